This is an optimization exercise on Yosys and OpenROAD, whose aim is small area, a short achievable clock period and few clock cycles per item, not a production implementation. Where RTL was checked, it was by simulation tests only, not by an equivalence proof against the original. Runs are listed by start time; runs that overlapped did not see each other's results, and the first one shown may already differ from the original design. The series may have gaps, and a smaller design here may also do less where the tests do not look. Only the layout flow was run in runs 2, 9, 10 and 19; the RTL was not checked for function there. Power figures rest on the tool's default switching activity, not on a simulated workload.

[config.mk]
export PLATFORM = sky130hd
export DESIGN_NAME = matvec_top
export DESIGN_NICKNAME = matvec_top
export VERILOG_FILES = /design/flow/design.v
export SDC_FILE = /design/flow/constraint.sdc
export NUM_CORES = 4
export LEC_CHECK = 0
export CAP_MARGIN = 20
export CORE_MARGIN = 2
export CORE_UTILIZATION = 40
export SLEW_MARGIN = 20
[constraint.sdc]
create_clock -name core_clock -period 10.0 [get_ports {CLOCK_50}]
set_input_delay 2.0000 -clock core_clock [delete_from_list [all_inputs] [get_ports {CLOCK_50}]]
set_output_delay 2.0000 -clock core_clock [all_outputs]
set_load 0.01 [all_outputs]
[design.v]
`default_nettype none
package matvec_pkg;
  typedef enum logic [2:0] {
    PH_IDLE    = 3'd0,
    PH_READ    = 3'd1,
    PH_WAIT    = 3'd2,
    PH_UNPACK  = 3'd3,
    PH_COMPUTE = 3'd4,
    PH_DONE    = 3'd5
  } phase_t;
  typedef struct packed {
    logic                      rd;
    logic [32-1:0] addr;
  } mem_req_t;
  typedef struct packed {
    logic                      valid;
    logic [64-1:0] data;
  } mem_rsp_t;
  typedef struct packed {
    logic [8:0]        we;
    logic [8-1:0] data;
  } fifo_push_t;
  typedef logic [8-1:0][8-1:0] lane_bytes_t;
  typedef logic [8-1:0][24-1:0]  lane_acc_t;
endpackage
`default_nettype wire
`timescale 1ns/100ps
`default_nettype none
module matvec_loader (
  input  logic                  CLOCK_50,
  input  logic                  KEY,
  output matvec_pkg::mem_req_t  mem_req,
  input  matvec_pkg::mem_rsp_t  mem_rsp,
  output matvec_pkg::fifo_push_t push,
  input  logic                  all_empty,
  output matvec_pkg::phase_t    phase
);
  logic [3:0] word_cnt;
  logic [2:0] byte_cnt;
  logic [8-1:0][8-1:0] word_q;
  always_ff @(posedge CLOCK_50 or negedge KEY) begin
    if (!KEY) begin
      phase    <= matvec_pkg::PH_IDLE;
      word_cnt <= '0;
      byte_cnt <= '0;
      mem_req  <= '0;
    end else begin
      mem_req.rd <= 1'b0;
      case (phase)
        matvec_pkg::PH_IDLE: begin
          word_cnt <= '0;
          phase    <= matvec_pkg::PH_READ;
        end
        matvec_pkg::PH_READ: begin
          mem_req.rd   <= 1'b1;
          mem_req.addr <= 32'(0) + 32'(word_cnt);
          phase        <= matvec_pkg::PH_WAIT;
        end
        matvec_pkg::PH_WAIT: begin
          if (mem_rsp.valid) begin
            byte_cnt <= '0;
            phase    <= matvec_pkg::PH_UNPACK;
          end
        end
        matvec_pkg::PH_UNPACK: begin
          byte_cnt <= byte_cnt + 3'd1;
          if (byte_cnt == 3'(8 - 1)) begin
            if (word_cnt == 4'(8)) begin
              phase <= matvec_pkg::PH_COMPUTE;
            end else begin
              word_cnt <= word_cnt + 4'd1;
              phase    <= matvec_pkg::PH_READ;
            end
          end
        end
        matvec_pkg::PH_COMPUTE: begin
          if (all_empty) begin
            phase <= matvec_pkg::PH_DONE;
          end
        end
        matvec_pkg::PH_DONE: begin
          phase <= matvec_pkg::PH_DONE;
        end
        default: begin
          phase <= matvec_pkg::PH_IDLE;
        end
      endcase
    end
  end
  always_ff @(posedge CLOCK_50) begin
    if (phase == matvec_pkg::PH_WAIT && mem_rsp.valid) begin
      word_q <= mem_rsp.data;
    end
  end
  always_comb begin
    push      = '0;
    push.data = word_q[3'(8 - 1) - byte_cnt];
    if (phase == matvec_pkg::PH_UNPACK) begin
      if (word_cnt == 4'd0) begin
        push.we[8] = 1'b1;
      end else begin
        push.we[word_cnt - 4'd1] = 1'b1;
      end
    end
  end
endmodule
`default_nettype wire
`timescale 1ns/100ps
`default_nettype none
module byte_fifo #(
  parameter int DEPTH = 8
) (
  input  logic                      CLOCK_50,
  input  logic                      KEY,
  input  logic                      wr,
  input  logic [8-1:0] din,
  input  logic                      rd,
  output logic [8-1:0] dout,
  output logic                      empty,
  output logic                      full
);
  localparam int PTR_W = $clog2(DEPTH);
  logic [8-1:0] mem [DEPTH];
  logic [PTR_W-1:0]          wr_ptr;
  logic [PTR_W-1:0]          rd_ptr;
  logic [PTR_W:0]            count;
  logic                      do_wr;
  logic                      do_rd;
  assign do_wr = wr && !full;
  assign do_rd = rd && !empty;
  always_ff @(posedge CLOCK_50 or negedge KEY) begin
    if (!KEY) begin
      wr_ptr <= '0;
      rd_ptr <= '0;
      count  <= '0;
    end else begin
      if (do_wr) wr_ptr <= wr_ptr + PTR_W'(1);
      if (do_rd) rd_ptr <= rd_ptr + PTR_W'(1);
      case ({do_wr, do_rd})
        2'b10:   count <= count + (PTR_W+1)'(1);
        2'b01:   count <= count - (PTR_W+1)'(1);
        default: count <= count;
      endcase
    end
  end
  always_ff @(posedge CLOCK_50) begin
    if (do_wr) mem[wr_ptr] <= din;
  end
  assign dout  = mem[rd_ptr];
  assign empty = (count == '0);
  assign full  = (count == DEPTH[PTR_W:0]);
endmodule
`default_nettype wire
`timescale 1ns/100ps
`default_nettype none
module mac_array (
  input  logic                      CLOCK_50,
  input  logic                      KEY,
  input  matvec_pkg::phase_t        phase,
  input  logic [8-1:0][8-1:0] a_head,
  input  logic [8-1:0] b_head,
  input  logic [8-1:0]      a_empty,
  input  logic                      b_empty,
  output logic                      pop,
  output logic                      all_empty,
  output logic [8-1:0][24-1:0] acc
);
  logic in_compute_q;
  logic first_cycle;
  logic lanes_ready;
  always_ff @(posedge CLOCK_50 or negedge KEY) begin
    if (!KEY) begin
      in_compute_q <= 1'b0;
    end else begin
      in_compute_q <= (phase == matvec_pkg::PH_COMPUTE);
    end
  end
  assign first_cycle = (phase == matvec_pkg::PH_COMPUTE) && !in_compute_q;
  assign lanes_ready = !b_empty && !(|a_empty);
  assign pop         = (phase == matvec_pkg::PH_COMPUTE) && !first_cycle && lanes_ready;
  assign all_empty   = b_empty && (&a_empty);
  for (genvar g = 0; g < 8; g++) begin : g_lane
    logic [2*8-1:0] prod;
    logic [24-1:0]    sum;
    assign prod = (2*8)'(a_head[g]) * (2*8)'(b_head);
    always_ff @(posedge CLOCK_50) begin
      if (first_cycle) begin
        sum <= '0;
      end else if (pop) begin
        sum <= sum + 24'(prod);
      end
    end
    assign acc[g] = sum;
  end
endmodule
`default_nettype wire
`timescale 1ns/100ps
`default_nettype none
module hex_display (
  input  matvec_pkg::phase_t    phase,
  input  logic [9:0]            SW,
  input  logic [8-1:0][24-1:0] acc,
  output logic [6:0]            HEX0,
  output logic [6:0]            HEX1,
  output logic [6:0]            HEX2,
  output logic [6:0]            HEX3,
  output logic [6:0]            HEX4,
  output logic [6:0]            HEX5
);
  logic [24-1:0] sel_acc;
  logic                     show;
  function automatic logic [6:0] seg_decode(input logic [3:0] nib);
    case (nib)
      4'h0:    seg_decode = 7'b1000000;
      4'h1:    seg_decode = 7'b1111001;
      4'h2:    seg_decode = 7'b0100100;
      4'h3:    seg_decode = 7'b0110000;
      4'h4:    seg_decode = 7'b0011001;
      4'h5:    seg_decode = 7'b0010010;
      4'h6:    seg_decode = 7'b0000010;
      4'h7:    seg_decode = 7'b1111000;
      4'h8:    seg_decode = 7'b0000000;
      4'h9:    seg_decode = 7'b0011000;
      4'ha:    seg_decode = 7'b0001000;
      4'hb:    seg_decode = 7'b0000011;
      4'hc:    seg_decode = 7'b1000110;
      4'hd:    seg_decode = 7'b0100001;
      4'he:    seg_decode = 7'b0000110;
      default: seg_decode = 7'b0001110;
    endcase
  endfunction
  assign sel_acc = acc[SW[3:1]];
  assign show    = (phase == matvec_pkg::PH_DONE) && SW[0];
  assign HEX0 = show ? seg_decode(sel_acc[3:0])   : 7'b1111111;
  assign HEX1 = show ? seg_decode(sel_acc[7:4])   : 7'b1111111;
  assign HEX2 = show ? seg_decode(sel_acc[11:8])  : 7'b1111111;
  assign HEX3 = show ? seg_decode(sel_acc[15:12]) : 7'b1111111;
  assign HEX4 = show ? seg_decode(sel_acc[19:16]) : 7'b1111111;
  assign HEX5 = show ? seg_decode(sel_acc[23:20]) : 7'b1111111;
endmodule
`default_nettype wire
`timescale 1ns/100ps
`default_nettype none
module matvec_top (
  input  logic                 CLOCK_50,
  input  logic                 KEY,
  input  logic [9:0]           SW,
  output logic [9:0]           LEDR,
  output logic [6:0]           HEX0,
  output logic [6:0]           HEX1,
  output logic [6:0]           HEX2,
  output logic [6:0]           HEX3,
  output logic [6:0]           HEX4,
  output logic [6:0]           HEX5,
  output logic                 mem_rd,
  output logic [31:0]          mem_addr,
  input  logic                 mem_rsp_valid,
  input  logic [63:0]          mem_rsp_data
);
  matvec_pkg::phase_t     phase;
  matvec_pkg::fifo_push_t push;
  logic       pop;
  logic       all_empty;
  logic [8-1:0][24-1:0] acc;
  matvec_pkg::mem_req_t   mem_req;
  matvec_pkg::mem_rsp_t   mem_rsp;
  assign mem_rd            = mem_req.rd;
  assign mem_addr          = mem_req.addr;
  assign mem_rsp.valid     = mem_rsp_valid;
  assign mem_rsp.data      = mem_rsp_data;
  logic [8:0][8-1:0] fifo_dout;
  logic [8:0]                     fifo_empty;
  logic [8:0]                     fifo_full;
  matvec_loader matvec_loader_inst (
    .CLOCK_50  (CLOCK_50),
    .KEY       (KEY),
    .mem_req   (mem_req),
    .mem_rsp   (mem_rsp),
    .push      (push),
    .all_empty (all_empty),
    .phase     (phase)
  );
  for (genvar i = 0; i <= 8; i++) begin : g_fifo
    byte_fifo #(
      .DEPTH (8)
    ) byte_fifo_inst (
      .CLOCK_50 (CLOCK_50),
      .KEY      (KEY),
      .wr       (push.we[i]),
      .din      (push.data),
      .rd       (pop),
      .dout     (fifo_dout[i]),
      .empty    (fifo_empty[i]),
      .full     (fifo_full[i])
    );
  end
  mac_array mac_array_inst (
    .CLOCK_50  (CLOCK_50),
    .KEY       (KEY),
    .phase     (phase),
    .a_head    (fifo_dout[8-1:0]),
    .b_head    (fifo_dout[8]),
    .a_empty   (fifo_empty[8-1:0]),
    .b_empty   (fifo_empty[8]),
    .pop       (pop),
    .all_empty (all_empty),
    .acc       (acc)
  );
  hex_display hex_display_inst (
    .phase (phase),
    .SW    (SW),
    .acc   (acc),
    .HEX0  (HEX0),
    .HEX1  (HEX1),
    .HEX2  (HEX2),
    .HEX3  (HEX3),
    .HEX4  (HEX4),
    .HEX5  (HEX5)
  );
  assign LEDR = {7'd0, phase};
endmodule
`default_nettype wire
[run.sh]
#!/bin/bash
# synth_recipe.tcl (not shown) runs the flow's synth.tcl, then flattens the netlist and writes it again
# the make line also repeats each setting of config.mk as NAME=value (left out here)
make -C /OpenROAD-flow-scripts/flow DESIGN_CONFIG=/design/flow/config.mk WORK_HOME=/design/flow/orfs CLKGATE_MAP_FILE= SYNTH_SCRIPT=/design/flow/synth_recipe.tcl finish
==> results of run 1 <==
worst paths after layout:
check	to	slack, ps	cells past startpoint
min in group asynchronous	g_fifo[8].byte_fifo_inst.wr_ptr[1]	1260	1
max	HEX1[4]	2280	10
max in group asynchronous	matvec_loader_inst.word_cnt[1]	7500	2
max reg2reg	mac_array_inst.g_lane[1].sum[19]	2850	19
min	mac_array_inst.g_lane[1].sum[23]	460	1
min reg2reg	mac_array_inst.g_lane[1].sum[23]	460	1
layout by cell type, fill, tap and decap left out, types with 21 or more instances in the layout:
cell type / count
or2_2: 68
buf_4: 104
ha_1: 411
a211oi_1: 35
a21o_1: 42
nand3_1: 68
inv_1: 851
nand2_1: 485
nor2_1: 473
mux4_2: 208
mux2_2: 57
fa_1: 409
clkdlybuf4s50_1: 117
nor2b_1: 45
o211ai_1: 22
nor3b_1: 25
xnor2_1: 103
o21ai_0: 101
nand2b_1: 49
mux2i_1: 105
a21oi_1: 215
clkbuf_16: 103
o221ai_1: 26
clkbuf_1: 21
edfxtp_1: 640
xor2_1: 64
dfrtp_1: 105
conb_1: 35
dfxtp_1: 192
nor3_1: 70
logic make-up after synthesis:
family,count (synthesis)
mux,388
buf+inv,1093
xor+xnor,167
fa+ha+maj,820
simple gates,1400
compound gates,576
other cells,1
flops,938
power breakdown:
group | internal, W | switching (W)
logic | 0.00344 | 0.00527
clock network | 0.00222 | 0.00167
registers | 0.00509 | 0.000207
routing by layer:
layer | GRT usage | vias to the layer above | routed length (µm)
met1 | 0.271 | 19815 | 68200
li1 | - | 18489 | -
met5 | 0 | - | 27
met2 | 0.297 | 961 | 66300
met3 | 0.0246 | 170 | 7970
met4 | 0.0475 | 4 | 3110
stage by stage:
step | utilization | hold slack, ps
5_1_grt | 0.452 | 476
4_1_cts | 0.452 | 467
6_report | 0.452 | 465
2_1_floorplan | - | 429
3_3_place_gp | 0.428 | 442
3_5_place_dp | 0.428 | 458
state kept, by name, indices dropped and copies added (netlist names), 4 cells and up:
signal,flops
g_fifo.byte_fifo_inst.count,36
g_fifo.byte_fifo_inst.mem,576
g_fifo.byte_fifo_inst.rd_ptr,27
g_fifo.byte_fifo_inst.wr_ptr,27
mac_array_inst.g_lane.sum,192
matvec_loader_inst.mem_req,5
matvec_loader_inst.word_cnt,4
matvec_loader_inst.word_q,64
area by class of cell:
| cell class | count | area, µm² | area share |
|---|---|---|---|
| tap | 2030 | 2540 | 0.0370 |
| clock buffer | 132 | 2770 | 0.0402 |
| multi-input combinational | 3386 | 31700 | 0.460 |
| sequential | 938 | 25700 | 0.374 |
| timing repair buffer | 230 | 2090 | 0.0305 |
| inverter | 854 | 3210 | 0.0467 |
| antenna | 4 | 10.0 | 0.000146 |
| clock inverter | 64 | 751 | 0.0109 |
==> impl_metrics.toml, run 1 <==
[worst_setup_path]
cp_slowest_cell = "mux2i_1"
crit_type = "in2out"
critical_path_buf_inv_count = 4
crit_required_ps = 8000
path_max_fanout = 30
startpoint = "SW[2]"
crit_family = "buffers and inverters"
slowest_delay_ps = 720
start_kind = "input port"
r2r-start = "g_fifo[8].byte_fifo_inst.rd_ptr[1]"
worstPathCellList = "buf_2, buf_4, mux4_2, mux2i_1, inv_1, ha_1, mux2_2, nand2_1, o211ai_1, clkdlybuf4s50_1"
end_kind = "output port"
worstPathArrival_ps = 5720

[job]
maxCapViolCount = 0

[clocking]
hold_buffers = 0
postCtsSetupBuffers = 0
clock_latency_ps = 770
cts_root_buf = "clkbuf_16"
htreeDepth = 3
cts_sinks = 938
cts_tree = "done"
clock_path_buffers = 3
cts_resized = 0
clkSlewWorstSetupHoldPaths_ps = 50
cts_made_buffers = 103

[yosys]
post_synth_instance_area_um2 = 61400
yosys.area.top_type = "edfxtp_1"
synth_xor_xnor_area_share = 0.0238
ys_warn_count = 4
synth_compound_area_frac = 0.0601
synth_comb_area_leader = "adder cells"
yosys.area.top_type_share = 0.313
synth_cells = 5383
synth_commonest_cells = "851 x inv_1, 640 x edfxtp_1, 485 x nand2_1, 474 x nor2_1, 411 x ha_1"
ys_types = 80
synth-adder-area-share = 0.217
synth.area.top_cells = "edfxtp_1 31%, fa_1 13%, ha_1 8.4%"
synthFlopType = "edfxtp_1"
synth_most_common_cell = "inv_1"
synth_seq_cells = 938
synth_simple_gate_area_frac = 0.103
async_flop_share = 0.113
avgSynthCellArea_um2 = 11.4
synth-edff-count = 640
yosysSeqAreaShare = 0.419
synth_mux_area_frac = 0.107

[placement]
post-dp-hpwl_um = 104000
dp.cells = 7436
pre_cts_slack_ps = 2260
gp_congestion = 0.880
io_buffers = 120
placed_area_um2 = 65200

[cells_and_area]
areaGrowthSynthToFinish_pct = 12.0
post_layout_nonfiller_instances = 7638
finish.instance_area_um2 = 68700
nNetsFinal = 6410
filler_cell_count = 14000
final_layout_size_suffix_gt1_frac = 0.117

[power_and_ir_drop]
vdd.ir_drop.worst_v = 0.000197
power_density_nw_per_um2 = 260
p_leak_nw = 28.5
p_total_w = 0.0179

[sta]
finClkSkew_ps = 88.8
drv_slew = 0
tns_ps = 0
rsz0062_at_grt = "false"
worst_pin_slew_ps = 1150
min_period_ps = 7720
setup_viol = 0
fmax_mhz = 130
hold_viol = 0
max_slew_margin = 0.219
period_share = 0.772
setup_ws_ps = 2280

[detailed_routing]
wirelength_um = 146000
drc = 0
vias = 39439
antenna_left = 0
drt-wirelength-per-cell_um = 19.1
viasPerCell = 5.16
dr.pass1.iters = 5
drtIter0Drc = 2648

[die]
rows = 143
fp.dieArea_um2 = 157000
core_area_um2 = 152000
die_x_um = 396
die_h_um = 396
io_pins = 162
initial_core_util = 0.404

[global_route]
first_global_vias = 40064
grt_usage = 0.187
grt_pass1_wl_um = 230000
grt_remaining_overflow = 0
antenna_found_initial = 3
grt_max_degree = 127

[min_path]
hold_class = "reg2reg"
min_from = "mac_array_inst.g_lane[1].sum[23]"

[run_status]
status = "finished clean"
Testbench counts, summed over its fixed seeds: cycles 31,879, items 256.
## Run 2: large edit since run 1, in outline
design.v: 322 -> 1676 lines; modules unchanged: 0
  dot_s1: new, 1458 lines, shown in part
  dot_s2: new, 127 lines
  matvec_top: edited, 78 -> 86 lines
  removed: matvec_loader, byte_fifo, mac_array, hex_display
  code outside the modules changed too, not shown
==> module dot_s1 as of run 2, first 5 of 1458 lines <==
module dot_s1 (
  input  wire [63:0] a,
  input  wire [63:0] b,
  output wire [84:0] s
);
==> module dot_s2 as of run 2 <==
module dot_s2 (
  input  wire [84:0] s,
  output wire [18:0] y
);
  wire ys855, yc856, ys857, yc858, ys859, yc860, ys861, yc862, ys863, yc864, ys865, yc866, ys867, yc868, ys869, yc870, ys871, yc872, ys873, yc874, ys875, yc876, ys877, yc878, ys879, yc880, ys881, yc882, ys883, yc884, ys885, yc886, ys887, yc888, ys889, yc890, ys891, yc892, ys893, yc894, ys895, yc896, ys897, yc898, ys899, yc900, ys901, yc902, ys903, yc904, ys905, yc906, ys907, yc908, ys909, yc910, ys911, yc912, ys913, yc914, ys915, yc916, ys917, yc918, ys919, yc920, ys921, yc922, ys923, yc924, ys925, yc926, ys927, yc928, ys929, yc930, ys931, yc932, ys933, yc934, ys935, yc936, ys937, yc938, ys939, yc940, ys941, yc942, ys943, yc944, ys945, yc946, ys947, yc948, ys949, yc950, ys951, yc952, ys953, yc954, ys955, yc956, ys957, yc958, ys959, yc960, ys961, yc962, ys963, yc964, ys965, yc966, ys967, yc968, ys969, yc970, ys971, yc972;
  assign ys855 = s[6] ^ s[7] ^ s[8];
  assign yc856 = (s[6] & s[7]) | (s[6] & s[8]) | (s[7] & s[8]);
  assign ys857 = s[10] ^ s[11] ^ s[12];
  assign yc858 = (s[10] & s[11]) | (s[10] & s[12]) | (s[11] & s[12]);
  assign ys859 = s[13] ^ s[14] ^ s[9];
  assign yc860 = (s[13] & s[14]) | (s[13] & s[9]) | (s[14] & s[9]);
  assign ys861 = yc856 ^ ys857 ^ ys859;
  assign yc862 = (yc856 & ys857) | (yc856 & ys859) | (ys857 & ys859);
  assign ys863 = s[15] ^ s[16] ^ s[17];
  assign yc864 = (s[15] & s[16]) | (s[15] & s[17]) | (s[16] & s[17]);
  assign ys865 = s[18] ^ s[19] ^ s[20];
  assign yc866 = (s[18] & s[19]) | (s[18] & s[20]) | (s[19] & s[20]);
  assign ys867 = yc858 ^ yc860 ^ ys863;
  assign yc868 = (yc858 & yc860) | (yc858 & ys863) | (yc860 & ys863);
  assign ys869 = ys865 ^ yc862 ^ ys867;
  assign yc870 = (ys865 & yc862) | (ys865 & ys867) | (yc862 & ys867);
  assign ys871 = s[21] ^ s[22] ^ s[23];
  assign yc872 = (s[21] & s[22]) | (s[21] & s[23]) | (s[22] & s[23]);
  assign ys873 = s[24] ^ s[25] ^ s[26];
  assign yc874 = (s[24] & s[25]) | (s[24] & s[26]) | (s[25] & s[26]);
  assign ys875 = s[27] ^ yc864 ^ yc866;
  assign yc876 = (s[27] & yc864) | (s[27] & yc866) | (yc864 & yc866);
  assign ys877 = ys871 ^ ys873 ^ yc868;
  assign yc878 = (ys871 & ys873) | (ys871 & yc868) | (ys873 & yc868);
  assign ys879 = ys875 ^ yc870 ^ ys877;
  assign yc880 = (ys875 & yc870) | (ys875 & ys877) | (yc870 & ys877);
  assign ys881 = s[28] ^ s[29] ^ s[30];
  assign yc882 = (s[28] & s[29]) | (s[28] & s[30]) | (s[29] & s[30]);
  assign ys883 = s[31] ^ s[32] ^ s[33];
  assign yc884 = (s[31] & s[32]) | (s[31] & s[33]) | (s[32] & s[33]);
  assign ys885 = s[34] ^ s[35] ^ yc872;
  assign yc886 = (s[34] & s[35]) | (s[34] & yc872) | (s[35] & yc872);
  assign ys887 = yc874 ^ ys881 ^ ys883;
  assign yc888 = (yc874 & ys881) | (yc874 & ys883) | (ys881 & ys883);
  assign ys889 = yc876 ^ ys885 ^ ys887;
  assign yc890 = (yc876 & ys885) | (yc876 & ys887) | (ys885 & ys887);
  assign ys891 = yc878 ^ ys889 ^ yc880;
  assign yc892 = (yc878 & ys889) | (yc878 & yc880) | (ys889 & yc880);
  assign ys893 = s[36] ^ s[37] ^ s[38];
  assign yc894 = (s[36] & s[37]) | (s[36] & s[38]) | (s[37] & s[38]);
  assign ys895 = s[39] ^ s[40] ^ s[41];
  assign yc896 = (s[39] & s[40]) | (s[39] & s[41]) | (s[40] & s[41]);
  assign ys897 = s[42] ^ yc882 ^ yc884;
  assign yc898 = (s[42] & yc882) | (s[42] & yc884) | (yc882 & yc884);
  assign ys899 = ys893 ^ ys895 ^ yc886;
  assign yc900 = (ys893 & ys895) | (ys893 & yc886) | (ys895 & yc886);
  assign ys901 = yc888 ^ ys897 ^ ys899;
  assign yc902 = (yc888 & ys897) | (yc888 & ys899) | (ys897 & ys899);
  assign ys903 = yc890 ^ ys901 ^ yc892;
  assign yc904 = (yc890 & ys901) | (yc890 & yc892) | (ys901 & yc892);
  assign ys905 = s[43] ^ s[44] ^ s[45];
  assign yc906 = (s[43] & s[44]) | (s[43] & s[45]) | (s[44] & s[45]);
  assign ys907 = s[46] ^ s[47] ^ s[48];
  assign yc908 = (s[46] & s[47]) | (s[46] & s[48]) | (s[47] & s[48]);
  assign ys909 = s[49] ^ s[50] ^ s[51];
  assign yc910 = (s[49] & s[50]) | (s[49] & s[51]) | (s[50] & s[51]);
  assign ys911 = yc894 ^ yc896 ^ ys905;
  assign yc912 = (yc894 & yc896) | (yc894 & ys905) | (yc896 & ys905);
  assign ys913 = ys907 ^ ys909 ^ yc898;
  assign yc914 = (ys907 & ys909) | (ys907 & yc898) | (ys909 & yc898);
  assign ys915 = ys911 ^ yc900 ^ ys913;
  assign yc916 = (ys911 & yc900) | (ys911 & ys913) | (yc900 & ys913);
  assign ys917 = yc902 ^ ys915 ^ yc904;
  assign yc918 = (yc902 & ys915) | (yc902 & yc904) | (ys915 & yc904);
  assign ys919 = s[52] ^ s[53] ^ s[54];
  assign yc920 = (s[52] & s[53]) | (s[52] & s[54]) | (s[53] & s[54]);
  assign ys921 = s[55] ^ s[56] ^ s[57];
  assign yc922 = (s[55] & s[56]) | (s[55] & s[57]) | (s[56] & s[57]);
  assign ys923 = s[58] ^ s[59] ^ yc906;
  assign yc924 = (s[58] & s[59]) | (s[58] & yc906) | (s[59] & yc906);
  assign ys925 = yc908 ^ yc910 ^ ys919;
  assign yc926 = (yc908 & yc910) | (yc908 & ys919) | (yc910 & ys919);
  assign ys927 = ys921 ^ yc912 ^ ys923;
  assign yc928 = (ys921 & yc912) | (ys921 & ys923) | (yc912 & ys923);
  assign ys929 = ys925 ^ yc914 ^ ys927;
  assign yc930 = (ys925 & yc914) | (ys925 & ys927) | (yc914 & ys927);
  assign ys931 = yc916 ^ ys929 ^ yc918;
  assign yc932 = (yc916 & ys929) | (yc916 & yc918) | (ys929 & yc918);
  assign ys933 = s[60] ^ s[61] ^ s[62];
  assign yc934 = (s[60] & s[61]) | (s[60] & s[62]) | (s[61] & s[62]);
  assign ys935 = s[63] ^ s[64] ^ s[65];
  assign yc936 = (s[63] & s[64]) | (s[63] & s[65]) | (s[64] & s[65]);
  assign ys937 = s[66] ^ yc920 ^ yc922;
  assign yc938 = (s[66] & yc920) | (s[66] & yc922) | (yc920 & yc922);
  assign ys939 = ys933 ^ ys935 ^ yc924;
  assign yc940 = (ys933 & ys935) | (ys933 & yc924) | (ys935 & yc924);
  assign ys941 = yc926 ^ ys937 ^ yc928;
  assign yc942 = (yc926 & ys937) | (yc926 & yc928) | (ys937 & yc928);
  assign ys943 = ys939 ^ yc930 ^ ys941;
  assign yc944 = (ys939 & yc930) | (ys939 & ys941) | (yc930 & ys941);
  assign ys945 = s[67] ^ s[68] ^ s[69];
  assign yc946 = (s[67] & s[68]) | (s[67] & s[69]) | (s[68] & s[69]);
  assign ys947 = s[70] ^ s[71] ^ s[72];
  assign yc948 = (s[70] & s[71]) | (s[70] & s[72]) | (s[71] & s[72]);
  assign ys949 = yc934 ^ yc936 ^ ys945;
  assign yc950 = (yc934 & yc936) | (yc934 & ys945) | (yc936 & ys945);
  assign ys951 = ys947 ^ yc938 ^ ys949;
  assign yc952 = (ys947 & yc938) | (ys947 & ys949) | (yc938 & ys949);
  assign ys953 = yc940 ^ ys951 ^ yc942;
  assign yc954 = (yc940 & ys951) | (yc940 & yc942) | (ys951 & yc942);
  assign ys955 = s[73] ^ s[74] ^ s[75];
  assign yc956 = (s[73] & s[74]) | (s[73] & s[75]) | (s[74] & s[75]);
  assign ys957 = s[76] ^ s[77] ^ yc946;
  assign yc958 = (s[76] & s[77]) | (s[76] & yc946) | (s[77] & yc946);
  assign ys959 = yc948 ^ ys955 ^ yc950;
  assign yc960 = (yc948 & ys955) | (yc948 & yc950) | (ys955 & yc950);
  assign ys961 = ys957 ^ yc952 ^ ys959;
  assign yc962 = (ys957 & yc952) | (ys957 & ys959) | (yc952 & ys959);
  assign ys963 = s[78] ^ s[79] ^ s[80];
  assign yc964 = (s[78] & s[79]) | (s[78] & s[80]) | (s[79] & s[80]);
  assign ys965 = s[81] ^ yc956 ^ ys963;
  assign yc966 = (s[81] & yc956) | (s[81] & ys963) | (yc956 & ys963);
  assign ys967 = yc958 ^ ys965 ^ yc960;
  assign yc968 = (yc958 & ys965) | (yc958 & yc960) | (ys965 & yc960);
  assign ys969 = s[82] ^ s[83] ^ s[84];
  assign yc970 = (s[82] & s[83]) | (s[82] & s[84]) | (s[83] & s[84]);
  assign ys971 = yc964 ^ ys969 ^ yc966;
  assign yc972 = (yc964 & ys969) | (yc964 & yc966) | (ys969 & yc966);
  wire [18:0] ra = {1'b0, yc970, ys971, yc962, ys961, yc944, ys943, ys931, ys917, ys903, ys891, ys879, ys869, ys861, ys855, s[4], s[3], s[2], s[0]};
  wire [18:0] rb = {1'b0, yc972, yc968, ys967, yc954, ys953, yc932, 1'b0, 1'b0, 1'b0, 1'b0, 1'b0, 1'b0, 1'b0, 1'b0, s[5], 1'b0, 1'b0, s[1]};
  assign y = ra + rb;
endmodule
==> module matvec_top as of run 2 <==
module matvec_top (
  input  logic                 CLOCK_50,
  input  logic                 KEY,
  input  logic [9:0]           SW,
  output logic [9:0]           LEDR,
  output logic [6:0]           HEX0,
  output logic [6:0]           HEX1,
  output logic [6:0]           HEX2,
  output logic [6:0]           HEX3,
  output logic [6:0]           HEX4,
  output logic [6:0]           HEX5,
  output logic                 mem_rd,
  output logic [31:0]          mem_addr,
  input  logic                 mem_rsp_valid,
  input  logic [63:0]          mem_rsp_data
);
  localparam int S1_W = 85;
  logic [3:0]  cnt;
  logic        vld_q;
  logic [3:0]  tag_q;
  logic [S1_W-1:0] s1_q;
  logic [63:0] b_q;
  logic [18:0] y_q [8];
  logic        done;
  assign mem_rd   = KEY && ((cnt == 4'd0) || (mem_rsp_valid && cnt != 4'd9));
  assign mem_addr = {28'd0, cnt};
  always_ff @(posedge CLOCK_50 or negedge KEY) begin
    if (!KEY) begin
      cnt   <= 4'd0;
      vld_q <= 1'b0;
      tag_q <= 4'd0;
      done  <= 1'b0;
    end else begin
      if (mem_rd) cnt <= cnt + 4'd1;
      vld_q <= mem_rsp_valid;
      tag_q <= cnt;
      if (vld_q && tag_q == 4'd9) done <= 1'b1;
    end
  end
  always_ff @(posedge CLOCK_50) begin
    if (mem_rsp_valid && cnt == 4'd1) b_q <= mem_rsp_data;
  end
  logic [S1_W-1:0] s1;
  logic [18:0]     dot;
  dot_s1 dot_s1_inst (.a(mem_rsp_data), .b(b_q), .s(s1));
  always_ff @(posedge CLOCK_50) begin
    s1_q <= s1;
  end
  dot_s2 dot_s2_inst (.s(s1_q), .y(dot));
  for (genvar r = 0; r < 8; r++) begin : g_y
    always_ff @(posedge CLOCK_50) begin
      if (vld_q && tag_q == 4'(r + 2)) y_q[r] <= dot;
    end
  end
  assign LEDR = {7'd0, done, 1'b0, done};
  logic [23:0] sel;
  logic        show;
  assign sel  = {5'd0, y_q[SW[3:1]]};
  assign show = done && SW[0];
  function automatic logic [6:0] seg(input logic [3:0] n);
    case (n)
      4'h0: seg = 7'b1000000;
      4'h1: seg = 7'b1111001;
      4'h2: seg = 7'b0100100;
      4'h3: seg = 7'b0110000;
      4'h4: seg = 7'b0011001;
      4'h5: seg = 7'b0010010;
      4'h6: seg = 7'b0000010;
      4'h7: seg = 7'b1111000;
      4'h8: seg = 7'b0000000;
      4'h9: seg = 7'b0011000;
      4'ha: seg = 7'b0001000;
      4'hb: seg = 7'b0000011;
      4'hc: seg = 7'b1000110;
      4'hd: seg = 7'b0100001;
      4'he: seg = 7'b0000110;
      default: seg = 7'b0001110;
    endcase
  endfunction
  assign HEX0 = show ? seg(sel[3:0])   : 7'h7f;
  assign HEX1 = show ? seg(sel[7:4])   : 7'h7f;
  assign HEX2 = show ? seg(sel[11:8])  : 7'h7f;
  assign HEX3 = show ? seg(sel[15:12]) : 7'h7f;
  assign HEX4 = show ? seg(sel[19:16]) : 7'h7f;
  assign HEX5 = show ? seg(sel[23:20]) : 7'h7f;
endmodule
==> impl_metrics.toml, run 2 <==
[sta]
setup_viol = 0
min_period_ps = 7690
drv_slew = 0
max_slew_margin = 0.295
rsz0062_at_grt = "false"
hold_viol = 0
fmax_mhz = 130
period_share = 0.769
finClkSkew_ps = 41.4
worst_pin_slew_ps = 1060
tns_ps = 0

[detailed_routing]
drt-wirelength-per-cell_um = 22.1
drc = 0
dr.pass1.iters = 6
viasPerCell = 4.92
drtIter0Drc = 1273
antenna_left = 0
vias = 16526
wirelength_um = 74000

[yosys]
ys_warn_count = 2
avgSynthCellArea_um2 = 11.5
synth_seq_cells = 311
synth.area.top_cells = "fa_1 36%, edfxtp_1 24%, and2_1 9.7%"
synth_commonest_cells = "556 x inv_1, 486 x fa_1, 415 x and2_1, 216 x edfxtp_1, 123 x nand2_1"
synthFlopType = "edfxtp_1"
yosys.area.top_type_share = 0.364
synth-edff-count = 216
post_synth_instance_area_um2 = 26800
async_flop_share = 0.0322
ys_types = 74
synth_cells = 2329
yosysSeqAreaShare = 0.315
yosys.area.top_type = "fa_1"
synth_most_common_cell = "inv_1"

[die]
fp.dieArea_um2 = 69000
io_pins = 162
die_h_um = 263
core_area_um2 = 66000
die_x_um = 263
initial_core_util = 0.406
rows = 94

[cells_and_area]
largest_reg_flops = 152
areaGrowthSynthToFinish_pct = 12.1
max_flop_register = "y_q"
fin_util = 0.455
post_layout_nonfiller_instances = 3356
final_layout_size_suffix_gt1_frac = 0.0502
final_common_cell = "inv_1"
nNetsFinal = 3063
reg.largest.list = "y_q x152, s1_q x85, b_q x64"
final_cell_mix = "556 x inv_1, 486 x fa_1, 415 x and2_1"
filler_cell_count = 6042

[global_route]
grt_pass1_wl_um = 114000
grt_usage = 0.222
grt_remaining_overflow = 0
antenna_found_initial = 1
grt_max_degree = 65
first_global_vias = 18302

[min_path]
hold_class = "reg2reg"

[clocking]
clock_path_buffers = 3
cts_resized = 0
clock_latency_ps = 600
cts_tree = "done"
postCtsSetupBuffers = 0
cts_root_buf = "clkbuf_16"
htreeDepth = 2
cts_made_buffers = 37
hold_buffers = 0
clkSlewWorstSetupHoldPaths_ps = 60
cts_sinks = 311

[placement]
post-dp-hpwl_um = 60600
dp.cells = 3288
io_buffers = 118
gp_congestion = 0.944

[worst_setup_path]
crit_required_ps = 8000
ff2ff_setup_slack_ps = 4250
path_max_fanout = 20
r2r-start = "s1_q[15]"
ff2ff_path_depth = 16
crit_type = "in2out"
start_kind = "input port"
startpoint = "SW[1]"
timing.critical_path.to = "HEX0[3]"
end_kind = "output port"
worstPathArrival_ps = 5690
r2r_end = "y_q[4][18]"

[job]
maxCapViolCount = 0

[run_status]
status = "finished clean"
run 2: changes by cell type after synthesis, sizes merged, moves of 96 or more:
cell	delta
mux4	-206
dfrtp	-96
nor2	-446
and2	+403
edfxtp	-424
a21oi	-184
ha	-374
dfxtp	-107
inv	-295
nand2	-361
clkbuf	-118
run 2: layout make-up:
class / count / area, µm² / share of cell area
multi-input combinational: 1421 / 15900 / 0.528
sequential: 311 / 8440 / 0.281
inverter: 559 / 2100 / 0.0699
timing repair buffer: 133 / 1280 / 0.0426
tap: 864 / 1080 / 0.0360
clock buffer: 46 / 1030 / 0.0344
clock inverter: 21 / 229 / 0.00763
antenna: 1 / 2.50 / 0.0000834
run 2: through the flow:
step           area (µm²)  hold WS, ps  worst slack (ps)
6_report            30000          491              2310
5_1_grt             30000          532              2030
4_1_cts             30000          492              2270
3_5_place_dp        28800          470              2280
3_3_place_gp        28800          465              2240
2_1_floorplan       26900          476               843
run 2: kinds of logic (layout without fill, tap and decap cells):
kind of cell / Yosys count / count (layout) / share of synthesized area
multiplexers: 48 / 48 / 0.0197
AO/OA/AOI/OAI: 160 / 160 / 0.0450
buffers and inverters: 632 / 759 / 0.0985
adder cells (fa/ha/maj): 523 / 523 / 0.381
flip-flops: 311 / 311 / 0.315
AND/OR/NAND/NOR: 633 / 633 / 0.134
other: 2 / 38 / 0.000281
XOR/XNOR: 20 / 20 / 0.00654
run 2: how the worst min path moves through the flow:
stage / from / endpoint / slack [ps] / cells past startpoint
finish: cnt[1] / tag_q[1] / 490 / 0
global route: cnt[1] / tag_q[1] / 530 / 0
CTS: cnt[1] / tag_q[1] / 490 / 0
detailed placement: cnt[1] / tag_q[1] / 470 / 0
global placement: cnt[1] / tag_q[1] / 460 / 0
floorplan: cnt[1] / tag_q[1] / 480 / 0
run 2: metal layers:
metal,wire [µm],track usage
met5,18,0
met2,36500,0.381
met4,2580,0.0713
met1,30600,0.286
met3,4350,0.0381
run 2: worst max-delay path, stage by stage:
cell	delay, ps
buf_2	100
inv_1	580
nand3_2	630
o32ai_1	670
inv_1	210
ha_1	430
mux2i_1	200
nor2_1	50
o21ai_0	230
clkdlybuf4s50_1	580
Power of run 2 is left out: the tool's default activity adds up to more than one toggle a clock period on the data nets, which glitch-free logic cannot reach.
==> run 3: changes to the inputs <==
--- a/design.v
+++ b/design.v
@@ -1611,3 +1611,3 @@
   logic [63:0] b_q;
-  logic [18:0] y_q [8];
+  logic [7:0][18:0] y_q;
   logic        done;
@@ -1629,3 +1629,3 @@
   always_ff @(posedge CLOCK_50) begin
-    if (mem_rsp_valid && cnt == 4'd1) b_q <= mem_rsp_data;
+    if (cnt == 4'd1) b_q <= mem_rsp_data;
   end
@@ -1644,5 +1644,14 @@
   assign LEDR = {7'd0, done, 1'b0, done};
+  logic [7:0]  row_oh;
+  logic [18:0] row_sel;
   logic [23:0] sel;
   logic        show;
-  assign sel  = {5'd0, y_q[SW[3:1]]};
+  always_comb begin
+    row_sel = '0;
+    for (int r = 0; r < 8; r++) begin
+      row_oh[r] = (SW[3:1] == 3'(r));
+      row_sel   = row_sel | (y_q[r] & {19{row_oh[r]}});
+    end
+  end
+  assign sel  = {5'd0, row_sel};
   assign show = done && SW[0];
--- a/config.mk
+++ b/config.mk
@@ -10,2 +10,3 @@
 export CORE_UTILIZATION = 40
+export SETUP_SLACK_MARGIN = 3.5
 export SLEW_MARGIN = 20
==> impl_metrics.toml, run 3 <==
[global_route]
antenna_found_initial = 1
first_global_vias = 18590
grt_usage = 0.228
grt_max_degree = 57
grt_pass1_wl_um = 115000
grt_remaining_overflow = 0

[clocking]
htreeDepth = 2
clkSlewWorstSetupHoldPaths_ps = 60
cts_sinks = 311
clock_latency_ps = 600
cts_tree = "done"
clock_path_buffers = 3
cts_root_buf = "clkbuf_16"
hold_buffers = 0
cts_made_buffers = 37

[yosys]
post_synth_instance_area_um2 = 26600
ys_warn_count = 1
ys_types = 67
synth.area.top_cells = "fa_1 37%, edfxtp_1 24%, and2_1 9.9%"
synth_seq_cells = 311
synthFlopType = "edfxtp_1"
synth-edff-count = 216
synth_cells = 2293
synth_commonest_cells = "537 x inv_1, 486 x fa_1, 420 x and2_1, 216 x edfxtp_1, 140 x nand2_1"
yosys.area.top_type_share = 0.366
synth_most_common_cell = "inv_1"
avgSynthCellArea_um2 = 11.6
yosysSeqAreaShare = 0.317
yosys.area.top_type = "fa_1"
async_flop_share = 0.0322

[cells_and_area]
final_cell_mix = "536 x inv_1, 486 x fa_1, 416 x and2_1"
final_layout_size_suffix_gt1_frac = 0.0707
max_flop_register = "y_q"
final_common_cell = "inv_1"
finish.instance_area_um2 = 30500
areaGrowthSynthToFinish_pct = 14.8
nNetsFinal = 3060
reg.largest.list = "y_q x152, s1_q x85, b_q x64"
filler_cell_count = 6032
largest_reg_flops = 152
post_layout_nonfiller_instances = 3354

[sta]
min_period_ps = 6460
drv_slew = 0
hold_viol = 0
worst_pin_slew_ps = 957
setup_viol = 0
setup_ws_ps = 3540
period_share = 0.646
finClkSkew_ps = 46.2
fmax_mhz = 155
tns_ps = 0
rsz0062_at_grt = "true"
max_slew_margin = 0.362

[worst_setup_path]
crit_type = "in2out"
ff2ff_setup_slack_ps = 4320
slowest_delay_ps = 500
r2r-start = "s1_q[15]"
crit_required_ps = 8000
r2r_end = "y_q[55]"
end_kind = "output port"
worstPathArrival_ps = 4460
worstPathCellList = "buf_12, buf_12, mux4_2, nand2_1, and2_4, inv_1, ha_1, nor2_1, a21oi_1, a221o_1, clkdlybuf4s50_1"
start_kind = "input port"
path_max_fanout = 26
cp_slowest_cell = "mux4_2"
ff2ff_path_depth = 17
crit_top_cell = "buf_12"

[detailed_routing]
antenna_left = 0
drtIter0Drc = 1120
dr.pass1.iters = 6
drt-wirelength-per-cell_um = 22.4
viasPerCell = 4.96
drc = 0
vias = 16626
wirelength_um = 75200

[job]
maxCapViolCount = 0

[placement]
gp_congestion = 0.983
placed_area_um2 = 28600
pre_cts_slack_ps = 2160
post-dp-hpwl_um = 60200
io_buffers = 118
dp.cells = 3251

[die]
die_x_um = 262
initial_core_util = 0.404
die_h_um = 262
rows = 94
fp.dieArea_um2 = 68500
core_area_um2 = 65700
io_pins = 162

[min_path]
holdPathStages = 0
min_from = "cnt[1]"
hold_class = "reg2reg"
min_to = "tag_q[1]"

[run_status]
status = "finished clean"
run 3: changes by cell type in the layout (fill, tap and decap cells not counted), sizes merged, moves of 8 or more:
cell and change:
o22ai -9, dlymetal6s2s +15, nand3 -8, buf +29, clkdlybuf4s50 -24, a21oi -17
inv -20, mux2 +9, nand2 +16
run 3: stage by stage:
step	hold WS (ps)	utilization
2_1_floorplan	476	-
4_1_cts	479	0.462
6_report	467	0.464
3_5_place_dp	469	0.435
3_3_place_gp	456	0.435
5_1_grt	493	0.464
run 3: timing repair:
action,CTS,global route
cloned,3,2
setup endpoints to repair,41,23
endpoints found under the hold margin,0,0
setup buffers,22,7
pin swaps,4,3
resized for setup,59,28
run 3: final cells by class:
type                    instances  area [µm²]  area share
multi-input cells            1404       15900       0.522
flip-flops and latches        311        8440       0.277
inverters                     539        2020      0.0664
repair buffers                167        1770      0.0580
well taps                     864        1080      0.0354
clock buffers                  43        1000      0.0328
clock inverters                25         272     0.00890
diodes                          1        2.50   0.0000820
run 3: layer usage:
layer / global-route usage / routed length [µm] / part of all wire
met2: 0.388 / 36400 / 0.48
met3: 0.0319 / 4130 / 0.055
met4: 0.0950 / 3420 / 0.045
met1: 0.295 / 31200 / 0.42
met5: 0 / 0 / 0
run 3: cells by family (layout without fill, tap and decap cells):
| logic type | count (synthesis) | after routing | synth area share |
|---|---|---|---|
| compound gates | 127 | 127 | 0.0360 |
| xor+xnor | 19 | 19 | 0.00626 |
| fa+ha+maj | 523 | 523 | 0.384 |
| buf+inv | 613 | 774 | 0.0950 |
| flops | 311 | 311 | 0.317 |
| mux | 59 | 59 | 0.0263 |
| other cells | 2 | 38 | 0.000283 |
| simple gates | 639 | 639 | 0.135 |
run 3: how the worst max path moves through the flow:
stage | start | endpoint | slack, ps | depth (start not counted)
after floorplan | SW[3] | HEX2[3] | 3710 | 11
after global placement | SW[1] | HEX0[3] | 2240 | 9
after detailed placement | SW[1] | HEX0[3] | 2160 | 9
after CTS | SW[3] | HEX0[3] | 3430 | 10
after global routing | SW[3] | HEX0[5] | 3450 | 11
final | SW[3] | HEX0[5] | 3540 | 11
run 3: worst max-delay path: cells and delay by family:
kind / cells / cell delay [ps]
fa+ha+maj: 1 / 230
mux: 1 / 500
compound gates: 2 / 390
buf+inv: 4 / 880
simple gates: 3 / 410
Testbench counts for the RTL of run 3, summed over its fixed seeds: cycles 6,535, items 256.
Power of run 3 is left out for the same reason.
==> run 4: changes to the inputs <==
--- a/config.mk
+++ b/config.mk
@@ -7,2 +7,3 @@
 export LEC_CHECK = 0
+export ABC_CLOCK_PERIOD_IN_PS = 3000
 export CAP_MARGIN = 20
==> impl_metrics.toml, run 4 <==
[run_status]
status = "finished clean"

[yosys]
ys_types = 67
synthFlopType = "edfxtp_1"
yosys.area.top_type = "fa_1"
synth_seq_cells = 311
synth_cells = 2293
async_flop_share = 0.0322
avgSynthCellArea_um2 = 11.6
yosys.area.top_type_share = 0.366
post_synth_instance_area_um2 = 26600
yosysSeqAreaShare = 0.317
synth_most_common_cell = "inv_1"
synth_commonest_cells = "537 x inv_1, 486 x fa_1, 420 x and2_1, 216 x edfxtp_1, 140 x nand2_1"
synth.area.top_cells = "fa_1 37%, edfxtp_1 24%, and2_1 9.9%"
synth-edff-count = 216
ys_warn_count = 1

[clocking]
cts_tree = "done"
cts_made_buffers = 37
clock_path_buffers = 3
htreeDepth = 2
cts_root_buf = "clkbuf_16"
clkSlewWorstSetupHoldPaths_ps = 60
hold_buffers = 0
clock_latency_ps = 600
cts_sinks = 311

[global_route]
antenna_found_initial = 1
met2_usage = 0.388
first_global_vias = 18590
use_met3 = 0.0319
busiest_layer = "met2"
grt_remaining_overflow = 0
grt_pass1_wl_um = 115000
grtUsageMet1 = 0.295
grt_usage = 0.228
grt_max_degree = 57

[cells_and_area]
largest_reg_flops = 152
final_common_cell = "inv_1"
reg.largest.list = "y_q x152, s1_q x85, b_q x64"
max_flop_register = "y_q"
fin_util = 0.464
areaGrowthSynthToFinish_pct = 14.8
final_cell_mix = "536 x inv_1, 486 x fa_1, 416 x and2_1"
post_layout_nonfiller_instances = 3354
nNetsFinal = 3060
final_layout_size_suffix_gt1_frac = 0.0707

[die]
rows = 94
die_h_um = 262
io_pins = 162
die_x_um = 262
initial_core_util = 0.404
core_area_um2 = 65700
fp.dieArea_um2 = 68500

[detailed_routing]
drt-wirelength-per-cell_um = 22.4
dr.pass1.iters = 6
drc = 0
wirelength_um = 75200
antenna_left = 0
drtIter0Drc = 1120
viasPerCell = 4.96
vias = 16626

[sta]
rsz0062_at_grt = "true"
min_period_ps = 6460
fmax_mhz = 155
tns_ps = 0
drv_slew = 0
finClkSkew_ps = 46.2
setup_viol = 0
hold_viol = 0
setup_ws_ps = 3540
worst_pin_slew_ps = 957
period_share = 0.646
max_slew_margin = 0.362

[placement]
post-dp-hpwl_um = 60200
io_buffers = 118
pre_cts_slack_ps = 2160
gp_congestion = 0.983
dp.cells = 3251

[worst_setup_path]
worstPathArrival_ps = 4460
start_kind = "input port"
crit_type = "in2out"
path_max_fanout = 26
end_kind = "output port"
crit_required_ps = 8000

[min_path]
hold_class = "reg2reg"

[job]
maxCapViolCount = 0
## run 4: cell counts after synthesis
Identical to the previous run, type by type.
## run 4: logic make-up after synthesis
logic type,count (synthesis),synth area share
fa+ha+maj,523,0.384
xor+xnor,19,0.00626
flops,311,0.317
buf+inv,613,0.0950
other cells,2,0.000283
mux,59,0.0263
simple gates,639,0.135
compound gates,127,0.0360
## run 4: path summary, 6_finish.rpt
kind,from,to,slack [ps],cells past startpoint
max,SW[3],HEX0[5],3540,11
min,cnt[1],tag_q[1],470,0
max reg2reg,s1_q[15],y_q[55],4320,17
min reg2reg,cnt[1],tag_q[1],470,0
max in group asynchronous,KEY,cnt[2],7900,1
min in group asynchronous,KEY,cnt[1],1770,1
## run 4: stage by stage
stage                     instance area, µm²  hold slack, ps
after global placement                 28600             456
after CTS                              30400             479
after detailed placement               28600             469
after floorplan                        26700             476
final                                  30500             467
after global routing                   30500             493
## run 4: layout make-up
class / count / area [µm²]
Antenna cell: 1 / 2.50
Clock buffer: 43 / 1000
Clock inverter: 25 / 272
Fill cell: 6032 / 35200
Inverter: 539 / 2020
Multi-Input combinational cell: 1404 / 15900
Sequential cell: 311 / 8440
Tap cell: 864 / 1080
Timing Repair Buffer: 167 / 1770
## run 4: worst max-delay path: stages
cell and delay, ps:
buf_12 170, buf_12 160, mux4_2 500, nand2_1 80, and2_4 190, inv_1 70, ha_1 230, nor2_1 140
a21oi_1 50, a221o_1 340, clkdlybuf4s50_1 480
## run 4: repair_timing
action	CTS	global route
setup endpoints to repair	41	23
gates cloned	3	2
setup buffers	22	7
resized for setup	59	28
pin swaps	4	3
## run 4: routing by layer
metal	vias to the layer above	wire length (µm)
li1	7240	-
met1	8723	31200
met2	516	36400
met3	147	4130
met4	0	3420
met5	-	0
Power of run 4 is left out for the same reason.
==> run 5: changes to the inputs <==
--- a/config.mk
+++ b/config.mk
@@ -7,3 +7,2 @@
 export LEC_CHECK = 0
-export ABC_CLOCK_PERIOD_IN_PS = 3000
 export CAP_MARGIN = 20
@@ -11,3 +10,3 @@
 export CORE_UTILIZATION = 40
-export SETUP_SLACK_MARGIN = 3.5
+export SETUP_SLACK_MARGIN = 4.5
 export SLEW_MARGIN = 20
==> impl_metrics.toml, run 5 <==
[sta]
period_share = 0.623
min_period_ps = 6230
tns_ps = 0
rsz0062_at_grt = "true"
hold_viol = 0
setup_viol = 0
max_slew_margin = 0.309
fmax_mhz = 161
holdWs_ps = 460
finClkSkew_ps = 36.7
drv_slew = 0
worst_pin_slew_ps = 1040

[global_route]
grt_max_degree = 65
grt_usage = 0.235
antenna_found_initial = 0
first_global_vias = 18957
grt_remaining_overflow = 0
grt_pass1_wl_um = 118000

[worst_setup_path]
crit_top_cell = "buf_16"
critical_path_buf_inv_count = 5
crit_family = "compound AO/OA/AOI/OAI gates"
worstPathArrival_ps = 4230
worstPathCellList = "buf_16, buf_16, mux2_4, a221o_1, a222oi_1, buf_4, buf_6, nor2_4, and2_4, o41ai_2, buf_2"
path_max_fanout = 6
r2r-start = "s1_q[15]"
crit_type = "in2out"
end_kind = "output port"
cp_slowest_cell = "a222oi_1"
startpoint = "SW[1]"
start_kind = "input port"
ff2ff_setup_slack_ps = 4790
slowest_delay_ps = 350
crit_required_ps = 8000

[placement]
gp_congestion = 0.976
io_buffers = 118
dp.cells = 3251
post-dp-hpwl_um = 60000

[cells_and_area]
fin_util = 0.490
areaGrowthSynthToFinish_pct = 21.3
post_layout_nonfiller_instances = 3438
nNetsFinal = 3144
final_common_cell = "inv_1"
largest_reg_flops = 152
max_flop_register = "y_q"
diodes = 0
final_cell_mix = "526 x inv_1, 486 x fa_1, 413 x and2_1"
filler_cell_count = 5853
reg.largest.list = "y_q x152, s1_q x85, b_q x64"
final_layout_size_suffix_gt1_frac = 0.157

[min_path]
hold_class = "reg2reg"
min_from = "cnt[1]"

[yosys]
avgSynthCellArea_um2 = 11.6
yosys.area.top_type_share = 0.366
synth_seq_cells = 311
synthFlopType = "edfxtp_1"
async_flop_share = 0.0322
post_synth_instance_area_um2 = 26600
yosys.area.top_type = "fa_1"
synth-edff-count = 216
synth_cells = 2293
ys_types = 67
ys_warn_count = 1
synth.area.top_cells = "fa_1 37%, edfxtp_1 24%, and2_1 9.9%"
yosysSeqAreaShare = 0.317
synth_most_common_cell = "inv_1"
synth_commonest_cells = "537 x inv_1, 486 x fa_1, 420 x and2_1, 216 x edfxtp_1, 140 x nand2_1"

[job]
maxCapViolCount = 0

[clocking]
cts_sinks = 311
cts_root_buf = "clkbuf_16"
clock_latency_ps = 590
clkSlewWorstSetupHoldPaths_ps = 60
hold_buffers = 0
cts_made_buffers = 38
clock_path_buffers = 3
cts_tree = "done"
htreeDepth = 2

[die]
die_h_um = 262
rows = 94
fp.dieArea_um2 = 68500
die_x_um = 262
io_pins = 162
initial_core_util = 0.404
core_area_um2 = 65700

[detailed_routing]
drt-wirelength-per-cell_um = 22.6
drtIter0Drc = 1225
vias = 17085
drc = 0
viasPerCell = 4.97
wirelength_um = 77600
dr.pass1.iters = 5
antenna_left = 0

[run_status]
status = "finished clean"
==> run 5: cell counts after synthesis <==
No cell type changed its count.
==> run 5: per-layer routing <==
metal / up-vias / share of wire / track usage
met1: 8940 / 0.40 / 0.300
met4: 0 / 0.043 / 0.0952
met2: 596 / 0.50 / 0.408
met3: 149 / 0.058 / 0.0294
met5: - / 0 / 0
li1: 7400 / - / -
==> run 5: logic make-up after synthesis <==
logic type / share of synthesized area
simple gates: 0.135
buf+inv: 0.0950
fa+ha+maj: 0.384
flops: 0.317
compound gates: 0.0360
mux: 0.0263
xor+xnor: 0.00626
other cells: 0.000283
==> run 5: stage by stage <==
step | instance area [µm²] | setup slack, ps
floorplan | 27300 | 3750
global placement | 29100 | 2270
detailed placement | 29100 | 2210
CTS | 31800 | 3810
global route | 32200 | 3720
finish | 32200 | 3770
==> run 5: repair_timing <==
item                       4_1_cts  5_1_grt
setup buffers                   83       25
setup endpoints to repair       66       84
pin swaps                       47       36
gates resized for setup        284       63
gates cloned                     9        0
==> run 5: area by class of cell <==
cell class	count	area [µm²]	area share
well taps	864	1080	0.0335
repair buffers	250	2560	0.0795
flip-flops and latches	311	8440	0.262
inverters	539	2050	0.0636
clock inverters	26	264	0.00819
multi-input cells	1404	16800	0.522
clock buffers	44	1030	0.0318
==> run 5: worst reg2reg max path, delay by kind of cell, from the launching register on <==
family / cells / cell delay [ps]
flops: 1 / 310
xor+xnor: 1 / 510
buf+inv: 1 / 70
fa+ha+maj: 8 / 3290
simple gates: 3 / 750
==> run 5: final timing paths <==
| path | cells after the start | end |
|---|---|---|
| worst max-delay path | 11 | HEX2[3] |
| worst min-delay path | 0 | tag_q[1] |
| worst max register to register | 13 | y_q[89] |
| worst min register to register | 0 | tag_q[1] |
| max in group asynchronous | 1 | cnt[0] |
| min in group asynchronous | 1 | tag_q[1] |
Power of run 5 is left out for the same reason.
==> run 6: changes to the inputs <==
--- a/config.mk
+++ b/config.mk
@@ -10,3 +10,3 @@
 export CORE_UTILIZATION = 40
-export SETUP_SLACK_MARGIN = 4.5
+export SETUP_SLACK_MARGIN = 5.0
 export SLEW_MARGIN = 20
==> impl_metrics.toml, run 6 <==
[worst_setup_path]
crit_required_ps = 8000
r2r-start = "s1_q[17]"
slowest_delay_ps = 330
start_kind = "input port"
worstPathArrival_ps = 4230
path_max_fanout = 6
cp_slowest_cell = "a222oi_1"
crit_family = "compound AO/OA/AOI/OAI gates"
critical_path_buf_inv_count = 4
startpoint = "SW[2]"
ff2ff_setup_slack_ps = 5060
crit_type = "in2out"
end_kind = "output port"
worstPathCellList = "buf_12, buf_12, mux2_4, a221o_1, a222oi_1, buf_4, mux2_4, a221o_1, buf_2"

[global_route]
first_global_vias = 19104
grt_remaining_overflow = 0
grt_usage = 0.239
grt_max_degree = 65
antenna_found_initial = 2
grt_pass1_wl_um = 120000

[placement]
gp_congestion = 0.953
pre_cts_slack_ps = 2170
post-dp-hpwl_um = 60900
io_buffers = 118
dp.cells = 3250

[cells_and_area]
filler_cell_count = 5742
final_cell_mix = "523 x inv_1, 477 x fa_1, 412 x and2_1"
areaGrowthSynthToFinish_pct = 22.3
final_common_cell = "inv_1"
nNetsFinal = 3177
largest_reg_flops = 152
post_layout_nonfiller_instances = 3469
max_flop_register = "y_q"
reg.largest.list = "y_q x152, s1_q x85, b_q x64"
fin_util = 0.494
diodes = 0
final_layout_size_suffix_gt1_frac = 0.181

[detailed_routing]
wirelength_um = 79400
drt-wirelength-per-cell_um = 22.9
viasPerCell = 5.00
drc = 0
drtIter0Drc = 1170
antenna_left = 0
vias = 17351
dr.pass1.iters = 5

[sta]
min_period_ps = 6230
hold_viol = 0
rsz0062_at_grt = "true"
drv_slew = 0
fmax_mhz = 161
finClkSkew_ps = 39.4
period_share = 0.623
tns_ps = 0
max_slew_margin = 0.261
setup_viol = 0
setup_ws_ps = 3770
worst_pin_slew_ps = 1110

[clocking]
cts_made_buffers = 38
cts_root_buf = "clkbuf_16"
cts_sinks = 311
clock_path_buffers = 3
cts_tree = "done"
hold_buffers = 0
clkSlewWorstSetupHoldPaths_ps = 60
clock_latency_ps = 580
htreeDepth = 2

[yosys]
synth-edff-count = 216
synth_cells = 2293
ys_warn_count = 1
yosys.area.top_type = "fa_1"
synth.area.top_cells = "fa_1 37%, edfxtp_1 24%, and2_1 9.9%"
synth_commonest_cells = "537 x inv_1, 486 x fa_1, 420 x and2_1, 216 x edfxtp_1, 140 x nand2_1"
synth_most_common_cell = "inv_1"
yosys.area.top_type_share = 0.366
yosysSeqAreaShare = 0.317
post_synth_instance_area_um2 = 26600
ys_types = 67
async_flop_share = 0.0322
synthFlopType = "edfxtp_1"
avgSynthCellArea_um2 = 11.6
synth_seq_cells = 311

[job]
maxCapViolCount = 0

[die]
io_pins = 162
die_x_um = 262
die_h_um = 262
rows = 94
fp.dieArea_um2 = 68500
core_area_um2 = 65700
initial_core_util = 0.404

[min_path]
hold_class = "reg2reg"
min_from = "cnt[1]"

[run_status]
status = "finished clean"
run 6: cell types whose count changed in the layout (fill, tap and decap cells not counted), moves of 5 or more:
cell             change
fa_2                 +9
clkdlybuf4s50_1     -64
a21oi_2              +5
buf_4               +22
dlygate4sd2_1       +46
dlymetal6s2s_1      +10
clkbuf_2             +7
fa_1                 -9
buf_6               +10
run 6: kinds of logic (layout without fill, tap and decap cells):
kind of cell,Yosys count,count (layout),share of synthesized area
muxes,59,59,0.0263
adders and majority gates,523,523,0.384
xor gates and xnor gates,19,19,0.00626
and+or+nand+nor,639,640,0.135
AOI/OAI and AO/OA,127,128,0.0360
buffers and inverters,613,888,0.0950
other,2,37,0.000283
DFF,311,311,0.317
run 6: routing by layer:
layer,up-vias,global-route usage,share of wire
li1,7473,-,-
met1,9093,0.309,0.40
met2,614,0.411,0.49
met3,169,0.0293,0.058
met4,2,0.0920,0.042
met5,-,0,0.00020
run 6: what timing repair did:
item	in CTS	in global routing
hold endpoints to repair	0	0
pin swaps	62	42
gates resized for setup	376	88
setup endpoints to repair	118	110
cloned	9	1
setup buffers	120	21
run 6: path summary, 6_finish.rpt:
check,endpoint,cells after the start
min in group asynchronous,done,1
max in group asynchronous,cnt[2],1
hold / removal,tag_q[1],0
setup / recovery,HEX3[6],9
hold reg to reg,tag_q[1],0
setup reg to reg,y_q[148],17
run 6: per-stage QoR:
stage	cell area (µm²)	hold slack (ps)
3_3_place_gp	29100	468
6_report	32500	485
3_5_place_dp	29100	474
4_1_cts	32100	493
5_1_grt	32500	508
2_1_floorplan	27300	476
run 6: cell type report:
cell class	instances	area, µm²	share of cell area
clock inverters	18	168	0.00516
inverters	539	2050	0.0632
flip-flops and latches	311	8440	0.260
repair buffers	281	2730	0.0841
well taps	864	1080	0.0333
multi-input cells	1406	16900	0.521
clock buffers	50	1100	0.0339
run 6: worst register-to-register path, cell delays in order, from the launching register on:
cell and delay [ps]:
dfxtp_2 320, fa_1 550, fa_2 450, fa_2 360
fa_2 350, fa_2 350, fa_2 350, inv_2 60
fa_2 180, fa_2 460, nor4bb_4 300, and4b_2 340
buf_6 120, o21ai_2 40, nand2b_1 90, a21oi_2 70
xnor2_2 150, buf_6 140
Power of run 6 is left out for the same reason.
==> run 7: changes to the inputs <==
--- a/config.mk
+++ b/config.mk
@@ -10,3 +10,4 @@
 export CORE_UTILIZATION = 40
-export SETUP_SLACK_MARGIN = 5.0
+export CTS_BUF_LIST = sky130_fd_sc_hd__clkbuf_4
+export SETUP_SLACK_MARGIN = 3.5
 export SLEW_MARGIN = 20
==> impl_metrics.toml, run 7 <==
[yosys]
synth.area.top_cells = "fa_1 37%, edfxtp_1 24%, and2_1 9.9%"
ys_types = 67
synth-edff-count = 216
yosysSeqAreaShare = 0.317
ys_warn_count = 1
yosys.area.top_type_share = 0.366
post_synth_instance_area_um2 = 26600
synthFlopType = "edfxtp_1"
synth_cells = 2293
async_flop_share = 0.0322
synth_most_common_cell = "inv_1"
avgSynthCellArea_um2 = 11.6
synth_commonest_cells = "537 x inv_1, 486 x fa_1, 420 x and2_1, 216 x edfxtp_1, 140 x nand2_1"
yosys.area.top_type = "fa_1"
synth_seq_cells = 311

[global_route]
first_global_vias = 18726
grt_pass1_wl_um = 115000
grt_remaining_overflow = 0
grt_max_degree = 57
antenna_found_initial = 3
grt_usage = 0.229

[die]
initial_core_util = 0.404
io_pins = 162
fp.dieArea_um2 = 68500
die_x_um = 262
rows = 94
die_h_um = 262
core_area_um2 = 65700

[worst_setup_path]
crit_top_cell = "buf_4"
end_kind = "output port"
crit_family = "buffers and inverters"
ff2ff_path_depth = 15
path_max_fanout = 25
crit_type = "in2out"
ff2ff_setup_slack_ps = 4230
crit_required_ps = 8000
slowest_delay_ps = 510
worstPathArrival_ps = 4490
cp_slowest_cell = "clkdlybuf4s50_1"
worstPathCellList = "buf_12, buf_12, nor2b_4, buf_4, a221o_1, a222oi_1, buf_4, buf_4, buf_4, mux2_1, o221ai_1, clkdlybuf4s50_1"
critical_path_buf_inv_count = 7
r2r_end = "y_q[55]"
start_kind = "input port"
r2r-start = "s1_q[15]"

[cells_and_area]
final_common_cell = "inv_1"
filler_cell_count = 6065
nNetsFinal = 3110
areaGrowthSynthToFinish_pct = 13.8
max_flop_register = "y_q"
final_layout_size_suffix_gt1_frac = 0.0974
post_layout_nonfiller_instances = 3436
largest_reg_flops = 152
final_cell_mix = "536 x inv_1, 486 x fa_1, 417 x and2_1"
reg.largest.list = "y_q x152, s1_q x85, b_q x64"
finish.instance_area_um2 = 30200

[clocking]
htreeDepth = 3
clock_path_buffers = 3
hold_buffers = 0
cts_made_buffers = 86
cts_tree = "done"
clkSlewWorstSetupHoldPaths_ps = 60
cts_root_buf = "clkbuf_4"
cts_sinks = 311
clock_latency_ps = 870

[min_path]
hold_class = "reg2reg"
holdPathStages = 0
min_to = "tag_q[1]"
min_from = "cnt[1]"

[detailed_routing]
drtIter0Drc = 1151
drt-wirelength-per-cell_um = 21.8
vias = 16874
viasPerCell = 4.91
antenna_left = 0
drc = 0
wirelength_um = 75000
dr.pass1.iters = 5

[sta]
finClkSkew_ps = 93.6
tns_ps = 0
setup_viol = 0
holdWs_ps = 467
rsz0062_at_grt = "true"
max_slew_margin = 0.372
worst_pin_slew_ps = 942
drv_slew = 0
period_share = 0.649
hold_viol = 0
min_period_ps = 6490
fmax_mhz = 154

[job]
maxCapViolCount = 0

[placement]
post-dp-hpwl_um = 60200
io_buffers = 118
placed_area_um2 = 28600
gp_congestion = 0.983
dp.cells = 3251

[run_status]
status = "finished clean"
## run 7: timing repair
action                     CTS  global route
hold endpoints to repair     0             0
setup endpoints to repair   41            27
pin swaps                    3             5
gates cloned                 3             1
setup buffers               18            13
gates resized for setup     58            30
## run 7: cells by family (layout without fill, tap and decap cells)
group / after synthesis / after routing / share of synthesized area
AND/OR/NAND/NOR: 639 / 639 / 0.135
buffers and inverters: 613 / 853 / 0.0950
adder cells (fa/ha/maj): 523 / 523 / 0.384
flip-flops: 311 / 311 / 0.317
AO/OA/AOI/OAI: 127 / 127 / 0.0360
multiplexers: 59 / 59 / 0.0263
XOR/XNOR: 19 / 19 / 0.00626
other: 2 / 41 / 0.000283
## run 7: how the worst max path moves through the flow
stage	from	endpoint	cells past startpoint
global route	SW[2]	HEX3[1]	10
floorplan	SW[3]	HEX2[3]	11
CTS	SW[3]	HEX0[3]	10
finish	SW[3]	HEX3[1]	12
detailed placement	SW[1]	HEX0[3]	9
global placement	SW[1]	HEX0[3]	9
## run 7: routing by layer
| layer | GRT usage | up-vias | wire [µm] |
|---|---|---|---|
| li1 | - | 7374 | - |
| met1 | 0.293 | 8831 | 31100 |
| met2 | 0.386 | 542 | 36600 |
| met3 | 0.0394 | 127 | 4220 |
| met4 | 0.0923 | 0 | 3060 |
| met5 | 0 | - | 0 |
## run 7: area by class of cell
cell class	instances	area (µm²)	share of cell area
inverters	539	2020	0.0670
clock inverters	31	143	0.00472
well taps	864	1080	0.0358
diodes	4	10.0	0.000331
clock buffers	115	863	0.0286
repair buffers	168	1750	0.0578
flip-flops and latches	311	8440	0.279
multi-input cells	1404	15900	0.527
## run 7: through the flow
stage	utilization	setup slack, ps
after global placement	0.435	2240
after floorplan	-	3710
final	0.460	3510
after global routing	0.460	3420
after CTS	0.457	3470
after detailed placement	0.435	2160
Power of run 7 is left out for the same reason.
==> run 8: changes to the inputs <==
==> flow/run.sh (new file) <==
#!/bin/bash
# Layout flow: the standard flow, with one step added after synthesis.
# Yosys's full-adder extraction leaves an inverter between many pairs of full
# adders; fixpol.py picks each adder's polarity (a full adder is self-dual) so
# that most of them go, then a combinational equivalence check (flip-flops
# cut) must pass or the netlist is left as synthesis wrote it. Port buffers
# are plain buffers instead of the delay cells the placer picks by default.
# Each tool's output goes to a log of its own in this folder.
set -euo pipefail
W=$(pwd)
R=$W/orfs/results/$FLOW_PLATFORM/matvec_top/base
LIB=$FLOW_HOME/platforms/$FLOW_PLATFORM/lib/sky130_fd_sc_hd__tt_025C_1v80.lib
export BUFFER_PORTS_ARGS="-buffer_cell sky130_fd_sc_hd__buf_2"

bash standard.sh synth > synth.log 2>&1

cp "$R/1_2_yosys.v" "$W/synth_netlist.v"
if python3 flow/fixpol.py "$W/synth_netlist.v" "$W/fixpol_netlist.v" > fixpol.log 2>&1; then
  mkdir -p "$W/cec"
  python3 flow/cutflops.py "$W/synth_netlist.v" "$W/cec/a.v" >> fixpol.log 2>&1
  python3 flow/cutflops.py "$W/fixpol_netlist.v" "$W/cec/b.v" >> fixpol.log 2>&1
  for x in a b; do
    yosys -q -p "read_liberty -ignore_miss_func $LIB; read_verilog $W/cec/$x.v; hierarchy -top $FLOW_TOP; flatten; techmap; opt_clean; setundef -zero; write_blif $W/cec/$x.blif" > "cec_yosys_$x.log" 2>&1
  done
  yosys-abc -c "cec $W/cec/a.blif $W/cec/b.blif" > cec.log 2>&1 || true
  if grep -q "Networks are equivalent" cec.log; then
    cp "$W/fixpol_netlist.v" "$R/1_2_yosys.v"
    echo "fixpol netlist used" >> fixpol.log
  else
    echo "equivalence not shown: synthesis netlist kept" >> fixpol.log
  fi
fi

bash standard.sh do-1_synth > synth_odb.log 2>&1
bash standard.sh finish > layout.log 2>&1
==> flow/cutflops.py (new file) <==
#!/usr/bin/env python3
"""Turn a flat sky130hd netlist combinational: every flip-flop's outputs become
inputs and its inputs become outputs (named after the flop). usage: cutflops.py IN OUT"""
import re, sys
src = open(sys.argv[1]).read()
FF = re.compile(r'sky130_fd_sc_hd__(e?dfx|dfr|dfs|dfbb|sdf|edfx|dlx)\w*')
newports, newdecl, out = [], [], []
def san(n):
    return re.sub(r'[^A-Za-z0-9_]', '_', n)
def repl(m):
    typ, name, pins = m.group(1), m.group(2), m.group(3)
    if not FF.match(typ):
        return m.group(0)
    s = []
    for p, n in re.findall(r'\.(\w+)\(\s*((?:\\\S+\s)|[^()]*?)\s*\)', pins):
        n = n.strip()
        if n == '':
            continue
        pn = 'ff_' + san(name) + '_' + p
        if p in ('Q', 'Q_N'):
            newports.append(pn); newdecl.append(f'  input {pn};')
            s.append(f'  assign {n}{" " if n.startswith(chr(92)) else ""} = {pn};')
        elif p != 'CLK':
            newports.append(pn); newdecl.append(f'  output {pn};')
            s.append(f'  assign {pn} = {n}{" " if n.startswith(chr(92)) else ""};')
    return '\n'.join(s) + '\n'
body = re.sub(r'^\s*(sky130_fd_sc_hd__\w+)\s+(\S+)\s*\((.*?)\);\s*$', repl, src, flags=re.S | re.M)
body = re.sub(r'module (\w+)\((.*?)\);', lambda m: f'module {m.group(1)}({m.group(2)}, {", ".join(newports)});\n' + '\n'.join(newdecl), body, count=1, flags=re.S)
open(sys.argv[2], 'w').write(body)
==> flow/fixpol.py (new file) <==
#!/usr/bin/env python3
"""Re-choose the polarity of full adders in a flat Yosys netlist of sky130hd cells.

A full adder is self-dual: FA(~a, ~b, ~c) = (~cout, ~sum). Yosys's full-adder
extraction leaves many inverters between adders; this picks for every fa cell
whether it works on true or complemented signals (and every and2/nand2 whether
it drives its true or complemented output) so that as few inverters as
possible are needed, then writes the netlist back with only those inverters.
Flip-flops, ports and all other cells keep their signals unchanged.

usage: fixpol.py IN.v OUT.v
"""
import re, sys, random

src = open(sys.argv[1]).read()
m = re.search(r'^module .*?;\n', src, re.S | re.M)
head_end = m.end()
endm = src.rindex('endmodule')
body = src[head_end:endm]

# statements of the body
stmts = [s.strip() for s in re.split(r';\s*\n', body) if s.strip()]
decls, insts = [], []
for s in stmts:
    if re.match(r'(input|output|wire|inout)\b', s):
        decls.append(s)
    elif s.startswith('assign'):
        sys.exit('assign statements not handled')
    else:
        mm = re.match(r'(\S+)\s+(\S+)\s*\((.*)\)\s*$', s, re.S)
        if not mm:
            sys.exit('cannot parse: ' + s[:200])
        typ, name, pins = mm.groups()
        pm = {}
        for p, n in re.findall(r'\.(\w+)\(\s*((?:\\\S+\s)|[^()]*?)\s*\)', pins):
            pm[p] = n.strip()
        insts.append([typ, name, pm])

ports = set()
for d in decls:
    if re.match(r'(input|output|inout)\b', d):
        nm = d.split()[-1]
        ports.add(nm)
def is_port(net):
    base = re.sub(r'\[\d+\]$', '', net)
    return base in ports or net in ports

OUTS = {'X', 'Y', 'Q', 'Q_N', 'SUM', 'COUT', 'HI', 'LO'}
def cell(t):
    return t.replace('sky130_fd_sc_hd__', '')

driver, loads = {}, {}
for i, (typ, name, pm) in enumerate(insts):
    for p, n in pm.items():
        if p in OUTS:
            driver[n] = (i, p)
        else:
            loads.setdefault(n, []).append((i, p))

def is_inv(i):
    return cell(insts[i][0]).startswith('inv_')

# root of a net through inverter chains: (root net, parity)
def root(n):
    k = 0
    seen = 0
    while n in driver and is_inv(driver[n][0]) and not is_port(n):
        i = driver[n][0]
        n = insts[i][2]['A']
        k ^= 1
        seen += 1
        if seen > 100:
            break
    return n, k

FLIP_GATES = {'and2_1': 'nand2_1', 'nand2_1': 'and2_1'}
OUTPIN = {'and2_1': 'X', 'nand2_1': 'Y'}
AREA = {'and2_1': 6.256, 'nand2_1': 3.7536}
INV = 3.7536

# managed inverters: those whose output is not a port
inv_removed = set(i for i, (t, n, pm) in enumerate(insts)
                  if cell(t).startswith('inv_') and not is_port(pm['Y']))

# consumers: for each root net, list of (inst, pin, parity) for non-removed-inverter loads
cons = {}
def collect(n, k, r):
    for (i, p) in loads.get(n, []):
        if i in inv_removed:
            collect(insts[i][2]['Y'], k ^ 1, r)
        else:
            cons.setdefault(r, []).append((i, p, k))
roots = set()
for n in list(driver.keys()) + [x for x in loads if x not in driver]:
    r, k = root(n)
    if k == 0 and n == r:
        roots.add(r)
for r in roots:
    collect(r, 0, r)

# flippable objects
fa = [i for i, (t, n, pm) in enumerate(insts) if cell(t).startswith('fa_')]
gates = [i for i, (t, n, pm) in enumerate(insts) if cell(t) in FLIP_GATES and not is_port(pm[OUTPIN[cell(t)]])]
flip = {i: 0 for i in fa + gates}

def prod(r):
    if r in driver:
        i, p = driver[r]
        if i in flip:
            return flip[i]
    return 0

def need(i, k):
    return k ^ flip.get(i, 0) if cell(insts[i][0]).startswith('fa_') else k

def cost_root(r):
    pr = prod(r)
    c = 0.0
    if any(need(i, k) != pr for (i, p, k) in cons.get(r, [])):
        c += INV
    if r in driver and driver[r][0] in flip and driver[r][0] in gates:
        t = cell(insts[driver[r][0]][0])
        c += AREA[FLIP_GATES[t]] if flip[driver[r][0]] else AREA[t]
    return c

# roots each object touches
touch = {}
for i in flip:
    rs = set()
    for p, n in insts[i][2].items():
        rs.add(root(n)[0])
    touch[i] = rs

def local_search(seed):
    rnd = random.Random(seed)
    order = list(flip)
    total = sum(cost_root(r) for r in roots)
    for it in range(100):
        rnd.shuffle(order)
        improved = False
        for i in order:
            before = sum(cost_root(r) for r in touch[i])
            flip[i] ^= 1
            after = sum(cost_root(r) for r in touch[i])
            if after < before - 1e-9:
                total += after - before
                improved = True
            else:
                flip[i] ^= 1
        if not improved:
            break
    return total

import math
MOVES = int(sys.argv[3]) if len(sys.argv) > 3 else 200000
def anneal(seed, init, moves=MOVES, t0=3.0, t1=0.02):
    rnd = random.Random(seed)
    for i in flip:
        flip[i] = init(i, rnd)
    objs = list(flip)
    total = sum(cost_root(r) for r in roots)
    best, best_flip = total, dict(flip)
    for m in range(moves):
        temp = t0 * (t1 / t0) ** (m / moves)
        i = objs[rnd.randrange(len(objs))]
        before = sum(cost_root(r) for r in touch[i])
        flip[i] ^= 1
        after = sum(cost_root(r) for r in touch[i])
        d = after - before
        if d <= 0 or rnd.random() < math.exp(-d / temp):
            total += d
            if total < best - 1e-9:
                best, best_flip = total, dict(flip)
        else:
            flip[i] ^= 1
    flip.update(best_flip)
    return local_search(seed)

start = sum(cost_root(r) for r in roots)
best, best_flip = None, None
inits = [lambda i, r: 0, lambda i, r: 1, lambda i, r: r.randint(0, 1)]
for trial, init in enumerate(inits):
    t = anneal(trial, init)
    if best is None or t < best - 1e-9:
        best, best_flip = t, dict(flip)
flip.update(best_flip)
total = best

# rebuild
newnet = {}
extra_insts, extra_wires = [], []
cnt = [0]
def net_for(r, pol):
    """net carrying root r xor pol"""
    pr = prod(r)
    if pol == pr:
        return r
    if r not in newnet:
        cnt[0] += 1
        nn = f'_fixpol_n{cnt[0]}_'
        extra_wires.append(nn)
        extra_insts.append(['sky130_fd_sc_hd__inv_1', f'_fixpol_i{cnt[0]}_', {'A': r, 'Y': nn}])
        newnet[r] = nn
    return newnet[r]

for r in roots:
    for (i, p, k) in cons.get(r, []):
        insts[i][2][p] = net_for(r, need(i, k))
for i in gates:
    if flip[i]:
        t = cell(insts[i][0])
        pm = insts[i][2]
        out = pm.pop(OUTPIN[t])
        nt = FLIP_GATES[t]
        pm[OUTPIN[nt]] = out
        insts[i][0] = 'sky130_fd_sc_hd__' + nt

out = [src[:head_end]]
for d in decls:
    out.append('  ' + d + ' ;\n')
for w in extra_wires:
    out.append(f'  wire {w};\n')
def fmt(t, n, pm):
    s = f'  {t} {n} (\n'
    s += ',\n'.join(f'    .{p}({v}{" " if v.startswith(chr(92)) else ""})' for p, v in pm.items())
    return s + '\n  );\n'
for i, (t, n, pm) in enumerate(insts):
    if i in inv_removed:
        continue
    out.append(fmt(t, n, pm))
for t, n, pm in extra_insts:
    out.append(fmt(t, n, pm))
out.append('endmodule\n')
open(sys.argv[2], 'w').write(''.join(out))
ninv_before = sum(1 for t, n, pm in insts if cell(t).startswith('inv_'))
print(f'fixpol: {len(fa)} fa, {len(gates)} and2/nand2, {len(inv_removed)} inverters removed, '
      f'{len(extra_insts)} added, {sum(flip[i] for i in fa)} fa and {sum(flip[i] for i in gates)} gates flipped; '
      f'cost {start:.1f} -> {total:.1f}')
==> standard.sh (new file) <==
#!/bin/bash
# synth_recipe.tcl (not shown) runs the flow's synth.tcl, then flattens the netlist and writes it again
# the make line also repeats each setting of config.mk as NAME=value (left out here)
make -C /OpenROAD-flow-scripts/flow DESIGN_CONFIG=/design/flow/config.mk WORK_HOME=/design/flow/orfs CLKGATE_MAP_FILE= SYNTH_SCRIPT=/design/flow/synth_recipe.tcl "${@:-finish}"
--- a/config.mk
+++ b/config.mk
@@ -10,3 +10,3 @@
 export CORE_UTILIZATION = 40
-export CTS_BUF_LIST = sky130_fd_sc_hd__clkbuf_4
+export CTS_BUF_LIST = sky130_fd_sc_hd__clkbuf_8
 export SETUP_SLACK_MARGIN = 3.5
removed: run.sh
==> impl_metrics.toml, run 8 <==
[run_status]
status = "finished clean"

[cells_and_area]
diodes = 0
areaGrowthSynthToFinish_pct = 11.6
reg.largest.list = "y_q x152, s1_q x85, b_q x64"
nNetsFinal = 2634
max_flop_register = "y_q"
multiInputGateArea_um2 = 14900
largest_reg_flops = 152
final_common_cell = "nand2_1"
final_layout_size_suffix_gt1_frac = 0.133
filler_cell_count = 5427
final_cell_mix = "539 x nand2_1, 486 x fa_1, 216 x edfxtp_1"
seq_area_um2 = 8440

[global_route]
grt_usage = 0.216
grt_pass1_wl_um = 100000
grt_max_degree = 65
grt_remaining_overflow = 0
first_global_vias = 16520
antenna_found_initial = 0

[detailed_routing]
dr.pass1.iters = 6
viasPerCell = 5.34
vias = 15215
antenna_left = 0
wirelength_um = 67200
drc = 0
drt-wirelength-per-cell_um = 23.6
drtIter0Drc = 1034

[worst_setup_path]
cp_slowest_cell = "or3_1"
r2r_end = "y_q[55]"
ff2ff_path_depth = 15
start_kind = "input port"
crit_type = "in2out"
worstPathArrival_ps = 4500
worstPathCellList = "buf_6, inv_1, a21oi_1, o21ai_0, a222oi_1, buf_4, inv_1, ha_1, or3_1, o21ai_0, o21ai_1, buf_2"
timing.critical_path.to = "HEX2[0]"
ff2ff_setup_slack_ps = 3900
startpoint = "SW[2]"
path_max_fanout = 21
end_kind = "output port"
r2r-start = "s1_q[15]"
crit_required_ps = 8000
slowest_delay_ps = 380

[yosys]
post_synth_instance_area_um2 = 24000
avgSynthCellArea_um2 = 12.8
synth_cells = 1868
ys_warn_count = 1

[die]
die_h_um = 249
die_x_um = 249
fp.dieArea_um2 = 61900
initial_core_util = 0.406
io_pins = 162
rows = 89
core_area_um2 = 59100

[placement]
gp_congestion = 0.922
io_buffers = 118
post-dp-hpwl_um = 53600

[clocking]
clkSlewWorstSetupHoldPaths_ps = 60
cts_root_buf = "clkbuf_8"
clock_path_buffers = 3
cts_sinks = 311
clock_latency_ps = 670
htreeDepth = 2
cts_tree = "done"
cts_made_buffers = 54

[sta]
period_share = 0.650
tns_ps = 0
finClkSkew_ps = 48.0
holdWs_ps = 497
rsz0062_at_grt = "true"
worst_pin_slew_ps = 1020
fmax_mhz = 154
drv_slew = 0
setup_viol = 0
min_period_ps = 6500
max_slew_margin = 0.319
hold_viol = 0

[min_path]
hold_class = "reg2reg"
min_from = "cnt[1]"

[job]
maxCapViolCount = 0
run 8: worst min-delay path by stage:
stage / endpoint / slack [ps] / depth (start not counted)
after CTS: tag_q[1] / 500 / 0
after global placement: tag_q[1] / 480 / 0
final: tag_q[1] / 500 / 0
after global routing: tag_q[1] / 510 / 0
after floorplan: tag_q[1] / 480 / 0
after detailed placement: tag_q[1] / 470 / 0
run 8: routing by layer:
metal  track usage  wire length [µm]  part of all wire
met5             0                 0                 0
met4        0.0644              1850             0.028
met3        0.0544              5500             0.082
met2         0.374             33300              0.50
met1         0.268             26600              0.40
run 8: critical path: cells and delay by family:
| family | cells | cell delay [ps] |
|---|---|---|
| AND/OR/NAND/NOR | 1 | 380 |
| buffers and inverters | 5 | 1000 |
| adder cells (fa/ha/maj) | 1 | 220 |
| AO/OA/AOI/OAI | 5 | 870 |
run 8: area by class of cell:
type | instances | share of cell area
clock inverters | 37 | 0.00856
clock buffers | 63 | 0.0324
inverters | 114 | 0.0161
repair buffers | 149 | 0.0351
flip-flops and latches | 311 | 0.315
well taps | 773 | 0.0361
multi-input cells | 1404 | 0.556
run 8: through the flow:
step                      instance area [µm²]   util  std cells  worst slack (ps)
final                                   26800  0.453       2851              3500
after global placement                  25300  0.429       2736              2890
after CTS                               26600  0.450       2842              3480
after floorplan                         24100      -       1903              3710
after detailed placement                25300  0.429       2736              2770
after global routing                    26800  0.453       2851              3480
run 8: timing repair:
item,CTS,global route
pin swaps,2,2
setup buffers,6,5
hold buffers,0,0
setup endpoints to repair,35,17
resized for setup,26,11
gates cloned,0,4
hold endpoints to repair,0,0
Power of run 8 is left out for the same reason.
## Run 9: large edit since run 8, in outline
design.v: 1685 -> 1662 lines; modules unchanged: 0
  dot_s1: edited, 1458 -> 1481 lines, shown in part
  dot_s2: edited, 127 -> 81 lines
  matvec_top: edited, 95 -> 95 lines
==> module dot_s1 as of run 9, first 5 of 1481 lines <==
module dot_s1 (
  input  wire [63:0] a,
  input  wire [63:0] b,
  output wire [61:0] s
);
==> module dot_s2 as of run 9 <==
module dot_s2 (
  input  wire [61:0] s,
  output wire [18:0] y
);
  wire ys901, yc902, ys903, yc904, ys905, yc906, ys907, yc908, ys909, yc910, ys911, yc912, ys913, yc914, ys915, yc916, ys917, yc918, ys919, yc920, ys921, yc922, ys923, yc924, ys925, yc926, ys927, yc928, ys929, yc930, ys931, yc932, ys933, yc934, ys935, yc936, ys937, yc938, ys939, yc940, ys941, yc942, ys943, yc944, ys945, yc946, ys947, yc948, ys949, yc950, ys951, yc952, ys953, yc954, ys955, yc956, ys957, yc958, ys959, yc960, ys961, yc962, ys963, yc964, ys965, yc966, ys967, yc968, ys969, yc970, ys971, yc972;
  assign ys901 = s[7] ^ s[8] ^ s[9];
  assign yc902 = (s[7] & s[8]) | (s[7] & s[9]) | (s[8] & s[9]);
  assign ys903 = s[10] ^ s[11] ^ s[12];
  assign yc904 = (s[10] & s[11]) | (s[10] & s[12]) | (s[11] & s[12]);
  assign ys905 = s[13] ^ yc902 ^ ys903;
  assign yc906 = (s[13] & yc902) | (s[13] & ys903) | (yc902 & ys903);
  assign ys907 = s[14] ^ s[15] ^ s[16];
  assign yc908 = (s[14] & s[15]) | (s[14] & s[16]) | (s[15] & s[16]);
  assign ys909 = s[17] ^ s[18] ^ yc904;
  assign yc910 = (s[17] & s[18]) | (s[17] & yc904) | (s[18] & yc904);
  assign ys911 = ys907 ^ yc906 ^ ys909;
  assign yc912 = (ys907 & yc906) | (ys907 & ys909) | (yc906 & ys909);
  assign ys913 = s[19] ^ s[20] ^ s[21];
  assign yc914 = (s[19] & s[20]) | (s[19] & s[21]) | (s[20] & s[21]);
  assign ys915 = s[22] ^ s[23] ^ s[24];
  assign yc916 = (s[22] & s[23]) | (s[22] & s[24]) | (s[23] & s[24]);
  assign ys917 = yc908 ^ ys913 ^ ys915;
  assign yc918 = (yc908 & ys913) | (yc908 & ys915) | (ys913 & ys915);
  assign ys919 = yc910 ^ ys917 ^ yc912;
  assign yc920 = (yc910 & ys917) | (yc910 & yc912) | (ys917 & yc912);
  assign ys921 = s[25] ^ s[26] ^ s[27];
  assign yc922 = (s[25] & s[26]) | (s[25] & s[27]) | (s[26] & s[27]);
  assign ys923 = s[28] ^ s[29] ^ yc914;
  assign yc924 = (s[28] & s[29]) | (s[28] & yc914) | (s[29] & yc914);
  assign ys925 = yc916 ^ ys921 ^ yc918;
  assign yc926 = (yc916 & ys921) | (yc916 & yc918) | (ys921 & yc918);
  assign ys927 = ys923 ^ ys925 ^ yc920;
  assign yc928 = (ys923 & ys925) | (ys923 & yc920) | (ys925 & yc920);
  assign ys929 = s[30] ^ s[31] ^ s[32];
  assign yc930 = (s[30] & s[31]) | (s[30] & s[32]) | (s[31] & s[32]);
  assign ys931 = s[33] ^ s[34] ^ yc922;
  assign yc932 = (s[33] & s[34]) | (s[33] & yc922) | (s[34] & yc922);
  assign ys933 = ys929 ^ yc924 ^ ys931;
  assign yc934 = (ys929 & yc924) | (ys929 & ys931) | (yc924 & ys931);
  assign ys935 = yc926 ^ ys933 ^ yc928;
  assign yc936 = (yc926 & ys933) | (yc926 & yc928) | (ys933 & yc928);
  assign ys937 = s[35] ^ s[36] ^ s[37];
  assign yc938 = (s[35] & s[36]) | (s[35] & s[37]) | (s[36] & s[37]);
  assign ys939 = s[38] ^ s[39] ^ s[40];
  assign yc940 = (s[38] & s[39]) | (s[38] & s[40]) | (s[39] & s[40]);
  assign ys941 = s[41] ^ yc930 ^ ys937;
  assign yc942 = (s[41] & yc930) | (s[41] & ys937) | (yc930 & ys937);
  assign ys943 = ys939 ^ yc932 ^ ys941;
  assign yc944 = (ys939 & yc932) | (ys939 & ys941) | (yc932 & ys941);
  assign ys945 = yc934 ^ ys943 ^ yc936;
  assign yc946 = (yc934 & ys943) | (yc934 & yc936) | (ys943 & yc936);
  assign ys947 = s[42] ^ s[43] ^ s[44];
  assign yc948 = (s[42] & s[43]) | (s[42] & s[44]) | (s[43] & s[44]);
  assign ys949 = s[45] ^ s[46] ^ yc938;
  assign yc950 = (s[45] & s[46]) | (s[45] & yc938) | (s[46] & yc938);
  assign ys951 = yc940 ^ ys947 ^ yc942;
  assign yc952 = (yc940 & ys947) | (yc940 & yc942) | (ys947 & yc942);
  assign ys953 = ys949 ^ yc944 ^ ys951;
  assign yc954 = (ys949 & yc944) | (ys949 & ys951) | (yc944 & ys951);
  assign ys955 = s[47] ^ s[48] ^ s[49];
  assign yc956 = (s[47] & s[48]) | (s[47] & s[49]) | (s[48] & s[49]);
  assign ys957 = s[50] ^ yc948 ^ ys955;
  assign yc958 = (s[50] & yc948) | (s[50] & ys955) | (yc948 & ys955);
  assign ys959 = yc950 ^ ys957 ^ yc952;
  assign yc960 = (yc950 & ys957) | (yc950 & yc952) | (ys957 & yc952);
  assign ys961 = s[51] ^ s[52] ^ s[53];
  assign yc962 = (s[51] & s[52]) | (s[51] & s[53]) | (s[52] & s[53]);
  assign ys963 = s[54] ^ s[55] ^ yc956;
  assign yc964 = (s[54] & s[55]) | (s[54] & yc956) | (s[55] & yc956);
  assign ys965 = ys961 ^ yc958 ^ ys963;
  assign yc966 = (ys961 & yc958) | (ys961 & ys963) | (yc958 & ys963);
  assign ys967 = s[56] ^ s[57] ^ s[58];
  assign yc968 = (s[56] & s[57]) | (s[56] & s[58]) | (s[57] & s[58]);
  assign ys969 = yc962 ^ ys967 ^ yc964;
  assign yc970 = (yc962 & ys967) | (yc962 & yc964) | (ys967 & yc964);
  assign ys971 = s[59] ^ s[60] ^ yc968;
  assign yc972 = (s[59] & s[60]) | (s[59] & yc968) | (s[60] & yc968);
  wire [18:0] ra = {1'b0, s[61], ys971, yc966, ys965, yc954, ys953, ys945, ys935, ys927, ys919, ys911, ys905, ys901, s[6], s[4], s[3], s[2], s[0]};
  wire [18:0] rb = {1'b0, yc972, yc970, ys969, yc960, ys959, yc946, 1'b0, 1'b0, 1'b0, 1'b0, 1'b0, 1'b0, 1'b0, 1'b0, s[5], 1'b0, 1'b0, s[1]};
  assign y = ra + rb;
endmodule
==> module matvec_top, changes in run 9 <==
@@ -16,3 +16,3 @@
 );
-  localparam int S1_W = 85;
+  localparam int S1_W = 62;
   logic [3:0]  cnt;
--- a/flow/run.sh
+++ b/flow/run.sh
@@ -13,2 +13,4 @@
 export BUFFER_PORTS_ARGS="-buffer_cell sky130_fd_sc_hd__buf_2"
+# the clock tree without dummy loads
+export CTS_ARGS="-sink_clustering_enable -repair_clock_nets -sink_clustering_size 30 -sink_clustering_max_diameter 100 -buf_list sky130_fd_sc_hd__clkbuf_16 -dont_use_dummy_load"
 
--- a/config.mk
+++ b/config.mk
@@ -10,3 +10,5 @@
 export CORE_UTILIZATION = 40
-export CTS_BUF_LIST = sky130_fd_sc_hd__clkbuf_8
+export CTS_BUF_LIST = sky130_fd_sc_hd__clkbuf_16
+export CTS_CLUSTER_DIAMETER = 100
+export CTS_CLUSTER_SIZE = 30
 export SETUP_SLACK_MARGIN = 3.5
==> impl_metrics.toml, run 9 <==
[run_status]
status = "finished clean"

[yosys]
avgSynthCellArea_um2 = 12.8
post_synth_instance_area_um2 = 23400
synth_cells = 1824
ys_warn_count = 1

[cells_and_area]
reg.largest.list = "y_q x152, b_q x64, s1_q x62"
nNetsFinal = 2557
final_layout_size_suffix_gt1_frac = 0.121
final_common_cell = "nand2_1"
filler_cell_count = 5298
fin_util = 0.442
areaGrowthSynthToFinish_pct = 9.04
final_cell_mix = "544 x nand2_1, 486 x fa_1, 216 x edfxtp_1"
max_flop_register = "y_q"
largest_reg_flops = 152

[die]
fp.dieArea_um2 = 60500
initial_core_util = 0.405
core_area_um2 = 57800
die_h_um = 246
die_x_um = 246
io_pins = 162
rows = 88

[worst_setup_path]
start_kind = "input port"
end_kind = "output port"
critical_path_buf_inv_count = 4
cp_slowest_cell = "a222oi_1"
slowest_delay_ps = 370
crit_required_ps = 8000
crit_type = "in2out"
worstPathArrival_ps = 4390
path_max_fanout = 26
crit_family = "compound AO/OA/AOI/OAI gates"
worstPathCellList = "buf_8, buf_12, nor2b_4, a221o_1, a222oi_1, buf_4, ha_4, mux2i_1, nor2_1, o41ai_2, buf_2"

[placement]
post-dp-hpwl_um = 51900
gp_congestion = 0.979
io_buffers = 118

[clocking]
htreeDepth = 1
cts_sinks = 288
cts_root_buf = "clkbuf_16"
clkSlewWorstSetupHoldPaths_ps = 110
clock_path_buffers = 3
clock_latency_ps = 530
cts_tree = "done"
cts_made_buffers = 16
hold_buffers = 0

[detailed_routing]
drtIter0Drc = 1134
drc = 0
antenna_left = 0
drt-wirelength-per-cell_um = 23.6
vias = 14716
viasPerCell = 5.41
wirelength_um = 64100
dr.pass1.iters = 5

[sta]
holdWs_ps = 442
tns_ps = 0
max_slew_margin = 0.448
min_period_ps = 6390
worst_pin_slew_ps = 825
period_share = 0.639
rsz0062_at_grt = "true"
finClkSkew_ps = 69.4
drv_slew = 0
fmax_mhz = 157
setup_viol = 0
hold_viol = 0

[global_route]
grt_remaining_overflow = 0
grt_max_degree = 49
antenna_found_initial = 2
first_global_vias = 15901
grt_pass1_wl_um = 97800
grt_usage = 0.218

[job]
maxCapViolCount = 0

[min_path]
hold_class = "reg2reg"
-- run 9: cell types whose count changed in the layout (fill, tap and decap cells not counted), sizes merged, moves of 10 or more --
cell / before / now
inv: 137 / 102
mux2i: 33 / 23
and2: 21 / 10
dfxtp: 85 / 62
clkbuf: 68 / 16
clkinv: 11 / 1
-- run 9: repair_timing --
item | in CTS | in global routing
gates resized for setup | 24 | 17
setup buffers | 13 | 7
cloned | 1 | 0
endpoints found under the setup margin | 35 | 8
hold endpoints to repair | 0 | 0
pin swaps | 2 | 2
-- run 9: per-stage QoR --
stage	area [µm²]	setup slack [ps]	instances
finish	25500	3610	2721
global route	25500	3470	2720
CTS	25400	3510	2713
detailed placement	24800	2590	2683
global placement	24700	2590	2683
floorplan	23600	3550	1859
-- run 9: final cells by class --
type | count | area [µm²] | share of cell area
diodes | 1 | 2.50 | 0.0000980
clock buffers | 16 | 400 | 0.0157
inverters | 104 | 395 | 0.0155
multi-input cells | 1394 | 14900 | 0.582
flip-flops and latches | 288 | 7980 | 0.312
well taps | 765 | 957 | 0.0375
repair buffers | 153 | 948 | 0.0371
-- run 9: metal layers --
metal,vias to the layer above,wire length [µm],share of wire,track usage
met3,126,5390,0.084,0.0521
met1,7794,25600,0.40,0.278
met4,2,1610,0.025,0.0467
met5,-,16,0.00025,0
met2,652,31500,0.49,0.376
li1,6142,-,-,-
-- run 9: path summary, 6_finish.rpt --
| path | from | end | slack [ps] | cells after the start |
|---|---|---|---|---|
| max | SW[2] | HEX0[3] | 3610 | 11 |
| min | cnt[2] | tag_q[2] | 440 | 0 |
| max reg2reg | s1_q[10] | y_q[150] | 4760 | 13 |
| min reg2reg | cnt[2] | tag_q[2] | 440 | 0 |
| max in group asynchronous | KEY | tag_q[1] | 8420 | 1 |
| min in group asynchronous | KEY | cnt[0] | 1320 | 1 |
Power of run 9 is left out for the same reason.
==> run 10: changes to the inputs <==
--- a/flow/run.sh
+++ b/flow/run.sh
@@ -14,3 +14,3 @@
 # the clock tree without dummy loads
-export CTS_ARGS="-sink_clustering_enable -repair_clock_nets -sink_clustering_size 30 -sink_clustering_max_diameter 100 -buf_list sky130_fd_sc_hd__clkbuf_16 -dont_use_dummy_load"
+export CTS_ARGS="-sink_clustering_enable -repair_clock_nets -sink_clustering_size 18 -sink_clustering_max_diameter 80 -buf_list sky130_fd_sc_hd__clkbuf_8 -dont_use_dummy_load"
 
--- a/config.mk
+++ b/config.mk
@@ -10,5 +10,5 @@
 export CORE_UTILIZATION = 40
-export CTS_BUF_LIST = sky130_fd_sc_hd__clkbuf_16
-export CTS_CLUSTER_DIAMETER = 100
-export CTS_CLUSTER_SIZE = 30
+export CTS_BUF_LIST = sky130_fd_sc_hd__clkbuf_8
+export CTS_CLUSTER_DIAMETER = 80
+export CTS_CLUSTER_SIZE = 18
 export SETUP_SLACK_MARGIN = 3.5
==> impl_metrics.toml, run 10 <==
[sta]
drv_slew = 0
setup_viol = 0
tns_ps = 0
rsz0062_at_grt = "true"
worst_pin_slew_ps = 974
max_slew_margin = 0.351
period_share = 0.639
holdWs_ps = 412
hold_viol = 0
fmax_mhz = 157
min_period_ps = 6390
finClkSkew_ps = 54.3

[placement]
io_buffers = 118
placed_area_um2 = 24700
post-dp-hpwl_um = 52100
gp_congestion = 0.994

[min_path]
min_from = "cnt[1]"
hold_class = "reg2reg"

[global_route]
first_global_vias = 15852
grt_pass1_wl_um = 97900
grt_remaining_overflow = 0
antenna_found_initial = 1
grt_max_degree = 65
grt_usage = 0.218

[clocking]
cts_sinks = 288
cts_tree = "done"
clock_path_buffers = 3
clkSlewWorstSetupHoldPaths_ps = 110
clock_latency_ps = 610
cts_root_buf = "clkbuf_8"
cts_made_buffers = 22
htreeDepth = 1

[cells_and_area]
largest_reg_flops = 152
final_layout_size_suffix_gt1_frac = 0.123
max_flop_register = "y_q"
final_cell_mix = "544 x nand2_1, 486 x fa_1, 216 x edfxtp_1"
diodes = 0
final_common_cell = "nand2_1"
finish.instance_area_um2 = 25400
nNetsFinal = 2562
reg.largest.list = "y_q x152, b_q x64, s1_q x62"
areaGrowthSynthToFinish_pct = 8.65

[yosys]
synth_cells = 1824
ys_warn_count = 1
avgSynthCellArea_um2 = 12.8
post_synth_instance_area_um2 = 23400

[worst_setup_path]
crit_type = "in2out"
crit_required_ps = 8000
startpoint = "SW[1]"
r2r-start = "s1_q[10]"
start_kind = "input port"
path_max_fanout = 16
end_kind = "output port"
worstPathArrival_ps = 4390

[die]
io_pins = 162
core_area_um2 = 57800
fp.dieArea_um2 = 60500
initial_core_util = 0.405
die_x_um = 246
die_h_um = 246
rows = 88

[detailed_routing]
viasPerCell = 5.42
drtIter0Drc = 1187
drc = 0
dr.pass1.iters = 5
vias = 14765
antenna_left = 0
wirelength_um = 64500
drt-wirelength-per-cell_um = 23.7

[run_status]
status = "finished clean"

[job]
maxCapViolCount = 0
==> run 10: final timing paths <==
kind                             to  slack (ps)  cells past startpoint
setup reg to reg            y_q[18]        4730                     12
hold reg to reg            tag_q[1]         410                      0
hold / removal             tag_q[1]         410                      0
max in group asynchronous  tag_q[3]        8520                      1
setup / recovery            HEX1[3]        3610                     12
min in group asynchronous    cnt[0]        1230                      1
==> run 10: critical path, cell delays in order <==
cell and delay (ps):
buf_16 140, buf_16 160, mux2_2 350, a221oi_2 220
nor2_1 100, a221oi_4 290, inv_2 100, ha_4 300
mux2i_1 190, nor2_1 70, o41ai_2 270, buf_2 180
==> run 10: metrics by stage <==
stage               setup slack [ps]  instances  utilization
global placement                2520       2682        0.428
detailed placement              2480       2682        0.428
CTS                             3510       2712        0.437
global route                    3460       2725        0.440
finish                          3610       2725        0.440
floorplan                       3550       1859            -
==> run 10: area by class of cell <==
type | instances | area (µm²)
fillers | 5332 | 32400
multi-input cells | 1394 | 14900
flip-flops and latches | 288 | 7980
well taps | 765 | 957
repair buffers | 152 | 956
inverters | 104 | 395
clock buffers | 22 | 303
==> run 10: per-layer routing <==
| layer | global-route usage | part of all wire |
|---|---|---|
| met5 | 0 | 0.00020 |
| met3 | 0.0509 | 0.084 |
| met4 | 0.0487 | 0.024 |
| met1 | 0.283 | 0.40 |
| met2 | 0.373 | 0.49 |
==> run 10: repair_timing <==
item,CTS,global route
gates cloned,0,1
pin swaps,3,4
setup buffers,8,12
resized for setup,30,14
endpoints found under the setup margin,35,9
hold buffers,0,0
Power of run 10 is left out for the same reason.
==> run 11: too many edits to list; what changed since run 10 <==
design.v: 1662 -> 1640 lines; modules unchanged: 0
  dot_s1: edited, 1481 -> 1503 lines, shown in part
  dot_s2: edited, 81 -> 37 lines
  matvec_top: edited, 95 -> 95 lines
==> module dot_s1 as of run 11, first 5 of 1503 lines <==
module dot_s1 (
  input  wire [63:0] a,
  input  wire [63:0] b,
  output wire [39:0] s
);
==> module dot_s2 as of run 11 <==
module dot_s2 (
  input  wire [39:0] s,
  output wire [18:0] y
);
  wire ys945, yc946, ys947, yc948, ys949, yc950, ys951, yc952, ys953, yc954, ys955, yc956, ys957, yc958, ys959, yc960, ys961, yc962, ys963, yc964, ys965, yc966, ys967, yc968, ys969, yc970, ys971, yc972;
  assign ys945 = s[10] ^ s[11] ^ s[9];
  assign yc946 = (s[10] & s[11]) | (s[10] & s[9]) | (s[11] & s[9]);
  assign ys947 = s[12] ^ s[13] ^ s[14];
  assign yc948 = (s[12] & s[13]) | (s[12] & s[14]) | (s[13] & s[14]);
  assign ys949 = s[15] ^ yc946 ^ ys947;
  assign yc950 = (s[15] & yc946) | (s[15] & ys947) | (yc946 & ys947);
  assign ys951 = s[16] ^ s[17] ^ s[18];
  assign yc952 = (s[16] & s[17]) | (s[16] & s[18]) | (s[17] & s[18]);
  assign ys953 = yc948 ^ ys951 ^ yc950;
  assign yc954 = (yc948 & ys951) | (yc948 & yc950) | (ys951 & yc950);
  assign ys955 = s[19] ^ s[20] ^ s[21];
  assign yc956 = (s[19] & s[20]) | (s[19] & s[21]) | (s[20] & s[21]);
  assign ys957 = yc952 ^ ys955 ^ yc954;
  assign yc958 = (yc952 & ys955) | (yc952 & yc954) | (ys955 & yc954);
  assign ys959 = s[22] ^ s[23] ^ s[24];
  assign yc960 = (s[22] & s[23]) | (s[22] & s[24]) | (s[23] & s[24]);
  assign ys961 = yc956 ^ ys959 ^ yc958;
  assign yc962 = (yc956 & ys959) | (yc956 & yc958) | (ys959 & yc958);
  assign ys963 = s[25] ^ s[26] ^ s[27];
  assign yc964 = (s[25] & s[26]) | (s[25] & s[27]) | (s[26] & s[27]);
  assign ys965 = s[28] ^ yc960 ^ ys963;
  assign yc966 = (s[28] & yc960) | (s[28] & ys963) | (yc960 & ys963);
  assign ys967 = s[29] ^ s[30] ^ yc964;
  assign yc968 = (s[29] & s[30]) | (s[29] & yc964) | (s[30] & yc964);
  assign ys969 = s[31] ^ s[32] ^ s[33];
  assign yc970 = (s[31] & s[32]) | (s[31] & s[33]) | (s[32] & s[33]);
  assign ys971 = s[34] ^ s[35] ^ s[36];
  assign yc972 = (s[34] & s[35]) | (s[34] & s[36]) | (s[35] & s[36]);
  wire [18:0] ra = {1'b0, s[38], s[37], yc970, ys969, yc966, ys965, ys961, ys957, ys953, ys949, ys945, s[8], s[7], s[6], s[4], s[3], s[2], s[0]};
  wire [18:0] rb = {1'b0, s[39], yc972, ys971, yc968, ys967, yc962, 1'b0, 1'b0, 1'b0, 1'b0, 1'b0, 1'b0, 1'b0, 1'b0, s[5], 1'b0, 1'b0, s[1]};
  assign y = ra + rb;
endmodule
==> module matvec_top, changes in run 11 <==
@@ -16,3 +16,3 @@
 );
-  localparam int S1_W = 62;
+  localparam int S1_W = 40;
   logic [3:0]  cnt;
==> impl_metrics.toml, run 11 <==
[global_route]
grt_max_degree = 65
grtUsageMet1 = 0.289
met2_usage = 0.366
grt_pass1_wl_um = 94800
antenna_found_initial = 0
busiest_layer = "met2"
grt_usage = 0.214
use_met3 = 0.0337
grt_remaining_overflow = 0
first_global_vias = 15389

[cells_and_area]
nNetsFinal = 2486
final_cell_mix = "546 x nand2_1, 486 x fa_1, 216 x edfxtp_1"
reg.largest.list = "y_q x152, b_q x64, s1_q x40"
final_common_cell = "nand2_1"
largest_reg_flops = 152
final_layout_size_suffix_gt1_frac = 0.117
areaGrowthSynthToFinish_pct = 8.15
finish.instance_area_um2 = 24700
post_layout_nonfiller_instances = 2640
max_flop_register = "y_q"
diodes = 0

[detailed_routing]
vias = 14301
antenna_left = 0
drc = 0
drt-wirelength-per-cell_um = 23.7
wirelength_um = 62500
drtIter0Drc = 1141
dr.pass1.iters = 6
viasPerCell = 5.42

[sta]
period_share = 0.640
fmax_mhz = 156
worst_pin_slew_ps = 958
setup_ws_ps = 3600
drv_slew = 0
hold_viol = 0
tns_ps = 0
rsz0062_at_grt = "true"
finClkSkew_ps = 51.6
setup_viol = 0
min_period_ps = 6400
max_slew_margin = 0.361

[worst_setup_path]
end_kind = "output port"
crit_top_cell = "a221o_1"
r2r-start = "b_q[5]"
cp_slowest_cell = "a221o_1"
crit_type = "in2out"
critical_path_buf_inv_count = 3
worstPathArrival_ps = 4400
crit_required_ps = 8000
slowest_delay_ps = 400
worstPathCellList = "clkbuf_4, buf_12, mux2_1, a221o_1, a221o_1, ha_1, mux2_2, nor2_1, o21ai_1, buf_2"
crit_family = "compound AO/OA/AOI/OAI gates"
path_max_fanout = 6
start_kind = "input port"
startpoint = "SW[2]"

[min_path]
hold_class = "reg2reg"
min_from = "cnt[1]"

[yosys]
ys_warn_count = 1
avgSynthCellArea_um2 = 13.0
post_synth_instance_area_um2 = 22900
synth_cells = 1756

[clocking]
cts_root_buf = "clkbuf_8"
cts_tree = "done"
clkSlewWorstSetupHoldPaths_ps = 110
cts_sinks = 266
clock_path_buffers = 3
clock_latency_ps = 610
cts_made_buffers = 22
htreeDepth = 1

[run_status]
status = "finished clean"

[die]
io_pins = 162
fp.dieArea_um2 = 59100
initial_core_util = 0.405
core_area_um2 = 56500
rows = 87
die_h_um = 243
die_x_um = 243

[placement]
dp.cells = 2609
io_buffers = 118
post-dp-hpwl_um = 50600
placed_area_um2 = 24200
gp_congestion = 0.914
pre_cts_slack_ps = 2930

[job]
maxCapViolCount = 0
## run 11: metal layers
metal	vias up	share of wire
met5	-	0
met4	0	0.023
met3	113	0.074
met2	625	0.49
met1	7611	0.41
li1	5952	-
## run 11: cell type report
cell class / instances / area [µm²]
fillers: 5157 / 31800
multi-input cells: 1389 / 14800
flip-flops and latches: 266 / 7540
well taps: 756 / 946
repair buffers: 141 / 875
clock buffers: 22 / 303
inverters: 66 / 251
## run 11: path summary, 6_finish.rpt
path | end | slack (ps) | cells after the start
min reg2reg | tag_q[1] | 500 | 0
max | HEX3[3] | 3600 | 10
max in group asynchronous | tag_q[3] | 8550 | 1
min | tag_q[1] | 500 | 0
max reg2reg | s1_q[24] | 5110 | 10
min in group asynchronous | tag_q[1] | 1250 | 1
## run 11: timing repair
item,CTS,global route
setup buffers,4,1
pin swaps,0,0
hold buffers,0,0
setup endpoints to repair,35,10
cloned,1,3
endpoints found under the hold margin,0,0
resized for setup,17,4
## run 11: stage by stage
step	util	hold WS (ps)
6_report	0.438	496
5_1_grt	0.438	523
4_1_cts	0.436	501
3_5_place_dp	0.428	490
3_3_place_gp	0.428	478
2_1_floorplan	-	476
Testbench counts for the RTL of run 11, summed over its fixed seeds: cycles 6,535, items 256.
Power of run 11 is left out for the same reason.
==> run 12: changes to the inputs <==
--- a/config.mk
+++ b/config.mk
@@ -13,3 +13,3 @@
 export CTS_CLUSTER_SIZE = 18
-export SETUP_SLACK_MARGIN = 3.5
+export SETUP_SLACK_MARGIN = 4.0
 export SLEW_MARGIN = 20
==> impl_metrics.toml, run 12 <==
[yosys]
avgSynthCellArea_um2 = 13.0
post_synth_instance_area_um2 = 22900
ys_warn_count = 1
synth_cells = 1756

[clocking]
cts_tree = "done"
cts_root_buf = "clkbuf_8"
clkSlewWorstSetupHoldPaths_ps = 110
htreeDepth = 1
clock_latency_ps = 620
cts_made_buffers = 21
clock_path_buffers = 3
cts_sinks = 266

[sta]
min_period_ps = 6220
hold_viol = 0
setup_viol = 0
finClkSkew_ps = 83.3
holdWs_ps = 467
max_slew_margin = 0.352
rsz0062_at_grt = "true"
tns_ps = 0
worst_pin_slew_ps = 973
period_share = 0.622
drv_slew = 0
fmax_mhz = 161

[worst_setup_path]
critical_path_buf_inv_count = 4
end_kind = "output port"
path_max_fanout = 6
crit_family = "compound AO/OA/AOI/OAI gates"
crit_type = "in2out"
worstPathCellList = "buf_12, buf_12, mux2_2, a22oi_2, a21oi_2, a221oi_4, inv_2, ha_4, mux2_2, a221o_1, buf_2"
crit_required_ps = 8000
cp_slowest_cell = "mux2_2"
start_kind = "input port"
worstPathArrival_ps = 4220
slowest_delay_ps = 350

[detailed_routing]
dr.pass1.iters = 6
wirelength_um = 64800
antenna_left = 0
viasPerCell = 5.43
vias = 14704
drtIter0Drc = 1149
drt-wirelength-per-cell_um = 23.9
drc = 0

[die]
io_pins = 162
die_h_um = 243
fp.dieArea_um2 = 59100
die_x_um = 243
core_area_um2 = 56500
initial_core_util = 0.405
rows = 87

[cells_and_area]
final_common_cell = "nand2_1"
nNetsFinal = 2551
largest_reg_flops = 152
areaGrowthSynthToFinish_pct = 13.4
reg.largest.list = "y_q x152, b_q x64, s1_q x40"
filler_cell_count = 5060
max_flop_register = "y_q"
final_layout_size_suffix_gt1_frac = 0.182
final_cell_mix = "544 x nand2_1, 486 x fa_1, 216 x edfxtp_1"
post_layout_nonfiller_instances = 2706

[placement]
dp.cells = 2608
gp_congestion = 0.910
post-dp-hpwl_um = 50700
io_buffers = 118

[global_route]
grt_usage = 0.220
grt_max_degree = 65
antenna_found_initial = 1
grt_pass1_wl_um = 97100
first_global_vias = 15788
grt_remaining_overflow = 0

[run_status]
status = "finished clean"

[min_path]
hold_class = "reg2reg"

[job]
maxCapViolCount = 0
-- run 12: repair_timing --
action,in CTS,in global routing
setup endpoints to repair,35,35
hold buffers,0,0
gates resized for setup,70,70
pin swaps,19,26
setup buffers,38,29
gates cloned,5,4
-- run 12: layer usage --
metal	vias to the layer above	wire length, µm	global-route usage
met5	-	0	0
met3	115	5660	0.0458
li1	6088	-	-
met1	7855	25500	0.288
met2	646	32000	0.376
met4	0	1620	0.0500
-- run 12: final timing paths --
kind / cells after the start / startpoint / endpoint / slack (ps)
max in group asynchronous: 1 / KEY / cnt[3] / 8500
max: 11 / SW[2] / HEX1[6] / 3780
max reg2reg: 10 / b_q[8] / s1_q[8] / 5120
min reg2reg: 0 / cnt[2] / tag_q[2] / 470
min: 0 / cnt[2] / tag_q[2] / 470
min in group asynchronous: 1 / KEY / cnt[0] / 1260
-- run 12: layout make-up --
type / instances / area, µm² / area share
clock buffer: 21 / 289 / 0.0111
tap: 756 / 946 / 0.0365
multi-input combinational: 1390 / 15300 / 0.590
sequential: 266 / 7540 / 0.291
inverter: 66 / 254 / 0.00979
antenna: 1 / 2.50 / 0.0000965
timing repair buffer: 206 / 1610 / 0.0621
-- run 12: stage by stage --
stage | worst slack [ps] | area, µm² | utilization
CTS | 3780 | 25300 | 0.448
global route | 3720 | 25900 | 0.459
finish | 3780 | 25900 | 0.459
detailed placement | 2770 | 24300 | 0.430
global placement | 2870 | 24300 | 0.430
floorplan | 3980 | 23100 | -
-- run 12: worst reg2reg max path, cell delays in order, from the launching register on --
cell      delay, ps
edfxtp_1        540
nand2_1         170
fa_1            520
fa_1            490
fa_1            460
fa_1            460
fa_1            520
fa_1            520
fa_1            470
fa_1            560
inv_1            40
Power of run 12 is left out for the same reason.
==> run 13: changes to the inputs <==
==> flow/run.sh (replaced) <==
#!/bin/bash
# Layout flow: the standard flow, with two steps added after synthesis.
# 1. Yosys's full-adder extraction leaves an inverter between many pairs of
#    full adders; fixpol.py picks each adder's polarity (a full adder is
#    self-dual) so that most of them go.
# 2. The display logic (fan-in of the HEX ports back to the flip-flops) is
#    mapped again by ABC on its own.
# A combinational equivalence check (flip-flops cut) against synthesis's own
# netlist must pass, or the netlist is left as synthesis wrote it. Flip-flops
# are not touched. Port buffers are plain buffers instead of the delay cells
# the placer picks by default, and the clock tree has no dummy loads.
# Each tool's output goes to a log of its own in this folder.
set -euo pipefail
W=$(pwd)
R=$W/orfs/results/$FLOW_PLATFORM/matvec_top/base
LIB=$FLOW_HOME/platforms/$FLOW_PLATFORM/lib/sky130_fd_sc_hd__tt_025C_1v80.lib
export BUFFER_PORTS_ARGS="-buffer_cell sky130_fd_sc_hd__buf_2"
# the clock tree without dummy loads
export CTS_ARGS="-sink_clustering_enable -repair_clock_nets -sink_clustering_size 18 -sink_clustering_max_diameter 80 -buf_list sky130_fd_sc_hd__clkbuf_8 -dont_use_dummy_load"

bash standard.sh synth > synth.log 2>&1

cp "$R/1_2_yosys.v" "$W/synth_netlist.v"
cp "$W/synth_netlist.v" "$W/new_netlist.v"
python3 flow/fixpol.py "$W/synth_netlist.v" "$W/fixpol_netlist.v" > fixpol.log 2>&1 && cp "$W/fixpol_netlist.v" "$W/new_netlist.v"

# the display logic (the fan-in of the HEX ports back to the flip-flops) mapped again by ABC
python3 flow/cone.py "$W/new_netlist.v" HEX > resyn_cells.txt 2> resyn.log || true
if [[ -s resyn_cells.txt ]]; then
  SEL=$(sed 's/^/c:/' resyn_cells.txt | tr '\n' ' ')
  # the platform's don't-use cells (all lpflow and probe cells) stay out
  DU=$(grep -o 'cell *( *"*sky130_fd_sc_hd__\(lpflow\|probe\)[a-z0-9_]*' "$LIB" | sed 's/.*sky130/sky130/' | sort -u | sed 's/^/-dont_use /' | tr '\n' ' ')
  cat > resyn.ys <<EOS
read_liberty -ignore_miss_func $LIB
read_verilog $W/new_netlist.v
hierarchy -top $FLOW_TOP
cd $FLOW_TOP
setattr -set keep_hierarchy 1 t:*
setattr -unset keep_hierarchy $SEL
cd ..
flatten
delete t:\$scopeinfo
opt_clean -purge
abc  -liberty $LIB $DU -D 800
opt_clean -purge
write_verilog -noattr -selected $W/resyn_all.v
EOS
  if yosys -q -l resyn_yosys.log resyn.ys > /dev/null 2>&1; then
    python3 -c "import re,sys; s=open(sys.argv[1]).read(); m=re.search(r'module '+sys.argv[3]+r'\(.*?endmodule\n', s, re.S); open(sys.argv[2],'w').write(m.group(0))" "$W/resyn_all.v" "$W/resyn_netlist.v" "$FLOW_TOP" >> resyn.log 2>&1 \
      && ! grep -q "lpflow\|probe" "$W/resyn_netlist.v" && cp "$W/resyn_netlist.v" "$W/new_netlist.v"
  fi
fi

# combinational equivalence with the flip-flops cut, against synthesis's own netlist
mkdir -p "$W/cec"
python3 flow/cutflops.py "$W/synth_netlist.v" "$W/cec/a.v" >> cec.log 2>&1
python3 flow/cutflops.py "$W/new_netlist.v" "$W/cec/b.v" >> cec.log 2>&1
for x in a b; do
  yosys -q -p "read_liberty -ignore_miss_func $LIB; read_verilog $W/cec/$x.v; hierarchy -top $FLOW_TOP; flatten; techmap; opt_clean; setundef -zero; write_blif $W/cec/$x.blif" > "cec_yosys_$x.log" 2>&1
done
yosys-abc -c "cec $W/cec/a.blif $W/cec/b.blif" >> cec.log 2>&1 || true
if grep -q "Networks are equivalent" cec.log; then
  cp "$W/new_netlist.v" "$R/1_2_yosys.v"
  echo "new netlist used" >> cec.log
else
  echo "equivalence not shown: synthesis netlist kept" >> cec.log
fi

bash standard.sh do-1_synth > synth_odb.log 2>&1
bash standard.sh finish > layout.log 2>&1
==> flow/cone.py (new file) <==
#!/usr/bin/env python3
"""List the combinational cells in the fan-in cone of the given output ports of
a flat sky130hd netlist, stopping at flip-flops and input ports.
usage: cone.py NETLIST.v PORTPREFIX... > cells.txt"""
import re, sys
src = open(sys.argv[1]).read()
pref = sys.argv[2:]
insts = re.findall(r'^\s*(sky130_fd_sc_hd__\w+)\s+(\S+)\s*\((.*?)\);', src, re.S | re.M)
OUTS = {'X', 'Y', 'Q', 'Q_N', 'SUM', 'COUT', 'HI', 'LO'}
FF = re.compile(r'sky130_fd_sc_hd__(e?dfx|dfr|dfs|dfbb|sdf|dlx|conb)')
driver, ins = {}, {}
for t, n, body in insts:
    pins = [(p, v.strip()) for p, v in re.findall(r'\.(\w+)\(\s*((?:\\\S+\s)|[^()]*?)\s*\)', body)]
    ins[n] = (t, [v for p, v in pins if p not in OUTS])
    for p, v in pins:
        if p in OUTS:
            driver[v] = n
todo = [n for n in driver if any(n.startswith(x) for x in pref)]
seen = set()
while todo:
    net = todo.pop()
    c = driver.get(net)
    if c is None or c in seen or FF.match(ins[c][0]):
        continue
    seen.add(c)
    todo += ins[c][1]
for c in sorted(seen):
    print(c)
==> impl_metrics.toml, run 13 <==
[global_route]
first_global_vias = 15506
grt_usage = 0.226
grt_remaining_overflow = 0
antenna_found_initial = 0
grt_max_degree = 65
grt_pass1_wl_um = 96400

[cells_and_area]
areaGrowthSynthToFinish_pct = 11.8
nNetsFinal = 2502
final_common_cell = "nand2_1"
diodes = 0
reg.largest.list = "y_q x152, b_q x64, s1_q x40"
seq_area_um2 = 7540
final_layout_size_suffix_gt1_frac = 0.136
multiInputGateArea_um2 = 14700
largest_reg_flops = 152
max_flop_register = "y_q"
filler_cell_count = 4984
final_cell_mix = "554 x nand2_1, 486 x fa_1, 216 x edfxtp_1"

[die]
rows = 86
core_area_um2 = 55100
initial_core_util = 0.405
fp.dieArea_um2 = 57600
die_x_um = 240
io_pins = 162
die_h_um = 240

[worst_setup_path]
crit_required_ps = 8000
path_max_fanout = 11
end_kind = "output port"
worstPathArrival_ps = 4010
crit_type = "in2out"
start_kind = "input port"
ff2ff_setup_slack_ps = 5070

[clocking]
cts_tree = "done"
clock_latency_ps = 620
htreeDepth = 1
cts_made_buffers = 22
hold_buffers = 0
cts_sinks = 266
cts_root_buf = "clkbuf_8"
clkSlewWorstSetupHoldPaths_ps = 100
clock_path_buffers = 3

[detailed_routing]
viasPerCell = 5.43
antenna_left = 0
dr.pass1.iters = 5
drtIter0Drc = 1251
drt-wirelength-per-cell_um = 24.2
wirelength_um = 64700
vias = 14522
drc = 0

[yosys]
post_synth_instance_area_um2 = 22300
ys_warn_count = 1
synth_cells = 1735
avgSynthCellArea_um2 = 12.8

[min_path]
hold_class = "reg2reg"

[run_status]
status = "finished clean"

[placement]
post-dp-hpwl_um = 51000
io_buffers = 118
gp_congestion = 0.948

[sta]
rsz0062_at_grt = "true"
period_share = 0.601
fmax_mhz = 166
max_slew_margin = 0.365
worst_pin_slew_ps = 953
hold_viol = 0
finClkSkew_ps = 76.1
min_period_ps = 6010
setup_viol = 0
tns_ps = 0
drv_slew = 0

[job]
maxCapViolCount = 0
[run 13: cell count changes in the layout (fill, tap and decap cells not counted), sizes merged, moves of 8 or more]
| cell | previous run | this run |
|---|---|---|
| buf | 201 | 164 |
| ha | 37 | 12 |
| mux2i | 28 | 3 |
| mux2 | 22 | 2 |
| a21oi | 15 | 31 |
| inv | 65 | 49 |
| nor2 | 25 | 41 |
| a221o | 11 | 2 |
| clkinv | 0 | 9 |
| a221oi | 11 | 3 |
| nand2 | 546 | 554 |
| o22ai | 9 | 1 |
| xnor2 | 16 | 24 |
[run 13: repair_timing]
item / 4_1_cts / 5_1_grt
setup buffers: 11 / 22
gates cloned: 2 / 5
gates resized for setup: 48 / 42
pin swaps: 7 / 19
endpoints found under the setup margin: 35 / 34
[run 13: per-stage QoR]
step / std cells / cell area (µm²) / hold slack, ps / worst slack, ps / utilization
floorplan: 1770 / 22400 / 476 / 4030 / -
global placement: 2611 / 23800 / 467 / 2530 / 0.432
detailed placement: 2611 / 23800 / 480 / 2430 / 0.432
CTS: 2646 / 24500 / 505 / 4000 / 0.444
global route: 2673 / 24900 / 522 / 3890 / 0.452
finish: 2673 / 24900 / 500 / 3990 / 0.452
[run 13: path summary, 6_finish.rpt]
path	from	to	cells past startpoint
max reg2reg	b_q[21]	s1_q[24]	10
max in group asynchronous	KEY	tag_q[1]	1
min reg2reg	cnt[1]	tag_q[1]	0
min	cnt[1]	tag_q[1]	0
max	SW[1]	HEX3[5]	9
min in group asynchronous	KEY	tag_q[0]	1
[run 13: layer usage]
metal	global-route usage	routed length (µm)
met2	0.384	31800
met4	0.0487	1410
met5	0	0
met1	0.307	26700
met3	0.0398	4810
[run 13: area by class of cell]
class                      count  share of cell area
clock buffer                  22              0.0122
sequential                   266               0.303
tap                          748              0.0376
timing repair buffer         172              0.0502
inverter                      58             0.00884
multi-input combinational   1407               0.589
[run 13: critical path: stages]
cell	delay [ps]
buf_16	120
buf_12	100
clkbuf_4	180
mux4_2	530
mux2i_4	250
inv_4	70
or3_1	370
a41o_1	240
buf_2	140
Power of run 13 is left out for the same reason.
==> run 14: changes to the inputs <==
--- a/flow/run.sh
+++ b/flow/run.sh
@@ -5,4 +5,4 @@
 #    self-dual) so that most of them go.
-# 2. The display logic (fan-in of the HEX ports back to the flip-flops) is
-#    mapped again by ABC on its own.
+# 2. All logic but the flip-flops and the full and half adders is mapped
+#    again by ABC, on its own.
 # A combinational equivalence check (flip-flops cut) against synthesis's own
@@ -26,3 +26,3 @@
 
-# the display logic (the fan-in of the HEX ports back to the flip-flops) mapped again by ABC
+# all logic but the full and half adders mapped again by ABC
 python3 flow/cone.py "$W/new_netlist.v" HEX > resyn_cells.txt 2> resyn.log || true
@@ -38,3 +38,3 @@
 setattr -set keep_hierarchy 1 t:*
-setattr -unset keep_hierarchy $SEL
+setattr -unset keep_hierarchy t:* t:sky130_fd_sc_hd__fa_* %d t:sky130_fd_sc_hd__ha_* %d t:sky130_fd_sc_hd__*df* %d t:sky130_fd_sc_hd__conb* %d
 cd ..
==> impl_metrics.toml, run 14 <==
[sta]
rsz0062_at_grt = "true"
finClkSkew_ps = 70.2
setup_viol = 0
worst_pin_slew_ps = 968
hold_viol = 0
period_share = 0.611
max_slew_margin = 0.355
tns_ps = 0
min_period_ps = 6110
drv_slew = 0
fmax_mhz = 164

[placement]
gp_congestion = 0.959
post-dp-hpwl_um = 51000
io_buffers = 118

[cells_and_area]
filler_cell_count = 4967
nNetsFinal = 2578
final_cell_mix = "557 x nand2_1, 486 x fa_1, 216 x edfxtp_1"
areaGrowthSynthToFinish_pct = 14.8
max_flop_register = "y_q"
largest_reg_flops = 152
final_layout_size_suffix_gt1_frac = 0.154
final_common_cell = "nand2_1"
reg.largest.list = "y_q x152, b_q x64, s1_q x40"

[yosys]
ys_warn_count = 1
post_synth_instance_area_um2 = 22200
avgSynthCellArea_um2 = 12.8
synth_cells = 1735

[detailed_routing]
drc = 0
vias = 14865
met3WireLength_um = 5390
antenna_left = 0
viasPerCell = 5.46
drtIter0Drc = 1335
wl_met2_um = 31300
wirelength_um = 64300
drt-met1-wl_um = 24600
drt-wirelength-per-cell_um = 23.6
topRoutingLayerUsed = "met4"
dr.pass1.iters = 5

[worst_setup_path]
start_kind = "input port"
path_max_fanout = 6
critical_path_buf_inv_count = 6
end_kind = "output port"
worstPathCellList = "buf_16, buf_12, and2_4, buf_6, a22oi_2, o21ai_1, or3_4, clkinv_4, ha_4, clkinv_4, a221oi_2, nand2_1, nand3_1, buf_2"
worstPathArrival_ps = 4110
crit_top_cell = "clkinv_4"
slowest_delay_ps = 450
crit_family = "simple AND/OR/NAND/NOR gates"
crit_required_ps = 8000
cp_slowest_cell = "or3_4"
crit_type = "in2out"

[global_route]
grt_pass1_wl_um = 96800
first_global_vias = 15946
grt_max_degree = 65
grt_remaining_overflow = 0
antenna_found_initial = 1
grt_usage = 0.232

[die]
fp.dieArea_um2 = 57500
io_pins = 162
rows = 86
die_x_um = 240
initial_core_util = 0.404
die_h_um = 240
core_area_um2 = 55000

[clocking]
hold_buffers = 0
clock_latency_ps = 600
cts_sinks = 266
cts_made_buffers = 21
clock_path_buffers = 3
cts_tree = "done"
clkSlewWorstSetupHoldPaths_ps = 100
cts_root_buf = "clkbuf_8"
htreeDepth = 1

[min_path]
hold_class = "reg2reg"

[job]
maxCapViolCount = 0

[run_status]
status = "finished clean"
[run 14: layer usage]
layer  track usage  vias to the layer above
met5             0                        -
met4        0.0943                        0
met3        0.0278                      125
met2         0.385                      765
met1         0.311                     7747
li1              -                     6228
[run 14: final cells by class]
type | count | area [µm²] | share of cell area
Sequential cell | 266 | 7540 | 0.295
Multi-Input combinational cell | 1432 | 15100 | 0.592
Clock buffer | 21 | 289 | 0.0113
Timing Repair Buffer | 183 | 1340 | 0.0524
Antenna cell | 1 | 2.50 | 0.0000980
Inverter | 74 | 308 | 0.0121
Tap cell | 748 | 936 | 0.0367
[run 14: path summary, 6_finish.rpt]
kind | startpoint | endpoint | slack (ps) | cells after the start
worst max-delay path | SW[1] | HEX3[3] | 3890 | 14
worst min-delay path | cnt[1] | tag_q[1] | 490 | 0
worst max register to register | b_q[10] | s1_q[30] | 5120 | 10
worst min register to register | cnt[1] | tag_q[1] | 490 | 0
max in group asynchronous | KEY | tag_q[0] | 8570 | 1
min in group asynchronous | KEY | vld_q | 1240 | 1
[run 14: stage by stage]
stage,setup slack [ps],util,hold slack (ps),std cells,area (µm²)
after floorplan,4000,-,482,1770,22400
after global placement,2860,0.437,456,2651,24000
after detailed placement,2810,0.437,476,2651,24000
after CTS,3880,0.455,503,2704,25000
after global routing,3820,0.464,521,2725,25500
final,3890,0.464,495,2725,25500
[run 14: what timing repair did]
item                                    4_1_cts  5_1_grt
gates cloned                                  6        4
gates resized for setup                      92       81
endpoints found under the setup margin       35       28
setup buffers                                26       16
pin swaps                                    21       33
Power of run 14 is left out for the same reason.
==> run 15: changes to the inputs <==
--- a/flow/run.sh
+++ b/flow/run.sh
@@ -5,4 +5,4 @@
 #    self-dual) so that most of them go.
-# 2. All logic but the flip-flops and the full and half adders is mapped
-#    again by ABC, on its own.
+# 2. The display logic (fan-in of the HEX ports back to the flip-flops) is
+#    mapped again by ABC on its own.
 # A combinational equivalence check (flip-flops cut) against synthesis's own
@@ -26,3 +26,3 @@
 
-# all logic but the full and half adders mapped again by ABC
+# the display logic (the fan-in of the HEX ports back to the flip-flops) mapped again by ABC
 python3 flow/cone.py "$W/new_netlist.v" HEX > resyn_cells.txt 2> resyn.log || true
@@ -38,3 +38,3 @@
 setattr -set keep_hierarchy 1 t:*
-setattr -unset keep_hierarchy t:* t:sky130_fd_sc_hd__fa_* %d t:sky130_fd_sc_hd__ha_* %d t:sky130_fd_sc_hd__*df* %d t:sky130_fd_sc_hd__conb* %d
+setattr -unset keep_hierarchy $SEL
 cd ..
@@ -43,3 +43,3 @@
 opt_clean -purge
-abc  -liberty $LIB $DU -D 800
+abc -script $FLOW_HOME/scripts/abc_speed.script -liberty $LIB $DU -D 800
 opt_clean -purge
==> impl_metrics.toml, run 15 <==
[run_status]
status = "finished clean"

[cells_and_area]
largest_reg_flops = 152
final_common_cell = "nand2_1"
fin_util = 0.439
nNetsFinal = 2438
reg.largest.list = "y_q x152, b_q x64, s1_q x40"
diodes = 0
final_cell_mix = "549 x nand2_1, 485 x fa_1, 216 x edfxtp_1"
areaGrowthSynthToFinish_pct = 9.16
max_flop_register = "y_q"
final_layout_size_suffix_gt1_frac = 0.135

[clocking]
cts_sinks = 266
clock_latency_ps = 620
clock_path_buffers = 3
cts_made_buffers = 22
clkSlewWorstSetupHoldPaths_ps = 110
cts_tree = "done"
cts_root_buf = "clkbuf_8"
htreeDepth = 1

[sta]
tns_ps = 0
max_slew_margin = 0.363
drv_slew = 0
setup_viol = 0
rsz0062_at_grt = "true"
hold_viol = 0
finClkSkew_ps = 59.5
period_share = 0.591
min_period_ps = 5910
worst_pin_slew_ps = 956
fmax_mhz = 169

[die]
io_pins = 162
fp.dieArea_um2 = 58300
rows = 87
core_area_um2 = 56100
initial_core_util = 0.402
die_x_um = 242
die_h_um = 242

[global_route]
grt_pass1_wl_um = 94800
grt_remaining_overflow = 0
antenna_found_initial = 0
first_global_vias = 15432
grt_usage = 0.217
grt_max_degree = 65

[worst_setup_path]
start_kind = "input port"
cp_slowest_cell = "mux2_1"
critical_path_depth = 9
worstPathCellList = "buf_6, buf_12, mux2_1, a221oi_2, a2bb2oi_2, nand3_1, o21a_1, o221ai_1, buf_2"
crit_family = "compound AO/OA/AOI/OAI gates"
end_kind = "output port"
path_max_fanout = 7
crit_required_ps = 8000
crit_type = "in2out"
critical_path_buf_inv_count = 3
worstPathArrival_ps = 3910
ff2ff_path_depth = 10
slowest_delay_ps = 350

[min_path]
holdPathStages = 0
hold_class = "reg2reg"

[detailed_routing]
met3WireLength_um = 4820
wl_met2_um = 30900
drc = 0
drtIter0Drc = 1060
wirelength_um = 62200
antenna_left = 0
vias = 14217
topRoutingLayerUsed = "met4"
drt-met1-wl_um = 25000
drt-wirelength-per-cell_um = 23.8
viasPerCell = 5.43
dr.pass1.iters = 5

[placement]
io_buffers = 118
gp_congestion = 0.913
post-dp-hpwl_um = 50500

[yosys]
synth_cells = 1712
avgSynthCellArea_um2 = 13.2
ys_warn_count = 1
post_synth_instance_area_um2 = 22600

[job]
maxCapViolCount = 0
==> run 15: what timing repair did <==
item | CTS | global route
gates cloned | 3 | 1
pin swaps | 3 | 2
gates resized for setup | 21 | 19
setup buffers | 7 | 3
setup endpoints to repair | 35 | 25
hold buffers | 0 | 0
==> run 15: layout make-up <==
type | instances | area (µm²)
Sequential cell | 266 | 7540
Timing Repair Buffer | 144 | 912
Fill cell | 5105 | 31400
Clock buffer | 22 | 303
Multi-Input combinational cell | 1373 | 14700
Tap cell | 756 | 946
Inverter | 56 | 218
==> run 15: final timing paths <==
| kind | startpoint | to | slack, ps |
|---|---|---|---|
| max | SW[2] | HEX2[1] | 4090 |
| min | cnt[1] | tag_q[1] | 490 |
| max reg2reg | b_q[21] | s1_q[24] | 5130 |
| min reg2reg | cnt[1] | tag_q[1] | 490 |
| max in group asynchronous | KEY | tag_q[3] | 8560 |
| min in group asynchronous | KEY | tag_q[0] | 1240 |
==> run 15: stage by stage <==
step	instances	hold WS [ps]	setup slack, ps	instance area (µm²)
after floorplan	1747	476	4030	22700
after global placement	2581	478	3330	24000
after detailed placement	2581	475	3290	24000
after CTS	2613	502	3960	24500
after global routing	2617	517	3950	24600
final	2617	488	4090	24600
==> run 15: layer usage <==
layer  GRT usage  vias up
li1            -     5868
met1       0.285     7579
met2       0.374      649
met3      0.0430      121
met4      0.0460        0
met5           0        -
Power of run 15 is left out for the same reason.
==> run 16: changes to the inputs <==
--- a/flow/run.sh
+++ b/flow/run.sh
@@ -43,3 +43,3 @@
 opt_clean -purge
-abc -script $FLOW_HOME/scripts/abc_speed.script -liberty $LIB $DU -D 800
+abc  -liberty $LIB $DU -D 800
 opt_clean -purge
--- a/config.mk
+++ b/config.mk
@@ -13,3 +13,3 @@
 export CTS_CLUSTER_SIZE = 18
-export SETUP_SLACK_MARGIN = 4.0
+export SETUP_SLACK_MARGIN = 4.5
 export SLEW_MARGIN = 20
==> impl_metrics.toml, run 16 <==
[cells_and_area]
final_cell_mix = "535 x nand2_1, 302 x fa_1, 216 x edfxtp_1"
fin_util = 0.484
areaGrowthSynthToFinish_pct = 19.5
reg.largest.list = "y_q x152, b_q x64, s1_q x40"
largest_reg_flops = 152
final_common_cell = "nand2_1"
max_flop_register = "y_q"
finish.instance_area_um2 = 26600
final_layout_size_suffix_gt1_frac = 0.284
nNetsFinal = 2539

[clocking]
htreeDepth = 1
hold_buffers = 0
cts_sinks = 266
clkSlewWorstSetupHoldPaths_ps = 110
clock_latency_ps = 620
cts_made_buffers = 21
cts_root_buf = "clkbuf_8"
cts_tree = "done"
clock_path_buffers = 3

[global_route]
grt_pass1_wl_um = 99400
antenna_found_initial = 1
grt_max_degree = 65
grt_usage = 0.239
grt_remaining_overflow = 0
first_global_vias = 16213

[placement]
io_buffers = 118
placed_area_um2 = 24200
post-dp-hpwl_um = 51000
gp_congestion = 0.937

[run_status]
status = "finished clean"

[yosys]
avgSynthCellArea_um2 = 12.8
synth_cells = 1735
ys_warn_count = 1
post_synth_instance_area_um2 = 22300

[min_path]
hold_class = "reg2reg"
holdPathStages = 0
min_from = "cnt[1]"

[detailed_routing]
drc = 0
drt-wirelength-per-cell_um = 24.8
antenna_left = 0
viasPerCell = 5.47
wirelength_um = 67300
drtIter0Drc = 1256
vias = 14838
dr.pass1.iters = 5

[sta]
tns_ps = 0
finClkSkew_ps = 50.2
setup_viol = 0
period_share = 0.585
hold_viol = 0
drv_slew = 0
min_period_ps = 5850
max_slew_margin = 0.367
rsz0062_at_grt = "true"
fmax_mhz = 171
worst_pin_slew_ps = 949

[job]
maxCapViolCount = 0

[die]
rows = 86
io_pins = 162
die_x_um = 240
fp.dieArea_um2 = 57600
die_h_um = 240
initial_core_util = 0.405
core_area_um2 = 55100

[worst_setup_path]
worstPathArrival_ps = 3850
r2r-start = "s1_q[12]"
startpoint = "SW[3]"
end_kind = "output port"
crit_type = "in2out"
start_kind = "input port"
crit_required_ps = 8000
path_max_fanout = 6
ff2ff_path_depth = 11
==> run 16: critical path, stage by stage <==
cell	delay [ps]
buf_12	130
buf_12	150
nor2b_4	230
a222oi_1	180
a31oi_4	350
buf_6	170
nor2_4	40
or3_4	320
o211ai_1	110
buf_2	170
==> run 16: area by class of cell <==
| class | count | area (µm²) |
|---|---|---|
| inverters | 58 | 233 |
| well taps | 748 | 936 |
| clock buffers | 21 | 289 |
| fillers | 4808 | 28500 |
| diodes | 1 | 2.50 |
| repair buffers | 208 | 2090 |
| flip-flops and latches | 266 | 7540 |
| multi-input cells | 1409 | 15600 |
==> run 16: metrics by stage <==
stage / setup slack, ps / hold slack (ps) / cells
after floorplan: 4200 / 476 / 1770
after global placement: 2920 / 486 / 2609
after detailed placement: 2890 / 483 / 2609
after CTS: 4180 / 509 / 2688
after global routing: 4080 / 525 / 2711
final: 4150 / 504 / 2711
==> run 16: worst paths after layout <==
| kind | end | slack, ps |
|---|---|---|
| setup / recovery | HEX0[4] | 4150 |
| setup reg to reg | y_q[149] | 5110 |
| min in group asynchronous | cnt[1] | 1240 |
| hold reg to reg | tag_q[1] | 500 |
| hold / removal | tag_q[1] | 500 |
| max in group asynchronous | tag_q[2] | 8560 |
==> run 16: layer usage <==
metal / routed length (µm) / global-route usage / share of wire
met5: 89 / 0.0113 / 0.0013
met4: 4730 / 0.136 / 0.070
met3: 4340 / 0.0295 / 0.065
met2: 34100 / 0.421 / 0.51
met1: 24000 / 0.281 / 0.36
==> run 16: what timing repair did <==
action,CTS,global route
resized for setup,191,164
endpoints found under the setup margin,38,39
pin swaps,46,92
setup buffers,44,18
cloned,14,4
Power of run 16 is left out for the same reason.
==> run 17: changes to the inputs <==
--- a/flow/run.sh
+++ b/flow/run.sh
@@ -6,3 +6,3 @@
 # 2. The display logic (fan-in of the HEX ports back to the flip-flops) is
-#    mapped again by ABC on its own.
+#    mapped again by ABC on its own, with ORFS's own ABC speed script.
 # A combinational equivalence check (flip-flops cut) against synthesis's own
@@ -43,3 +43,3 @@
 opt_clean -purge
-abc  -liberty $LIB $DU -D 800
+abc -script $FLOW_HOME/scripts/abc_speed.script -liberty $LIB $DU -D 800
 opt_clean -purge
--- a/config.mk
+++ b/config.mk
@@ -13,3 +13,3 @@
 export CTS_CLUSTER_SIZE = 18
-export SETUP_SLACK_MARGIN = 4.5
+export SETUP_SLACK_MARGIN = 4.0
 export SLEW_MARGIN = 20
==> impl_metrics.toml, run 17 <==
[run_status]
status = "finished clean"

[sta]
min_period_ps = 5920
rsz0062_at_grt = "true"
max_slew_margin = 0.353
drv_slew = 0
hold_viol = 0
fmax_mhz = 169
finClkSkew_ps = 70.8
tns_ps = 0
setup_viol = 0
holdWs_ps = 454
period_share = 0.592
worst_pin_slew_ps = 971

[die]
core_area_um2 = 56100
die_x_um = 242
io_pins = 162
rows = 87
fp.dieArea_um2 = 58300
initial_core_util = 0.402
die_h_um = 242

[worst_setup_path]
end_kind = "output port"
ff2ff_path_depth = 10
ff2ff_setup_slack_ps = 5140
worstPathArrival_ps = 3920
timing.critical_path.to = "HEX3[3]"
cp_slowest_cell = "a2111oi_1"
r2r_end = "s1_q[8]"
start_kind = "input port"
crit_top_cell = "nor2_1"
crit_type = "in2out"
crit_required_ps = 8000
slowest_delay_ps = 430
r2r-start = "b_q[1]"
worstPathCellList = "buf_12, bufbuf_16, nor2_1, a31oi_1, nand2_1, nor2_1, a2111oi_1, a21oi_1, buf_2"
startpoint = "SW[2]"
path_max_fanout = 19

[cells_and_area]
largest_reg_flops = 152
areaGrowthSynthToFinish_pct = 8.96
final_layout_size_suffix_gt1_frac = 0.130
final_common_cell = "nand2_1"
max_flop_register = "y_q"
final_cell_mix = "551 x nand2_1, 484 x fa_1, 216 x edfxtp_1"
reg.largest.list = "y_q x152, b_q x64, s1_q x40"
fin_util = 0.439
nNetsFinal = 2432
diodes = 0

[yosys]
ys_warn_count = 1
post_synth_instance_area_um2 = 22600
avgSynthCellArea_um2 = 13.2
synth_cells = 1712

[clocking]
cts_sinks = 266
clock_latency_ps = 610
cts_root_buf = "clkbuf_8"
clock_path_buffers = 3
htreeDepth = 1
clkSlewWorstSetupHoldPaths_ps = 80
cts_made_buffers = 22
hold_buffers = 0
cts_tree = "done"

[global_route]
antenna_found_initial = 0
grt_max_degree = 65
first_global_vias = 15308
grt_usage = 0.213
grt_pass1_wl_um = 93900
grt_remaining_overflow = 0

[detailed_routing]
antenna_left = 0
wirelength_um = 61900
drtIter0Drc = 1103
viasPerCell = 5.44
vias = 14197
drt-wirelength-per-cell_um = 23.7
dr.pass1.iters = 5
drc = 0

[placement]
gp_congestion = 0.913
post-dp-hpwl_um = 50500
io_buffers = 118

[job]
maxCapViolCount = 0

[min_path]
hold_class = "reg2reg"
[run 17: worst min path at each step]
stage / from / endpoint / slack, ps / depth (start not counted)
2_1_floorplan: cnt[1] / tag_q[1] / 480 / 0
3_3_place_gp: cnt[1] / tag_q[1] / 470 / 0
6_report: cnt[1] / tag_q[1] / 450 / 0
3_5_place_dp: cnt[1] / tag_q[1] / 480 / 0
4_1_cts: cnt[1] / tag_q[1] / 460 / 0
5_1_grt: cnt[1] / tag_q[1] / 480 / 0
[run 17: what timing repair did]
| item | CTS | global route |
|---|---|---|
| setup buffers | 2 | 3 |
| endpoints found under the setup margin | 35 | 28 |
| cloned | 1 | 2 |
| pin swaps | 2 | 4 |
| resized for setup | 18 | 21 |
[run 17: metal layers]
metal  share of wire  GRT usage  up-vias
li1                -          -     5852
met1            0.41      0.287     7586
met2            0.50      0.371      654
met3           0.074     0.0293      105
met4           0.022     0.0440        0
met5               0          0        -
[run 17: area by class of cell]
cell class              instances  area, µm²
clock buffers                  22        303
inverters                      56        218
fillers                      5107      31500
flip-flops and latches        266       7540
multi-input cells            1373      14700
repair buffers                138        885
well taps                     756        946
[run 17: critical path, delay by kind of cell]
family | cells | cell delay (ps)
buffers and inverters | 3 | 600
and+or+nand+nor | 3 | 640
AOI/OAI and AO/OA | 3 | 670
[run 17: stage by stage]
step                area [µm²]  cells  setup WS, ps
floorplan                22700   1747          4030
global placement         24000   2581          3350
detailed placement       24000   2581          3320
CTS                      24400   2606          3970
global route             24600   2611          3940
finish                   24600   2611          4080
Power of run 17 is left out for the same reason.
==> run 18: changes to the inputs <==
--- a/config.mk
+++ b/config.mk
@@ -9,3 +9,3 @@
 export CORE_MARGIN = 2
-export CORE_UTILIZATION = 40
+export CORE_UTILIZATION = 65
 export CTS_BUF_LIST = sky130_fd_sc_hd__clkbuf_8
@@ -13,2 +13,3 @@
 export CTS_CLUSTER_SIZE = 18
+export PLACE_DENSITY = 0.75
 export SETUP_SLACK_MARGIN = 4.0
==> impl_metrics.toml, run 18 <==
[min_path]
holdPathStages = 0
hold_class = "reg2reg"
min_to = "tag_q[1]"
min_from = "cnt[1]"

[clocking]
clock_latency_ps = 570
cts_root_buf = "clkbuf_8"
cts_made_buffers = 21
htreeDepth = 1
hold_buffers = 0
clock_path_buffers = 3
cts_sinks = 266
cts_tree = "done"
clkSlewWorstSetupHoldPaths_ps = 110

[die]
initial_core_util = 0.656
io_pins = 162
core_area_um2 = 34400
die_h_um = 190
die_x_um = 190
fp.dieArea_um2 = 36200
rows = 68

[cells_and_area]
nNetsFinal = 2443
seq_area_um2 = 7540
fin_util = 0.707
max_flop_register = "y_q"
filler_cell_count = 2402
reg.largest.list = "y_q x152, b_q x64, s1_q x40"
final_common_cell = "nand2_1"
final_cell_mix = "549 x nand2_1, 486 x fa_1, 216 x edfxtp_1"
final_layout_size_suffix_gt1_frac = 0.137
post_layout_nonfiller_instances = 2321
largest_reg_flops = 152
areaGrowthSynthToFinish_pct = 7.74
diodes = 0
multiInputGateArea_um2 = 14700

[sta]
holdWs_ps = 480
hold_viol = 0
drv_slew = 0
tns_ps = 0
period_share = 0.604
max_slew_margin = 0.378
rsz0062_at_grt = "true"
finClkSkew_ps = 71.2
worst_pin_slew_ps = 932
min_period_ps = 6040
setup_viol = 0
fmax_mhz = 166

[placement]
io_buffers = 118
dp.cells = 2280
post-dp-hpwl_um = 47100
gp_congestion = 1.04

[worst_setup_path]
worstPathArrival_ps = 4040
ff2ff_path_depth = 10
path_max_fanout = 9
end_kind = "output port"
r2r-start = "b_q[50]"
r2r_end = "s1_q[24]"
start_kind = "input port"
crit_type = "in2out"
ff2ff_setup_slack_ps = 5110
crit_required_ps = 8000

[yosys]
synth_cells = 1712
post_synth_instance_area_um2 = 22600
ys_warn_count = 1
avgSynthCellArea_um2 = 13.2

[global_route]
grt_max_degree = 65
grt_remaining_overflow = 0
antenna_found_initial = 0
first_global_vias = 15555
grt_pass1_wl_um = 91100
grt_usage = 0.346

[detailed_routing]
drt-wirelength-per-cell_um = 25.5
drc = 0
wirelength_um = 59200
viasPerCell = 6.27
antenna_left = 0
dr.pass1.iters = 6
drtIter0Drc = 1292
vias = 14542

[job]
maxCapViolCount = 0

[run_status]
status = "finished clean"
## run 18: worst max-delay path: stages
cell      delay (ps)
buf_2            160
buf_12           160
mux4_2           500
mux2_4           330
or2_4            250
a21boi_1         140
o221ai_2         290
buf_2            200
## run 18: timing repair
item / CTS / global route
pin swaps: 1 / 4
endpoints found under the setup margin: 35 / 21
cloned: 4 / 1
setup buffers: 6 / 9
gates resized for setup: 17 / 18
## run 18: metal layers
metal,part of all wire,vias to the layer above,wire (µm),global-route usage
met5,0,-,0,0
met4,0.038,0,2230,0.116
met3,0.091,194,5360,0.0683
met2,0.50,919,29800,0.590
met1,0.37,7558,21800,0.451
li1,-,5871,-,-
## run 18: worst max-delay path by stage
stage	start	end	slack (ps)
after detailed placement	SW[2]	HEX0[4]	3240
after CTS	SW[2]	HEX3[3]	3990
final	SW[3]	HEX1[5]	3960
after floorplan	mem_rsp_data[9]	s1_q[8]	4030
after global placement	SW[2]	HEX0[4]	3360
after global routing	SW[1]	HEX3[3]	3930
## run 18: area by class of cell
| type | count | area share |
|---|---|---|
| multi-input cells | 1373 | 0.605 |
| flip-flops and latches | 266 | 0.310 |
| repair buffers | 150 | 0.0402 |
| well taps | 455 | 0.0234 |
| clock buffers | 21 | 0.0119 |
| inverters | 56 | 0.00896 |
## run 18: per-stage QoR
stage	instance area [µm²]	worst slack (ps)
3_3_place_gp	23600	3360
6_report	24300	3960
4_1_cts	24100	3990
5_1_grt	24300	3930
2_1_floorplan	22700	4030
3_5_place_dp	23600	3240
Power of run 18 is left out for the same reason.
## Run 19: large edit since run 18, in outline
design.v: 1640 -> 1649 lines; modules unchanged: 0
  dot_s1: edited, 1503 -> 1494 lines, shown in part
  dot_s2: edited, 37 -> 55 lines
  matvec_top: edited, 95 -> 95 lines
==> module dot_s1 as of run 19, first 5 of 1494 lines <==
module dot_s1 (
  input  wire [63:0] a,
  input  wire [63:0] b,
  output wire [48:0] s
);
==> module dot_s2 as of run 19 <==
module dot_s2 (
  input  wire [48:0] s,
  output wire [18:0] y
);
  wire ys927, yc928, ys929, yc930, ys931, yc932, ys933, yc934, ys935, yc936, ys937, yc938, ys939, yc940, ys941, yc942, ys943, yc944, ys945, yc946, ys947, yc948, ys949, yc950, ys951, yc952, ys953, yc954, ys955, yc956, ys957, yc958, ys959, yc960, ys961, yc962, ys963, yc964, ys965, yc966, ys967, yc968, ys969, yc970, ys971, yc972;
  assign ys927 = s[10] ^ s[8] ^ s[9];
  assign yc928 = (s[10] & s[8]) | (s[10] & s[9]) | (s[8] & s[9]);
  assign ys929 = s[11] ^ s[12] ^ s[13];
  assign yc930 = (s[11] & s[12]) | (s[11] & s[13]) | (s[12] & s[13]);
  assign ys931 = s[14] ^ yc928 ^ ys929;
  assign yc932 = (s[14] & yc928) | (s[14] & ys929) | (yc928 & ys929);
  assign ys933 = s[15] ^ s[16] ^ s[17];
  assign yc934 = (s[15] & s[16]) | (s[15] & s[17]) | (s[16] & s[17]);
  assign ys935 = yc930 ^ ys933 ^ yc932;
  assign yc936 = (yc930 & ys933) | (yc930 & yc932) | (ys933 & yc932);
  assign ys937 = s[18] ^ s[19] ^ s[20];
  assign yc938 = (s[18] & s[19]) | (s[18] & s[20]) | (s[19] & s[20]);
  assign ys939 = s[21] ^ s[22] ^ yc934;
  assign yc940 = (s[21] & s[22]) | (s[21] & yc934) | (s[22] & yc934);
  assign ys941 = ys937 ^ ys939 ^ yc936;
  assign yc942 = (ys937 & ys939) | (ys937 & yc936) | (ys939 & yc936);
  assign ys943 = s[23] ^ s[24] ^ s[25];
  assign yc944 = (s[23] & s[24]) | (s[23] & s[25]) | (s[24] & s[25]);
  assign ys945 = s[26] ^ yc938 ^ ys943;
  assign yc946 = (s[26] & yc938) | (s[26] & ys943) | (yc938 & ys943);
  assign ys947 = yc940 ^ ys945 ^ yc942;
  assign yc948 = (yc940 & ys945) | (yc940 & yc942) | (ys945 & yc942);
  assign ys949 = s[27] ^ s[28] ^ s[29];
  assign yc950 = (s[27] & s[28]) | (s[27] & s[29]) | (s[28] & s[29]);
  assign ys951 = s[30] ^ yc944 ^ ys949;
  assign yc952 = (s[30] & yc944) | (s[30] & ys949) | (yc944 & ys949);
  assign ys953 = yc946 ^ ys951 ^ yc948;
  assign yc954 = (yc946 & ys951) | (yc946 & yc948) | (ys951 & yc948);
  assign ys955 = s[31] ^ s[32] ^ s[33];
  assign yc956 = (s[31] & s[32]) | (s[31] & s[33]) | (s[32] & s[33]);
  assign ys957 = s[34] ^ s[35] ^ yc950;
  assign yc958 = (s[34] & s[35]) | (s[34] & yc950) | (s[35] & yc950);
  assign ys959 = ys955 ^ yc952 ^ ys957;
  assign yc960 = (ys955 & yc952) | (ys955 & ys957) | (yc952 & ys957);
  assign ys961 = s[36] ^ s[37] ^ s[38];
  assign yc962 = (s[36] & s[37]) | (s[36] & s[38]) | (s[37] & s[38]);
  assign ys963 = yc956 ^ ys961 ^ yc958;
  assign yc964 = (yc956 & ys961) | (yc956 & yc958) | (ys961 & yc958);
  assign ys965 = s[39] ^ s[40] ^ s[41];
  assign yc966 = (s[39] & s[40]) | (s[39] & s[41]) | (s[40] & s[41]);
  assign ys967 = s[42] ^ yc962 ^ ys965;
  assign yc968 = (s[42] & yc962) | (s[42] & ys965) | (yc962 & ys965);
  assign ys969 = s[43] ^ s[44] ^ yc966;
  assign yc970 = (s[43] & s[44]) | (s[43] & yc966) | (s[44] & yc966);
  assign ys971 = s[45] ^ s[46] ^ s[47];
  assign yc972 = (s[45] & s[46]) | (s[45] & s[47]) | (s[46] & s[47]);
  wire [18:0] ra = {1'b0, s[48], ys971, yc968, ys967, yc960, ys959, ys953, ys947, ys941, ys935, ys931, ys927, s[7], s[6], s[4], s[3], s[2], s[0]};
  wire [18:0] rb = {1'b0, yc972, yc970, ys969, yc964, ys963, yc954, 1'b0, 1'b0, 1'b0, 1'b0, 1'b0, 1'b0, 1'b0, 1'b0, s[5], 1'b0, 1'b0, s[1]};
  assign y = ra + rb;
endmodule
==> module matvec_top, changes in run 19 <==
@@ -16,3 +16,3 @@
 );
-  localparam int S1_W = 40;
+  localparam int S1_W = 49;
   logic [3:0]  cnt;
--- a/config.mk
+++ b/config.mk
@@ -9,3 +9,3 @@
 export CORE_MARGIN = 2
-export CORE_UTILIZATION = 65
+export CORE_UTILIZATION = 40
 export CTS_BUF_LIST = sky130_fd_sc_hd__clkbuf_8
@@ -13,3 +13,2 @@
 export CTS_CLUSTER_SIZE = 18
-export PLACE_DENSITY = 0.75
 export SETUP_SLACK_MARGIN = 4.0
==> impl_metrics.toml, run 19 <==
[detailed_routing]
vias = 14806
topRoutingLayerUsed = "met5"
wirelength_um = 65700
wl_met2_um = 32600
antenna_left = 0
drtIter0Drc = 1087
viasPerCell = 5.48
drt-met1-wl_um = 27400
met3WireLength_um = 4270
drt-wirelength-per-cell_um = 24.3
drc = 0
dr.pass1.iters = 5

[worst_setup_path]
timing.critical_path.to = "HEX2[3]"
crit_required_ps = 8000
worstPathArrival_ps = 3980
end_kind = "output port"
startpoint = "SW[3]"
r2r_end = "y_q[74]"
ff2ff_path_depth = 12
crit_type = "in2out"
ff2ff_setup_slack_ps = 4790
r2r-start = "s1_q[8]"
start_kind = "input port"
path_max_fanout = 13

[die]
io_pins = 162
fp.dieArea_um2 = 59100
core_area_um2 = 56500
rows = 87
die_x_um = 243
initial_core_util = 0.405
die_h_um = 243

[cells_and_area]
seq_area_um2 = 7720
largest_reg_flops = 152
areaGrowthSynthToFinish_pct = 11.3
reg.largest.list = "y_q x152, b_q x64, s1_q x49"
max_flop_register = "y_q"
nNetsFinal = 2525
filler_cell_count = 5108
diodes = 0
multiInputGateArea_um2 = 14900
final_common_cell = "nand2_1"
final_cell_mix = "530 x nand2_1, 486 x fa_1, 216 x edfxtp_1"
post_layout_nonfiller_instances = 2704
final_layout_size_suffix_gt1_frac = 0.142
finish.instance_area_um2 = 25500

[clocking]
cts_made_buffers = 22
clock_latency_ps = 600
cts_sinks = 275
cts_root_buf = "clkbuf_8"
clock_path_buffers = 3
clkSlewWorstSetupHoldPaths_ps = 110
htreeDepth = 1
cts_tree = "done"

[global_route]
antenna_found_initial = 1
grt_pass1_wl_um = 98600
grt_max_degree = 65
grt_remaining_overflow = 0
first_global_vias = 15659
grt_usage = 0.223

[sta]
setup_viol = 0
worst_pin_slew_ps = 968
min_period_ps = 5980
tns_ps = 0
drv_slew = 0
max_slew_margin = 0.355
hold_viol = 0
rsz0062_at_grt = "true"
fmax_mhz = 167
finClkSkew_ps = 63.0
period_share = 0.598

[placement]
io_buffers = 118
placed_area_um2 = 24300
post-dp-hpwl_um = 52100
gp_congestion = 0.895
dp.cells = 2635

[job]
maxCapViolCount = 0

[yosys]
ys_warn_count = 1
avgSynthCellArea_um2 = 12.9
post_synth_instance_area_um2 = 22900
synth_cells = 1769

[run_status]
status = "finished clean"

[min_path]
hold_class = "reg2reg"
[run 19: cell count changes in the layout (fill, tap and decap cells not counted), sizes merged, moves of 5 or more]
cell	change
a2111oi	-5
a21oi	+14
a221o	+11
a221oi	+7
and2	+6
buf	+26
dfxtp	+9
inv	+18
mux4	-8
nand2	-21
nor2	-10
o211ai	-7
o21ai	+7
[run 19: worst min-delay path by stage]
stage,start,to,slack [ps],cells past startpoint
after floorplan,cnt[1],tag_q[1],480,0
after global placement,cnt[1],tag_q[1],470,0
after detailed placement,cnt[1],tag_q[1],470,0
after CTS,cnt[1],tag_q[1],480,0
after global routing,cnt[1],tag_q[1],510,0
final,cnt[1],tag_q[1],480,0
[run 19: layout make-up]
type                    instances  share of cell area
inverters                      76              0.0114
multi-input cells            1398               0.585
flip-flops and latches        275               0.303
well taps                     756              0.0371
clock buffers                  22              0.0119
repair buffers                177              0.0516
[run 19: routing by layer]
layer  vias to the layer above  track usage
met3                       107       0.0322
met2                       620        0.381
met5                         -            0
met4                         2       0.0442
li1                       6134            -
met1                      7943        0.305
[run 19: worst max-delay path: stages]
cell and delay (ps):
buf_16 140, buf_12 140, mux2_1 320, a221o_1 380
a22o_4 310, and2_4 180, a211oi_2 220, o21ai_1 100
buf_2 180
[run 19: metrics by stage]
stage	utilization	setup slack (ps)	hold slack, ps
2_1_floorplan	-	4210	475
3_3_place_gp	0.430	2700	469
3_5_place_dp	0.430	2630	469
4_1_cts	0.444	3940	479
5_1_grt	0.451	3920	506
6_report	0.451	4020	478
[run 19: what timing repair did]
| item | in CTS | in global routing |
|---|---|---|
| hold buffers | 0 | 0 |
| cloned | 3 | 5 |
| setup endpoints to repair | 35 | 26 |
| setup buffers | 19 | 20 |
| resized for setup | 47 | 19 |
| pin swaps | 5 | 9 |
Power of run 19 is left out for the same reason.
==> run 20: changes to the inputs <==
==> design.v: back to that of run 11 <==
--- a/flow/run.sh
+++ b/flow/run.sh
@@ -16,3 +16,3 @@
 LIB=$FLOW_HOME/platforms/$FLOW_PLATFORM/lib/sky130_fd_sc_hd__tt_025C_1v80.lib
-export BUFFER_PORTS_ARGS="-buffer_cell sky130_fd_sc_hd__buf_2"
+export BUFFER_PORTS_ARGS="-buffer_cell sky130_fd_sc_hd__buf_1"
 # the clock tree without dummy loads
==> impl_metrics.toml, run 20 <==
[clocking]
cts_sinks = 266
cts_tree = "done"
cts_made_buffers = 22
clock_path_buffers = 3
clkSlewWorstSetupHoldPaths_ps = 80
htreeDepth = 1
clock_latency_ps = 620
cts_root_buf = "clkbuf_8"
hold_buffers = 0

[global_route]
antenna_found_initial = 0
grt_remaining_overflow = 0
grt_pass1_wl_um = 94700
first_global_vias = 15446
grt_usage = 0.216
grt_max_degree = 65

[worst_setup_path]
r2r-start = "b_q[3]"
cp_slowest_cell = "o32a_2"
ff2ff_path_depth = 10
worstPathCellList = "clkbuf_16, bufbuf_16, nor2b_4, o22a_1, o32a_2, buf_4, and2_4, a22oi_1, o211ai_1, clkbuf_2"
path_max_fanout = 20
worstPathArrival_ps = 4010
slowest_delay_ps = 390
crit_type = "in2out"
critical_path_depth = 10
end_kind = "output port"
crit_required_ps = 8000
critical_path_buf_inv_count = 4
crit_family = "compound AO/OA/AOI/OAI gates"
r2r_end = "s1_q[8]"
ff2ff_setup_slack_ps = 5140
start_kind = "input port"

[detailed_routing]
drc = 0
dr.pass1.iters = 5
vias = 14053
viasPerCell = 5.38
drtIter0Drc = 1130
drt-wirelength-per-cell_um = 23.5
antenna_left = 0
wirelength_um = 61500

[yosys]
ys_warn_count = 1
synth_cells = 1712
avgSynthCellArea_um2 = 13.2
post_synth_instance_area_um2 = 22600

[cells_and_area]
max_flop_register = "y_q"
reg.largest.list = "y_q x152, b_q x64, s1_q x40"
fin_util = 0.437
finish.instance_area_um2 = 24500
diodes = 0
final_cell_mix = "549 x nand2_1, 486 x fa_1, 216 x edfxtp_1"
areaGrowthSynthToFinish_pct = 8.66
nNetsFinal = 2435
final_layout_size_suffix_gt1_frac = 0.104
largest_reg_flops = 152
final_common_cell = "nand2_1"

[sta]
period_share = 0.601
hold_viol = 0
tns_ps = 0
min_period_ps = 6010
setup_viol = 0
fmax_mhz = 166
worst_pin_slew_ps = 945
finClkSkew_ps = 72.2
rsz0062_at_grt = "true"
holdWs_ps = 442
drv_slew = 0
max_slew_margin = 0.370

[die]
die_h_um = 242
core_area_um2 = 56100
die_x_um = 242
initial_core_util = 0.402
io_pins = 162
fp.dieArea_um2 = 58300
rows = 87

[placement]
io_buffers = 118
gp_congestion = 0.919
post-dp-hpwl_um = 50100
placed_area_um2 = 23800

[min_path]
min_to = "tag_q[1]"
min_from = "cnt[1]"
holdPathStages = 0
hold_class = "reg2reg"

[run_status]
status = "finished clean"

[job]
maxCapViolCount = 0
-- run 20: layer usage --
layer | GRT usage | vias to the layer above | wire length (µm)
li1 | - | 5861 | -
met1 | 0.286 | 7473 | 24900
met2 | 0.368 | 606 | 30100
met3 | 0.0425 | 113 | 4870
met4 | 0.0513 | 0 | 1630
met5 | 0 | - | 0
-- run 20: per-stage QoR --
step	worst slack (ps)	std cells
finish	3990	2614
global route	3940	2614
CTS	3960	2608
detailed placement	3240	2581
global placement	3230	2581
floorplan	4030	1747
-- run 20: final cells by class --
type	instances	area [µm²]
Clock buffer	22	303
Multi-Input combinational cell	1373	14700
Inverter	56	218
Fill cell	5223	31500
Sequential cell	266	7540
Timing Repair Buffer	141	828
Tap cell	756	946
-- run 20: worst max-delay path by stage --
stage | from | endpoint
2_1_floorplan | mem_rsp_data[9] | s1_q[8]
3_3_place_gp | SW[3] | HEX3[3]
3_5_place_dp | mem_rsp_data[9] | s1_q[8]
4_1_cts | SW[2] | HEX3[3]
5_1_grt | SW[2] | HEX3[6]
6_report | SW[2] | HEX3[6]
-- run 20: what timing repair did --
item	4_1_cts	5_1_grt
setup endpoints to repair	40	36
resized for setup	41	56
pin swaps	1	3
setup buffers	3	6
cloned	2	0
Testbench counts for the RTL of run 20, summed over its fixed seeds: cycles 6,535, items 256.
Power of run 20 is left out for the same reason.
==> run 21: changes to the inputs <==
--- a/flow/run.sh
+++ b/flow/run.sh
@@ -16,3 +16,3 @@
 LIB=$FLOW_HOME/platforms/$FLOW_PLATFORM/lib/sky130_fd_sc_hd__tt_025C_1v80.lib
-export BUFFER_PORTS_ARGS="-buffer_cell sky130_fd_sc_hd__buf_1"
+export BUFFER_PORTS_ARGS="-buffer_cell sky130_fd_sc_hd__buf_2"
 # the clock tree without dummy loads
--- a/config.mk
+++ b/config.mk
@@ -13,3 +13,3 @@
 export CTS_CLUSTER_SIZE = 18
-export SETUP_SLACK_MARGIN = 4.0
+export SETUP_SLACK_MARGIN = 3.75
 export SLEW_MARGIN = 20
==> impl_metrics.toml, run 21 <==
[clocking]
cts_root_buf = "clkbuf_8"
clock_latency_ps = 610
cts_sinks = 266
cts_made_buffers = 22
clkSlewWorstSetupHoldPaths_ps = 110
cts_tree = "done"
htreeDepth = 1
clock_path_buffers = 3

[sta]
max_slew_margin = 0.368
rsz0062_at_grt = "true"
finClkSkew_ps = 75.5
hold_viol = 0
setup_viol = 0
fmax_mhz = 163
tns_ps = 0
drv_slew = 0
min_period_ps = 6150
period_share = 0.615
worst_pin_slew_ps = 948

[placement]
gp_congestion = 0.917
post-dp-hpwl_um = 49900
io_buffers = 118

[worst_setup_path]
ff2ff_setup_slack_ps = 5120
startpoint = "SW[2]"
crit_required_ps = 8000
r2r_end = "s1_q[8]"
end_kind = "output port"
crit_type = "in2out"
timing.critical_path.to = "HEX0[4]"
r2r-start = "b_q[3]"
ff2ff_path_depth = 10
start_kind = "input port"
path_max_fanout = 49
worstPathArrival_ps = 4150

[cells_and_area]
nNetsFinal = 2426
largest_reg_flops = 152
reg.largest.list = "y_q x152, b_q x64, s1_q x40"
max_flop_register = "y_q"
final_common_cell = "nand2_1"
final_cell_mix = "551 x nand2_1, 486 x fa_1, 216 x edfxtp_1"
areaGrowthSynthToFinish_pct = 7.97
final_layout_size_suffix_gt1_frac = 0.123
diodes = 0

[global_route]
first_global_vias = 15326
grt_pass1_wl_um = 94000
grt_remaining_overflow = 0
grt_max_degree = 65
antenna_found_initial = 0
grt_usage = 0.213

[detailed_routing]
vias = 13979
drtIter0Drc = 1016
drc = 0
drt-wirelength-per-cell_um = 23.3
antenna_left = 0
dr.pass1.iters = 5
viasPerCell = 5.37
wirelength_um = 60800

[job]
maxCapViolCount = 0

[die]
fp.dieArea_um2 = 58300
io_pins = 162
core_area_um2 = 56100
die_x_um = 242
initial_core_util = 0.402
die_h_um = 242
rows = 87

[yosys]
avgSynthCellArea_um2 = 13.2
ys_warn_count = 1
synth_cells = 1712
post_synth_instance_area_um2 = 22600

[min_path]
hold_class = "reg2reg"

[run_status]
status = "finished clean"
run 21: cell types whose count changed in the layout (fill, tap and decap cells not counted), sizes merged:
cell and delta:
clkbuf -46, buf +39, bufbuf -2
run 21: worst min path at each step:
| stage | cells after the start | startpoint | end | slack, ps |
|---|---|---|---|---|
| 2_1_floorplan | 0 | cnt[1] | tag_q[1] | 480 |
| 3_3_place_gp | 0 | cnt[1] | tag_q[1] | 470 |
| 3_5_place_dp | 0 | cnt[1] | tag_q[1] | 480 |
| 4_1_cts | 0 | cnt[1] | tag_q[1] | 450 |
| 5_1_grt | 0 | cnt[1] | tag_q[1] | 470 |
| 6_report | 0 | cnt[1] | tag_q[1] | 430 |
run 21: final cells by class:
class / instances / area (µm²)
Tap cell: 756 / 946
Inverter: 56 / 218
Clock buffer: 22 / 303
Multi-Input combinational cell: 1373 / 14600
Fill cell: 5180 / 31700
Sequential cell: 266 / 7540
Timing Repair Buffer: 132 / 721
run 21: through the flow:
step	setup slack [ps]	cells	instance area [µm²]	hold slack [ps]	utilization
2_1_floorplan	4030	1747	22700	476	-
6_report	3850	2605	24400	434	0.435
5_1_grt	3680	2605	24400	467	0.435
3_5_place_dp	3280	2580	24000	478	0.428
3_3_place_gp	3300	2580	24000	466	0.428
4_1_cts	3760	2602	24300	450	0.434
run 21: what timing repair did:
action | 4_1_cts | 5_1_grt
pin swaps | 0 | 1
hold buffers | 0 | 0
resized for setup | 7 | 4
setup endpoints to repair | 33 | 18
setup buffers | 0 | 3
run 21: routing by layer:
layer  track usage  part of all wire  wire [µm]  vias up
li1              -                 -          -     5831
met1         0.290              0.42      25400     7462
met2         0.360              0.49      29700      584
met3        0.0332             0.070       4230      102
met4        0.0508             0.025       1510        0
met5             0                 0          0        -
run 21: critical path: stages:
cell and delay (ps):
buf_2 100, buf_12 280, mux4_2 570, mux2i_2 540, nor2_1 160, nor2_1 140
o221ai_1 120, buf_2 200
Power of run 21 is left out for the same reason.
==> run 22: changes to the inputs <==
--- a/config.mk
+++ b/config.mk
@@ -13,3 +13,3 @@
 export CTS_CLUSTER_SIZE = 18
-export SETUP_SLACK_MARGIN = 3.75
+export SETUP_SLACK_MARGIN = 4.25
 export SLEW_MARGIN = 20
==> impl_metrics.toml, run 22 <==
[placement]
placed_area_um2 = 24200
gp_congestion = 0.912
post-dp-hpwl_um = 51400
io_buffers = 118

[detailed_routing]
drtIter0Drc = 1064
viasPerCell = 5.43
wirelength_um = 64600
antenna_left = 0
drt-wirelength-per-cell_um = 24.3
dr.pass1.iters = 6
vias = 14430
drc = 0

[cells_and_area]
reg.largest.list = "y_q x152, b_q x64, s1_q x40"
nNetsFinal = 2480
diodes = 0
seq_area_um2 = 7540
areaGrowthSynthToFinish_pct = 14.1
multiInputGateArea_um2 = 15200
filler_cell_count = 4997
final_layout_size_suffix_gt1_frac = 0.230
largest_reg_flops = 152
finish.instance_area_um2 = 25700
max_flop_register = "y_q"
final_cell_mix = "537 x nand2_1, 391 x fa_1, 216 x edfxtp_1"
final_common_cell = "nand2_1"

[worst_setup_path]
ff2ff_path_depth = 12
crit_top_cell = "buf_12"
crit_family = "multiplexers"
worstPathArrival_ps = 3820
start_kind = "input port"
critical_path_buf_inv_count = 3
worstPathCellList = "buf_12, buf_12, mux4_2, mux2_4, or2_4, a21boi_2, o221ai_2, buf_2"
path_max_fanout = 8
critical_path_depth = 8
end_kind = "output port"
crit_type = "in2out"
crit_required_ps = 8000
slowest_delay_ps = 500
cp_slowest_cell = "mux4_2"

[clocking]
cts_made_buffers = 21
clock_latency_ps = 580
clkSlewWorstSetupHoldPaths_ps = 110
clock_path_buffers = 3
cts_root_buf = "clkbuf_8"
hold_buffers = 0
htreeDepth = 1
cts_tree = "done"
cts_sinks = 266

[sta]
finClkSkew_ps = 66.5
max_slew_margin = 0.351
worst_pin_slew_ps = 973
tns_ps = 0
rsz0062_at_grt = "true"
period_share = 0.582
hold_viol = 0
drv_slew = 0
holdWs_ps = 448
fmax_mhz = 172
min_period_ps = 5820
setup_viol = 0

[die]
initial_core_util = 0.402
io_pins = 162
core_area_um2 = 56100
die_h_um = 242
fp.dieArea_um2 = 58300
die_x_um = 242
rows = 87

[min_path]
hold_class = "reg2reg"
holdPathStages = 0

[global_route]
antenna_found_initial = 1
first_global_vias = 15669
grt_usage = 0.222
grt_remaining_overflow = 0
grt_pass1_wl_um = 97200
grt_max_degree = 65

[yosys]
avgSynthCellArea_um2 = 13.2
ys_warn_count = 1
post_synth_instance_area_um2 = 22600
synth_cells = 1712

[run_status]
status = "finished clean"

[job]
maxCapViolCount = 0
==> run 22: final timing paths <==
| kind | start | endpoint | slack, ps |
|---|---|---|---|
| max | SW[3] | HEX1[5] | 4180 |
| min reg2reg | cnt[1] | tag_q[1] | 450 |
| min in group asynchronous | KEY | tag_q[0] | 1270 |
| max reg2reg | s1_q[12] | y_q[112] | 5260 |
| max in group asynchronous | KEY | cnt[1] | 8490 |
| min | cnt[1] | tag_q[1] | 450 |
==> run 22: metal layers <==
layer,track usage,routed length [µm]
met5,0,13
met4,0.0407,1210
met3,0.0349,4470
met2,0.386,32400
met1,0.298,26500
==> run 22: layout make-up <==
| type | count | area share |
|---|---|---|
| clock buffer | 21 | 0.0112 |
| tap | 756 | 0.0367 |
| timing repair buffer | 187 | 0.0593 |
| sequential | 266 | 0.293 |
| multi-input combinational | 1373 | 0.591 |
| inverter | 56 | 0.00846 |
==> run 22: what timing repair did <==
| action | in CTS | in global routing |
|---|---|---|
| setup buffers | 32 | 18 |
| cloned | 6 | 1 |
| pin swaps | 17 | 50 |
| resized for setup | 72 | 129 |
| endpoints found under the setup margin | 37 | 40 |
==> run 22: through the flow <==
step                utilization  setup slack [ps]  std cells
floorplan                     -              4200       1747
global placement          0.431              3300       2581
detailed placement        0.431              3260       2581
CTS                       0.449              4170       2640
global route              0.459              4120       2659
finish                    0.459              4180       2659
Power of run 22 is left out for the same reason.
==> run 23: changes to the inputs <==
--- a/flow/run.sh
+++ b/flow/run.sh
@@ -38,3 +38,3 @@
 setattr -set keep_hierarchy 1 t:*
-setattr -unset keep_hierarchy $SEL
+setattr -unset keep_hierarchy t:* t:sky130_fd_sc_hd__fa_* %d t:sky130_fd_sc_hd__ha_* %d t:sky130_fd_sc_hd__*df* %d t:sky130_fd_sc_hd__conb* %d
 cd ..
--- a/config.mk
+++ b/config.mk
@@ -13,3 +13,3 @@
 export CTS_CLUSTER_SIZE = 18
-export SETUP_SLACK_MARGIN = 4.25
+export SETUP_SLACK_MARGIN = 4.0
 export SLEW_MARGIN = 20
==> impl_metrics.toml, run 23 <==
[detailed_routing]
drt-wirelength-per-cell_um = 23.7
viasPerCell = 5.34
wirelength_um = 62800
vias = 14152
drtIter0Drc = 1058
drc = 0
antenna_left = 0
dr.pass1.iters = 6

[cells_and_area]
reg.largest.list = "y_q x152, b_q x64, s1_q x40"
nNetsFinal = 2501
largest_reg_flops = 152
post_layout_nonfiller_instances = 2649
max_flop_register = "y_q"
final_layout_size_suffix_gt1_frac = 0.146
final_cell_mix = "551 x nand2_1, 485 x fa_1, 216 x edfxtp_1"
finish.instance_area_um2 = 25200
final_common_cell = "nand2_1"
filler_cell_count = 5010
areaGrowthSynthToFinish_pct = 12.4

[worst_setup_path]
crit_required_ps = 8000
critical_path_buf_inv_count = 3
timing.critical_path.to = "HEX2[3]"
crit_type = "in2out"
cp_slowest_cell = "mux4_2"
r2r-start = "b_q[21]"
r2r_end = "s1_q[24]"
critical_path_depth = 9
slowest_delay_ps = 530
path_max_fanout = 6
start_kind = "input port"
ff2ff_setup_slack_ps = 5090
startpoint = "SW[2]"
worstPathCellList = "buf_16, mux4_2, mux2i_4, inv_1, ha_1, mux2i_1, nand2_1, a31o_1, buf_2"
crit_family = "multiplexers"
worstPathArrival_ps = 3980
end_kind = "output port"
ff2ff_path_depth = 10

[placement]
io_buffers = 118
gp_congestion = 0.912
placed_area_um2 = 24200
dp.cells = 2585
post-dp-hpwl_um = 50600

[clocking]
hold_buffers = 0
clkSlewWorstSetupHoldPaths_ps = 90
clock_path_buffers = 3
clock_latency_ps = 600
cts_sinks = 266
htreeDepth = 1
cts_tree = "done"
cts_root_buf = "clkbuf_8"
cts_made_buffers = 21

[sta]
rsz0062_at_grt = "true"
min_period_ps = 5980
drv_slew = 0
tns_ps = 0
hold_viol = 0
setup_viol = 0
finClkSkew_ps = 57.9
fmax_mhz = 167
max_slew_margin = 0.357
worst_pin_slew_ps = 964
period_share = 0.598

[global_route]
grt_usage = 0.222
grt_pass1_wl_um = 94400
grt_max_degree = 65
first_global_vias = 15326
grt_remaining_overflow = 0
antenna_found_initial = 2

[die]
core_area_um2 = 55300
fp.dieArea_um2 = 58000
initial_core_util = 0.406
die_h_um = 241
io_pins = 162
die_x_um = 241
rows = 86

[yosys]
post_synth_instance_area_um2 = 22400
avgSynthCellArea_um2 = 13.4
ys_warn_count = 1
synth_cells = 1680

[run_status]
status = "finished clean"

[min_path]
hold_class = "reg2reg"

[job]
maxCapViolCount = 0
-- run 23: worst min-delay path by stage --
stage,start,end,slack (ps),cells past startpoint
3_3_place_gp,cnt[1],tag_q[1],450,0
6_report,cnt[1],tag_q[1],470,0
3_5_place_dp,cnt[1],tag_q[1],450,0
2_1_floorplan,cnt[1],tag_q[1],480,0
4_1_cts,cnt[1],tag_q[1],480,0
5_1_grt,cnt[1],tag_q[1],500,0
-- run 23: timing repair --
item	4_1_cts	5_1_grt
gates resized for setup	42	21
endpoints found under the setup margin	35	23
setup buffers	12	23
pin swaps	1	4
cloned	3	3
-- run 23: area by class of cell --
cell class	count	area (µm²)	share of cell area
repair buffers	172	1240	0.0493
flip-flops and latches	266	7540	0.299
multi-input cells	1375	15000	0.593
well taps	748	936	0.0371
clock buffers	21	289	0.0115
inverters	65	248	0.00982
diodes	2	5.00	0.000198
-- run 23: worst register-to-register path, stage by stage (launching register included) --
cell and delay [ps]:
edfxtp_1 660, nand2_1 160, fa_1 600, fa_1 490
fa_1 490, fa_1 470, fa_1 430, fa_1 480
fa_1 490, fa_1 510, inv_1 40
-- run 23: metal layers --
layer  routed length, µm  vias up  track usage
met3                5610       94       0.0611
met4                1350        0       0.0481
met5                   0        -            0
li1                    -     5956            -
met2               30500      563        0.373
met1               25300     7539        0.288
-- run 23: stage by stage --
step                      setup WS [ps]  hold WS, ps  utilization
final                              4020          472        0.456
after global placement             2850          453        0.437
after floorplan                    4020          475            -
after CTS                          3940          476        0.450
after detailed placement           2770          455        0.437
after global routing               3930          496        0.456
Power of run 23 is left out for the same reason.

==> separate check: timing with driven ports <==
No port has a modelled driver above. Below, the same layouts with a new extraction and two added sets of constraints. Step 1, drivers: a clkbuf_16 drives CLOCK_50 and a buf_2 each remaining input, both assumed. Step 2, shift: input delay + t, output delay - t, t = (earliest + latest rising clock arrival at the registers) / 2. This alone moves slack from input paths to output paths. a / b / c = ideal ports / drivers / drivers and shift; a / b = the first two.
run | t (ns) | slack for setup (ns) | latest minus earliest clock arrival (ns)
run 1 | 0.792 | 2.283 / 2.231 / 2.231 | 0.089 / 0.090
run 2 | 0.642 | 2.311 / 2.272 / 2.272 | 0.042 / 0.042
run 3 | 0.629 | 3.545 / 3.392 / 3.392 | 0.046 / 0.046
run 4 | 0.629 | 3.545 / 3.392 / 3.392 | 0.046 / 0.046
run 5 | 0.623 | 3.770 / 3.615 / 3.615 | 0.036 / 0.037
run 6 | 0.619 | 3.775 / 3.645 / 3.645 | 0.039 / 0.039
run 7 | 0.869 | 3.507 / 3.399 / 3.399 | 0.107 / 0.107
run 8 | 0.698 | 3.500 / 3.445 / 3.445 | 0.048 / 0.048
run 9 | 0.554 | 3.612 / 3.567 / 3.567 | 0.070 / 0.070
run 10 | 0.638 | 3.614 / 3.433 / 3.433 | 0.054 / 0.054
run 11 | 0.635 | 3.604 / 3.578 / 3.480 | 0.056 / 0.056
run 12 | 0.633 | 3.785 / 3.708 / 3.520 | 0.084 / 0.083
run 13 | 0.630 | 3.991 / 3.832 / 3.486 | 0.076 / 0.076
run 14 | 0.624 | 3.886 / 3.782 / 3.506 | 0.071 / 0.070
run 15 | 0.637 | 4.092 / 4.050 / 3.510 | 0.059 / 0.059
run 16 | 0.649 | 4.146 / 3.956 / 3.819 | 0.051 / 0.051
run 17 | 0.627 | 4.078 / 4.028 / 3.521 | 0.071 / 0.071
run 18 | 0.585 | 3.958 / 3.935 / 3.514 | 0.071 / 0.071
run 19 | 0.631 | 4.015 / 3.866 / 3.866 | 0.074 / 0.074
run 20 | 0.638 | 3.987 / 3.942 / 3.463 | 0.076 / 0.076
run 21 | 0.635 | 3.854 / 3.825 / 3.477 | 0.081 / 0.081
run 22 | 0.603 | 4.175 / 4.016 / 3.726 | 0.066 / 0.067
run 23 | 0.631 | 4.018 / 3.836 / 3.445 | 0.066 / 0.065
After both steps every run listed still meets setup and hold. The setup slack of run 15, which loses most, moves by -0.042 ns with the drivers and by -0.582 ns with both steps.
